This design comes from an exercise in tuning for a short achievable clock period and few clock cycles on the open sky130 flow, not from production work.
Where RTL was checked, it was by simulation tests only, not by an equivalence proof against the original.
Runs are listed by start time; runs that overlapped did not see each other's results, and the first one shown may already differ from the original design.
Some runs may be left out. An edit can pass the tests and still lose a function that they never use.
For runs 1 to 5, only the layout was checked, not whether the RTL still works.
Power is estimated from default activity; no workload was simulated.

==> flow/design.v <==
package bpq_pkg;
   localparam int FIELD_VALUE_W = 32;
   localparam int FIELD_PRIO_W  = 8;
   localparam int STATUS_W      = 2;
   localparam int FILL_W        = 5;
   localparam logic OP_PUSH = 1'b0;
   localparam logic OP_POP  = 1'b1;
   localparam logic [STATUS_W-1:0] STATUS_OK    = 2'd0;
   localparam logic [STATUS_W-1:0] STATUS_FULL  = 2'd1;
   localparam logic [STATUS_W-1:0] STATUS_EMPTY = 2'd2;
   typedef struct packed {
      logic accept;
      logic scan_issue;
      logic scan_end;
      logic shift_wr;
      logic finish_pop;
      logic emit;
   } cmd_type;
   typedef struct packed {
      logic req_pop;
      logic full;
      logic empty;
      logic scan_last;
      logic shift_done;
      logic out_free;
   } stat_type;
endpackage
module bounded_priority_queue_fifo_tiebreak #(
   parameter int QUEUE_DEPTH    = 16,
   parameter int VALUE_WIDTH    = 32,
   parameter int PRIORITY_WIDTH = 8
) (
   input  logic                                     clock,
   input  logic                                     reset,
   input  logic                                     req_valid,
   output logic                                     req_ready,
   input  logic                                     req_opcode,
   input  logic signed [bpq_pkg::FIELD_VALUE_W-1:0] req_in_value,
   input  logic        [bpq_pkg::FIELD_PRIO_W-1:0]  req_in_priority,
   output logic                                     rsp_valid,
   input  logic                                     rsp_ready,
   output logic        [bpq_pkg::STATUS_W-1:0]      rsp_status,
   output logic signed [bpq_pkg::FIELD_VALUE_W-1:0] rsp_out_value,
   output logic        [bpq_pkg::FIELD_PRIO_W-1:0]  rsp_out_priority,
   output logic        [bpq_pkg::FILL_W-1:0]        rsp_fill_count
);
   localparam int D     = QUEUE_DEPTH;
   localparam int VW    = bpq_pkg::FIELD_VALUE_W;
   localparam int PW    = bpq_pkg::FIELD_PRIO_W;
   localparam int SW    = bpq_pkg::STATUS_W;
   localparam int FW    = bpq_pkg::FILL_W;
   localparam int RW    = SW + VW + PW + FW;    
   localparam int NBUF  = 2;                    
   localparam int CNT_W = $clog2(D + 1);
   logic rdy;
   logic acc;
   assign acc = req_valid & rdy;
   logic          a_v;
   logic          a_op;
   logic [VW-1:0] a_val;
   logic [PW-1:0] a_pri;
   always_ff @(posedge clock) begin
      a_op  <= req_opcode;
      a_val <= req_in_value;
      a_pri <= req_in_priority;
      if (reset) a_v <= 1'b0;
      else       a_v <= acc;
   end
   logic          b_push, b_pop;
   logic [VW-1:0] b_val;
   logic [PW-1:0] b_pri;
   logic [D-1:0]  m_next, m_new, m_prev, m_keep;    
   logic [D-1:0][VW-1:0] q_val;
   logic [D-1:0][PW-1:0] q_pri;
   logic [D-1:0]         q_v;
   logic [CNT_W-1:0]     cnt;
   logic [D-1:0][VW-1:0] n_val;
   logic [D-1:0][PW-1:0] n_pri;
   logic [D-1:0]         n_v;
   logic [CNT_W-1:0]     n_cnt;
   always_comb begin
      for (int i = 0; i < D; i++) begin
         n_val[i] = ({VW{m_keep[i]}} & q_val[i]) | ({VW{m_new[i]}} & b_val);
         n_pri[i] = ({PW{m_keep[i]}} & q_pri[i]) | ({PW{m_new[i]}} & b_pri);
         n_v[i]   = (m_keep[i] & q_v[i]) | m_new[i];
         if (i < D - 1) begin
            n_val[i] = n_val[i] | ({VW{m_next[i]}} & q_val[i+1]);
            n_pri[i] = n_pri[i] | ({PW{m_next[i]}} & q_pri[i+1]);
            n_v[i]   = n_v[i]   | (m_next[i] & q_v[i+1]);
         end
         if (i > 0) begin
            n_val[i] = n_val[i] | ({VW{m_prev[i]}} & q_val[i-1]);
            n_pri[i] = n_pri[i] | ({PW{m_prev[i]}} & q_pri[i-1]);
            n_v[i]   = n_v[i]   | (m_prev[i] & q_v[i-1]);
         end
      end
      n_cnt = cnt;
      if (b_push)     n_cnt = cnt + CNT_W'(1);
      else if (b_pop) n_cnt = cnt - CNT_W'(1);
   end
   logic [D-1:0] g;         
   logic         g_new;     
   logic [D-1:0] ge;        
   logic         a_push, a_pop;
   logic [D-1:0] d_next, d_new, d_prev, d_keep;
   always_comb begin
      g_new = (b_pri >= a_pri);
      for (int i = 0; i < D; i++) begin
         g[i] = q_v[i] & (q_pri[i] >= a_pri);
      end
      for (int i = 0; i < D; i++) begin
         ge[i] = (m_keep[i] & g[i]) | (m_new[i] & g_new);
         if (i < D - 1) ge[i] = ge[i] | (m_next[i] & g[i+1]);
         if (i > 0)     ge[i] = ge[i] | (m_prev[i] & g[i-1]);
      end
      a_push = a_v & (a_op == bpq_pkg::OP_PUSH) & ~n_v[D-1];
      a_pop  = a_v & (a_op == bpq_pkg::OP_POP)  &  n_v[0];
      for (int i = 0; i < D; i++) begin
         d_next[i] = a_pop;
         if (i == 0) begin
            d_new[i]  = a_push & ~ge[0];
            d_prev[i] = 1'b0;
         end else begin
            d_new[i]  = a_push & ~ge[i] &  ge[i-1];
            d_prev[i] = a_push & ~ge[i] & ~ge[i-1];
         end
         d_keep[i] = ~(a_pop | (a_push & ~ge[i]));
      end
   end
   always_ff @(posedge clock) begin
      b_val <= a_val;
      b_pri <= a_pri;
      q_val <= n_val;
      q_pri <= n_pri;
      if (reset) begin
         b_push <= 1'b0;
         b_pop  <= 1'b0;
         m_next <= '0;
         m_new  <= '0;
         m_prev <= '0;
         m_keep <= '1;
         q_v    <= '0;
         cnt    <= '0;
      end else begin
         b_push <= a_push;
         b_pop  <= a_pop;
         m_next <= d_next;
         m_new  <= d_new;
         m_prev <= d_prev;
         m_keep <= d_keep;
         q_v    <= n_v;
         cnt    <= n_cnt;
      end
   end
   logic [CNT_W-1:0] n_cnt_p1, n_cnt_m1;
   logic [SW-1:0]    r_status;
   logic [VW-1:0]    r_val;
   logic [PW-1:0]    r_pri;
   logic [FW-1:0]    r_fill;
   logic [RW-1:0]    r_all;
   always_comb begin
      n_cnt_p1 = n_cnt + CNT_W'(1);
      n_cnt_m1 = n_cnt - CNT_W'(1);
      r_val    = '0;
      r_pri    = '0;
      r_fill   = FW'(n_cnt);
      if (a_op == bpq_pkg::OP_PUSH) begin
         r_status = n_v[D-1] ? bpq_pkg::STATUS_FULL : bpq_pkg::STATUS_OK;
         if (!n_v[D-1]) r_fill = FW'(n_cnt_p1);
      end else begin
         r_status = n_v[0] ? bpq_pkg::STATUS_OK : bpq_pkg::STATUS_EMPTY;
         if (n_v[0]) begin
            r_val  = n_val[0];
            r_pri  = n_pri[0];
            r_fill = FW'(n_cnt_m1);
         end
      end
      r_all = {r_status, r_val, r_pri, r_fill};
   end
   logic [NBUF-1:0][RW-1:0] f_data;
   logic                    f_wr, f_rd;
   logic [1:0]              f_cnt;
   logic                    f_empty;
   logic                    out_free, f_push, f_pop;
   logic                    o_v;
   logic [RW-1:0]           o_data;
   logic [2:0]              owed;
   assign f_empty  = (f_cnt == 2'd0);
   assign out_free = ~o_v | rsp_ready;
   assign f_pop    = out_free & ~f_empty;
   assign f_push   = a_v & ~(out_free & f_empty);
   always_ff @(posedge clock) begin
      if (a_v) f_data[f_wr] <= r_all;
      if (out_free) o_data <= f_empty ? r_all : f_data[f_rd];
      if (reset) begin
         f_wr  <= 1'b0;
         f_rd  <= 1'b0;
         f_cnt <= 2'd0;
         o_v   <= 1'b0;
      end else begin
         if (f_push) f_wr <= ~f_wr;
         if (f_pop)  f_rd <= ~f_rd;
         f_cnt <= f_cnt + 2'(f_push) - 2'(f_pop);
         if (out_free) o_v <= ~f_empty | a_v;
      end
   end
   assign owed = 3'(a_v) + 3'(o_v) + 3'(f_cnt) + 3'(acc) - 3'(o_v & rsp_ready);
   always_ff @(posedge clock) begin
      if (reset) rdy <= 1'b1;
      else       rdy <= (owed <= 3'(NBUF));
   end
   assign req_ready        = rdy;
   assign rsp_valid        = o_v;
   assign rsp_status       = o_data[RW-1 -: SW];
   assign rsp_out_value    = o_data[VW+PW+FW-1 -: VW];
   assign rsp_out_priority = o_data[PW+FW-1 -: PW];
   assign rsp_fill_count   = o_data[FW-1:0];
endmodule
==> flow/run.sh <==
#!/bin/bash
# synth_recipe.tcl (not shown) runs the flow's synth.tcl, then flattens the netlist and writes it again
# the make line also repeats each setting of config.mk as NAME=value (left out here)
make -C /OpenROAD-flow-scripts/flow DESIGN_CONFIG=/design/flow/config.mk WORK_HOME=/design/flow/orfs CLKGATE_MAP_FILE= SYNTH_SCRIPT=/design/flow/synth_recipe.tcl finish
==> flow/config.mk <==
export PLATFORM = sky130hd
export DESIGN_NAME = bounded_priority_queue_fifo_tiebreak
export DESIGN_NICKNAME = bounded_priority_queue_fifo_tiebreak
export VERILOG_FILES = /design/flow/design.v
export SDC_FILE = /design/flow/constraint.sdc
export NUM_CORES = 4
export LEC_CHECK = 0
export ABC_CLOCK_PERIOD_IN_PS = 1500
export CAP_MARGIN = 20
export CORE_MARGIN = 2
export CORE_UTILIZATION = 50
export SETUP_SLACK_MARGIN = 3.3
export SLEW_MARGIN = 20
==> flow/constraint.sdc <==
create_clock -name core_clock -period 5.0 [get_ports {clock}]
set_input_delay 1.0000 -clock core_clock [delete_from_list [all_inputs] [get_ports {clock}]]
set_output_delay 1.0000 -clock core_clock [all_outputs]
set_load 0.01 [all_outputs]
==> results of run 1 <==
cell families after synthesis:
logic type / Yosys count
flip-flops: 939
adder cells (fa/ha/maj): 147
multiplexers: 48
XOR/XNOR: 12
AO/OA/AOI/OAI: 1475
buffers and inverters: 502
AND/OR/NAND/NOR: 920
cell usage in the layout (no fill, tap or decap), types with 43 or more instances in the layout:
cell       Yosys  layout
mux2i_1       48      48
buf_4          0     133
ha_4           0      43
edfxtp_1     141     141
dfxtp_1      798     770
a22oi_1     1163    1136
inv_1         83      70
clkbuf_16      0     104
ha_1         145      97
nand2_1      727     722
buf_2          8      47
how the worst max path moves through the flow:
stage,startpoint,to,slack (ps),cells after the start
finish,a_pri[0],m_keep[5],2490,8
global route,a_pri[1],m_keep[5],2410,9
global placement,rsp_ready,rdy,1330,11
floorplan,rsp_ready,rdy,2150,10
CTS,a_pri[1],m_keep[5],2550,8
detailed placement,rsp_ready,rdy,1380,11
area by class of cell:
type                       instances  share of cell area (%)
clock buffer                     140                   6.027
clock inverter                    46                  0.8831
inverter                          88                  0.8204
multi-input combinational       2604                   40.50
sequential                       939                   42.33
tap                             1040                   2.717
timing repair buffer             303                   6.699
timing repair inverter             1                 0.02351
through the flow:
| stage | util, % | hold slack [ps] |
|---|---|---|
| floorplan | - | 309.6 |
| global placement | 53.13 | 310.7 |
| detailed placement | 53.13 | 312.1 |
| CTS | 60.57 | 325.7 |
| global route | 61.62 | 330.0 |
| finish | 61.62 | 321.6 |
layer usage:
metal  GRT usage [%]  vias up
met3           4.037      180
li1                -    15248
met1           41.99    16449
met2           41.86     1586
met4           8.724        0
met5               0        -
power by group through the flow:
stage	Sequential (uW)	Clock [uW]	Combinational [uW]
2_1_floorplan	9300	0	1720
3_3_place_gp	9560	0	2400
3_5_place_dp	9580	0	2480
4_1_cts	9460	7540	2670
5_1_grt	9600	7820	3110
6_report	9520	7430	2800
repair_timing:
| item | CTS | global route |
|---|---|---|
| setup endpoints to repair | 724 | 247 |
| pin swaps | 76 | 75 |
| cloned | 17 | 4 |
| resized for setup | 475 | 107 |
| setup buffers | 96 | 28 |
==> results.toml, run 1 <==
[pwr]
power_uw = 19750
switchingPower_uw = 5540
pwr-share-seq_pct = 48.2
power_leakage_uw = 0.01959
peakVddDrop_mv = 0.3371
power.density_mw_per_mm2 = 412.5
intPower_uw = 14210
switching_share_pct = 28.04
p_clk_share_pct = 37.6
power_frac_comb_pct = 14.2

[logic_synthesis]
synthMuxAreaShare_pct = 1.220
ys_warn_count = 1
yosys.cell_count.top_type = "a22oi_1"
yosysSeqAreaShare_pct = 51.30
synth_compound_area_share_pct = 27.73
ys_async_sr_fraction_pct = 0
synth_fp_nets = 4235
synth_top_cell_area_share_pct = 40.56
yosysUniqueCellTypes = 84
yosys.area.top_type = "dfxtp_1"
syn_inst = 4043
synthTopCellsByCount = "a22oi_1 (1,163), dfxtp_1 (798), nand2_1 (727)"
synth_area_leaders = "dfxtp_1 (41%), a22oi_1 (22%), edfxtp_1 (11%)"
syn_area_sq_mm = 0.03939
yosys.area_share.simple_pct = 9.888
ys_ff_latch = 939
synth_fa_ha_area_share_pct = 4.707
synth_xor_area_share_pct = 0.2859
synth_comb_area_leader = "compound AO/OA/AOI/OAI gates"
synthFlopType = "dfxtp_1"
synth_area_per_cell_sq_um = 9.743
synth_edf_count = 141

[detailed_routing]
drt_iter0_drc = 3910
wl_per_cell_um = 23.26
ant_nets = 0
wl_met3_um = 9992
drt-met1-wl_um = 55400
vias = 33463
totalWireLength_um = 120000
first_pass_iters = 7
wl_met2_um = 51970
viasPerCell = 6.484
highest_layer = "met4"
drc = 0

[die]
dieWidth_um = 284.7
initial_core_util_pct = 50.68
dieArea_sq_mm = 0.08105
row_count = 102
die_h_um = 284.7
ios = 94
core-area_sq_mm = 0.07772

[cells_and_area]
final_cells = 5161
final_area_sq_mm = 0.04789
fill_cells = 6156
syn_to_final_growth_pct = 21.57
drive_gt1_share_pct = 17.86
multi_input_area_sq_mm = 0.01940
final_nets = 4228
regArea_sq_mm = 0.02027
antenna_cells = 0

[min_path]
holdPathStages = 0
min_from = "a_val[11]"
hold_class = "reg -> reg"
hold_end = "b_val[11]"

[placed_design]
dp_slack_ps = 1382
dpl_cell_area_sq_mm = 0.04130
port_buffers = 93
dp_cells = 4830
dp_hpwl_um = 71550
gp_congestion = 0.8692

[clocking]
cts_sinks = 939
cts_root_buf = "clkbuf_16"
clk_latency_ps = 660
cts_tree = "built"
numCtsBuffers = 99
htree_levels = 3
clock_path_buffers = 3
ctsHoldBuffers = 0
clkTransAtPathRegs_ps = 60

[sta]
setup_viol = 0
setup-tns-final_ps = 0
rsz0062_at_grt = "true"
tightest_slew_ps = 1191
final.min_clock_period_ps = 2510
slew-limit-headroom_pct = 20.62
finalWorstSetupSlack_ps = 2490
period_share_pct = 50.21
skew_ps = 16.31
maxSlewViolCount = 0
fmax_mhz = 398.4
final_hold_viol_count = 0

[setup_path]
cp_top_family = "simple AND/OR/NAND/NOR gates"
setup.worst_path.start_class = "flip-flop"
worstSetupPathType = "reg -> reg"
ff2ff_path_depth = 8
r2r-end = "m_keep[5]"
crit_buf_inv = 2
required_ps = 5540
crit_fanout = 5
slowest_stage = "or4b_4"
r2r_start = "a_pri[0]"
cp-end-kind = "flip-flop"
worstPathCellList = "buf_4 > buf_6 > ha_1 > nand2b_4 > a2111oi_4 > nor4b_1 > or4b_4 > o21a_1"
cpPeakStageDelay_ps = 550
arrival_ps = 3050
ff2ff_setup_slack_ps = 2490

[global_route]
grt_pass1_vias = 31513
grt_max_degree = 99
grt_pass1_wl_um = 185500
antenna_found_initial = 0
grt_usage_pct = 28.14
overflow = 0

[flow_run]
max_cap_violations = 0

[outcome]
status = "timing/DRC/antenna clean"
==> run 2, diff against run 1 <==
--- a/flow/design.v
+++ b/flow/design.v
@@ -59,13 +59,8 @@
    logic          a_op;
    logic [VW-1:0] a_val;
    logic [PW-1:0] a_pri;
-   always_ff @(posedge clock) begin
-      a_op  <= req_opcode;
-      a_val <= req_in_value;
-      a_pri <= req_in_priority;
-      if (reset) a_v <= 1'b0;
-      else       a_v <= acc;
-   end
+   logic [D-1:0]  a_ge;      
+   logic          a_ge_a;    
    logic          b_push, b_pop;
    logic [VW-1:0] b_val;
    logic [PW-1:0] b_pri;
@@ -100,18 +95,35 @@
    end
    logic [D-1:0] g;         
    logic         g_new;     
-   logic [D-1:0] ge;        
+   logic [D-1:0] i_ge;      
+   always_comb begin
+      g_new = (b_pri >= req_in_priority);
+      for (int i = 0; i < D; i++) begin
+         g[i] = q_v[i] & (q_pri[i] >= req_in_priority);
+      end
+      for (int i = 0; i < D; i++) begin
+         i_ge[i] = (m_keep[i] & g[i]) | (m_new[i] & g_new);
+         if (i < D - 1) i_ge[i] = i_ge[i] | (m_next[i] & g[i+1]);
+         if (i > 0)     i_ge[i] = i_ge[i] | (m_prev[i] & g[i-1]);
+      end
+   end
+   always_ff @(posedge clock) begin
+      a_op   <= req_opcode;
+      a_val  <= req_in_value;
+      a_pri  <= req_in_priority;
+      a_ge   <= i_ge;
+      a_ge_a <= (a_pri >= req_in_priority);
+      if (reset) a_v <= 1'b0;
+      else       a_v <= acc;
+   end
+   logic [D-1:0] ge;
    logic         a_push, a_pop;
    logic [D-1:0] d_next, d_new, d_prev, d_keep;
    always_comb begin
-      g_new = (b_pri >= a_pri);
-      for (int i = 0; i < D; i++) begin
-         g[i] = q_v[i] & (q_pri[i] >= a_pri);
-      end
-      for (int i = 0; i < D; i++) begin
-         ge[i] = (m_keep[i] & g[i]) | (m_new[i] & g_new);
-         if (i < D - 1) ge[i] = ge[i] | (m_next[i] & g[i+1]);
-         if (i > 0)     ge[i] = ge[i] | (m_prev[i] & g[i-1]);
+      for (int i = 0; i < D; i++) begin
+         ge[i] = (m_keep[i] & a_ge[i]) | (m_new[i] & a_ge_a);
+         if (i < D - 1) ge[i] = ge[i] | (m_next[i] & a_ge[i+1]);
+         if (i > 0)     ge[i] = ge[i] | (m_prev[i] & a_ge[i-1]);
       end
       a_push = a_v & (a_op == bpq_pkg::OP_PUSH) & ~n_v[D-1];
       a_pop  = a_v & (a_op == bpq_pkg::OP_POP)  &  n_v[0];
@@ -184,14 +196,18 @@
    logic                    out_free, f_push, f_pop;
    logic                    o_v;
    logic [RW-1:0]           o_data;
-   logic [2:0]              owed;
+   logic [2:0]              held;
+   logic                    take, rdy_in;
+   logic [RW-1:0] o_load, o_next;
+   assign o_load = f_empty ? r_all : f_data[f_rd];
+   assign o_next = ({RW{out_free}} & o_load) | ({RW{~out_free}} & o_data);
    assign f_empty  = (f_cnt == 2'd0);
    assign out_free = ~o_v | rsp_ready;
    assign f_pop    = out_free & ~f_empty;
    assign f_push   = a_v & ~(out_free & f_empty);
    always_ff @(posedge clock) begin
       if (a_v) f_data[f_wr] <= r_all;
-      if (out_free) o_data <= f_empty ? r_all : f_data[f_rd];
+      o_data <= o_next;
       if (reset) begin
          f_wr  <= 1'b0;
          f_rd  <= 1'b0;
@@ -201,13 +217,22 @@
          if (f_push) f_wr <= ~f_wr;
          if (f_pop)  f_rd <= ~f_rd;
          f_cnt <= f_cnt + 2'(f_push) - 2'(f_pop);
-         if (out_free) o_v <= ~f_empty | a_v;
-      end
-   end
-   assign owed = 3'(a_v) + 3'(o_v) + 3'(f_cnt) + 3'(acc) - 3'(o_v & rsp_ready);
+         o_v   <= (out_free & (~f_empty | a_v)) | (~out_free & o_v);
+      end
+   end
+   assign held = 3'(a_v) + 3'(o_v) + 3'(f_cnt);
+   assign take = o_v & rsp_ready;
+   always_comb begin
+      case (held)
+         3'd0, 3'd1: rdy_in = 1'b1;
+         3'd2:       rdy_in = ~acc | take;
+         3'd3:       rdy_in = ~acc & take;
+         default:    rdy_in = 1'b0;
+      endcase
+   end
    always_ff @(posedge clock) begin
       if (reset) rdy <= 1'b1;
-      else       rdy <= (owed <= 3'(NBUF));
+      else       rdy <= rdy_in;
    end
    assign req_ready        = rdy;
    assign rsp_valid        = o_v;
--- a/flow/config.mk
+++ b/flow/config.mk
@@ -9,5 +9,7 @@
 export CAP_MARGIN = 20
 export CORE_MARGIN = 2
 export CORE_UTILIZATION = 50
+export CTS_CLUSTER_DIAMETER = 100
+export CTS_CLUSTER_SIZE = 30
 export SETUP_SLACK_MARGIN = 3.3
 export SLEW_MARGIN = 20
==> run 2 against run 1 <==
Still clean on timing, DRC and antenna. Routed wire length rose by 7.0%. Sequential power rose by 3.6%. Clock skew rose by 15 ps. Fmax rose by 13%. Area after synthesis rose by 0.78%. Global-route usage rose by 1.7 points. Highest routed layer unchanged.
==> results.toml, run 2 <==
[sta]
skew_ps = 30.98
setup_viol = 0
setup-tns-final_ps = 0
final_hold_viol_count = 0
period_share_pct = 44.57
tightest_slew_ps = 992.6
rsz0062_at_grt = "true"
maxSlewViolCount = 0
final.min_clock_period_ps = 2229
fmax_mhz = 448.7
slew-limit-headroom_pct = 33.83
finalWorstSetupSlack_ps = 2771

[clocking]
cts_root_buf = "clkbuf_16"
clk_latency_ps = 630
cts_tree = "built"
numCtsBuffers = 38
clkTransAtPathRegs_ps = 120
cts_sinks = 956
clock_path_buffers = 3
htree_levels = 2

[logic_synthesis]
syn_area_sq_mm = 0.03970
synth_fp_nets = 4271
synthFlopType = "dfxtp_1"
yosys.cell_count.top_type = "a22oi_1"
synthTopCellsByCount = "a22oi_1 (1,179), dfxtp_1 (815), nand2_1 (733)"
yosysUniqueCellTypes = 59
yosys.area.top_type = "dfxtp_1"
synth_area_per_cell_sq_um = 9.744
ys_ff_latch = 956
yosysSeqAreaShare_pct = 51.77
ys_async_sr_fraction_pct = 0
synth_edf_count = 141
synth_area_leaders = "dfxtp_1 (41%), a22oi_1 (22%), edfxtp_1 (11%)"
syn_inst = 4074
synth_top_cell_area_share_pct = 41.10
ys_warn_count = 1

[placed_design]
dpl_cell_area_sq_mm = 0.04125
dp_slack_ps = 1096
gp_congestion = 0.8682
port_buffers = 93
dp_hpwl_um = 72730

[setup_path]
ff2ff_path_depth = 8
worstSetupPathType = "in -> reg"
crit_fanout = 4
worst-path-stages = 10
ff2ff_setup_slack_ps = 2830
arrival_ps = 2760
required_ps = 5530
path_common_cell = "buf_8"
worstPathCellList = "buf_8 > clkinvlp_4 > buf_12 > buf_8 > ha_4 > and3_4 > a2111oi_4 > a21oi_4 > a22o_1 > a221o_1"
slowest_stage = "a2111oi_4"
cp-end-kind = "flip-flop"
cpPeakStageDelay_ps = 340
cp_top_family = "compound AO/OA/AOI/OAI gates"
crit_buf_inv = 4
setup.worst_path.start_class = "primary input"

[detailed_routing]
wl_per_cell_um = 25.01
drt_iter0_drc = 4569
drc = 0
totalWireLength_um = 128400
first_pass_iters = 7
ant_nets = 0
vias = 34058
viasPerCell = 6.633

[die]
ios = 94
row_count = 103
die_h_um = 285.8
initial_core_util_pct = 50.41
dieWidth_um = 285.8
dieArea_sq_mm = 0.08166
core-area_sq_mm = 0.07874

[cells_and_area]
layout_common_cells = "a22oi_1 (1,163), dfxtp_1 (797), nand2_1 (707), edfxtp_1 (141), buf_4 (115)"
fill_cells = 6425
final_common_cell = "a22oi_1"
multi_input_area_sq_mm = 0.01938
regArea_sq_mm = 0.02059
final_area_sq_mm = 0.04709
drive_gt1_share_pct = 17.05
final_nets = 4264
syn_to_final_growth_pct = 18.62

[pwr]
power.density_mw_per_mm2 = 359.8
peakVddDrop_mv = 0.2549
power_leakage_uw = 0.01926

[global_route]
grt_pass1_vias = 32072
overflow = 0
grt_pass1_wl_um = 195100
grt_usage_pct = 29.87
antenna_found_initial = 2
grt_max_degree = 71

[min_path]
hold_class = "reg -> reg"
holdPathStages = 0

[outcome]
status = "timing/DRC/antenna clean"

[flow_run]
max_cap_violations = 0
==> run 2: area by class of cell <==
class | instances | area share [%]
antenna | 2 | 0.01063
clock buffer | 52 | 2.197
clock inverter | 4 | 0.09566
inverter | 74 | 0.6563
multi-input combinational | 2631 | 41.16
sequential | 956 | 43.73
tap | 1050 | 2.790
timing repair buffer | 366 | 9.361
==> run 2: per-stage QoR <==
step	util, %	instances	total power, uW	hold slack [ps]
2_1_floorplan	-	4074	11310	309.6
3_3_place_gp	52.36	4874	12290	310.8
3_5_place_dp	52.39	4875	12420	312.1
4_1_cts	58.42	5090	16670	340.3
5_1_grt	59.80	5134	17660	344.9
6_report	59.80	5135	16940	338.0
==> run 2: final timing paths <==
| kind | to | from |
|---|---|---|
| worst min-delay path | b_val[22] | a_val[22] |
| worst max-delay path | a_ge[4] | req_in_priority[5] |
| worst min register to register | b_val[22] | a_val[22] |
| worst max register to register | a_ge[3] | b_pri[6] |
==> run 2: what timing repair did <==
item / in CTS / in global routing
resized for setup: 673 / 145
pin swaps: 97 / 74
gates cloned: 35 / 6
hold buffers: 0 / 0
endpoints found under the setup margin: 902 / 507
setup buffers: 124 / 37
==> run 2: layer usage <==
layer  up-vias  routed length (um)  track usage [%]
met5         -                   0                0
met4         0                2597            8.141
met3       164               12830            5.215
met2      1871               56190            44.74
met1     16714               56800            44.27
li1      15309                   -                -
==> run 2: cells by family after synthesis <==
logic type,synth area share [%]
DFF,51.77
muxes,1.210
and+or+nand+nor,9.112
xor gates and xnor gates,0.2616
AOI/OAI and AO/OA,28.10
buffers and inverters,4.744
adders and majority gates,4.810
==> run 2: power breakdown <==
part / switching, uW / internal [uW]
logic: 1700 / 1450
clock network: 2440 / 1490
registers: 1020 / 8830
total: 5170 / 11800
==> run 3, diff against run 2 <==
--- a/flow/config.mk
+++ b/flow/config.mk
@@ -9,7 +9,5 @@
 export CAP_MARGIN = 20
 export CORE_MARGIN = 2
 export CORE_UTILIZATION = 50
-export CTS_CLUSTER_DIAMETER = 100
-export CTS_CLUSTER_SIZE = 30
 export SETUP_SLACK_MARGIN = 3.3
 export SLEW_MARGIN = 20
==> run 3 against run 2 <==
Largest cell class unchanged. Sequential power barely moved. Clock skew shrank 3.8 ps. Final cell count up 2.5%. Critical path depth did not move. Sequential cell count stayed put. Total power increased by 22%. Worst hold slack lost 14 ps. Combinational power fell by 2%. Critical path type unchanged.
==> results.toml, run 3 <==
[outcome]
status = "timing/DRC/antenna clean"

[detailed_routing]
drt_iter0_drc = 4461
ant_nets = 0
drc = 0
totalWireLength_um = 128500
vias = 34382
viasPerCell = 6.535
first_pass_iters = 7
wl_per_cell_um = 24.43

[logic_synthesis]
yosys.area.top_type = "dfxtp_1"
synth_area_per_cell_sq_um = 9.744
synthTopCellsByCount = "a22oi_1 (1,179), dfxtp_1 (815), nand2_1 (733)"
syn_inst = 4074
synthFlopType = "dfxtp_1"
ys_ff_latch = 956
yosysUniqueCellTypes = 59
ys_async_sr_fraction_pct = 0
yosysSeqAreaShare_pct = 51.77
syn_area_sq_mm = 0.03970
synth_top_cell_area_share_pct = 41.10
synth_fp_nets = 4271
synth_area_leaders = "dfxtp_1 (41%), a22oi_1 (22%), edfxtp_1 (11%)"
yosys.cell_count.top_type = "a22oi_1"
ys_warn_count = 1
synth_edf_count = 141

[sta]
slew-limit-headroom_pct = 25.40
period_share_pct = 44.76
setup_viol = 0
rsz0062_at_grt = "true"
final_hold_viol_count = 0
skew_ps = 27.15
maxSlewViolCount = 0
final.min_clock_period_ps = 2238
setup-tns-final_ps = 0
tightest_slew_ps = 1119
fmax_mhz = 446.9

[die]
dieWidth_um = 285.8
core-area_sq_mm = 0.07874
row_count = 103
initial_core_util_pct = 50.41
dieArea_sq_mm = 0.08166
ios = 94
die_h_um = 285.8

[pwr]
power_leakage_uw = 0.02024
power.density_mw_per_mm2 = 421.0
power_uw = 20660
peakVddDrop_mv = 0.3017

[setup_path]
crit_fanout = 6
r2r_start = "q_pri[16]"
ff2ff_setup_slack_ps = 2800
ff2ff_path_depth = 7
r2r-end = "a_ge[3]"
arrival_ps = 2770
setup.worst_path.start_class = "primary input"
required_ps = 5540
cp-end-kind = "flip-flop"
worstSetupPathType = "in -> reg"

[clocking]
htree_levels = 3
clkTransAtPathRegs_ps = 60
clk_latency_ps = 670
cts_root_buf = "clkbuf_16"
cts_sinks = 956
clock_path_buffers = 3
cts_tree = "built"
numCtsBuffers = 101

[global_route]
antenna_found_initial = 1
grt_usage_pct = 29.88
grt_pass1_vias = 32209
grt_max_degree = 132
overflow = 0
grt_pass1_wl_um = 195600

[min_path]
min_from = "a_val[10]"
holdPathStages = 0
hold_end = "b_val[10]"
hold_class = "reg -> reg"

[cells_and_area]
layout_common_cells = "a22oi_1 (1,161), dfxtp_1 (799), nand2_1 (707), buf_4 (149), edfxtp_1 (141)"
regArea_sq_mm = 0.02059
antenna_cells = 0
syn_to_final_growth_pct = 23.63
final_cells = 5261
fill_cells = 6274
final_area_sq_mm = 0.04908
multi_input_area_sq_mm = 0.01943
drive_gt1_share_pct = 19.38
final_nets = 4322
final_common_cell = "a22oi_1"

[placed_design]
gp_congestion = 0.8682
port_buffers = 93
dpl_cell_area_sq_mm = 0.04125
dp_hpwl_um = 72730
dp_cells = 4875

[flow_run]
max_cap_violations = 0
[run 3: stage by stage]
step / utilization (%) / hold slack, ps / worst slack (ps)
2_1_floorplan: - / 309.6 / 2233
3_3_place_gp: 52.36 / 310.8 / 1196
3_5_place_dp: 52.39 / 312.1 / 1096
4_1_cts: 60.35 / 326.6 / 2778
5_1_grt: 62.33 / 326.9 / 2704
6_report: 62.33 / 324.3 / 2762
[run 3: layout make-up]
cell class | instances | area share (%)
flip-flops and latches | 956 | 41.95
multi-input cells | 2631 | 39.59
repair buffers | 361 | 8.105
clock buffers | 138 | 5.966
well taps | 1050 | 2.677
clock inverters | 51 | 1.089
inverters | 74 | 0.6297
[run 3: critical path, stage by stage]
cell and delay (ps):
buf_8 70, clkinvlp_4 80, buf_12 150, buf_12 140, ha_4 200, a2111o_1 400
a31oi_4 170, o21ai_1 80, o21a_1 180, a221o_1 290
[run 3: timing repair]
item                       CTS  global route
setup endpoints to repair  902           414
resized for setup          582           215
setup buffers              101            62
pin swaps                  110            64
hold buffers                 0             0
gates cloned                28             6
[run 3: worst max-delay path by stage]
stage	slack (ps)	to	start	cells after the start
6_report	2760	a_ge[4]	req_in_priority[1]	10
5_1_grt	2700	a_ge[3]	req_in_priority[6]	10
4_1_cts	2780	rsp_out_value[11]	flip-flop	1
3_5_place_dp	1100	a_ge[3]	req_in_priority[0]	7
3_3_place_gp	1200	a_ge[3]	req_in_priority[0]	8
2_1_floorplan	2230	a_ge[4]	req_in_priority[5]	8
[run 3: logic make-up (layout without fill, tap and decap cells)]
logic type,count (synthesis),count (layout),share of synthesized area [%]
AOI/OAI and AO/OA,1521,1521,28.10
xor gates and xnor gates,11,11,0.2616
adders and majority gates,152,152,4.810
buffers and inverters,496,624,4.744
DFF,956,956,51.77
muxes,48,48,1.210
and+or+nand+nor,890,899,9.112
[run 3: routing by layer]
metal  track usage, %  part of all wire [%]  up-vias
li1                 -                     -    15499
met1            44.31                    45    16924
met2            44.76                    44     1807
met3            5.845                   9.7      152
met4            7.107                   1.8        0
met5                0                     0        -
[run 3: report_power, final]
| group | switching [uW] | internal (uW) | leakage, uW |
|---|---|---|---|
| Combinational | 1660 | 1410 | 0.0104 |
| Clock | 3190 | 4530 | 0.00171 |
| Sequential | 1020 | 8850 | 0.00809 |
| Total | 5870 | 14800 | 0.0202 |
==> run 4, diff against run 3 <==
--- a/flow/design.v
+++ b/flow/design.v
@@ -50,7 +50,7 @@
    localparam int SW    = bpq_pkg::STATUS_W;
    localparam int FW    = bpq_pkg::FILL_W;
    localparam int RW    = SW + VW + PW + FW;    
-   localparam int NBUF  = 2;                    
+   localparam int NBUF  = 3;                    
    localparam int CNT_W = $clog2(D + 1);
    logic rdy;
    logic acc;
@@ -59,22 +59,42 @@
    logic          a_op;
    logic [VW-1:0] a_val;
    logic [PW-1:0] a_pri;
-   logic [D-1:0]  a_ge;      
-   logic          a_ge_a;    
+   logic [D-1:0]  a_g;       
+   logic          a_g_b;     
+   logic          a_g_a;     
    logic          b_push, b_pop;
    logic [VW-1:0] b_val;
    logic [PW-1:0] b_pri;
-   logic [D-1:0]  m_next, m_new, m_prev, m_keep;    
+   logic [D-1:0]  m_new, m_prev, m_keep;    
+   logic [D-1:0]  p_new, p_prev, p_keep;
    logic [D-1:0][VW-1:0] q_val;
    logic [D-1:0][PW-1:0] q_pri;
    logic [D-1:0]         q_v;
    logic [CNT_W-1:0]     cnt;
+   logic [D-1:0] g;
+   always_comb begin
+      for (int i = 0; i < D; i++) begin
+         g[i] = q_v[i] & (q_pri[i] >= req_in_priority);
+      end
+   end
+   always_ff @(posedge clock) begin
+      a_op  <= req_opcode;
+      a_val <= req_in_value;
+      a_pri <= req_in_priority;
+      a_g   <= g;
+      a_g_b <= (b_pri >= req_in_priority);
+      a_g_a <= (a_pri >= req_in_priority);
+      if (reset) a_v <= 1'b0;
+      else       a_v <= acc;
+   end
    logic [D-1:0][VW-1:0] n_val;
    logic [D-1:0][PW-1:0] n_pri;
    logic [D-1:0]         n_v;
    logic [CNT_W-1:0]     n_cnt;
-   always_comb begin
-      for (int i = 0; i < D; i++) begin
+   logic [D-1:0]         m_next;
+   always_comb begin
+      for (int i = 0; i < D; i++) begin
+         m_next[i] = ~(m_new[i] | m_prev[i] | m_keep[i]);
          n_val[i] = ({VW{m_keep[i]}} & q_val[i]) | ({VW{m_new[i]}} & b_val);
          n_pri[i] = ({PW{m_keep[i]}} & q_pri[i]) | ({PW{m_new[i]}} & b_pri);
          n_v[i]   = (m_keep[i] & q_v[i]) | m_new[i];
@@ -93,42 +113,25 @@
       if (b_push)     n_cnt = cnt + CNT_W'(1);
       else if (b_pop) n_cnt = cnt - CNT_W'(1);
    end
-   logic [D-1:0] g;         
-   logic         g_new;     
-   logic [D-1:0] i_ge;      
-   always_comb begin
-      g_new = (b_pri >= req_in_priority);
-      for (int i = 0; i < D; i++) begin
-         g[i] = q_v[i] & (q_pri[i] >= req_in_priority);
-      end
-      for (int i = 0; i < D; i++) begin
-         i_ge[i] = (m_keep[i] & g[i]) | (m_new[i] & g_new);
-         if (i < D - 1) i_ge[i] = i_ge[i] | (m_next[i] & g[i+1]);
-         if (i > 0)     i_ge[i] = i_ge[i] | (m_prev[i] & g[i-1]);
-      end
-   end
-   always_ff @(posedge clock) begin
-      a_op   <= req_opcode;
-      a_val  <= req_in_value;
-      a_pri  <= req_in_priority;
-      a_ge   <= i_ge;
-      a_ge_a <= (a_pri >= req_in_priority);
-      if (reset) a_v <= 1'b0;
-      else       a_v <= acc;
-   end
-   logic [D-1:0] ge;
+   logic [D-1:0] g1, ge;
+   logic [D-1:0] p_next;
    logic         a_push, a_pop;
-   logic [D-1:0] d_next, d_new, d_prev, d_keep;
-   always_comb begin
-      for (int i = 0; i < D; i++) begin
-         ge[i] = (m_keep[i] & a_ge[i]) | (m_new[i] & a_ge_a);
-         if (i < D - 1) ge[i] = ge[i] | (m_next[i] & a_ge[i+1]);
-         if (i > 0)     ge[i] = ge[i] | (m_prev[i] & a_ge[i-1]);
+   logic [D-1:0] d_new, d_prev, d_keep;
+   always_comb begin
+      for (int i = 0; i < D; i++) begin
+         p_next[i] = ~(p_new[i] | p_prev[i] | p_keep[i]);
+         g1[i] = (p_keep[i] & a_g[i]) | (p_new[i] & a_g_b);
+         if (i < D - 1) g1[i] = g1[i] | (p_next[i] & a_g[i+1]);
+         if (i > 0)     g1[i] = g1[i] | (p_prev[i] & a_g[i-1]);
+      end
+      for (int i = 0; i < D; i++) begin
+         ge[i] = (m_keep[i] & g1[i]) | (m_new[i] & a_g_a);
+         if (i < D - 1) ge[i] = ge[i] | (m_next[i] & g1[i+1]);
+         if (i > 0)     ge[i] = ge[i] | (m_prev[i] & g1[i-1]);
       end
       a_push = a_v & (a_op == bpq_pkg::OP_PUSH) & ~n_v[D-1];
       a_pop  = a_v & (a_op == bpq_pkg::OP_POP)  &  n_v[0];
       for (int i = 0; i < D; i++) begin
-         d_next[i] = a_pop;
          if (i == 0) begin
             d_new[i]  = a_push & ~ge[0];
             d_prev[i] = 1'b0;
@@ -147,19 +150,23 @@
       if (reset) begin
          b_push <= 1'b0;
          b_pop  <= 1'b0;
-         m_next <= '0;
          m_new  <= '0;
          m_prev <= '0;
          m_keep <= '1;
+         p_new  <= '0;
+         p_prev <= '0;
+         p_keep <= '1;
          q_v    <= '0;
          cnt    <= '0;
       end else begin
          b_push <= a_push;
          b_pop  <= a_pop;
-         m_next <= d_next;
          m_new  <= d_new;
          m_prev <= d_prev;
          m_keep <= d_keep;
+         p_new  <= m_new;
+         p_prev <= m_prev;
+         p_keep <= m_keep;
          q_v    <= n_v;
          cnt    <= n_cnt;
       end
@@ -190,38 +197,34 @@
       r_all = {r_status, r_val, r_pri, r_fill};
    end
    logic [NBUF-1:0][RW-1:0] f_data;
-   logic                    f_wr, f_rd;
+   logic [1:0]              f_wr, f_rd, f_rd1;
    logic [1:0]              f_cnt;
-   logic                    f_empty;
-   logic                    out_free, f_push, f_pop;
+   logic                    take;
+   logic [RW-1:0]           o_stay, o_step;
+   logic [RW-1:0]           o_data;
    logic                    o_v;
-   logic [RW-1:0]           o_data;
    logic [2:0]              held;
-   logic                    take, rdy_in;
-   logic [RW-1:0] o_load, o_next;
-   assign o_load = f_empty ? r_all : f_data[f_rd];
-   assign o_next = ({RW{out_free}} & o_load) | ({RW{~out_free}} & o_data);
-   assign f_empty  = (f_cnt == 2'd0);
-   assign out_free = ~o_v | rsp_ready;
-   assign f_pop    = out_free & ~f_empty;
-   assign f_push   = a_v & ~(out_free & f_empty);
+   logic                    rdy_in;
+   assign take  = o_v & rsp_ready;
+   assign f_rd1 = (f_rd == 2'(NBUF - 1)) ? 2'd0 : f_rd + 2'd1;
+   assign o_stay = (f_cnt == 2'd0) ? r_all : f_data[f_rd];
+   assign o_step = (f_cnt == 2'd1) ? r_all : f_data[f_rd1];
    always_ff @(posedge clock) begin
       if (a_v) f_data[f_wr] <= r_all;
-      o_data <= o_next;
+      o_data <= take ? o_step : o_stay;
       if (reset) begin
-         f_wr  <= 1'b0;
-         f_rd  <= 1'b0;
+         f_wr  <= 2'd0;
+         f_rd  <= 2'd0;
          f_cnt <= 2'd0;
          o_v   <= 1'b0;
       end else begin
-         if (f_push) f_wr <= ~f_wr;
-         if (f_pop)  f_rd <= ~f_rd;
-         f_cnt <= f_cnt + 2'(f_push) - 2'(f_pop);
-         o_v   <= (out_free & (~f_empty | a_v)) | (~out_free & o_v);
-      end
-   end
-   assign held = 3'(a_v) + 3'(o_v) + 3'(f_cnt);
-   assign take = o_v & rsp_ready;
+         if (a_v)  f_wr <= (f_wr == 2'(NBUF - 1)) ? 2'd0 : f_wr + 2'd1;
+         if (take) f_rd <= f_rd1;
+         f_cnt <= f_cnt + 2'(a_v) - 2'(take);
+         o_v   <= (f_cnt != 2'd0 && !(f_cnt == 2'd1 && take)) | a_v;
+      end
+   end
+   assign held = 3'(a_v) + 3'(f_cnt);
    always_comb begin
       case (held)
          3'd0, 3'd1: rdy_in = 1'b1;
==> run 4 against run 3 <==
Sequential power rose by 11%. Sequential cell count rose by 97. Largest cell class is now multi-input combinational cells. Critical path type is now reg -> reg. Clock skew fell by 10 ps. Die area rose by 15%. Utilization rose by 2.4 points.
==> results.toml, run 4 <==
[min_path]
hold_class = "reg -> reg"
holdPathStages = 0
min_from = "a_val[30]"
hold_end = "b_val[30]"

[setup_path]
cp-end-kind = "flip-flop"
arrival_ps = 2790
ff2ff_path_depth = 10
setup.worst_path.start_class = "flip-flop"
ff2ff_setup_slack_ps = 2800
required_ps = 5580
worstSetupPathType = "reg -> reg"
r2r-end = "o_data[2]"
startpoint = "cnt[1]"
crit_fanout = 5
r2r_start = "cnt[1]"

[logic_synthesis]
yosysSeqAreaShare_pct = 49.21
ys_warn_count = 1
synthTopCellsByCount = "nand2_1 (1,274), dfxtp_1 (912), a222oi_1 (616)"
yosys.area.top_type = "dfxtp_1"
synth_area_leaders = "dfxtp_1 (40%), a222oi_1 (13%), nand2_1 (10%)"
synth_area_per_cell_sq_um = 9.228
synth_fp_nets = 5153
synthFlopType = "dfxtp_1"
yosys.cell_count.top_type = "nand2_1"
yosysUniqueCellTypes = 63
synth_top_cell_area_share_pct = 39.94
ys_async_sr_fraction_pct = 0
syn_area_sq_mm = 0.04571
ys_ff_latch = 1053
syn_inst = 4953
synth_edf_count = 141

[pwr]
switchingPower_uw = 6955
peakVddDrop_mv = 0.2820
power_leakage_uw = 0.02476
pwr-share-seq_pct = 45.5
p_clk_share_pct = 35.1
intPower_uw = 16950
power_frac_comb_pct = 19.4
switching_share_pct = 29.10
power.density_mw_per_mm2 = 409.0

[detailed_routing]
vias = 40132
wl_per_cell_um = 24.00
first_pass_iters = 14
ant_nets = 0
drt_iter0_drc = 6952
drc = 0
viasPerCell = 6.371
totalWireLength_um = 151200

[cells_and_area]
top_register = "q_val"
multi_input_area_sq_mm = 0.02380
largest_reg_flops = 512
drive_gt1_share_pct = 22.06
syn_to_final_growth_pct = 27.85
regArea_sq_mm = 0.02261
fill_cells = 7324
final_nets = 5225
antenna_cells = 0
final_common_cell = "nand2_1"
layout_common_cells = "nand2_1 (1,222), dfxtp_1 (847), a222oi_1 (616), inv_1 (219), a21oi_1 (145)"
top_regs = "q_val x512, f_data x141, q_pri x128"
final_area_sq_mm = 0.05844

[sta]
slew-limit-headroom_pct = 41.20
final.min_clock_period_ps = 2204
worst_hold_slack_ps = 322.5
tightest_slew_ps = 882.0
final_hold_viol_count = 0
setup_viol = 0
period_share_pct = 44.08
maxSlewViolCount = 0
setup-tns-final_ps = 0
skew_ps = 16.75
rsz0062_at_grt = "true"
fmax_mhz = 453.7

[placed_design]
dpl_cell_area_sq_mm = 0.04778
gp_congestion = 0.8175
port_buffers = 93
dp_hpwl_um = 80580

[die]
ios = 94
row_count = 110
core-area_sq_mm = 0.09029
dieArea_sq_mm = 0.09385
dieWidth_um = 306.4
initial_core_util_pct = 50.62
die_h_um = 306.4

[global_route]
antenna_found_initial = 0
grt_usage_pct = 30.57
overflow = 0
grt_pass1_vias = 37345
grt_pass1_wl_um = 229600
grt_max_degree = 77

[outcome]
status = "timing/DRC/antenna clean"

[clocking]
cts_tree = "built"
clkTransAtPathRegs_ps = 60
cts_root_buf = "clkbuf_16"
clk_latency_ps = 700
clock_path_buffers = 3
htree_levels = 3
cts_sinks = 1053
numCtsBuffers = 114

[flow_run]
max_cap_violations = 0
-- run 4: metal layers --
layer / track usage [%] / up-vias / wire [um]
met5: 0 / - / 0
met4: 13.87 / 0 / 7219
met3: 3.684 / 382 / 10660
met2: 50.13 / 1787 / 69090
met1: 40.46 / 19187 / 64230
li1: - / 18776 / -
-- run 4: power by group through the flow --
stage / logic (uW) / clock network [uW] / registers, uW
4_1_cts: 4320 / 8490 / 10800
2_1_floorplan: 2630 / 0 / 10600
5_1_grt: 5020 / 8850 / 11000
3_3_place_gp: 3450 / 0 / 10900
6_report: 4640 / 8390 / 10900
3_5_place_dp: 3530 / 0 / 10900
-- run 4: worst max-delay path: stages, from the launching register on --
cell and delay, ps:
dfxtp_4 370, inv_2 40, ha_4 280, nor3b_4 50, a221oi_4 260, inv_2 130
ha_4 180, a22oi_2 160, xor2_2 310, o32ai_2 120, a21o_1 190
-- run 4: how the worst max path moves through the flow --
stage                        endpoint
floorplan                      a_g[0]
global placement               a_g[1]
detailed placement             a_g[2]
CTS                 rsp_out_value[19]
global route                o_data[2]
finish                      o_data[2]
-- run 4: cells by family after synthesis --
logic type / Yosys count / synth area share (%)
adder cells (fa/ha/maj): 155 / 4.243
AO/OA/AOI/OAI: 1366 / 24.71
XOR/XNOR: 9 / 0.1889
AND/OR/NAND/NOR: 1536 / 13.36
multiplexers: 99 / 2.182
flip-flops: 1053 / 49.21
buffers and inverters: 735 / 6.110
-- run 4: metrics by stage --
| stage | total power (uW) | utilization [%] | std cells | setup WS, ps |
|---|---|---|---|---|
| 4_1_cts | 23580 | 63.06 | 6242 | 2794 |
| 5_1_grt | 24820 | 64.72 | 6299 | 2699 |
| 6_report | 23900 | 64.72 | 6299 | 2796 |
| 2_1_floorplan | 13200 | - | 4953 | 2540 |
| 3_5_place_dp | 14380 | 52.92 | 5825 | 1499 |
| 3_3_place_gp | 14310 | 52.92 | 5825 | 1515 |
-- run 4: final cells by class --
| type | instances | share of cell area, % |
|---|---|---|
| Timing Repair Buffer | 438 | 9.866 |
| Sequential cell | 1053 | 38.69 |
| Inverter | 237 | 1.683 |
| Tap cell | 1176 | 2.518 |
| Multi-Input combinational cell | 3175 | 40.72 |
| Clock buffer | 180 | 5.914 |
| Timing Repair inverter | 6 | 0.1349 |
| Clock inverter | 34 | 0.4775 |
-- run 4: timing repair --
action,4_1_cts,5_1_grt
resized for setup,836,187
setup buffers,141,55
hold buffers,0,0
endpoints found under the setup margin,461,301
pin swaps,287,180
gates cloned,62,2
==> run 5, diff against run 4 <==
--- a/flow/config.mk
+++ b/flow/config.mk
@@ -5,9 +5,9 @@
 export SDC_FILE = /design/flow/constraint.sdc
 export NUM_CORES = 4
 export LEC_CHECK = 0
-export ABC_CLOCK_PERIOD_IN_PS = 1500
+export ABC_CLOCK_PERIOD_IN_PS = 1000
 export CAP_MARGIN = 20
 export CORE_MARGIN = 2
-export CORE_UTILIZATION = 50
-export SETUP_SLACK_MARGIN = 3.3
+export CORE_UTILIZATION = 55
+export SETUP_SLACK_MARGIN = 3.5
 export SLEW_MARGIN = 20
==> run 5 against run 4 <==
Still clean on timing, DRC and antenna. Via count increased by 0.86%. Synthesized cell count unchanged. Worst hold slack improved by 0.66 ps. Die area decreased by 9.0%. Sequential power about the same. Routed wire length decreased by 0.92%. Largest cell class unchanged. Highest routed layer unchanged.
==> results.toml, run 5 <==
[outcome]
status = "timing/DRC/antenna clean"

[cells_and_area]
largest_reg_flops = 512
antenna_cells = 0
layout_common_cells = "nand2_1 (1,225), dfxtp_1 (843), a222oi_1 (616), inv_1 (220), edfxtp_1 (141)"
top_regs = "q_val x512, f_data x141, q_pri x128"
final_nets = 5215
final_common_cell = "nand2_1"
drive_gt1_share_pct = 23.02
top_register = "q_val"
syn_to_final_growth_pct = 28.62

[placed_design]
dp_hpwl_um = 80080
gp_congestion = 0.8020
dp_slack_ps = 1417
port_buffers = 93

[sta]
rsz0062_at_grt = "true"
setup_viol = 0
final.min_clock_period_ps = 2250
slew-limit-headroom_pct = 46.75
fmax_mhz = 444.4
skew_ps = 25.17
setup-tns-final_ps = 0
maxSlewViolCount = 0
period_share_pct = 45.01
tightest_slew_ps = 798.7
finalWorstSetupSlack_ps = 2750
final_hold_viol_count = 0

[setup_path]
required_ps = 5420
worstSetupPathType = "reg -> reg"
crit_fanout = 5
cp-end-kind = "flip-flop"
arrival_ps = 2670
setup.worst_path.start_class = "flip-flop"

[logic_synthesis]
ys_async_sr_fraction_pct = 0
synthFlopType = "dfxtp_1"
yosysSeqAreaShare_pct = 49.21
synth_area_per_cell_sq_um = 9.228
synth_top_cell_area_share_pct = 39.94
synth_fp_nets = 5153
yosysUniqueCellTypes = 63
yosys.area.top_type = "dfxtp_1"
yosys.cell_count.top_type = "nand2_1"
ys_warn_count = 1
ys_ff_latch = 1053
syn_inst = 4953
synthTopCellsByCount = "nand2_1 (1,274), dfxtp_1 (912), a222oi_1 (616)"
syn_area_sq_mm = 0.04571
synth_area_leaders = "dfxtp_1 (40%), a222oi_1 (13%), nand2_1 (10%)"
synth_edf_count = 141

[clocking]
numCtsBuffers = 109
clkTransAtPathRegs_ps = 60
clk_latency_ps = 700
htree_levels = 3
cts_root_buf = "clkbuf_16"
cts_sinks = 1053
cts_tree = "built"
clock_path_buffers = 3

[die]
die_h_um = 292.3
initial_core_util_pct = 55.58
row_count = 105
dieArea_sq_mm = 0.08543
ios = 94
dieWidth_um = 292.3
core-area_sq_mm = 0.08224

[global_route]
grt_max_degree = 79
grt_usage_pct = 32.45
antenna_found_initial = 0
overflow = 0
grt_pass1_vias = 37363
grt_pass1_wl_um = 223200

[detailed_routing]
first_pass_iters = 14
viasPerCell = 6.559
totalWireLength_um = 149800
ant_nets = 0
drt_iter0_drc = 6364
drc = 0
wl_per_cell_um = 24.27
vias = 40478

[pwr]
peakVddDrop_mv = 0.3649
power_uw = 23940
power_leakage_uw = 0.02454
power.density_mw_per_mm2 = 407.3

[flow_run]
max_cap_violations = 0

[min_path]
hold_class = "reg -> reg"
## run 5: cell counts after synthesis
Identical to the previous run, type by type.
## run 5: timing repair
item	CTS	global route
hold endpoints to repair	0	0
pin swaps	228	182
setup endpoints to repair	620	546
gates resized for setup	810	212
gates cloned	46	8
hold buffers	0	0
setup buffers	128	74
## run 5: layout make-up
class,instances,area (sq um)
Timing Repair Buffer,435,5594
Tap cell,1070,1339
Timing Repair inverter,5,66.31
Sequential cell,1053,22610
Fill cell,6072,23450
Multi-Input combinational cell,3174,24590
Inverter,237,960.9
Clock buffer,163,3211
Clock inverter,34,411.6
## run 5: path summary, 6_finish.rpt
check / slack, ps / startpoint / to / depth (start not counted)
setup / recovery: 2750 / cnt[1] / f_data[49] / 8
hold reg to reg: 320 / a_val[14] / b_val[14] / 0
hold / removal: 320 / a_val[14] / b_val[14] / 0
setup reg to reg: 2750 / cnt[1] / f_data[49] / 8
## run 5: routing by layer
layer / GRT usage (%) / wire, um
met1: 43.44 / 62090
met2: 53.66 / 68820
met3: 3.187 / 11330
met4: 14.07 / 7556
met5: 0 / 0
## run 5: cell families (layout without fill, tap and decap cells)
family / count (synthesis) / after routing / synth area share, %
AND/OR/NAND/NOR: 1536 / 1544 / 13.36
AO/OA/AOI/OAI: 1366 / 1367 / 24.71
flip-flops: 1053 / 1053 / 49.21
buffers and inverters: 735 / 874 / 6.110
adder cells (fa/ha/maj): 155 / 155 / 4.243
multiplexers: 99 / 99 / 2.182
XOR/XNOR: 9 / 9 / 0.1889
## run 5: power breakdown
part           switching [uW]  internal (uW)
logic                    2510           2400
clock network            3480           4710
registers                1090           9760
total                    7080          16900
## run 5: worst max-delay path, stage by stage, from the launching register on
cell      delay [ps]
dfxtp_4          370
inv_2             50
ha_4             250
a221oi_4         370
inv_2            130
ha_4             200
a22oi_2          190
xor2_2           290
o22ai_1          140
## run 5: through the flow
step | instance area (sq um) | util, % | hold slack (ps) | cells
final | 58790 | 71.48 | 323.1 | 6171
after global placement | 47990 | 58.35 | 310.2 | 5718
after detailed placement | 47990 | 58.35 | 312.1 | 5718
after CTS | 56890 | 69.17 | 326.1 | 6089
after floorplan | 47220 | - | 309.6 | 4953
after global routing | 58790 | 71.48 | 327.2 | 6171
==> run 6, diff against run 5 <==
--- a/flow/design.v
+++ b/flow/design.v
@@ -51,7 +51,6 @@
    localparam int FW    = bpq_pkg::FILL_W;
    localparam int RW    = SW + VW + PW + FW;    
    localparam int NBUF  = 3;                    
-   localparam int CNT_W = $clog2(D + 1);
    logic rdy;
    logic acc;
    assign acc = req_valid & rdy;
@@ -62,7 +61,6 @@
    logic [D-1:0]  a_g;       
    logic          a_g_b;     
    logic          a_g_a;     
-   logic          b_push, b_pop;
    logic [VW-1:0] b_val;
    logic [PW-1:0] b_pri;
    logic [D-1:0]  m_new, m_prev, m_keep;    
@@ -70,7 +68,7 @@
    logic [D-1:0][VW-1:0] q_val;
    logic [D-1:0][PW-1:0] q_pri;
    logic [D-1:0]         q_v;
-   logic [CNT_W-1:0]     cnt;
+   logic [D:0]           fill_oh;
    logic [D-1:0] g;
    always_comb begin
       for (int i = 0; i < D; i++) begin
@@ -90,7 +88,6 @@
    logic [D-1:0][VW-1:0] n_val;
    logic [D-1:0][PW-1:0] n_pri;
    logic [D-1:0]         n_v;
-   logic [CNT_W-1:0]     n_cnt;
    logic [D-1:0]         m_next;
    always_comb begin
       for (int i = 0; i < D; i++) begin
@@ -109,9 +106,6 @@
             n_v[i]   = n_v[i]   | (m_prev[i] & q_v[i-1]);
          end
       end
-      n_cnt = cnt;
-      if (b_push)     n_cnt = cnt + CNT_W'(1);
-      else if (b_pop) n_cnt = cnt - CNT_W'(1);
    end
    logic [D-1:0] g1, ge;
    logic [D-1:0] p_next;
@@ -148,8 +142,6 @@
       q_val <= n_val;
       q_pri <= n_pri;
       if (reset) begin
-         b_push <= 1'b0;
-         b_pop  <= 1'b0;
          m_new  <= '0;
          m_prev <= '0;
          m_keep <= '1;
@@ -157,10 +149,7 @@
          p_prev <= '0;
          p_keep <= '1;
          q_v    <= '0;
-         cnt    <= '0;
       end else begin
-         b_push <= a_push;
-         b_pop  <= a_pop;
          m_new  <= d_new;
          m_prev <= d_prev;
          m_keep <= d_keep;
@@ -168,31 +157,32 @@
          p_prev <= m_prev;
          p_keep <= m_keep;
          q_v    <= n_v;
-         cnt    <= n_cnt;
-      end
-   end
-   logic [CNT_W-1:0] n_cnt_p1, n_cnt_m1;
+      end
+   end
+   logic [D:0]       r_fill_oh;
    logic [SW-1:0]    r_status;
    logic [VW-1:0]    r_val;
    logic [PW-1:0]    r_pri;
    logic [FW-1:0]    r_fill;
    logic [RW-1:0]    r_all;
    always_comb begin
-      n_cnt_p1 = n_cnt + CNT_W'(1);
-      n_cnt_m1 = n_cnt - CNT_W'(1);
-      r_val    = '0;
-      r_pri    = '0;
-      r_fill   = FW'(n_cnt);
+      r_val     = '0;
+      r_pri     = '0;
+      r_fill_oh = fill_oh;
       if (a_op == bpq_pkg::OP_PUSH) begin
          r_status = n_v[D-1] ? bpq_pkg::STATUS_FULL : bpq_pkg::STATUS_OK;
-         if (!n_v[D-1]) r_fill = FW'(n_cnt_p1);
+         if (!fill_oh[D]) r_fill_oh = {fill_oh[D-1:0], 1'b0};
       end else begin
          r_status = n_v[0] ? bpq_pkg::STATUS_OK : bpq_pkg::STATUS_EMPTY;
          if (n_v[0]) begin
             r_val  = n_val[0];
             r_pri  = n_pri[0];
-            r_fill = FW'(n_cnt_m1);
-         end
+         end
+         if (!fill_oh[0]) r_fill_oh = {1'b0, fill_oh[D:1]};
+      end
+      r_fill = '0;
+      for (int k = 0; k <= D; k++) begin
+         r_fill = r_fill | ({FW{r_fill_oh[k]}} & FW'(k));
       end
       r_all = {r_status, r_val, r_pri, r_fill};
    end
@@ -213,11 +203,13 @@
       if (a_v) f_data[f_wr] <= r_all;
       o_data <= take ? o_step : o_stay;
       if (reset) begin
+         fill_oh <= (D+1)'(1);
          f_wr  <= 2'd0;
          f_rd  <= 2'd0;
          f_cnt <= 2'd0;
          o_v   <= 1'b0;
       end else begin
+         if (a_v)  fill_oh <= r_fill_oh;
          if (a_v)  f_wr <= (f_wr == 2'(NBUF - 1)) ? 2'd0 : f_wr + 2'd1;
          if (take) f_rd <= f_rd1;
          f_cnt <= f_cnt + 2'(a_v) - 2'(take);
--- a/flow/config.mk
+++ b/flow/config.mk
@@ -5,9 +5,9 @@
 export SDC_FILE = /design/flow/constraint.sdc
 export NUM_CORES = 4
 export LEC_CHECK = 0
-export ABC_CLOCK_PERIOD_IN_PS = 1000
+export ABC_CLOCK_PERIOD_IN_PS = 1500
 export CAP_MARGIN = 20
 export CORE_MARGIN = 2
-export CORE_UTILIZATION = 55
-export SETUP_SLACK_MARGIN = 3.5
+export CORE_UTILIZATION = 50
+export SETUP_SLACK_MARGIN = 3.3
 export SLEW_MARGIN = 20
==> run 6 against run 5 <==
Count of clock-buffer cells in the layout rose by 8. Clock power increased by 11%. Sequential power about the same. Critical path type is now reg -> out. Still clean on timing, DRC and antenna.
==> results.toml, run 6 <==
[detailed_routing]
first_pass_iters = 11
totalWireLength_um = 161000
wl_met2_um = 73410
highest_layer = "met4"
drc = 0
drt_iter0_drc = 6628
vias = 41408
wl_met3_um = 11260
viasPerCell = 6.378
wl_per_cell_um = 24.79
ant_nets = 0
drt-met1-wl_um = 67340

[setup_path]
crit_fanout = 1
cpPeakStageDelay_ps = 360
required_ps = 4000
cp_top_family = "flip-flops"
crit_buf_inv = 1
arrival_ps = 1180
setup.worst_path.start_class = "flip-flop"
ff2ff_setup_slack_ps = 2940
r2r_start = "a_op"
worstSetupPathType = "reg -> out"
cp-end-kind = "output pin"
ff2ff_path_depth = 7
worstPathCellList = "buf_6"
slowest_stage = "dfxtp_2"
worst-path-stages = 1
r2r-end = "f_data[47]"

[cells_and_area]
drive_gt1_share_pct = 27.34
syn_to_final_growth_pct = 32.70
top_register = "q_val"
final_area_sq_mm = 0.06248
final_nets = 5334
top_regs = "q_val x512, f_data x141, q_pri x128"
layout_common_cells = "nand2_1 (1,290), dfxtp_1 (823), a222oi_1 (616), inv_1 (204), clkbuf_16 (142)"
largest_reg_flops = 512
final_common_cell = "nand2_1"
final_cells = 6492
fill_cells = 7243

[clocking]
cts_tree = "built"
cts_sinks = 1063
clk_latency_ps = 710
ctsHoldBuffers = 0
clock_path_buffers = 3
cts_root_buf = "clkbuf_16"
htree_levels = 3
numCtsBuffers = 114
clkTransAtPathRegs_ps = 60

[global_route]
grt_pass1_wl_um = 235900
grt_pass1_vias = 38540
grt_usage_pct = 30.27
antenna_found_initial = 0
grt_max_degree = 82
overflow = 0

[die]
ios = 94
initial_core_util_pct = 50.45
dieWidth_um = 310.9
row_count = 112
die_h_um = 310.9
core-area_sq_mm = 0.09333
dieArea_sq_mm = 0.09663

[placed_design]
dp_cells = 5960
dpl_cell_area_sq_mm = 0.04937
port_buffers = 93
dp_hpwl_um = 83350
gp_congestion = 0.8055

[logic_synthesis]
synth_area_leaders = "dfxtp_1 (39%), a222oi_1 (13%), nand2_1 (10%)"
synth_edf_count = 141
ys_warn_count = 1
yosysSeqAreaShare_pct = 48.20
synth_fp_nets = 5233
syn_area_sq_mm = 0.04708
yosys.cell_count.top_type = "nand2_1"
synth_area_per_cell_sq_um = 9.347
ys_async_sr_fraction_pct = 0
syn_inst = 5037
synthFlopType = "dfxtp_1"
yosysUniqueCellTypes = 63
ys_ff_latch = 1063
synth_top_cell_area_share_pct = 39.20
yosys.area.top_type = "dfxtp_1"
synthTopCellsByCount = "nand2_1 (1,298), dfxtp_1 (922), a222oi_1 (616)"

[sta]
fmax_mhz = 459.3
final_hold_viol_count = 0
slew-limit-headroom_pct = 46.96
skew_ps = 34.80
maxSlewViolCount = 0
period_share_pct = 43.54
tightest_slew_ps = 794.5
final.min_clock_period_ps = 2177
rsz0062_at_grt = "true"
setup_viol = 0
setup-tns-final_ps = 0

[pwr]
power_leakage_uw = 0.02622
power.density_mw_per_mm2 = 407.1
peakVddDrop_mv = 0.3366
power_uw = 25430

[min_path]
hold_end = "b_val[8]"
min_from = "a_val[8]"
holdPathStages = 0
hold_class = "reg -> reg"

[outcome]
status = "timing/DRC/antenna clean"

[flow_run]
max_cap_violations = 0
## run 6: cell count changes after synthesis, moves of 40 or more
cell / delta
a21oi_1: -91
o21ai_0: -47
mux2_2: +43
o2bb2ai_1: -41
or2_2: +40
o221ai_1: +44
## run 6: kinds of logic (layout without fill, tap and decap cells)
kind of cell | count (synthesis) | in the layout | synth area share, %
AOI/OAI and AO/OA | 1285 | 1285 | 23.89
xor gates and xnor gates | 3 | 3 | 0.05582
adders and majority gates | 151 | 151 | 4.013
buffers and inverters | 733 | 922 | 5.942
DFF | 1063 | 1063 | 48.20
muxes | 142 | 143 | 3.136
other | 0 | 1 | 0
and+or+nand+nor | 1660 | 1670 | 14.76
## run 6: area by class of cell
type	count	area [sq um]	area share, %
multi-input combinational	3252	26260	42.03
timing repair inverter	2	27.53	0.04406
tap	1254	1569	2.511
inverter	219	878.3	1.406
clock buffer	171	3508	5.616
clock inverter	44	544.3	0.8712
antenna	1	2.502	0.004005
sequential	1063	22860	36.60
timing repair buffer	486	6827	10.93
## run 6: repair_timing
action                                  4_1_cts  5_1_grt
endpoints found under the setup margin      450      388
setup buffers                               164       77
pin swaps                                   242      205
cloned                                       50       25
gates resized for setup                     915      308
## run 6: where the power goes
part	internal, uW	switching (uW)
registers	9880	1170
clock network	5460	3590
logic	2750	2580
## run 6: how the worst max path moves through the flow
stage               slack, ps                end               start
finish                   2820  rsp_out_value[19]          o_data[32]
CTS                      2800          rsp_valid                 o_v
detailed placement       1090          o_data[4]           rsp_ready
floorplan                2710            a_g[10]  req_in_priority[5]
global placement         1130          o_data[4]           rsp_ready
global route             2810  rsp_out_value[19]          o_data[32]
## run 6: layer usage
metal	track usage [%]	vias to the layer above
li1	-	19304
met1	39.73	19808
met2	50.10	1849
met3	3.392	447
met4	13.99	0
met5	0	-
## run 6: metrics by stage
| step | worst slack, ps | utilization (%) | hold slack, ps |
|---|---|---|---|
| after global routing | 2813 | 66.94 | 322.8 |
| final | 2823 | 66.94 | 315.5 |
| after floorplan | 2715 | - | 309.6 |
| after detailed placement | 1094 | 52.90 | 312.1 |
| after global placement | 1130 | 52.91 | 310.1 |
| after CTS | 2804 | 63.84 | 320.6 |
## run 6: worst register-to-register path: cells and delay by family, from the launching register on
family	cells	cell delay, ps
compound gates	3	600
simple gates	2	460
flops	1	400
buf+inv	2	340
Testbench counts for the RTL of run 6, summed over its fixed seeds: cycles 24,016.
==> run 7, diff against run 6 <==
--- a/flow/config.mk
+++ b/flow/config.mk
@@ -5,9 +5,9 @@
 export SDC_FILE = /design/flow/constraint.sdc
 export NUM_CORES = 4
 export LEC_CHECK = 0
-export ABC_CLOCK_PERIOD_IN_PS = 1500
+export ABC_CLOCK_PERIOD_IN_PS = 1000
 export CAP_MARGIN = 20
 export CORE_MARGIN = 2
-export CORE_UTILIZATION = 50
-export SETUP_SLACK_MARGIN = 3.3
+export CORE_UTILIZATION = 55
+export SETUP_SLACK_MARGIN = 3.5
 export SLEW_MARGIN = 20
==> run 7 against run 6 <==
Routed wire length is 0.77% higher. Critical path type unchanged. Count of clock-buffer cells in the layout is 3 lower. Non-clock buffer count is 20 higher. Still clean on timing, DRC and antenna.
==> results.toml, run 7 <==
[global_route]
grt_pass1_wl_um = 240100
overflow = 0
grt_usage_pct = 34.22
grt_max_degree = 69
antenna_found_initial = 2
grt_pass1_vias = 42365

[die]
initial_core_util_pct = 55.38
dieWidth_um = 296.6
die_h_um = 296.6
core-area_sq_mm = 0.08501
row_count = 107
ios = 94
dieArea_sq_mm = 0.08796

[clocking]
cts_sinks = 1063
clk_latency_ps = 700
clkTransAtPathRegs_ps = 70
htree_levels = 3
cts_root_buf = "clkbuf_16"
cts_tree = "built"
clock_path_buffers = 3
numCtsBuffers = 111

[cells_and_area]
layout_common_cells = "nand2_1 (1,292), dfxtp_1 (824), a222oi_1 (616), inv_1 (204), buf_4 (165)"
drive_gt1_share_pct = 27.25
fill_cells = 6096
syn_to_final_growth_pct = 32.02
top_register = "q_val"
final_nets = 5353
top_regs = "q_val x512, f_data x141, q_pri x128"
largest_reg_flops = 512
final_area_sq_mm = 0.06216
post-route-util_pct = 73.12
regArea_sq_mm = 0.02286
multi_input_area_sq_mm = 0.02631
final_common_cell = "nand2_1"

[sta]
setup-tns-final_ps = 0
period_share_pct = 43.77
skew_ps = 20.08
final_hold_viol_count = 0
fmax_mhz = 456.9
maxSlewViolCount = 0
setup_viol = 0
slew-limit-headroom_pct = 41.67
final.min_clock_period_ps = 2189
rsz0062_at_grt = "true"
tightest_slew_ps = 873.7

[pwr]
peakVddDrop_mv = 0.3812
power_leakage_uw = 0.02611
p_clk_share_pct = 33.4
intPower_uw = 17300
power_uw = 24630
power.density_mw_per_mm2 = 396.2
switchingPower_uw = 7322
power_frac_comb_pct = 21.7
switching_share_pct = 29.73
pwr-share-seq_pct = 44.9

[detailed_routing]
drc = 0
viasPerCell = 6.849
wl_per_cell_um = 25.37
first_pass_iters = 15
ant_nets = 0
vias = 43784
drt_iter0_drc = 6916
totalWireLength_um = 162200

[logic_synthesis]
yosys.area.top_type = "dfxtp_1"
syn_inst = 5037
ys_ff_latch = 1063
synthFlopType = "dfxtp_1"
ys_warn_count = 1
ys_async_sr_fraction_pct = 0
yosysSeqAreaShare_pct = 48.20
synth_area_leaders = "dfxtp_1 (39%), a222oi_1 (13%), nand2_1 (10%)"
synth_fp_nets = 5233
yosysUniqueCellTypes = 63
synth_top_cell_area_share_pct = 39.20
syn_area_sq_mm = 0.04708
yosys.cell_count.top_type = "nand2_1"
synth_area_per_cell_sq_um = 9.347
synth_edf_count = 141
synthTopCellsByCount = "nand2_1 (1,298), dfxtp_1 (922), a222oi_1 (616)"

[setup_path]
crit_buf_inv = 1
crit_fanout = 1
slowest_stage = "dfxtp_2"
arrival_ps = 1190
cp-end-kind = "output pin"
cp_top_family = "flip-flops"
required_ps = 4000
worstPathCellList = "buf_6"
setup.worst_path.start_class = "flip-flop"
cpPeakStageDelay_ps = 370
worstSetupPathType = "reg -> out"

[min_path]
hold_class = "reg -> reg"

[placed_design]
port_buffers = 93
dpl_cell_area_sq_mm = 0.05003
gp_congestion = 0.8195
dp_hpwl_um = 84840

[flow_run]
max_cap_violations = 0

[outcome]
status = "timing/DRC/antenna clean"
[run 7: worst register-to-register path, delay by kind of cell, from the launching register on]
family,cells,cell delay (ps)
AO/OA/AOI/OAI,3,490
AND/OR/NAND/NOR,2,540
flip-flops,1,380
buffers and inverters,3,460
[run 7: layout make-up]
| cell class | instances | area share, % |
|---|---|---|
| multi-input combinational | 3253 | 42.33 |
| sequential | 1063 | 36.78 |
| timing repair buffer | 506 | 11.31 |
| clock buffer | 168 | 5.266 |
| tap | 1144 | 2.303 |
| inverter | 219 | 1.423 |
| clock inverter | 36 | 0.5254 |
| timing repair inverter | 3 | 0.05435 |
| antenna | 1 | 0.004026 |
[run 7: power by group through the flow]
stage                     logic, uW  clock network, uW  registers, uW
after detailed placement       3830                  0          11100
after global routing           5680               8660          11100
after CTS                      4780               8280          11000
final                          5340               8230          11000
after global placement         3750                  0          11100
after floorplan                2960                  0          10700
[run 7: layer usage]
layer	up-vias	share of wire, %	global-route usage [%]
met5	-	0	0
met4	0	3.0	11.71
met3	363	10	5.895
met2	2234	46	54.98
met1	21832	41	46.63
li1	19355	-	-
[run 7: path summary, 6_finish.rpt]
path         slack, ps  cells after the start       start                   to
min reg2reg        330                      0   a_val[17]            b_val[17]
max               2810                      1  o_data[10]  rsp_out_priority[5]
max reg2reg       2890                      8        a_op           f_data[97]
min                330                      0   a_val[17]            b_val[17]
[run 7: cells by family (layout without fill, tap and decap cells)]
| family | count (synthesis) | in the layout | synth area share (%) |
|---|---|---|---|
| xor+xnor | 3 | 3 | 0.05582 |
| simple gates | 1660 | 1669 | 14.76 |
| flops | 1063 | 1063 | 48.20 |
| compound gates | 1285 | 1285 | 23.89 |
| fa+ha+maj | 151 | 151 | 4.013 |
| other cells | 0 | 1 | 0 |
| buf+inv | 733 | 932 | 5.942 |
| mux | 142 | 145 | 3.136 |
[run 7: stage by stage]
step	hold slack, ps	instances	worst slack (ps)
6_report	326.1	6393	2811
5_1_grt	331.6	6393	2802
4_1_cts	318.0	6296	2803
3_5_place_dp	312.1	5862	1491
3_3_place_gp	310.7	5862	1528
2_1_floorplan	309.6	5037	2715
[run 7: what timing repair did]
action	4_1_cts	5_1_grt
setup endpoints to repair	821	507
hold buffers	0	0
setup buffers	160	83
cloned	70	13
gates resized for setup	919	232
pin swaps	347	213
==> run 8, diff against run 7 <==
--- a/flow/config.mk
+++ b/flow/config.mk
@@ -5,9 +5,9 @@
 export SDC_FILE = /design/flow/constraint.sdc
 export NUM_CORES = 4
 export LEC_CHECK = 0
-export ABC_CLOCK_PERIOD_IN_PS = 1000
+export ABC_CLOCK_PERIOD_IN_PS = 1500
 export CAP_MARGIN = 20
 export CORE_MARGIN = 2
-export CORE_UTILIZATION = 55
-export SETUP_SLACK_MARGIN = 3.5
+export CORE_UTILIZATION = 65
+export SETUP_SLACK_MARGIN = 3.3
 export SLEW_MARGIN = 20
==> run 8 against run 7 <==
The flow now stops in global routing (5_1_grt). Area after synthesis did not move. Synthesized cell count did not move.
==> results.toml, run 8 <==
[logic_synthesis]
syn_area_sq_mm = 0.04708
yosys.area_share.simple_pct = 14.76
ys_warn_count = 1
synthMuxAreaShare_pct = 3.136
yosys.area.top_type = "dfxtp_1"
synth_comb_area_leader = "compound AO/OA/AOI/OAI gates"
yosysSeqAreaShare_pct = 48.20
synth_xor_area_share_pct = 0.05581
synth_compound_area_share_pct = 23.89
synth_area_leaders = "dfxtp_1 (39%), a222oi_1 (13%), nand2_1 (10%)"
yosys.cell_count.top_type = "nand2_1"
synthFlopType = "dfxtp_1"
syn_inst = 5037
yosysUniqueCellTypes = 63
ys_ff_latch = 1063
synth_fa_ha_area_share_pct = 4.013
synth_area_per_cell_sq_um = 9.347
synthTopCellsByCount = "nand2_1 (1,298), dfxtp_1 (922), a222oi_1 (616)"
ys_async_sr_fraction_pct = 0
synth_edf_count = 141
synth_fp_nets = 5233
synth_top_cell_area_share_pct = 39.20

[global_route]
grt_usage_pct = 74.65
grt_max_degree = 90
antenna_found_initial = 18
overflow = 13

[outcome]
stop_error = "[ERROR GRT-0232] Routing congestion too high. Check the congestion heatmap in the GUI."
status = "did not finish"
failing_step = "global routing (5_1_grt)"

[placed_design]
dp_cells = 5652
dp_slack_ps = 1465
port_buffers = 93
gp_congestion = 0.8435
dp_hpwl_um = 79110

[clocking]
cts_root_buf = "clkbuf_16"
cts_sinks = 1063
numCtsBuffers = 105
htree_levels = 3
ctsHoldBuffers = 0
clock_path_buffers = 3

[die]
initial_core_util_pct = 65.75
ios = 94
row_count = 98
dieWidth_um = 273.1
die_h_um = 273.1

[sta]
grt-worst-endpoint = "f_data[95]$_DFFE_PP_/D"
endpoint_type = "register input"
-- run 8: cell counts after synthesis --
No cell type changed its count.
-- run 8: power groups by stage --
stage | clock [uW] | combinational [uW] | sequential [uW]
floorplan | 0 | 2830 | 10700
global placement | 0 | 3520 | 11000
detailed placement | 0 | 3660 | 11100
CTS | 7960 | 4450 | 10900
-- run 8: worst min-delay path by stage --
stage / from / endpoint
floorplan: a_val[0] / b_val[0]
global placement: a_val[11] / b_val[11]
detailed placement: a_val[14] / b_val[14]
CTS: a_val[23] / b_val[23]
-- run 8: repair_timing --
item	in CTS
resized for setup	882
pin swaps	207
cloned	51
hold endpoints to repair	0
endpoints found under the setup margin	502
setup buffers	148
-- run 8: per-stage QoR --
stage	power, uW	cell area, sq um
3_5_place_dp	14710	48990
3_3_place_gp	14550	48990
2_1_floorplan	13530	48400
4_1_cts	23340	58240
-- run 8: logic make-up after synthesis --
| family | Yosys count |
|---|---|
| buf+inv | 733 |
| flops | 1063 |
| compound gates | 1285 |
| xor+xnor | 3 |
| mux | 142 |
| simple gates | 1660 |
| fa+ha+maj | 151 |
-- run 8: metal layers --
metal,overflow,track usage [%]
met3,1,64.30
met2,3,87.10
met4,6,62.76
met5,0,49.68
met1,3,77.66
==> run 9, diff against run 8 <==
--- a/flow/config.mk
+++ b/flow/config.mk
@@ -8,6 +8,6 @@
 export ABC_CLOCK_PERIOD_IN_PS = 1500
 export CAP_MARGIN = 20
 export CORE_MARGIN = 2
-export CORE_UTILIZATION = 65
+export CORE_UTILIZATION = 61
 export SETUP_SLACK_MARGIN = 3.3
 export SLEW_MARGIN = 20
==> run 9 against run 8 <==
The run now finishes clean. Area after synthesis unchanged. Synthesized cell count unchanged.
==> results.toml, run 9 <==
[logic_synthesis]
synth_area_leaders = "dfxtp_1 (39%), a222oi_1 (13%), nand2_1 (10%)"
synth_area_per_cell_sq_um = 9.347
ys_warn_count = 1
yosys.cell_count.top_type = "nand2_1"
synthFlopType = "dfxtp_1"
synthTopCellsByCount = "nand2_1 (1,298), dfxtp_1 (922), a222oi_1 (616)"
synth_top_cell_area_share_pct = 39.20
syn_area_sq_mm = 0.04708
ys_async_sr_fraction_pct = 0
yosysUniqueCellTypes = 63
synth_edf_count = 141
ys_ff_latch = 1063
synth_fp_nets = 5233
yosys.area.top_type = "dfxtp_1"
syn_inst = 5037
yosysSeqAreaShare_pct = 48.20

[sta]
slew-limit-headroom_pct = 25.58
maxSlewViolCount = 0
rsz0062_at_grt = "true"
setup-tns-final_ps = 0
setup_viol = 0
fmax_mhz = 458.1
skew_ps = 36.01
period_share_pct = 43.66
tightest_slew_ps = 1116
final_hold_viol_count = 0
final.min_clock_period_ps = 2183

[die]
initial_core_util_pct = 61.79
row_count = 101
dieArea_sq_mm = 0.07942
ios = 94
die_h_um = 281.8
dieWidth_um = 281.8
core-area_sq_mm = 0.07620

[pwr]
power_leakage_uw = 0.02569
peakVddDrop_mv = 0.3338
power_frac_comb_pct = 21.1
p_clk_share_pct = 34.2
switchingPower_uw = 7499
pwr-share-seq_pct = 44.7
power.density_mw_per_mm2 = 409.6
switching_share_pct = 30.10
intPower_uw = 17420

[placed_design]
gp_congestion = 0.8271
dpl_cell_area_sq_mm = 0.04913
dp_hpwl_um = 80010
port_buffers = 93

[cells_and_area]
top_regs = "q_val x512, f_data x141, q_pri x128"
fill_cells = 4726
layout_common_cells = "nand2_1 (1,291), dfxtp_1 (831), a222oi_1 (616), inv_1 (205), buf_4 (151)"
final_area_sq_mm = 0.06083
syn_to_final_growth_pct = 29.20
drive_gt1_share_pct = 25.63
largest_reg_flops = 512
top_register = "q_val"
final_nets = 5315
final_common_cell = "nand2_1"

[flow_run]
max_cap_violations = 0

[min_path]
hold_class = "reg -> reg"

[global_route]
grt_pass1_wl_um = 225800
overflow = 0
grt_max_degree = 90
grt_usage_pct = 35.45
antenna_found_initial = 4
grt_pass1_vias = 38906

[setup_path]
worstPathCellList = "buf_12 > mux2i_4 > buf_6 > buf_8 > nor2_4 > o21ai_4 > nor4_4 > buf_4 > buf_4 > a21oi_2"
ff2ff_setup_slack_ps = 2820
cpPeakStageDelay_ps = 430
required_ps = 5620
slowest_stage = "mux2i_4"
setup.worst_path.start_class = "flip-flop"
crit_fanout = 7
cp-end-kind = "flip-flop"
path_common_cell = "buf_4"
worstSetupPathType = "reg -> reg"
arrival_ps = 2800

[clocking]
cts_sinks = 1063
clkTransAtPathRegs_ps = 70
cts_root_buf = "clkbuf_16"
cts_tree = "built"
clk_latency_ps = 710
htree_levels = 3
clock_path_buffers = 3
numCtsBuffers = 109

[detailed_routing]
wl_per_cell_um = 26.49
ant_nets = 0
drt_iter0_drc = 8049
first_pass_iters = 14
viasPerCell = 6.974
drc = 0
totalWireLength_um = 165400
vias = 43546

[outcome]
status = "timing/DRC/antenna clean"
[run 9: per-layer routing]
metal / vias to the layer above / track usage, % / share of wire, %
met4: 8 / 18.48 / 7.4
li1: 19279 / - / -
met3: 887 / 4.516 / 11
met5: - / 0 / 0.032
met1: 20419 / 45.51 / 37
met2: 2953 / 58.66 / 44
[run 9: cell type report]
class | instances | area (sq um) | share of cell area [%]
timing repair buffer | 469 | 6231 | 10.24
antenna | 1 | 2.502 | 0.004114
clock buffer | 155 | 3157 | 5.190
sequential | 1063 | 22850 | 37.57
tap | 1030 | 1289 | 2.119
multi-input combinational | 3255 | 25830 | 42.46
timing repair inverter | 2 | 17.52 | 0.02880
clock inverter | 50 | 578.1 | 0.9503
inverter | 219 | 877.1 | 1.442
[run 9: cells by family (layout without fill, tap and decap cells)]
kind of cell | count (synthesis) | count (layout) | share of synthesized area, %
AND/OR/NAND/NOR | 1660 | 1672 | 14.76
other | 0 | 1 | 0
AO/OA/AOI/OAI | 1285 | 1285 | 23.89
flip-flops | 1063 | 1063 | 48.20
adder cells (fa/ha/maj) | 151 | 151 | 4.013
buffers and inverters | 733 | 895 | 5.942
multiplexers | 142 | 144 | 3.136
XOR/XNOR | 3 | 3 | 0.05582
[run 9: final timing paths]
path | startpoint | endpoint | cells after the start
worst max-delay path | a_op | o_data[0] | 10
worst min-delay path | a_val[28] | b_val[28] | 0
worst max register to register | a_op | o_data[0] | 10
worst min register to register | a_val[28] | b_val[28] | 0
[run 9: per-stage QoR]
step / util [%] / hold WS, ps / setup WS [ps] / std cells / power (uW)
global placement: 64.47 / 309.6 / 1396 / 5737 / 14570
finish: 79.83 / 314.0 / 2817 / 6244 / 24920
CTS: 76.54 / 323.3 / 2813 / 6130 / 23940
detailed placement: 64.47 / 312.1 / 1336 / 5737 / 14700
global route: 79.82 / 323.8 / 2764 / 6243 / 25640
floorplan: - / 309.6 / 2715 / 5037 / 13530
[run 9: worst max-delay path, delay by kind of cell, from the launching register on]
family / cells / cell delay [ps]
AOI/OAI and AO/OA: 2 / 390
muxes: 1 / 430
buffers and inverters: 5 / 730
DFF: 1 / 410
and+or+nand+nor: 2 / 130
[run 9: power by group through the flow]
stage,Sequential (uW),Combinational [uW],Clock (uW)
global placement,11100,3510,0
finish,11100,5270,8520
detailed placement,11100,3640,0
global route,11200,5560,8900
CTS,10900,4510,8490
floorplan,10700,2830,0
[run 9: timing repair]
| item | 4_1_cts | 5_1_grt |
|---|---|---|
| resized for setup | 918 | 208 |
| setup endpoints to repair | 378 | 383 |
| cloned | 46 | 22 |
| hold buffers | 0 | 0 |
| pin swaps | 158 | 173 |
| setup buffers | 142 | 91 |
==> run 10, diff against run 9 <==
--- a/flow/config.mk
+++ b/flow/config.mk
@@ -8,6 +8,6 @@
 export ABC_CLOCK_PERIOD_IN_PS = 1500
 export CAP_MARGIN = 20
 export CORE_MARGIN = 2
-export CORE_UTILIZATION = 61
+export CORE_UTILIZATION = 58
 export SETUP_SLACK_MARGIN = 3.3
 export SLEW_MARGIN = 20
==> run 10 against run 9 <==
Critical endpoint is now rsp_valid. Clock skew up 4.4 ps. Final area up 0.36%. Combinational power fell by 2%. Count of clock-buffer cells in the layout up 2. Via count decreased by 3.0%. Critical path depth fell by 9. Worst hold slack better by 8.0 ps. Sequential power is essentially flat. Die area is 5.1% higher. Sequential share of layout area is 0.13 points lower.
==> results.toml, run 10 <==
[outcome]
status = "timing/DRC/antenna clean"

[setup_path]
setup.worst_path.start_class = "flip-flop"
slowest_stage = "dfxtp_4"
crit_fanout = 2
worstSetupPathType = "reg -> out"
required_ps = 4000
cp_top_family = "flip-flops"
worstPathCellList = "buf_6"
cp-end-kind = "output pin"
cpPeakStageDelay_ps = 360
crit_buf_inv = 1
arrival_ps = 1190

[placed_design]
port_buffers = 93
dp_hpwl_um = 81360
dp_cells = 5767
gp_congestion = 0.8292

[sta]
maxSlewViolCount = 0
slew-limit-headroom_pct = 26.32
setup_viol = 0
setup-tns-final_ps = 0
final.min_clock_period_ps = 2192
final_hold_viol_count = 0
rsz0062_at_grt = "true"
fmax_mhz = 456.3
period_share_pct = 43.83
worst_hold_slack_ps = 322.0
skew_ps = 40.36
tightest_slew_ps = 1105

[pwr]
p_clk_share_pct = 34.4
pwr-share-seq_pct = 44.7
intPower_uw = 17440
power_uw = 24800
power_frac_comb_pct = 20.8
switching_share_pct = 29.68
peakVddDrop_mv = 0.3926
power_leakage_uw = 0.02559
power.density_mw_per_mm2 = 406.2
switchingPower_uw = 7360

[flow_run]
max_cap_violations = 0

[die]
initial_core_util_pct = 58.55
dieWidth_um = 288.9
die_h_um = 288.9
core-area_sq_mm = 0.08042
row_count = 104
dieArea_sq_mm = 0.08347
ios = 94

[min_path]
hold_class = "reg -> reg"

[detailed_routing]
drc = 0
highest_layer = "met5"
wl_met3_um = 14370
totalWireLength_um = 157700
first_pass_iters = 13
ant_nets = 0
drt_iter0_drc = 7332
viasPerCell = 6.757
wl_met2_um = 71070
drt-met1-wl_um = 63300
vias = 42258
wl_per_cell_um = 25.21

[logic_synthesis]
yosysUniqueCellTypes = 63
syn_inst = 5037
synth_fp_nets = 5233
synth_top_cell_area_share_pct = 39.20
ys_ff_latch = 1063
synth_area_per_cell_sq_um = 9.347
synth_edf_count = 141
synthTopCellsByCount = "nand2_1 (1,298), dfxtp_1 (922), a222oi_1 (616)"
ys_warn_count = 1
yosysSeqAreaShare_pct = 48.20
ys_async_sr_fraction_pct = 0
yosys.area.top_type = "dfxtp_1"
synth_area_leaders = "dfxtp_1 (39%), a222oi_1 (13%), nand2_1 (10%)"
synthFlopType = "dfxtp_1"
yosys.cell_count.top_type = "nand2_1"
syn_area_sq_mm = 0.04708

[clocking]
clkTransAtPathRegs_ps = 60
cts_root_buf = "clkbuf_16"
cts_sinks = 1063
clk_latency_ps = 720
numCtsBuffers = 111
clock_path_buffers = 3
htree_levels = 3
cts_tree = "built"

[global_route]
grt_max_degree = 90
antenna_found_initial = 1
grt_pass1_vias = 38635
grt_usage_pct = 34.15
grt_pass1_wl_um = 229200
overflow = 0

[cells_and_area]
top_register = "q_val"
final_common_cell = "nand2_1"
drive_gt1_share_pct = 26.42
regArea_sq_mm = 0.02285
largest_reg_flops = 512
multi_input_area_sq_mm = 0.02624
layout_common_cells = "nand2_1 (1,289), dfxtp_1 (833), a222oi_1 (616), inv_1 (205), buf_4 (149)"
final_nets = 5294
fill_cells = 5441
top_regs = "q_val x512, f_data x141, q_pri x128"
final_cells = 6254
syn_to_final_growth_pct = 29.66
-- run 10: power by group through the flow --
stage	clock, uW	combinational (uW)	sequential [uW]
floorplan	0	2830	10700
global placement	0	3560	11100
detailed placement	0	3660	11100
CTS	8600	4570	11000
global route	8930	5510	11200
finish	8540	5160	11100
-- run 10: final timing paths --
kind	startpoint	endpoint	slack [ps]	cells past startpoint
worst max-delay path	o_v	rsp_valid	2810	1
worst min-delay path	a_val[10]	b_val[10]	320	0
worst max register to register	f_wr[0]	f_data[128]	2910	8
worst min register to register	a_val[10]	b_val[10]	320	0
-- run 10: routing by layer --
metal | track usage [%] | vias up
li1 | - | 19240
met2 | 55.67 | 2343
met1 | 45.55 | 20144
met5 | 0 | -
met3 | 4.740 | 529
met4 | 14.56 | 2
-- run 10: area by class of cell --
cell class,count,area share [%]
Tap cell,1060,2.173
Multi-Input combinational cell,3256,42.99
Clock buffer,157,5.263
Timing Repair inverter,2,0.02869
Antenna cell,1,0.004099
Clock inverter,51,0.9489
Timing Repair Buffer,445,9.709
Inverter,219,1.449
Sequential cell,1063,37.44
-- run 10: timing repair --
action | in CTS | in global routing
setup buffers | 139 | 78
setup endpoints to repair | 478 | 321
resized for setup | 869 | 292
cloned | 48 | 13
hold buffers | 0 | 0
pin swaps | 145 | 220
-- run 10: logic make-up after synthesis --
kind of cell	after synthesis	share of synthesized area, %
AO/OA/AOI/OAI	1285	23.89
XOR/XNOR	3	0.05582
adder cells (fa/ha/maj)	151	4.013
buffers and inverters	733	5.942
flip-flops	1063	48.20
multiplexers	142	3.136
AND/OR/NAND/NOR	1660	14.76
-- run 10: stage by stage --
stage          utilization (%)  setup WS [ps]  instance area [sq um]
2_1_floorplan                -           2715                  48400
3_3_place_gp             61.14           1408                  49170
6_report                 75.91           2808                  61050
5_1_grt                  75.91           2785                  61040
3_5_place_dp             61.13           1446                  49160
4_1_cts                  72.67           2789                  58440
==> run 11, diff against run 10 <==
--- a/flow/design.v
+++ b/flow/design.v
@@ -56,6 +56,7 @@
    assign acc = req_valid & rdy;
    logic          a_v;
    logic          a_op;
+   logic          a_rd;      
    logic [VW-1:0] a_val;
    logic [PW-1:0] a_pri;
    logic [D-1:0]  a_g;       
@@ -69,6 +70,7 @@
    logic [D-1:0][PW-1:0] q_pri;
    logic [D-1:0]         q_v;
    logic [D:0]           fill_oh;
+   logic [FW-1:0]        fill_push, fill_pop;
    logic [D-1:0] g;
    always_comb begin
       for (int i = 0; i < D; i++) begin
@@ -77,6 +79,7 @@
    end
    always_ff @(posedge clock) begin
       a_op  <= req_opcode;
+      a_rd  <= req_opcode & req_valid;
       a_val <= req_in_value;
       a_pri <= req_in_priority;
       a_g   <= g;
@@ -160,31 +163,33 @@
       end
    end
    logic [D:0]       r_fill_oh;
+   logic [D:0]       k_fill_oh;
+   logic [FW-1:0]    k_fill_push, k_fill_pop;
    logic [SW-1:0]    r_status;
    logic [VW-1:0]    r_val;
    logic [PW-1:0]    r_pri;
    logic [FW-1:0]    r_fill;
    logic [RW-1:0]    r_all;
    always_comb begin
-      r_val     = '0;
-      r_pri     = '0;
+      r_val     = {VW{a_rd & n_v[0]}} & n_val[0];
+      r_pri     = {PW{a_rd & n_v[0]}} & n_pri[0];
       r_fill_oh = fill_oh;
       if (a_op == bpq_pkg::OP_PUSH) begin
          r_status = n_v[D-1] ? bpq_pkg::STATUS_FULL : bpq_pkg::STATUS_OK;
          if (!fill_oh[D]) r_fill_oh = {fill_oh[D-1:0], 1'b0};
       end else begin
          r_status = n_v[0] ? bpq_pkg::STATUS_OK : bpq_pkg::STATUS_EMPTY;
-         if (n_v[0]) begin
-            r_val  = n_val[0];
-            r_pri  = n_pri[0];
-         end
          if (!fill_oh[0]) r_fill_oh = {1'b0, fill_oh[D:1]};
       end
-      r_fill = '0;
-      for (int k = 0; k <= D; k++) begin
-         r_fill = r_fill | ({FW{r_fill_oh[k]}} & FW'(k));
-      end
-      r_all = {r_status, r_val, r_pri, r_fill};
+      r_fill = (a_op == bpq_pkg::OP_PUSH) ? fill_push : fill_pop;
+      r_all  = {r_status, r_val, r_pri, r_fill};
+      k_fill_oh   = a_v ? r_fill_oh : fill_oh;
+      k_fill_push = FW'(D);
+      k_fill_pop  = '0;
+      for (int k = 0; k < D; k++) begin
+         k_fill_push = k_fill_oh[k]   ? FW'(k + 1) : k_fill_push;
+         k_fill_pop  = k_fill_oh[k+1] ? FW'(k)     : k_fill_pop;
+      end
    end
    logic [NBUF-1:0][RW-1:0] f_data;
    logic [1:0]              f_wr, f_rd, f_rd1;
@@ -204,12 +209,16 @@
       o_data <= take ? o_step : o_stay;
       if (reset) begin
          fill_oh <= (D+1)'(1);
+         fill_push <= FW'(1);
+         fill_pop  <= '0;
          f_wr  <= 2'd0;
          f_rd  <= 2'd0;
          f_cnt <= 2'd0;
          o_v   <= 1'b0;
       end else begin
-         if (a_v)  fill_oh <= r_fill_oh;
+         fill_oh   <= k_fill_oh;
+         fill_push <= k_fill_push;
+         fill_pop  <= k_fill_pop;
          if (a_v)  f_wr <= (f_wr == 2'(NBUF - 1)) ? 2'd0 : f_wr + 2'd1;
          if (take) f_rd <= f_rd1;
          f_cnt <= f_cnt + 2'(a_v) - 2'(take);
--- a/flow/config.mk
+++ b/flow/config.mk
@@ -8,6 +8,6 @@
 export ABC_CLOCK_PERIOD_IN_PS = 1500
 export CAP_MARGIN = 20
 export CORE_MARGIN = 2
-export CORE_UTILIZATION = 58
+export CORE_UTILIZATION = 50
 export SETUP_SLACK_MARGIN = 3.3
 export SLEW_MARGIN = 20
==> run 11 against run 10 <==
Still clean on timing, DRC and antenna. Total power is 1.5% higher. Fmax is 0.46% lower. Final area is 0.22% higher. Combinational power is 4.8% lower. Sequential cell count is 10 higher. Critical path type unchanged. Worst setup slack worse by 10 ps. Via count is 0.81% lower. Routed wire length is 0.31% higher. Final cell count is 6.8% higher. Largest power group unchanged. First-iteration DRC count is 3.3% lower. Worst hold slack better by 2.7 ps. Global-route usage is 3.7 points lower.
==> results.toml, run 11 <==
[logic_synthesis]
yosys.cell_count.top_type = "nand2_1"
ys_ff_latch = 1073
synth_area_leaders = "dfxtp_1 (40%), a222oi_1 (13%), nand2_1 (12%)"
synth_xor_area_share_pct = 0.03757
synthTopCellsByCount = "nand2_1 (1,507), dfxtp_1 (932), a222oi_1 (616)"
synthMuxAreaShare_pct = 2.297
synth_edf_count = 141
synth_area_per_cell_sq_um = 9.015
synth_comb_area_leader = "compound AO/OA/AOI/OAI gates"
syn_area_sq_mm = 0.04663
ys_async_sr_fraction_pct = 0
yosys.area.top_type = "dfxtp_1"
yosysSeqAreaShare_pct = 49.10
yosysUniqueCellTypes = 68
synth_fa_ha_area_share_pct = 4.052
ys_warn_count = 1
synth_compound_area_share_pct = 23.18
syn_inst = 5172
synthFlopType = "dfxtp_1"
yosys.area_share.simple_pct = 15.51
synth_fp_nets = 5368
synth_top_cell_area_share_pct = 40.02

[sta]
tightest_slew_ps = 884.2
maxSlewViolCount = 0
final.min_clock_period_ps = 2202
fmax_mhz = 454.2
finalWorstSetupSlack_ps = 2798
skew_ps = 39.52
rsz0062_at_grt = "true"
slew-limit-headroom_pct = 40.97
setup_viol = 0
setup-tns-final_ps = 0
period_share_pct = 44.04
final_hold_viol_count = 0

[setup_path]
crit_buf_inv = 1
worst-path-stages = 1
cpPeakStageDelay_ps = 370
ff2ff_setup_slack_ps = 2870
crit_end = "rsp_out_value[18]"
cp-end-kind = "output pin"
setup.worst_path.start_class = "flip-flop"
cp_top_family = "flip-flops"
slowest_stage = "dfxtp_4"
worstPathCellList = "buf_6"
r2r_start = "a_g_b"
crit_fanout = 1
arrival_ps = 1200
worstSetupPathType = "reg -> out"
startpoint = "o_data[31]"
r2r-end = "m_prev[3]"
required_ps = 4000
ff2ff_path_depth = 7

[cells_and_area]
regArea_sq_mm = 0.02302
final_cells = 6679
layout_common_cells = "nand2_1 (1,338), dfxtp_1 (866), a222oi_1 (616), inv_1 (217), buf_4 (156)"
fill_cells = 7378
top_regs = "q_val x512, f_data x141, q_pri x128"
final_common_cell = "nand2_1"
drive_gt1_share_pct = 24.28
multi_input_area_sq_mm = 0.02489
largest_reg_flops = 512
antenna_cells = 0
post-route-util_pct = 65.85
top_register = "q_val"
final_nets = 5522
syn_to_final_growth_pct = 31.22

[pwr]
switching_share_pct = 29.55
switchingPower_uw = 7440
pwr-share-seq_pct = 44.2
power.density_mw_per_mm2 = 411.5
intPower_uw = 17740
p_clk_share_pct = 36.3
power_leakage_uw = 0.02582
power_frac_comb_pct = 19.5
peakVddDrop_mv = 0.3495

[die]
die_h_um = 309.4
dieWidth_um = 309.4
row_count = 112
dieArea_sq_mm = 0.09571
ios = 94
initial_core_util_pct = 50.19
core-area_sq_mm = 0.09291

[global_route]
grt_pass1_wl_um = 231100
antenna_found_initial = 0
overflow = 0
grt_max_degree = 86
grt_usage_pct = 30.40
grt_pass1_vias = 38234

[detailed_routing]
vias = 41916
ant_nets = 0
drt_iter0_drc = 7093
drc = 0
first_pass_iters = 12
viasPerCell = 6.276
wl_per_cell_um = 23.68
totalWireLength_um = 158200

[clocking]
cts_sinks = 1073
clock_path_buffers = 3
ctsHoldBuffers = 0
clk_latency_ps = 720
cts_tree = "built"
htree_levels = 3
cts_root_buf = "clkbuf_16"
numCtsBuffers = 114
clkTransAtPathRegs_ps = 60

[min_path]
holdPathStages = 0
hold_class = "reg -> reg"

[placed_design]
dp_slack_ps = 1278
dp_cells = 6128
port_buffers = 93
gp_congestion = 0.8189
dp_hpwl_um = 81880

[flow_run]
max_cap_violations = 0

[outcome]
status = "timing/DRC/antenna clean"
## run 11: cell count changes after synthesis, sizes merged, moves of 49 or more
cell / previous run / this run
nand2: 1298 / 1507
a31oi: 1 / 50
o211ai: 1 / 53
a22oi: 2 / 55
a21oi: 90 / 206
## run 11: final cells by class
type,count,share of cell area [%]
Sequential cell,1073,37.63
Multi-Input combinational cell,3397,40.68
Clock inverter,58,1.178
Clock buffer,157,5.509
Tap cell,1254,2.564
Timing Repair inverter,2,0.05317
Inverter,232,1.542
Timing Repair Buffer,506,10.84
## run 11: per-layer routing
layer | routed length [um] | track usage [%] | vias to the layer above
li1 | - | - | 19627
met1 | 64790 | 39.55 | 19800
met2 | 72140 | 50.25 | 2029
met3 | 12680 | 3.962 | 460
met4 | 8561 | 14.26 | 0
met5 | 0 | 0 | -
## run 11: power by group through the flow
stage | combinational, uW | sequential [uW] | clock, uW
4_1_cts | 4410 | 11000 | 9250
6_report | 4910 | 11100 | 9130
5_1_grt | 5290 | 11200 | 9620
3_5_place_dp | 3350 | 11100 | 0
3_3_place_gp | 3250 | 11100 | 0
2_1_floorplan | 2490 | 10800 | 0
## run 11: metrics by stage
| step | hold WS [ps] | power (uW) | instance area [sq um] |
|---|---|---|---|
| CTS | 323.5 | 24650 | 58760 |
| floorplan | 309.6 | 13270 | 47530 |
| detailed placement | 312.1 | 14500 | 48700 |
| global route | 329.6 | 26130 | 61180 |
| global placement | 310.7 | 14400 | 48700 |
| finish | 324.7 | 25180 | 61180 |
## run 11: repair_timing
| item | in CTS | in global routing |
|---|---|---|
| pin swaps | 180 | 191 |
| setup endpoints to repair | 470 | 329 |
| gates cloned | 47 | 11 |
| gates resized for setup | 957 | 266 |
| setup buffers | 176 | 102 |
## run 11: kinds of logic after synthesis
kind of cell    after synthesis
simple gates               1805
compound gates             1324
flops                      1073
buf+inv                     712
fa+ha+maj                   151
mux                         105
xor+xnor                      2
## run 11: worst min-delay path by stage
stage	start	endpoint	slack (ps)
after global placement	a_val[30]	b_val[30]	310
final	a_val[18]	b_val[18]	320
after global routing	a_val[30]	b_val[30]	330
after CTS	a_val[22]	b_val[22]	320
after floorplan	a_val[0]	b_val[0]	310
after detailed placement	a_val[20]	b_val[20]	310
Testbench counts for the RTL of run 11, summed over its fixed seeds: cycles 24,016.
==> run 12, diff against run 11 <==
--- a/flow/config.mk
+++ b/flow/config.mk
@@ -8,6 +8,6 @@
 export ABC_CLOCK_PERIOD_IN_PS = 1500
 export CAP_MARGIN = 20
 export CORE_MARGIN = 2
-export CORE_UTILIZATION = 50
+export CORE_UTILIZATION = 45
 export SETUP_SLACK_MARGIN = 3.3
 export SLEW_MARGIN = 20
==> run 12 against run 11 <==
Total power shrank 1.8%. Non-clock buffer count shrank 40. First-iteration DRC count shrank 0.38%. Global-route usage shrank 2.9 points. Critical path depth is the same. Combinational power shrank 1%. Area after synthesis is the same. Worst hold slack is essentially flat. Utilization shrank 7.3 points. Sequential share of layout area grew 0.46 points.
==> results.toml, run 12 <==
[outcome]
status = "timing/DRC/antenna clean"

[clocking]
htree_levels = 3
clk_latency_ps = 710
cts_sinks = 1073
clkTransAtPathRegs_ps = 60
cts_tree = "built"
numCtsBuffers = 114
cts_root_buf = "clkbuf_16"
clock_path_buffers = 3

[min_path]
holdPathStages = 0
min_from = "a_val[7]"
hold_end = "b_val[7]"
hold_class = "reg -> reg"

[die]
row_count = 118
initial_core_util_pct = 45.18
dieArea_sq_mm = 0.1062
dieWidth_um = 325.9
ios = 94
die_h_um = 325.9
core-area_sq_mm = 0.1032

[logic_synthesis]
ys_ff_latch = 1073
synth_comb_area_leader = "compound AO/OA/AOI/OAI gates"
syn_area_sq_mm = 0.04663
yosys.area_share.simple_pct = 15.51
syn_inst = 5172
yosys.cell_count.top_type = "nand2_1"
synthMuxAreaShare_pct = 2.297
synth_area_leaders = "dfxtp_1 (40%), a222oi_1 (13%), nand2_1 (12%)"
synth_area_per_cell_sq_um = 9.015
synthTopCellsByCount = "nand2_1 (1,507), dfxtp_1 (932), a222oi_1 (616)"
synth_fp_nets = 5368
synth_fa_ha_area_share_pct = 4.052
ys_async_sr_fraction_pct = 0
synth_xor_area_share_pct = 0.03757
yosysUniqueCellTypes = 68
ys_warn_count = 1
yosys.area.top_type = "dfxtp_1"
synth_top_cell_area_share_pct = 40.02
synth_edf_count = 141
yosysSeqAreaShare_pct = 49.10
synthFlopType = "dfxtp_1"
synth_compound_area_share_pct = 23.18

[cells_and_area]
multi_input_area_sq_mm = 0.02466
top_register = "q_val"
syn_to_final_growth_pct = 29.60
largest_reg_flops = 512
layout_common_cells = "nand2_1 (1,378), dfxtp_1 (862), a222oi_1 (616), inv_1 (217), a21oi_1 (155)"
top_regs = "q_val x512, f_data x141, q_pri x128"
antenna_cells = 0
final_cells = 6764
final_nets = 5484
fill_cells = 8631
regArea_sq_mm = 0.02302
drive_gt1_share_pct = 22.81
final_common_cell = "nand2_1"

[setup_path]
required_ps = 4000
crit_buf_inv = 1
r2r_start = "f_wr[0]"
worstPathCellList = "buf_6"
cpPeakStageDelay_ps = 370
worstSetupPathType = "reg -> out"
ff2ff_setup_slack_ps = 2920
slowest_stage = "dfxtp_2"
r2r-end = "f_data[139]"
crit_fanout = 1
setup.worst_path.start_class = "flip-flop"
cp_top_family = "flip-flops"
ff2ff_path_depth = 8
cp-end-kind = "output pin"
arrival_ps = 1190

[sta]
period_share_pct = 43.71
final_hold_viol_count = 0
setup_viol = 0
maxSlewViolCount = 0
rsz0062_at_grt = "true"
slew-limit-headroom_pct = 37.88
setup-tns-final_ps = 0
tightest_slew_ps = 927.6
skew_ps = 20.39
final.min_clock_period_ps = 2186
fmax_mhz = 457.5

[pwr]
p_clk_share_pct = 35.5
switchingPower_uw = 7270
intPower_uw = 17450
peakVddDrop_mv = 0.3099
power_uw = 24720
power_leakage_uw = 0.02526
pwr-share-seq_pct = 44.8
switching_share_pct = 29.41
power_frac_comb_pct = 19.6
power.density_mw_per_mm2 = 409.1

[detailed_routing]
drc = 0
vias = 41921
totalWireLength_um = 156600
wl_per_cell_um = 23.15
drt_iter0_drc = 7066
first_pass_iters = 11
ant_nets = 0
viasPerCell = 6.198

[global_route]
grt_pass1_wl_um = 235200
grt_usage_pct = 27.46
antenna_found_initial = 3
grt_max_degree = 68
overflow = 0
grt_pass1_vias = 38870

[placed_design]
port_buffers = 93
gp_congestion = 0.8132
dp_hpwl_um = 82480
dp_cells = 6253

[flow_run]
max_cap_violations = 0
run 12: cell counts after synthesis:
Identical to the previous run, type by type.
run 12: power groups by stage:
stage | clock network (uW) | registers (uW) | logic (uW)
final | 8790 | 11100 | 4850
after detailed placement | 0 | 11100 | 3400
after global placement | 0 | 11100 | 3300
after floorplan | 0 | 10800 | 2490
after global routing | 9270 | 11200 | 5230
after CTS | 8910 | 11000 | 4420
run 12: worst max-delay path by stage:
stage / startpoint / endpoint / slack [ps] / depth (start not counted)
2_1_floorplan: a_v / fill_push[4] / 2220 / 8
3_3_place_gp: req_in_priority[1] / a_g[8] / 1320 / 10
3_5_place_dp: req_in_priority[1] / a_g[9] / 1310 / 10
4_1_cts: o_data[44] / rsp_out_value[31] / 2790 / 1
5_1_grt: o_data[44] / rsp_out_value[31] / 2800 / 1
6_report: o_data[12] / rsp_out_priority[7] / 2810 / 1
run 12: cells by family (layout without fill, tap and decap cells):
| kind of cell | count (synthesis) | after routing |
|---|---|---|
| simple gates | 1805 | 1817 |
| xor+xnor | 2 | 2 |
| buf+inv | 712 | 912 |
| mux | 105 | 105 |
| compound gates | 1324 | 1324 |
| fa+ha+maj | 151 | 151 |
| flops | 1073 | 1073 |
run 12: layout make-up:
cell class	instances	share of cell area, %
multi-input cells	3399	40.81
clock buffers	177	5.833
clock inverters	35	0.6854
flip-flops and latches	1073	38.09
well taps	1380	2.857
inverters	232	1.547
repair buffers	466	10.10
repair inverters	2	0.07661
run 12: repair_timing:
item / 4_1_cts / 5_1_grt
resized for setup: 884 / 226
cloned: 53 / 5
setup buffers: 164 / 77
setup endpoints to repair: 455 / 396
pin swaps: 113 / 114
hold buffers: 0 / 0
run 12: stage by stage:
step	area (sq um)	setup slack (ps)	util, %	hold slack [ps]
6_report	60430	2814	58.55	324.7
5_1_grt	60430	2797	58.55	332.3
4_1_cts	58560	2790	56.75	325.4
3_5_place_dp	48840	1309	47.33	312.1
3_3_place_gp	48840	1325	47.33	311.2
2_1_floorplan	47530	2221	-	309.6
run 12: layer usage:
layer | vias up | part of all wire (%) | GRT usage, %
li1 | 19538 | - | -
met1 | 19943 | 42 | 35.97
met2 | 2003 | 45 | 45.25
met3 | 437 | 8.1 | 3.623
met4 | 0 | 4.7 | 12.32
met5 | - | 0 | 0
==> run 13, diff against run 12 <==
--- a/flow/config.mk
+++ b/flow/config.mk
@@ -8,6 +8,8 @@
 export ABC_CLOCK_PERIOD_IN_PS = 1500
 export CAP_MARGIN = 20
 export CORE_MARGIN = 2
-export CORE_UTILIZATION = 45
+export CORE_UTILIZATION = 50
+export CTS_CLUSTER_DIAMETER = 70
+export CTS_CLUSTER_SIZE = 25
 export SETUP_SLACK_MARGIN = 3.3
 export SLEW_MARGIN = 20
==> run 13 against run 12 <==
Sequential share of layout area grew 1.1 points. Still clean on timing, DRC and antenna. Worst hold slack gained 1.7 ps. Die area shrank 9.9%. Critical path type unchanged. Clock skew grew 25 ps. Register-to-register slack is essentially flat. Routed wire length shrank 0.81%. First-iteration DRC count shrank 4.9%. Non-clock buffer count shrank 21. Synthesized cell count is the same.
==> results.toml, run 13 <==
[logic_synthesis]
yosysUniqueCellTypes = 68
synth_fp_nets = 5368
yosys.cell_count.top_type = "nand2_1"
synth_area_leaders = "dfxtp_1 (40%), a222oi_1 (13%), nand2_1 (12%)"
yosys.area.top_type = "dfxtp_1"
synthTopCellsByCount = "nand2_1 (1,507), dfxtp_1 (932), a222oi_1 (616)"
ys_warn_count = 1
synth_area_per_cell_sq_um = 9.015
ys_async_sr_fraction_pct = 0
syn_inst = 5172
synthFlopType = "dfxtp_1"
ys_ff_latch = 1073
synth_top_cell_area_share_pct = 40.02
synth_edf_count = 141
syn_area_sq_mm = 0.04663
yosysSeqAreaShare_pct = 49.10

[flow_run]
max_cap_violations = 0

[setup_path]
crit_fanout = 1
required_ps = 4000
arrival_ps = 1160
ff2ff_path_depth = 12
cp_top_family = "flip-flops"
setup.worst_path.start_class = "flip-flop"
slowest_stage = "dfxtp_2"
crit_buf_inv = 1
cpPeakStageDelay_ps = 370
worstPathCellList = "buf_6"
worst-path-stages = 1
cp-end-kind = "output pin"
worstSetupPathType = "reg -> out"

[detailed_routing]
wl_per_cell_um = 23.80
drt_iter0_drc = 6717
drc = 0
viasPerCell = 6.278
first_pass_iters = 14
vias = 40969
totalWireLength_um = 155300
ant_nets = 0

[pwr]
power.density_mw_per_mm2 = 375.8
power_frac_comb_pct = 21.8
power_uw = 22070
power_leakage_uw = 0.02435
p_clk_share_pct = 28.2
intPower_uw = 15020
switching_share_pct = 31.93
peakVddDrop_mv = 0.2758
switchingPower_uw = 7046
pwr-share-seq_pct = 50.0

[clocking]
cts_tree = "built"
numCtsBuffers = 68
clkTransAtPathRegs_ps = 110
cts_root_buf = "clkbuf_16"
cts_sinks = 1073
clk_latency_ps = 680
ctsHoldBuffers = 0
htree_levels = 3
clock_path_buffers = 3

[sta]
setup-tns-final_ps = 0
slew-limit-headroom_pct = 41.01
worst_hold_slack_ps = 326.4
final.min_clock_period_ps = 2158
finalWorstSetupSlack_ps = 2842
final_hold_viol_count = 0
tightest_slew_ps = 883.6
rsz0062_at_grt = "true"
fmax_mhz = 463.4
period_share_pct = 43.16
setup_viol = 0
maxSlewViolCount = 0
skew_ps = 45.32

[min_path]
hold_class = "reg -> reg"
holdPathStages = 0

[cells_and_area]
top_register = "q_val"
post-route-util_pct = 63.20
final_nets = 5415
syn_to_final_growth_pct = 25.94
drive_gt1_share_pct = 21.80
layout_common_cells = "nand2_1 (1,366), dfxtp_1 (868), a222oi_1 (616), inv_1 (218), a21oi_1 (154)"
largest_reg_flops = 512
final_common_cell = "nand2_1"
top_regs = "q_val x512, f_data x141, q_pri x128"

[global_route]
overflow = 0
antenna_found_initial = 1
grt_pass1_wl_um = 226400
grt_usage_pct = 29.79
grt_pass1_vias = 37091
grt_max_degree = 86

[outcome]
status = "timing/DRC/antenna clean"

[placed_design]
port_buffers = 93
dp_slack_ps = 1278
gp_congestion = 0.8189
dp_hpwl_um = 81880

[die]
initial_core_util_pct = 50.19
ios = 94
row_count = 112
die_h_um = 309.4
dieWidth_um = 309.4
dieArea_sq_mm = 0.09571
core-area_sq_mm = 0.09291
## run 13: cell counts after synthesis
No cell type changed its count.
## run 13: repair_timing
item | 4_1_cts | 5_1_grt
gates resized for setup | 897 | 255
setup buffers | 139 | 77
setup endpoints to repair | 472 | 361
pin swaps | 185 | 145
gates cloned | 42 | 17
## run 13: area by class of cell
type | count | area [sq um]
diodes | 1 | 2.502
clock buffers | 84 | 1856
clock inverters | 38 | 452.9
fillers | 7690 | 34190
inverters | 232 | 934.6
multi-input cells | 3396 | 24860
flip-flops and latches | 1073 | 23020
well taps | 1254 | 1569
repair buffers | 445 | 5983
repair inverters | 3 | 41.29
## run 13: per-layer routing
layer	wire (um)	up-vias	track usage, %	share of wire (%)
met2	71410	1866	50.23	46
met3	11630	387	3.579	7.5
li1	-	19353	-	-
met4	7155	0	11.39	4.6
met1	65100	19363	39.12	42
met5	0	-	0	0
## run 13: power by group through the flow
stage | combinational [uW] | clock [uW] | sequential, uW
after floorplan | 2490 | 0 | 10800
after global placement | 3250 | 0 | 11100
after global routing | 5200 | 6660 | 11100
after detailed placement | 3350 | 0 | 11100
final | 4810 | 6220 | 11000
after CTS | 4300 | 6340 | 11000
## run 13: final timing paths
check / startpoint / end / slack, ps
min reg2reg: a_val[20] / b_val[20] / 330
min: a_val[20] / b_val[20] / 330
max: o_data[11] / rsp_out_priority[6] / 2840
max reg2reg: m_keep[0] / o_data[12] / 2910
## run 13: cell families (layout without fill, tap and decap cells)
| group | count (synthesis) | after routing | share of synthesized area, % |
|---|---|---|---|
| AND/OR/NAND/NOR | 1805 | 1814 | 15.51 |
| AO/OA/AOI/OAI | 1324 | 1324 | 23.18 |
| buffers and inverters | 712 | 802 | 5.828 |
| other | 0 | 1 | 0 |
| adder cells (fa/ha/maj) | 151 | 151 | 4.052 |
| flip-flops | 1073 | 1073 | 49.10 |
| XOR/XNOR | 2 | 2 | 0.03757 |
| multiplexers | 105 | 105 | 2.297 |
## run 13: stage by stage
| stage | cell area [sq um] | std cells |
|---|---|---|
| 2_1_floorplan | 47530 | 5172 |
| 3_3_place_gp | 48700 | 6128 |
| 3_5_place_dp | 48700 | 6128 |
| 4_1_cts | 56340 | 6431 |
| 5_1_grt | 58720 | 6525 |
| 6_report | 58720 | 6526 |
==> run 14, diff against run 13 <==
--- a/flow/design.v
+++ b/flow/design.v
@@ -71,6 +71,7 @@
    logic [D-1:0]         q_v;
    logic [D:0]           fill_oh;
    logic [FW-1:0]        fill_push, fill_pop;
+   logic [D:0]           k_fill_oh;    
    logic [D-1:0] g;
    always_comb begin
       for (int i = 0; i < D; i++) begin
@@ -79,7 +80,7 @@
    end
    always_ff @(posedge clock) begin
       a_op  <= req_opcode;
-      a_rd  <= req_opcode & req_valid;
+      a_rd  <= req_opcode & req_valid & ~k_fill_oh[0];
       a_val <= req_in_value;
       a_pri <= req_in_priority;
       a_g   <= g;
@@ -126,8 +127,8 @@
          if (i < D - 1) ge[i] = ge[i] | (m_next[i] & g1[i+1]);
          if (i > 0)     ge[i] = ge[i] | (m_prev[i] & g1[i-1]);
       end
-      a_push = a_v & (a_op == bpq_pkg::OP_PUSH) & ~n_v[D-1];
-      a_pop  = a_v & (a_op == bpq_pkg::OP_POP)  &  n_v[0];
+      a_push = a_v & (a_op == bpq_pkg::OP_PUSH) & ~fill_oh[D];
+      a_pop  = a_v & (a_op == bpq_pkg::OP_POP)  & ~fill_oh[0];
       for (int i = 0; i < D; i++) begin
          if (i == 0) begin
             d_new[i]  = a_push & ~ge[0];
@@ -163,7 +164,6 @@
       end
    end
    logic [D:0]       r_fill_oh;
-   logic [D:0]       k_fill_oh;
    logic [FW-1:0]    k_fill_push, k_fill_pop;
    logic [SW-1:0]    r_status;
    logic [VW-1:0]    r_val;
@@ -171,14 +171,14 @@
    logic [FW-1:0]    r_fill;
    logic [RW-1:0]    r_all;
    always_comb begin
-      r_val     = {VW{a_rd & n_v[0]}} & n_val[0];
-      r_pri     = {PW{a_rd & n_v[0]}} & n_pri[0];
+      r_val     = {VW{a_rd}} & n_val[0];
+      r_pri     = {PW{a_rd}} & n_pri[0];
       r_fill_oh = fill_oh;
       if (a_op == bpq_pkg::OP_PUSH) begin
-         r_status = n_v[D-1] ? bpq_pkg::STATUS_FULL : bpq_pkg::STATUS_OK;
+         r_status = fill_oh[D] ? bpq_pkg::STATUS_FULL : bpq_pkg::STATUS_OK;
          if (!fill_oh[D]) r_fill_oh = {fill_oh[D-1:0], 1'b0};
       end else begin
-         r_status = n_v[0] ? bpq_pkg::STATUS_OK : bpq_pkg::STATUS_EMPTY;
+         r_status = fill_oh[0] ? bpq_pkg::STATUS_EMPTY : bpq_pkg::STATUS_OK;
          if (!fill_oh[0]) r_fill_oh = {1'b0, fill_oh[D:1]};
       end
       r_fill = (a_op == bpq_pkg::OP_PUSH) ? fill_push : fill_pop;
==> run 14 against run 13 <==
Count of clock-buffer cells in the layout decreased by 2. Area after synthesis increased by 0.14%. Final cell count decreased by 0.64%. Worst hold slack improved by 2.2 ps. Combinational power increased by 1%. Clock skew decreased by 5.0 ps. Via count increased by 1.5%. First-iteration DRC count increased by 3.3%. Fmax decreased by 0.68%. Routed wire length decreased by 0.57%. Utilization increased by 0.18 points.
==> results.toml, run 14 <==
[outcome]
status = "timing/DRC/antenna clean"

[die]
ios = 94
core-area_sq_mm = 0.09291
dieArea_sq_mm = 0.09584
initial_core_util_pct = 50.25
row_count = 112
dieWidth_um = 309.6
die_h_um = 309.6

[detailed_routing]
drt-met1-wl_um = 64380
highest_layer = "met4"
wl_met2_um = 70100
drt_iter0_drc = 6942
wl_per_cell_um = 23.81
totalWireLength_um = 154400
first_pass_iters = 13
viasPerCell = 6.410
wl_met3_um = 12080
vias = 41564
drc = 0
ant_nets = 0

[logic_synthesis]
synth_top_cell_area_share_pct = 39.96
ys_async_sr_fraction_pct = 0
yosysSeqAreaShare_pct = 49.03
synth_area_leaders = "dfxtp_1 (40%), a222oi_1 (13%), nand2_1 (11%)"
synth_edf_count = 141
syn_inst = 5089
synthTopCellsByCount = "nand2_1 (1,314), dfxtp_1 (932), a222oi_1 (617)"
yosys.cell_count.top_type = "nand2_1"
synth_area_per_cell_sq_um = 9.175
synth_fp_nets = 5285
yosysUniqueCellTypes = 66
ys_ff_latch = 1073
ys_warn_count = 1
synthFlopType = "dfxtp_1"
syn_area_sq_mm = 0.04669
yosys.area.top_type = "dfxtp_1"

[placed_design]
dp_cells = 6054
dp_hpwl_um = 82370
port_buffers = 93
gp_congestion = 0.8306

[setup_path]
crit_buf_inv = 1
worstSetupPathType = "reg -> out"
slowest_stage = "dfxtp_2"
arrival_ps = 1170
required_ps = 4000
worstPathCellList = "buf_6"
cpPeakStageDelay_ps = 370
cp_top_family = "flip-flops"
setup.worst_path.start_class = "flip-flop"
crit_fanout = 1
cp-end-kind = "output pin"

[clocking]
clk_latency_ps = 670
cts_root_buf = "clkbuf_16"
cts_sinks = 1073
clkTransAtPathRegs_ps = 90
numCtsBuffers = 67
cts_tree = "built"
htree_levels = 3
clock_path_buffers = 3
ctsHoldBuffers = 0

[sta]
rsz0062_at_grt = "true"
period_share_pct = 43.45
maxSlewViolCount = 0
setup-tns-final_ps = 0
slew-limit-headroom_pct = 40.18
fmax_mhz = 460.3
tightest_slew_ps = 897.2
setup_viol = 0
skew_ps = 40.28
final_hold_viol_count = 0
final.min_clock_period_ps = 2173

[cells_and_area]
top_register = "q_val"
antenna_cells = 0
fill_cells = 7651
post-route-util_pct = 63.38
top_regs = "q_val x512, f_data x141, q_pri x128"
regArea_sq_mm = 0.02303
layout_common_cells = "nand2_1 (1,270), dfxtp_1 (860), a222oi_1 (617), inv_1 (219), a21oi_1 (186)"
final_common_cell = "nand2_1"
syn_to_final_growth_pct = 26.12
final_cells = 6484
multi_input_area_sq_mm = 0.02455
largest_reg_flops = 512
final_nets = 5374
drive_gt1_share_pct = 21.47

[global_route]
grt_usage_pct = 29.82
grt_pass1_vias = 37938
antenna_found_initial = 1
grt_max_degree = 79
overflow = 0
grt_pass1_wl_um = 228200

[pwr]
power_leakage_uw = 0.02482
peakVddDrop_mv = 0.2628
power.density_mw_per_mm2 = 380.9
power_uw = 22430

[flow_run]
max_cap_violations = 0

[min_path]
hold_class = "reg -> reg"
run 14: cell families (layout without fill, tap and decap cells):
| kind of cell | after synthesis | after routing | synth area share [%] |
|---|---|---|---|
| AO/OA/AOI/OAI | 1456 | 1456 | 25.21 |
| adder cells (fa/ha/maj) | 151 | 151 | 4.046 |
| XOR/XNOR | 2 | 2 | 0.03752 |
| AND/OR/NAND/NOR | 1599 | 1608 | 13.78 |
| flip-flops | 1073 | 1073 | 49.03 |
| buffers and inverters | 708 | 840 | 5.753 |
| multiplexers | 100 | 100 | 2.144 |
run 14: per-layer routing:
layer	track usage, %	vias up
li1	-	19322
met5	0	-
met4	12.56	0
met1	39.41	19750
met3	3.436	434
met2	49.51	2058
run 14: repair_timing:
| action | CTS | global route |
|---|---|---|
| setup buffers | 160 | 91 |
| resized for setup | 815 | 261 |
| hold endpoints to repair | 0 | 0 |
| cloned | 41 | 17 |
| endpoints found under the setup margin | 562 | 378 |
| pin swaps | 213 | 182 |
run 14: final timing paths:
kind	startpoint	endpoint	slack (ps)	depth (start not counted)
worst min register to register	a_val[10]	b_val[10]	330	0
worst max-delay path	o_data[30]	rsp_out_value[17]	2830	1
worst min-delay path	a_val[10]	b_val[10]	330	0
worst max register to register	f_wr[0]	f_data[127]	2930	9
run 14: layout make-up:
cell class,instances,share of cell area [%]
Timing Repair Buffer,486,10.67
Multi-Input combinational cell,3317,41.70
Inverter,230,1.568
Clock inverter,39,1.037
Sequential cell,1073,39.10
Timing Repair inverter,3,0.06162
Clock buffer,82,3.194
Tap cell,1254,2.664
run 14: through the flow:
step	instance area, sq um	hold WS (ps)	setup WS [ps]
floorplan	47660	309.6	2212
CTS	56360	330.8	2818
finish	58890	328.6	2827
global route	58890	339.8	2822
detailed placement	48860	312.1	1348
global placement	48860	309.8	1396
run 14: power by group:
part	internal [uW]	total (uW)	leakage (uW)	switching (uW)
clock network	3220	6590	0.00120	3370
registers	9900	11000	0.00897	1070
logic	2410	4860	0.0146	2450
total	15500	22400	0.0248	6890
Testbench counts for the RTL of run 14, summed over its fixed seeds: cycles 24,016.
==> run 15, diff against run 14 <==
--- a/flow/config.mk
+++ b/flow/config.mk
@@ -9,7 +9,7 @@
 export CAP_MARGIN = 20
 export CORE_MARGIN = 2
 export CORE_UTILIZATION = 50
-export CTS_CLUSTER_DIAMETER = 70
-export CTS_CLUSTER_SIZE = 25
+export CTS_CLUSTER_DIAMETER = 80
+export CTS_CLUSTER_SIZE = 22
 export SETUP_SLACK_MARGIN = 3.3
 export SLEW_MARGIN = 20
==> run 15 against run 14 <==
Still clean on timing, DRC and antenna. Synthesized cell count unchanged. Final cell count down 0.62%. Non-clock buffer count down 3. Critical path depth unchanged. First-iteration DRC count up 5.3%. Register-to-register slack better by 30 ps. Worst setup slack worse by 16 ps. Routed wire length up 0.13%. Count of clock-buffer cells in the layout down 13.
==> results.toml, run 15 <==
[outcome]
status = "timing/DRC/antenna clean"

[logic_synthesis]
synth_area_leaders = "dfxtp_1 (40%), a222oi_1 (13%), nand2_1 (11%)"
synth_edf_count = 141
syn_inst = 5089
yosys.area.top_type = "dfxtp_1"
yosysUniqueCellTypes = 66
synth_area_per_cell_sq_um = 9.175
synthFlopType = "dfxtp_1"
ys_warn_count = 1
ys_async_sr_fraction_pct = 0
ys_ff_latch = 1073
synth_top_cell_area_share_pct = 39.96
synth_fp_nets = 5285
syn_area_sq_mm = 0.04669
synthTopCellsByCount = "nand2_1 (1,314), dfxtp_1 (932), a222oi_1 (617)"
yosysSeqAreaShare_pct = 49.03
yosys.cell_count.top_type = "nand2_1"

[sta]
rsz0062_at_grt = "true"
final_hold_viol_count = 0
fmax_mhz = 456.9
finalWorstSetupSlack_ps = 2811
slew-limit-headroom_pct = 44.73
final.min_clock_period_ps = 2189
maxSlewViolCount = 0
skew_ps = 27.42
period_share_pct = 43.77
tightest_slew_ps = 828.0
setup_viol = 0
setup-tns-final_ps = 0

[die]
ios = 94
initial_core_util_pct = 50.25
dieArea_sq_mm = 0.09584
dieWidth_um = 309.6
core-area_sq_mm = 0.09291
die_h_um = 309.6
row_count = 112

[placed_design]
gp_congestion = 0.8306
dp_cells = 6054
dp_hpwl_um = 82370
port_buffers = 93
dp_slack_ps = 1348

[global_route]
grt_pass1_wl_um = 229200
grt_pass1_vias = 37896
grt_max_degree = 80
grt_usage_pct = 30.00
overflow = 0
antenna_found_initial = 1

[setup_path]
slowest_stage = "dfxtp_2"
crit_buf_inv = 1
setup.worst_path.start_class = "flip-flop"
crit_fanout = 1
r2r_start = "fill_oh[0]"
cpPeakStageDelay_ps = 370
required_ps = 4000
ff2ff_setup_slack_ps = 2960
cp-end-kind = "output pin"
worstSetupPathType = "reg -> out"
worstPathCellList = "buf_6"
startpoint = "o_data[30]"
arrival_ps = 1190
cp_top_family = "flip-flops"

[detailed_routing]
wl_per_cell_um = 23.99
viasPerCell = 6.403
first_pass_iters = 13
totalWireLength_um = 154600
drc = 0
vias = 41263
drt_iter0_drc = 7309
ant_nets = 0

[cells_and_area]
final_cells = 6444
final_nets = 5362
syn_to_final_growth_pct = 24.55
top_regs = "q_val x512, f_data x141, q_pri x128"
drive_gt1_share_pct = 20.95
fill_cells = 7782
regArea_sq_mm = 0.02303
largest_reg_flops = 512
multi_input_area_sq_mm = 0.02455
top_register = "q_val"
final_common_cell = "nand2_1"
layout_common_cells = "nand2_1 (1,268), dfxtp_1 (859), a222oi_1 (617), inv_1 (219), a21oi_1 (186)"

[pwr]
peakVddDrop_mv = 0.2873
power_leakage_uw = 0.02447
power.density_mw_per_mm2 = 361.0

[clocking]
ctsHoldBuffers = 0
clkTransAtPathRegs_ps = 90
numCtsBuffers = 57
cts_sinks = 1073
cts_tree = "built"
clk_latency_ps = 700
cts_root_buf = "clkbuf_16"
clock_path_buffers = 3
htree_levels = 2

[min_path]
min_from = "a_val[20]"
hold_class = "reg -> reg"

[flow_run]
max_cap_violations = 0
run 15: cell counts after synthesis:
No cell type changed its count.
run 15: final timing paths:
kind	endpoint	cells past startpoint
worst min register to register	b_val[20]	0
worst max register to register	fill_push[0]	7
worst min-delay path	b_val[20]	0
worst max-delay path	rsp_out_value[17]	1
run 15: what timing repair did:
action                                 CTS  global route
gates resized for setup                805           270
pin swaps                              203           175
endpoints found under the hold margin    0             0
setup endpoints to repair              556           401
setup buffers                          169            79
gates cloned                            45            14
run 15: cells by family (layout without fill, tap and decap cells):
| group | Yosys count | in the layout | share of synthesized area, % |
|---|---|---|---|
| AO/OA/AOI/OAI | 1456 | 1456 | 25.21 |
| XOR/XNOR | 2 | 2 | 0.03752 |
| adder cells (fa/ha/maj) | 151 | 151 | 4.046 |
| buffers and inverters | 708 | 798 | 5.753 |
| flip-flops | 1073 | 1073 | 49.03 |
| multiplexers | 100 | 100 | 2.144 |
| other | 0 | 1 | 0 |
| AND/OR/NAND/NOR | 1599 | 1609 | 13.78 |
run 15: routing by layer:
| metal | GRT usage, % | vias up | wire length, um |
|---|---|---|---|
| li1 | - | 19298 | - |
| met1 | 39.75 | 19806 | 65340 |
| met2 | 49.92 | 1800 | 71240 |
| met3 | 3.293 | 359 | 10890 |
| met4 | 12.37 | 0 | 7144 |
| met5 | 0 | - | 0 |
run 15: area by class of cell:
cell class                      count  share of cell area (%)
Tap cell                         1254                   2.698
Antenna cell                        1                0.004303
Timing Repair inverter              3                 0.06885
Clock inverter                     13                  0.3399
Multi-Input combinational cell   3318                   42.21
Clock buffer                       69                   2.584
Timing Repair Buffer              483                   10.90
Inverter                          230                   1.588
Sequential cell                  1073                   39.61
run 15: stage by stage:
| stage | power [uW] | utilization (%) | hold slack [ps] | cell area, sq um |
|---|---|---|---|---|
| floorplan | 13330 | - | 309.6 | 47660 |
| global placement | 14460 | 52.59 | 309.8 | 48860 |
| detailed placement | 14540 | 52.59 | 312.1 | 48860 |
| CTS | 20440 | 59.85 | 330.2 | 55600 |
| global route | 21890 | 62.59 | 334.7 | 58150 |
| finish | 20990 | 62.59 | 326.2 | 58150 |
run 15: where the power goes:
group,internal (uW),switching (uW),total [uW]
clock,2310,2950,5260
sequential,9900,1070,11000
combinational,2370,2390,4760
==> run 16, diff against run 15 <==
--- a/flow/config.mk
+++ b/flow/config.mk
@@ -8,8 +8,8 @@
 export ABC_CLOCK_PERIOD_IN_PS = 1500
 export CAP_MARGIN = 20
 export CORE_MARGIN = 2
-export CORE_UTILIZATION = 50
-export CTS_CLUSTER_DIAMETER = 80
-export CTS_CLUSTER_SIZE = 22
+export CORE_UTILIZATION = 45
+export CTS_CLUSTER_DIAMETER = 70
+export CTS_CLUSTER_SIZE = 25
 export SETUP_SLACK_MARGIN = 3.3
 export SLEW_MARGIN = 20
==> run 16 against run 15 <==
Final area rose by 0.66%. Clock skew rose by 6.3 ps. Worst setup slack improved by 34 ps. Via count fell by 1.2%. First-iteration DRC count fell by 13%. Synthesized cell count did not move. Sequential power barely moved. Critical endpoint is now rsp_out_value[27].
==> results.toml, run 16 <==
[min_path]
min_from = "a_val[10]"
hold_end = "b_val[10]"
hold_class = "reg -> reg"
holdPathStages = 0

[logic_synthesis]
synth_fp_nets = 5285
synth_edf_count = 141
syn_area_sq_mm = 0.04669
yosys.cell_count.top_type = "nand2_1"
ys_warn_count = 1
synth_area_leaders = "dfxtp_1 (40%), a222oi_1 (13%), nand2_1 (11%)"
synth_area_per_cell_sq_um = 9.175
synthTopCellsByCount = "nand2_1 (1,314), dfxtp_1 (932), a222oi_1 (617)"
ys_ff_latch = 1073
synthFlopType = "dfxtp_1"
syn_inst = 5089
synth_top_cell_area_share_pct = 39.96
yosysUniqueCellTypes = 66
yosysSeqAreaShare_pct = 49.03
yosys.area.top_type = "dfxtp_1"
ys_async_sr_fraction_pct = 0

[sta]
final.min_clock_period_ps = 2155
skew_ps = 33.73
tightest_slew_ps = 778.5
final_hold_viol_count = 0
slew-limit-headroom_pct = 48.10
setup-tns-final_ps = 0
fmax_mhz = 464.1
setup_viol = 0
rsz0062_at_grt = "true"
period_share_pct = 43.09
maxSlewViolCount = 0

[pwr]
power_leakage_uw = 0.02464
peakVddDrop_mv = 0.2915
power.density_mw_per_mm2 = 378.3

[cells_and_area]
layout_common_cells = "nand2_1 (1,264), dfxtp_1 (841), a222oi_1 (617), inv_1 (216), a21oi_1 (184)"
final_cells = 6595
drive_gt1_share_pct = 22.04
final_area_sq_mm = 0.05854
top_regs = "q_val x512, f_data x141, q_pri x128"
top_register = "q_val"
multi_input_area_sq_mm = 0.02453
syn_to_final_growth_pct = 25.38
fill_cells = 8891
post-route-util_pct = 56.72
largest_reg_flops = 512
regArea_sq_mm = 0.02306
final_common_cell = "nand2_1"
final_nets = 5357

[setup_path]
crit_buf_inv = 1
required_ps = 4000
setup.worst_path.start_class = "flip-flop"
cp-end-kind = "output pin"
r2r_start = "a_op"
worstPathCellList = "buf_6"
cp_top_family = "flip-flops"
worstSetupPathType = "reg -> out"
cpPeakStageDelay_ps = 370
slowest_stage = "dfxtp_4"
crit_fanout = 1
ff2ff_setup_slack_ps = 2980
r2r-end = "fill_push[0]"
arrival_ps = 1150
ff2ff_path_depth = 6

[clocking]
clk_latency_ps = 670
cts_tree = "built"
cts_sinks = 1073
clock_path_buffers = 3
htree_levels = 3
cts_root_buf = "clkbuf_16"
clkTransAtPathRegs_ps = 100
numCtsBuffers = 68

[global_route]
antenna_found_initial = 1
use_met1_pct = 34.41
use_met3_pct = 3.026
gr-max-usage-layer = "met2"
grt_pass1_vias = 37687
grt_max_degree = 74
overflow = 0
grt_pass1_wl_um = 223600
grtUsageMet2_pct = 43.64
grt_usage_pct = 25.95

[die]
dieWidth_um = 326.1
core-area_sq_mm = 0.1032
initial_core_util_pct = 45.24
die_h_um = 326.1
ios = 94
dieArea_sq_mm = 0.1064
row_count = 118

[placed_design]
dp_cells = 6182
port_buffers = 93
dp_hpwl_um = 82120
dpl_cell_area_sq_mm = 0.04903
gp_congestion = 0.8103

[detailed_routing]
wl_per_cell_um = 22.63
viasPerCell = 6.183
drt_iter0_drc = 6395
first_pass_iters = 14
totalWireLength_um = 149200
vias = 40775
drc = 0
ant_nets = 0

[outcome]
status = "timing/DRC/antenna clean"

[flow_run]
max_cap_violations = 0
## run 16: stage by stage
stage / hold WS, ps / setup WS, ps / total power [uW]
2_1_floorplan: 309.6 / 2212 / 13330
6_report: 330.2 / 2845 / 22150
4_1_cts: 331.1 / 2818 / 21750
3_3_place_gp: 311.6 / 1529 / 14430
3_5_place_dp: 312.1 / 1543 / 14530
5_1_grt: 335.2 / 2824 / 23080
## run 16: area by class of cell
cell class / instances / share of cell area (%)
Multi-Input combinational cell: 3317 / 41.90
Timing Repair Buffer: 469 / 9.973
Clock inverter: 43 / 0.9319
Inverter: 230 / 1.562
Timing Repair inverter: 2 / 0.02992
Antenna cell: 1 / 0.004275
Sequential cell: 1073 / 39.39
Clock buffer: 80 / 3.255
Tap cell: 1380 / 2.950
## run 16: logic make-up (layout without fill, tap and decap cells)
kind of cell / count (synthesis) / after routing / synth area share [%]
simple gates: 1599 / 1608 / 13.78
compound gates: 1456 / 1456 / 25.21
other cells: 0 / 1 / 0
flops: 1073 / 1073 / 49.03
buf+inv: 708 / 824 / 5.753
mux: 100 / 100 / 2.144
xor+xnor: 2 / 2 / 0.03752
fa+ha+maj: 151 / 151 / 4.046
## run 16: per-layer routing
metal / up-vias / wire [um]
met4: 0 / 5606
li1: 19310 / -
met5: - / 0
met1: 19549 / 63360
met3: 292 / 10660
met2: 1624 / 69620
## run 16: worst max path at each step
stage	to	startpoint	slack [ps]	cells after the start
final	rsp_out_value[27]	o_data[40]	2850	1
after floorplan	fill_push[0]	a_v	2210	7
after CTS	rsp_out_value[30]	o_data[43]	2820	1
after global placement	a_g[15]	req_in_priority[1]	1530	9
after detailed placement	a_g[15]	req_in_priority[1]	1540	9
after global routing	rsp_out_value[27]	o_data[40]	2820	1
## run 16: what timing repair did
action                     4_1_cts  5_1_grt
setup endpoints to repair      405      351
gates resized for setup        814      261
cloned                          41       12
setup buffers                  149       87
pin swaps                      200      158
hold buffers                     0        0
## run 16: report_power, final
| part | switching [uW] | internal [uW] |
|---|---|---|
| logic | 2340 | 2370 |
| clock network | 3350 | 3100 |
| registers | 1080 | 9910 |
| total | 6770 | 15400 |
==> run 17, diff against run 16 <==
--- a/flow/config.mk
+++ b/flow/config.mk
@@ -8,7 +8,7 @@
 export ABC_CLOCK_PERIOD_IN_PS = 1500
 export CAP_MARGIN = 20
 export CORE_MARGIN = 2
-export CORE_UTILIZATION = 45
+export CORE_UTILIZATION = 40
 export CTS_CLUSTER_DIAMETER = 70
 export CTS_CLUSTER_SIZE = 25
 export SETUP_SLACK_MARGIN = 3.3
==> run 17 against run 16 <==
Sequential cell count is the same. Clock power grew 5.1%. Final cell count grew 2.9%. Utilization shrank 5.4 points. Largest power group unchanged. Largest cell class unchanged.
==> results.toml, run 17 <==
[outcome]
status = "timing/DRC/antenna clean"

[cells_and_area]
top_register = "q_val"
final_common_cell = "nand2_1"
regArea_sq_mm = 0.02305
antenna_cells = 0
final_nets = 5404
layout_common_cells = "nand2_1 (1,271), dfxtp_1 (855), a222oi_1 (617), inv_1 (218), buf_4 (211)"
largest_reg_flops = 512
fill_cells = 10416
syn_to_final_growth_pct = 27.55
top_regs = "q_val x512, f_data x141, q_pri x128"
multi_input_area_sq_mm = 0.02474
drive_gt1_share_pct = 22.32

[clocking]
cts_sinks = 1073
htree_levels = 3
clock_path_buffers = 3
clk_latency_ps = 690
cts_tree = "built"
clkTransAtPathRegs_ps = 100
numCtsBuffers = 72
ctsHoldBuffers = 0
cts_root_buf = "clkbuf_16"

[logic_synthesis]
ys_ff_latch = 1073
synth_fp_nets = 5285
synthFlopType = "dfxtp_1"
yosys.area.top_type = "dfxtp_1"
synth_top_cell_area_share_pct = 39.96
yosysUniqueCellTypes = 66
syn_inst = 5089
ys_warn_count = 1
synthTopCellsByCount = "nand2_1 (1,314), dfxtp_1 (932), a222oi_1 (617)"
synth_edf_count = 141
yosysSeqAreaShare_pct = 49.03
yosys.cell_count.top_type = "nand2_1"
synth_area_leaders = "dfxtp_1 (40%), a222oi_1 (13%), nand2_1 (11%)"
ys_async_sr_fraction_pct = 0
synth_area_per_cell_sq_um = 9.175
syn_area_sq_mm = 0.04669

[min_path]
hold_class = "reg -> reg"

[setup_path]
worstSetupPathType = "reg -> out"
arrival_ps = 1190
cp-end-kind = "output pin"
cp_top_family = "flip-flops"
slowest_stage = "dfxtp_4"
cpPeakStageDelay_ps = 380
crit_fanout = 1
setup.worst_path.start_class = "flip-flop"
required_ps = 4000
worstPathCellList = "buf_6"
crit_buf_inv = 1

[sta]
slew-limit-headroom_pct = 44.52
skew_ps = 37.20
period_share_pct = 43.81
maxSlewViolCount = 0
rsz0062_at_grt = "true"
final.min_clock_period_ps = 2190
finalWorstSetupSlack_ps = 2810
final_hold_viol_count = 0
tightest_slew_ps = 832.2
fmax_mhz = 456.5
setup-tns-final_ps = 0
setup_viol = 0

[placed_design]
gp_congestion = 0.8030
dp_slack_ps = 1372
port_buffers = 93
dp_hpwl_um = 84560

[global_route]
grt_usage_pct = 24.43
overflow = 0
grt_max_degree = 94
grt_pass1_wl_um = 234800
grt_pass1_vias = 38857
antenna_found_initial = 1

[detailed_routing]
drt-met1-wl_um = 65200
wl_per_cell_um = 23.07
wl_met2_um = 71880
viasPerCell = 6.096
highest_layer = "met4"
vias = 41386
wl_met3_um = 12230
first_pass_iters = 14
ant_nets = 0
drt_iter0_drc = 7017
totalWireLength_um = 156600
drc = 0

[pwr]
power.density_mw_per_mm2 = 381.7
power_leakage_uw = 0.02503
peakVddDrop_mv = 0.2875

[die]
die_h_um = 345.7
initial_core_util_pct = 40.23
row_count = 125
ios = 94
core-area_sq_mm = 0.1160
dieWidth_um = 345.7
dieArea_sq_mm = 0.1195

[flow_run]
max_cap_violations = 0
[run 17: cell counts after synthesis]
No cell type changed its count.
[run 17: logic make-up (layout without fill, tap and decap cells)]
group | Yosys count | count (layout) | synth area share (%)
AND/OR/NAND/NOR | 1599 | 1606 | 13.78
adder cells (fa/ha/maj) | 151 | 151 | 4.046
XOR/XNOR | 2 | 2 | 0.03752
AO/OA/AOI/OAI | 1456 | 1456 | 25.21
buffers and inverters | 708 | 877 | 5.753
flip-flops | 1073 | 1073 | 49.03
multiplexers | 100 | 100 | 2.144
[run 17: layout make-up]
type	instances	area share (%)
Tap cell	1524	3.202
Timing Repair inverter	3	0.05252
Clock inverter	47	1.082
Clock buffer	84	3.313
Sequential cell	1073	38.71
Multi-Input combinational cell	3315	41.54
Timing Repair Buffer	513	10.54
Inverter	230	1.553
[run 17: repair_timing]
item                                    in CTS  in global routing
gates resized for setup                    841                223
endpoints found under the setup margin     577                379
pin swaps                                  189                167
setup buffers                              177                 92
gates cloned                                51                  3
[run 17: metal layers]
layer,GRT usage (%),vias to the layer above
li1,-,19400
met1,31.50,19802
met2,41.08,1800
met3,3.130,384
met4,10.52,0
met5,0,-
[run 17: per-stage QoR]
| step | hold slack, ps | power (uW) | cells | utilization (%) | instance area, sq um |
|---|---|---|---|---|---|
| 3_5_place_dp | 312.1 | 14610 | 6335 | 42.48 | 49290 |
| 4_1_cts | 326.3 | 22380 | 6694 | 49.60 | 57560 |
| 2_1_floorplan | 309.6 | 13330 | 5089 | - | 47660 |
| 5_1_grt | 323.0 | 23660 | 6789 | 51.32 | 59550 |
| 6_report | 317.8 | 22730 | 6789 | 51.32 | 59550 |
| 3_3_place_gp | 309.5 | 14500 | 6335 | 42.47 | 49290 |
[run 17: path summary, 6_finish.rpt]
| check | start | endpoint | slack [ps] | cells after the start |
|---|---|---|---|---|
| min | a_val[3] | b_val[3] | 320 | 0 |
| max reg2reg | f_wr[0] | f_data[20] | 3000 | 11 |
| min reg2reg | a_val[3] | b_val[3] | 320 | 0 |
| max | o_data[7] | rsp_out_priority[2] | 2810 | 1 |
[run 17: worst reg2reg max path, delay by kind of cell (launching register included)]
family          cells  cell delay, ps
simple gates        1             140
compound gates      1              70
fa+ha+maj           1             260
buf+inv             8             910
flops               1             380
[run 17: power breakdown]
group	leakage, uW	switching, uW	internal (uW)	total, uW
clock	0.00128	3550	3220	6780
combinational	0.0148	2480	2480	4960
sequential	0.00898	1080	9910	11000
total	0.0250	7120	15600	22700
==> run 18, diff against run 17 <==
--- a/flow/config.mk
+++ b/flow/config.mk
@@ -8,8 +8,9 @@
 export ABC_CLOCK_PERIOD_IN_PS = 1500
 export CAP_MARGIN = 20
 export CORE_MARGIN = 2
-export CORE_UTILIZATION = 40
+export CORE_UTILIZATION = 45
 export CTS_CLUSTER_DIAMETER = 70
 export CTS_CLUSTER_SIZE = 25
+export PLACE_DENSITY = 0.5
 export SETUP_SLACK_MARGIN = 3.3
 export SLEW_MARGIN = 20
==> run 18 against run 17 <==
Final cell count decreased by 2.2%. Register-to-register slack got worse by 90 ps. Die area decreased by 11%. Sequential cell count unchanged. Global-route usage increased by 4.4 points. Critical endpoint is now rsp_out_value[16]. Worst hold slack improved by 10 ps. Clock skew decreased by 6.7 ps.
==> results.toml, run 18 <==
[global_route]
grt_pass1_wl_um = 243300
grt_pass1_vias = 38284
overflow = 0
antenna_found_initial = 0
grt_usage_pct = 28.86
grt_max_degree = 72

[sta]
setup_viol = 0
worst_hold_slack_ps = 328.0
rsz0062_at_grt = "true"
slew-limit-headroom_pct = 47.61
maxSlewViolCount = 0
final_hold_viol_count = 0
period_share_pct = 42.91
final.min_clock_period_ps = 2145
setup-tns-final_ps = 0
tightest_slew_ps = 785.8
fmax_mhz = 466.1
skew_ps = 30.47

[logic_synthesis]
ys_async_sr_fraction_pct = 0
yosys.area.top_type = "dfxtp_1"
synth_top_cell_area_share_pct = 39.96
synth_area_leaders = "dfxtp_1 (40%), a222oi_1 (13%), nand2_1 (11%)"
synth_fp_nets = 5285
synth_edf_count = 141
ys_ff_latch = 1073
synthTopCellsByCount = "nand2_1 (1,314), dfxtp_1 (932), a222oi_1 (617)"
yosysSeqAreaShare_pct = 49.03
synth_area_per_cell_sq_um = 9.175
syn_inst = 5089
synthFlopType = "dfxtp_1"
ys_warn_count = 1
syn_area_sq_mm = 0.04669
yosys.cell_count.top_type = "nand2_1"
yosysUniqueCellTypes = 66

[min_path]
hold_class = "reg -> reg"

[cells_and_area]
final_common_cell = "nand2_1"
top_regs = "q_val x512, f_data x141, q_pri x128"
drive_gt1_share_pct = 22.92
layout_common_cells = "nand2_1 (1,270), dfxtp_1 (847), a222oi_1 (617), inv_1 (217), buf_4 (198)"
final_nets = 5396
post-route-util_pct = 57.70
syn_to_final_growth_pct = 27.53
top_register = "q_val"
antenna_cells = 0
largest_reg_flops = 512

[clocking]
clkTransAtPathRegs_ps = 90
ctsHoldBuffers = 0
numCtsBuffers = 73
cts_sinks = 1073
htree_levels = 3
cts_root_buf = "clkbuf_16"
clock_path_buffers = 3
clk_latency_ps = 670
cts_tree = "built"

[detailed_routing]
ant_nets = 0
totalWireLength_um = 163100
drc = 0
drt_iter0_drc = 6117
viasPerCell = 6.198
wl_per_cell_um = 24.58
first_pass_iters = 11
vias = 41143

[die]
dieWidth_um = 326.1
core-area_sq_mm = 0.1032
die_h_um = 326.1
initial_core_util_pct = 45.24
ios = 94
row_count = 118
dieArea_sq_mm = 0.1064

[pwr]
power_leakage_uw = 0.02513
peakVddDrop_mv = 0.2460
power_uw = 22670
power.density_mw_per_mm2 = 380.8

[setup_path]
crit_buf_inv = 1
setup.worst_path.start_class = "flip-flop"
slowest_stage = "dfxtp_2"
arrival_ps = 1150
worstSetupPathType = "reg -> out"
cpPeakStageDelay_ps = 370
crit_fanout = 1
cp_top_family = "flip-flops"
worstPathCellList = "buf_6"
required_ps = 4000
cp-end-kind = "output pin"

[placed_design]
port_buffers = 93
dp_hpwl_um = 88220
gp_congestion = 0.8087

[flow_run]
max_cap_violations = 0

[outcome]
status = "timing/DRC/antenna clean"
[run 18: cell count changes in the layout (fill, tap and decap cells not counted), sizes merged, moves of 2 or more]
| cell | delta |
|---|---|
| clkinv | +12 |
| bufinv | +2 |
| clkinvlp | +3 |
| inv | -10 |
| buf | -16 |
| or3 | -2 |
| clkbuf | +2 |
[run 18: final cells by class]
class / count / area [sq um]
Fill cell: 9012 / 43660
Multi-Input combinational cell: 3314 / 24740
Sequential cell: 1073 / 23030
Timing Repair Buffer: 501 / 6325
Clock buffer: 83 / 2023
Tap cell: 1380 / 1727
Inverter: 230 / 980.9
Clock inverter: 50 / 615.6
Timing Repair inverter: 7 / 103.9
[run 18: kinds of logic (layout without fill, tap and decap cells)]
group | count (synthesis) | in the layout | share of synthesized area, %
muxes | 100 | 100 | 2.144
adders and majority gates | 151 | 151 | 4.046
AOI/OAI and AO/OA | 1456 | 1456 | 25.21
DFF | 1073 | 1073 | 49.03
xor gates and xnor gates | 2 | 2 | 0.03752
buffers and inverters | 708 | 871 | 5.753
and+or+nand+nor | 1599 | 1605 | 13.78
[run 18: stage by stage]
stage	worst slack [ps]	instance area, sq um	instances
CTS	2820	57300	6531
global placement	1443	49080	6186
global route	2834	59540	6638
detailed placement	1421	49110	6187
floorplan	2212	47660	5089
finish	2855	59540	6638
[run 18: final timing paths]
| path | end | cells past startpoint | from | slack, ps |
|---|---|---|---|---|
| min reg2reg | b_val[3] | 0 | a_val[3] | 330 |
| max reg2reg | fill_push[2] | 8 | fill_oh[16] | 2910 |
| max | rsp_out_value[16] | 1 | o_data[29] | 2850 |
| min | b_val[3] | 0 | a_val[3] | 330 |
[run 18: worst register-to-register path, stage by stage, from the launching register on]
cell and delay (ps):
dfxtp_4 400, clkbuf_2 180, buf_4 230, nand3b_1 130, a21oi_1 100, nor3_4 310
nand2_1 160, o211ai_1 320, a31oi_4 130
[run 18: where the power goes]
part,internal [uW],total [uW],switching (uW)
combinational,2460,4890,2430
clock,3260,6790,3540
sequential,9910,11000,1090
[run 18: timing repair]
action                     CTS  global route
setup buffers              163            97
setup endpoints to repair  457           372
cloned                      48            10
pin swaps                  231           183
resized for setup          868           238
[run 18: per-layer routing]
metal	GRT usage (%)	routed length (um)
met3	3.343	10550
met1	39.53	72590
met5	0	0
met2	47.78	75120
met4	8.656	4877
==> run 19, diff against run 18 <==
--- a/flow/config.mk
+++ b/flow/config.mk
@@ -11,6 +11,6 @@
 export CORE_UTILIZATION = 45
 export CTS_CLUSTER_DIAMETER = 70
 export CTS_CLUSTER_SIZE = 25
-export PLACE_DENSITY = 0.5
+export PLACE_DENSITY = 0.7
 export SETUP_SLACK_MARGIN = 3.3
 export SLEW_MARGIN = 20
==> run 19 against run 18 <==
Still clean on timing, DRC and antenna. Sequential share of layout area rose by 1.4 points. Area after synthesis did not move. Register-to-register slack barely moved. Fmax fell by 2.3%. Clock skew fell by 2.4 ps. Non-clock buffer count fell by 31.
==> results.toml, run 19 <==
[min_path]
min_from = "a_val[4]"
hold_end = "b_val[4]"
hold_class = "reg -> reg"
holdPathStages = 0

[logic_synthesis]
synth_area_leaders = "dfxtp_1 (40%), a222oi_1 (13%), nand2_1 (11%)"
ys_async_sr_fraction_pct = 0
synthTopCellsByCount = "nand2_1 (1,314), dfxtp_1 (932), a222oi_1 (617)"
synthMuxAreaShare_pct = 2.144
synth_fa_ha_area_share_pct = 4.046
synth_xor_area_share_pct = 0.03752
yosysSeqAreaShare_pct = 49.03
ys_ff_latch = 1073
yosys.area_share.simple_pct = 13.78
synthFlopType = "dfxtp_1"
synth_comb_area_leader = "compound AO/OA/AOI/OAI gates"
yosys.cell_count.top_type = "nand2_1"
ys_warn_count = 1
synth_area_per_cell_sq_um = 9.175
yosys.area.top_type = "dfxtp_1"
yosysUniqueCellTypes = 66
synth_edf_count = 141
synth_top_cell_area_share_pct = 39.96
syn_area_sq_mm = 0.04669
synth_fp_nets = 5285
syn_inst = 5089
synth_compound_area_share_pct = 25.21

[placed_design]
port_buffers = 93
dpl_cell_area_sq_mm = 0.04904
dp_cells = 6183
gp_congestion = 0.8436
dp_hpwl_um = 80470

[setup_path]
r2r_start = "a_v"
crit_fanout = 2
arrival_ps = 1200
setup.worst_path.start_class = "flip-flop"
cpPeakStageDelay_ps = 380
cp-end-kind = "output pin"
required_ps = 4000
cp_top_family = "flip-flops"
worstPathCellList = "buf_6"
r2r-end = "fill_push[0]"
ff2ff_setup_slack_ps = 2900
ff2ff_path_depth = 8
slowest_stage = "dfxtp_4"
crit_buf_inv = 1
worstSetupPathType = "reg -> out"

[sta]
slew-limit-headroom_pct = 47.56
final.min_clock_period_ps = 2197
fmax_mhz = 455.2
final_hold_viol_count = 0
period_share_pct = 43.93
worst_hold_slack_ps = 323.4
rsz0062_at_grt = "true"
tightest_slew_ps = 778.1
skew_ps = 28.03
setup-tns-final_ps = 0
maxSlewViolCount = 0
setup_viol = 0

[clocking]
cts_sinks = 1073
clkTransAtPathRegs_ps = 110
cts_root_buf = "clkbuf_16"
cts_tree = "built"
clock_path_buffers = 3
htree_levels = 2
numCtsBuffers = 58
clk_latency_ps = 690

[die]
initial_core_util_pct = 45.24
ios = 94
row_count = 118
die_h_um = 326.1
dieWidth_um = 326.1
core-area_sq_mm = 0.1032
dieArea_sq_mm = 0.1064

[detailed_routing]
ant_nets = 0
vias = 41504
viasPerCell = 6.316
totalWireLength_um = 148300
wl_per_cell_um = 22.57
first_pass_iters = 12
drc = 0
drt_iter0_drc = 7398

[pwr]
power.density_mw_per_mm2 = 369.3
power_uw = 21220
power_leakage_uw = 0.02425
peakVddDrop_mv = 0.2997

[cells_and_area]
final_common_cell = "nand2_1"
final_nets = 5345
final_cells = 6571
drive_gt1_share_pct = 20.02
multi_input_area_sq_mm = 0.02402
final_area_sq_mm = 0.05746
top_register = "q_val"
regArea_sq_mm = 0.02305
fill_cells = 8753
syn_to_final_growth_pct = 23.06
top_regs = "q_val x512, f_data x141, q_pri x128"
layout_common_cells = "nand2_1 (1,268), dfxtp_1 (849), a222oi_1 (617), inv_1 (217), a21oi_1 (187)"
largest_reg_flops = 512

[outcome]
status = "timing/DRC/antenna clean"

[global_route]
grt_max_degree = 94
overflow = 0
antenna_found_initial = 2
grt_usage_pct = 25.27
grt_pass1_vias = 38104
grt_pass1_wl_um = 220700

[flow_run]
max_cap_violations = 0
run 19: how the worst max path moves through the flow:
stage	from	end	cells after the start
floorplan	a_v	fill_push[0]	7
global placement	req_in_priority[0]	a_g_a	8
detailed placement	req_in_priority[0]	a_g_a	8
CTS	rdy	req_ready	1
global route	rdy	req_ready	1
finish	rdy	req_ready	1
run 19: what timing repair did:
| item | in CTS | in global routing |
|---|---|---|
| endpoints found under the setup margin | 535 | 409 |
| setup buffers | 157 | 79 |
| hold endpoints to repair | 0 | 0 |
| pin swaps | 167 | 146 |
| hold buffers | 0 | 0 |
| gates resized for setup | 713 | 253 |
| cloned | 34 | 16 |
run 19: report_power, final:
group | leakage, uW | internal [uW] | switching, uW
logic | 0.0143 | 2270 | 2330
clock network | 0.000952 | 2480 | 3160
registers | 0.00897 | 9910 | 1070
total | 0.0243 | 14700 | 6560
run 19: final cells by class:
type | instances | share of cell area (%)
clock buffer | 70 | 2.657
tap | 1380 | 3.005
inverter | 230 | 1.592
timing repair inverter | 2 | 0.03049
clock inverter | 31 | 0.7513
timing repair buffer | 470 | 10.03
multi-input combinational | 3314 | 41.81
antenna | 1 | 0.004355
sequential | 1073 | 40.12
run 19: cell families after synthesis:
kind of cell             Yosys count
flip-flops                      1073
adder cells (fa/ha/maj)          151
AND/OR/NAND/NOR                 1599
multiplexers                     100
AO/OA/AOI/OAI                   1456
buffers and inverters            708
XOR/XNOR                           2
run 19: metrics by stage:
| stage | utilization (%) | setup WS [ps] |
|---|---|---|
| after CTS | 53.48 | 2756 |
| final | 55.67 | 2803 |
| after detailed placement | 47.52 | 1349 |
| after floorplan | - | 2212 |
| after global routing | 55.67 | 2768 |
| after global placement | 47.52 | 1380 |
run 19: metal layers:
metal	GRT usage (%)	vias to the layer above	wire, um
met5	0	-	13
met4	9.567	2	6866
met3	3.355	410	13210
met2	42.34	2165	68650
met1	33.15	19692	59600
li1	-	19235	-

-- re-timing with driven ports --
The flow's constraints put no driver on any port. The routed layouts listed below were extracted and timed again, unchanged, in two steps.
Step 1 sets driving cells, clkbuf_16 on the clock port and buf_2 on the other inputs (assumed; they add their load-dependent delay and slew).
Step 2 times the ports against the registers' clock, not the clock port: input delays grow and output delays shrink by t, the midpoint of the rising clock arrivals with the driver on.
a / b / c = ideal ports / drivers / drivers and shift; a / b = the first two.
run | t, ns | slack for setup (ns) | worst hold slack (ns) | worst setup path after step 2 | pins driven straight from the clock port
run 1 | 0.718 | 2.490 / 2.490 / 1.965 | 0.322 / 0.322 / 0.322 | input to register | 1
run 2 | 0.680 | 2.771 / 2.754 / 2.100 | 0.338 / 0.338 / 0.338 | input to register | 1
run 3 | 0.728 | 2.762 / 2.739 / 2.057 | 0.324 / 0.324 / 0.324 | input to register | 1
run 4 | 0.762 | 2.796 / 2.753 / 2.320 | 0.322 / 0.322 / 0.322 | input to register | 1
run 5 | 0.749 | 2.750 / 2.750 / 2.274 | 0.323 / 0.323 / 0.323 | input to register | 1
run 6 | 0.760 | 2.823 / 2.755 / 2.331 | 0.316 / 0.316 / 0.316 | input to register | 1
run 7 | 0.762 | 2.811 / 2.743 / 2.436 | 0.326 / 0.326 / 0.326 | input to register | 1
run 9 | 0.757 | 2.817 / 2.750 / 2.233 | 0.314 / 0.314 / 0.314 | input to register | 1
run 10 | 0.765 | 2.808 / 2.741 / 2.309 | 0.322 / 0.322 / 0.322 | input to register | 1
run 11 | 0.768 | 2.798 / 2.727 / 2.337 | 0.325 / 0.325 / 0.325 | input to register | 1
run 12 | 0.765 | 2.814 / 2.747 / 2.413 | 0.325 / 0.325 / 0.325 | input to register | 1
run 13 | 0.720 | 2.842 / 2.776 / 2.405 | 0.326 / 0.326 / 0.326 | input to register | 1
run 14 | 0.718 | 2.827 / 2.762 / 2.439 | 0.329 / 0.329 / 0.329 | input to register | 1
run 15 | 0.752 | 2.811 / 2.749 / 2.417 | 0.326 / 0.326 / 0.326 | input to register | 1
run 16 | 0.711 | 2.845 / 2.781 / 2.383 | 0.330 / 0.330 / 0.330 | input to register | 1
run 17 | 0.742 | 2.810 / 2.740 / 2.403 | 0.318 / 0.318 / 0.318 | input to register | 1
run 18 | 0.728 | 2.855 / 2.784 / 2.390 | 0.328 / 0.328 / 0.328 | input to register | 1
run 19 | 0.752 | 2.803 / 2.730 / 2.358 | 0.323 / 0.323 / 0.323 | input to register | 1
After both steps setup and hold are still met in every run listed. For run 3, which loses most, drivers alone change the setup slack by -0.023 ns; drivers and shift together by -0.705 ns.
